From an optimization exercise on the open Yosys and OpenROAD flow, aimed at small area, a short achievable clock period and few clock cycles; shortcuts taken in it are not production practice.
In this exercise RTL edits were held to simulation tests only and were not proved equivalent to the original.
Order is by start time. A run may have started before the one above it ended, and the first run may already hold edits.
The series may have gaps, and a smaller design here may also do less where the tests do not look.

`flow/run.sh`:
```
#!/bin/bash
# synth_recipe.tcl (not shown) runs the flow's synth.tcl, then flattens the netlist and writes it again
# the make line also repeats each setting of config.mk as NAME=value (left out here)
make -C /OpenROAD-flow-scripts/flow DESIGN_CONFIG=/design/flow/config.mk WORK_HOME=/design/flow/orfs CLKGATE_MAP_FILE= SYNTH_SCRIPT=/design/flow/synth_recipe.tcl finish
```
`flow/constraint.sdc`:
```
create_clock -name core_clock -period 12.0 [get_ports {clk}]
set_input_delay 2.4000 -clock core_clock [delete_from_list [all_inputs] [get_ports {clk}]]
set_output_delay 2.4000 -clock core_clock [all_outputs]
set_load 0.01 [all_outputs]
```
`flow/config.mk`:
```
export PLATFORM = sky130hd
export DESIGN_NAME = qpsk_carrier_recovery_loop
export DESIGN_NICKNAME = qpsk_carrier_recovery_loop
export VERILOG_FILES = /design/flow/design.v
export SDC_FILE = /design/flow/constraint.sdc
export NUM_CORES = 4
export LEC_CHECK = 0
export CAP_MARGIN = 20
export CORE_MARGIN = 2
export CORE_UTILIZATION = 40
export SLEW_MARGIN = 20
export SYNTH_MEMORY_MAX_BITS = 32768
```
`flow/design.v`:
```
`timescale 1ns / 1ps
package qcrl_pkg;
    localparam int unsigned TANH_TABLE_DEPTH = 32;
    localparam int unsigned TANH_IW = $clog2(TANH_TABLE_DEPTH);
    localparam logic [30:0] ONE_RAD_UNITS = 31'd683565276;
    localparam logic [30:0] FREQ_LIMIT_RESET = 31'd205069583;
    localparam logic [31:0] AVG_RESET = 32'd1000 << 16;
    localparam logic [31:0] LOCK_ON_Q16 = 32'd85 << 16;
    localparam logic [31:0] LOCK_OFF_Q16 = 32'd105 << 16;
    localparam logic [10:0] POLE_Q20 = 11'd1049;
    localparam logic [19:0] POLE_KEEP_Q20 = 20'd1047527;
    localparam logic [9:0] SWEEP_STEP = 10'd684;
    localparam logic [1:0] CFG_ALPHA = 2'd0;
    localparam logic [1:0] CFG_BETA = 2'd1;
    localparam logic [1:0] CFG_LIMIT = 2'd2;
    localparam logic [1:0] CFG_OQPSK = 2'd3;
    localparam logic OPC_MIX = 1'b0;
    localparam logic OPC_UPDATE = 1'b1;
    typedef enum logic [4:0] {
        S_IDLE, S_SIDX, S_SRD, S_CRD, S_MRE1, S_MRE2, S_MIM1, S_MIM2, S_MFIN,
        S_TANH, S_ERR1, S_ERR2, S_PLO, S_PHI, S_PAPPLY, S_FHI, S_FSUM,
        S_AVG, S_LOCK, S_CLAMP
    } ctrl_state_t;
    typedef enum logic [4:0] {
        OP_NONE, OP_SIDX, OP_SRD, OP_CRD, OP_MRE1, OP_MRE2, OP_MIM1, OP_MIM2,
        OP_MFIN, OP_TANH, OP_ERR1, OP_ERR2, OP_PLO, OP_PHI, OP_PAPPLY, OP_FHI,
        OP_FSUM, OP_AVG, OP_LOCK, OP_CLAMP
    } dp_op_t;
    typedef struct packed {
        logic   load_input;
        dp_op_t op;
    } dp_cmd_t;
endpackage
`timescale 1ns / 1ps
module qcrl_sine_rom (
    input  logic [9:0]         addr,
    output logic signed [16:0] data
);
    always_comb
    begin
        case (addr)
            10'd0: data = 17'sd0;
            10'd1: data = 17'sd201;
            10'd2: data = 17'sd402;
            10'd3: data = 17'sd603;
            10'd4: data = 17'sd804;
            10'd5: data = 17'sd1005;
            10'd6: data = 17'sd1206;
            10'd7: data = 17'sd1407;
            10'd8: data = 17'sd1608;
            10'd9: data = 17'sd1809;
            10'd10: data = 17'sd2009;
            10'd11: data = 17'sd2210;
            10'd12: data = 17'sd2411;
            10'd13: data = 17'sd2611;
            10'd14: data = 17'sd2811;
            10'd15: data = 17'sd3012;
            10'd16: data = 17'sd3212;
            10'd17: data = 17'sd3412;
            10'd18: data = 17'sd3612;
            10'd19: data = 17'sd3812;
            10'd20: data = 17'sd4011;
            10'd21: data = 17'sd4211;
            10'd22: data = 17'sd4410;
            10'd23: data = 17'sd4609;
            10'd24: data = 17'sd4808;
            10'd25: data = 17'sd5007;
            10'd26: data = 17'sd5205;
            10'd27: data = 17'sd5404;
            10'd28: data = 17'sd5602;
            10'd29: data = 17'sd5800;
            10'd30: data = 17'sd5998;
            10'd31: data = 17'sd6195;
            10'd32: data = 17'sd6393;
            10'd33: data = 17'sd6590;
            10'd34: data = 17'sd6787;
            10'd35: data = 17'sd6983;
            10'd36: data = 17'sd7180;
            10'd37: data = 17'sd7376;
            10'd38: data = 17'sd7571;
            10'd39: data = 17'sd7767;
            10'd40: data = 17'sd7962;
            10'd41: data = 17'sd8157;
            10'd42: data = 17'sd8351;
            10'd43: data = 17'sd8546;
            10'd44: data = 17'sd8740;
            10'd45: data = 17'sd8933;
            10'd46: data = 17'sd9127;
            10'd47: data = 17'sd9319;
            10'd48: data = 17'sd9512;
            10'd49: data = 17'sd9704;
            10'd50: data = 17'sd9896;
            10'd51: data = 17'sd10088;
            10'd52: data = 17'sd10279;
            10'd53: data = 17'sd10469;
            10'd54: data = 17'sd10660;
            10'd55: data = 17'sd10850;
            10'd56: data = 17'sd11039;
            10'd57: data = 17'sd11228;
            10'd58: data = 17'sd11417;
            10'd59: data = 17'sd11605;
            10'd60: data = 17'sd11793;
            10'd61: data = 17'sd11980;
            10'd62: data = 17'sd12167;
            10'd63: data = 17'sd12354;
            10'd64: data = 17'sd12540;
            10'd65: data = 17'sd12725;
            10'd66: data = 17'sd12910;
            10'd67: data = 17'sd13095;
            10'd68: data = 17'sd13279;
            10'd69: data = 17'sd13463;
            10'd70: data = 17'sd13646;
            10'd71: data = 17'sd13828;
            10'd72: data = 17'sd14010;
            10'd73: data = 17'sd14192;
            10'd74: data = 17'sd14373;
            10'd75: data = 17'sd14553;
            10'd76: data = 17'sd14733;
            10'd77: data = 17'sd14912;
            10'd78: data = 17'sd15091;
            10'd79: data = 17'sd15269;
            10'd80: data = 17'sd15447;
            10'd81: data = 17'sd15624;
            10'd82: data = 17'sd15800;
            10'd83: data = 17'sd15976;
            10'd84: data = 17'sd16151;
            10'd85: data = 17'sd16326;
            10'd86: data = 17'sd16500;
            10'd87: data = 17'sd16673;
            10'd88: data = 17'sd16846;
            10'd89: data = 17'sd17018;
            10'd90: data = 17'sd17190;
            10'd91: data = 17'sd17361;
            10'd92: data = 17'sd17531;
            10'd93: data = 17'sd17700;
            10'd94: data = 17'sd17869;
            10'd95: data = 17'sd18037;
            10'd96: data = 17'sd18205;
            10'd97: data = 17'sd18372;
            10'd98: data = 17'sd18538;
            10'd99: data = 17'sd18703;
            10'd100: data = 17'sd18868;
            10'd101: data = 17'sd19032;
            10'd102: data = 17'sd19195;
            10'd103: data = 17'sd19358;
            10'd104: data = 17'sd19520;
            10'd105: data = 17'sd19681;
            10'd106: data = 17'sd19841;
            10'd107: data = 17'sd20001;
            10'd108: data = 17'sd20160;
            10'd109: data = 17'sd20318;
            10'd110: data = 17'sd20475;
            10'd111: data = 17'sd20632;
            10'd112: data = 17'sd20788;
            10'd113: data = 17'sd20943;
            10'd114: data = 17'sd21097;
            10'd115: data = 17'sd21251;
            10'd116: data = 17'sd21403;
            10'd117: data = 17'sd21555;
            10'd118: data = 17'sd21706;
            10'd119: data = 17'sd21856;
            10'd120: data = 17'sd22006;
            10'd121: data = 17'sd22154;
            10'd122: data = 17'sd22302;
            10'd123: data = 17'sd22449;
            10'd124: data = 17'sd22595;
            10'd125: data = 17'sd22740;
            10'd126: data = 17'sd22884;
            10'd127: data = 17'sd23028;
            10'd128: data = 17'sd23170;
            10'd129: data = 17'sd23312;
            10'd130: data = 17'sd23453;
            10'd131: data = 17'sd23593;
            10'd132: data = 17'sd23732;
            10'd133: data = 17'sd23870;
            10'd134: data = 17'sd24008;
            10'd135: data = 17'sd24144;
            10'd136: data = 17'sd24279;
            10'd137: data = 17'sd24414;
            10'd138: data = 17'sd24548;
            10'd139: data = 17'sd24680;
            10'd140: data = 17'sd24812;
            10'd141: data = 17'sd24943;
            10'd142: data = 17'sd25073;
            10'd143: data = 17'sd25202;
            10'd144: data = 17'sd25330;
            10'd145: data = 17'sd25457;
            10'd146: data = 17'sd25583;
            10'd147: data = 17'sd25708;
            10'd148: data = 17'sd25833;
            10'd149: data = 17'sd25956;
            10'd150: data = 17'sd26078;
            10'd151: data = 17'sd26199;
            10'd152: data = 17'sd26320;
            10'd153: data = 17'sd26439;
            10'd154: data = 17'sd26557;
            10'd155: data = 17'sd26674;
            10'd156: data = 17'sd26791;
            10'd157: data = 17'sd26906;
            10'd158: data = 17'sd27020;
            10'd159: data = 17'sd27133;
            10'd160: data = 17'sd27246;
            10'd161: data = 17'sd27357;
            10'd162: data = 17'sd27467;
            10'd163: data = 17'sd27576;
            10'd164: data = 17'sd27684;
            10'd165: data = 17'sd27791;
            10'd166: data = 17'sd27897;
            10'd167: data = 17'sd28002;
            10'd168: data = 17'sd28106;
            10'd169: data = 17'sd28209;
            10'd170: data = 17'sd28311;
            10'd171: data = 17'sd28411;
            10'd172: data = 17'sd28511;
            10'd173: data = 17'sd28610;
            10'd174: data = 17'sd28707;
            10'd175: data = 17'sd28803;
            10'd176: data = 17'sd28899;
            10'd177: data = 17'sd28993;
            10'd178: data = 17'sd29086;
            10'd179: data = 17'sd29178;
            10'd180: data = 17'sd29269;
            10'd181: data = 17'sd29359;
            10'd182: data = 17'sd29448;
            10'd183: data = 17'sd29535;
            10'd184: data = 17'sd29622;
            10'd185: data = 17'sd29707;
            10'd186: data = 17'sd29792;
            10'd187: data = 17'sd29875;
            10'd188: data = 17'sd29957;
            10'd189: data = 17'sd30038;
            10'd190: data = 17'sd30118;
            10'd191: data = 17'sd30196;
            10'd192: data = 17'sd30274;
            10'd193: data = 17'sd30350;
            10'd194: data = 17'sd30425;
            10'd195: data = 17'sd30499;
            10'd196: data = 17'sd30572;
            10'd197: data = 17'sd30644;
            10'd198: data = 17'sd30715;
            10'd199: data = 17'sd30784;
            10'd200: data = 17'sd30853;
            10'd201: data = 17'sd30920;
            10'd202: data = 17'sd30986;
            10'd203: data = 17'sd31050;
            10'd204: data = 17'sd31114;
            10'd205: data = 17'sd31177;
            10'd206: data = 17'sd31238;
            10'd207: data = 17'sd31298;
            10'd208: data = 17'sd31357;
            10'd209: data = 17'sd31415;
            10'd210: data = 17'sd31471;
            10'd211: data = 17'sd31527;
            10'd212: data = 17'sd31581;
            10'd213: data = 17'sd31634;
            10'd214: data = 17'sd31686;
            10'd215: data = 17'sd31737;
            10'd216: data = 17'sd31786;
            10'd217: data = 17'sd31834;
            10'd218: data = 17'sd31881;
            10'd219: data = 17'sd31927;
            10'd220: data = 17'sd31972;
            10'd221: data = 17'sd32015;
            10'd222: data = 17'sd32058;
            10'd223: data = 17'sd32099;
            10'd224: data = 17'sd32138;
            10'd225: data = 17'sd32177;
            10'd226: data = 17'sd32214;
            10'd227: data = 17'sd32251;
            10'd228: data = 17'sd32286;
            10'd229: data = 17'sd32319;
            10'd230: data = 17'sd32352;
            10'd231: data = 17'sd32383;
            10'd232: data = 17'sd32413;
            10'd233: data = 17'sd32442;
            10'd234: data = 17'sd32470;
            10'd235: data = 17'sd32496;
            10'd236: data = 17'sd32522;
            10'd237: data = 17'sd32546;
            10'd238: data = 17'sd32568;
            10'd239: data = 17'sd32590;
            10'd240: data = 17'sd32610;
            10'd241: data = 17'sd32629;
            10'd242: data = 17'sd32647;
            10'd243: data = 17'sd32664;
            10'd244: data = 17'sd32679;
            10'd245: data = 17'sd32693;
            10'd246: data = 17'sd32706;
            10'd247: data = 17'sd32718;
            10'd248: data = 17'sd32729;
            10'd249: data = 17'sd32738;
            10'd250: data = 17'sd32746;
            10'd251: data = 17'sd32753;
            10'd252: data = 17'sd32758;
            10'd253: data = 17'sd32762;
            10'd254: data = 17'sd32766;
            10'd255: data = 17'sd32767;
            10'd256: data = 17'sd32768;
            10'd257: data = 17'sd32767;
            10'd258: data = 17'sd32766;
            10'd259: data = 17'sd32762;
            10'd260: data = 17'sd32758;
            10'd261: data = 17'sd32753;
            10'd262: data = 17'sd32746;
            10'd263: data = 17'sd32738;
            10'd264: data = 17'sd32729;
            10'd265: data = 17'sd32718;
            10'd266: data = 17'sd32706;
            10'd267: data = 17'sd32693;
            10'd268: data = 17'sd32679;
            10'd269: data = 17'sd32664;
            10'd270: data = 17'sd32647;
            10'd271: data = 17'sd32629;
            10'd272: data = 17'sd32610;
            10'd273: data = 17'sd32590;
            10'd274: data = 17'sd32568;
            10'd275: data = 17'sd32546;
            10'd276: data = 17'sd32522;
            10'd277: data = 17'sd32496;
            10'd278: data = 17'sd32470;
            10'd279: data = 17'sd32442;
            10'd280: data = 17'sd32413;
            10'd281: data = 17'sd32383;
            10'd282: data = 17'sd32352;
            10'd283: data = 17'sd32319;
            10'd284: data = 17'sd32286;
            10'd285: data = 17'sd32251;
            10'd286: data = 17'sd32214;
            10'd287: data = 17'sd32177;
            10'd288: data = 17'sd32138;
            10'd289: data = 17'sd32099;
            10'd290: data = 17'sd32058;
            10'd291: data = 17'sd32015;
            10'd292: data = 17'sd31972;
            10'd293: data = 17'sd31927;
            10'd294: data = 17'sd31881;
            10'd295: data = 17'sd31834;
            10'd296: data = 17'sd31786;
            10'd297: data = 17'sd31737;
            10'd298: data = 17'sd31686;
            10'd299: data = 17'sd31634;
            10'd300: data = 17'sd31581;
            10'd301: data = 17'sd31527;
            10'd302: data = 17'sd31471;
            10'd303: data = 17'sd31415;
            10'd304: data = 17'sd31357;
            10'd305: data = 17'sd31298;
            10'd306: data = 17'sd31238;
            10'd307: data = 17'sd31177;
            10'd308: data = 17'sd31114;
            10'd309: data = 17'sd31050;
            10'd310: data = 17'sd30986;
            10'd311: data = 17'sd30920;
            10'd312: data = 17'sd30853;
            10'd313: data = 17'sd30784;
            10'd314: data = 17'sd30715;
            10'd315: data = 17'sd30644;
            10'd316: data = 17'sd30572;
            10'd317: data = 17'sd30499;
            10'd318: data = 17'sd30425;
            10'd319: data = 17'sd30350;
            10'd320: data = 17'sd30274;
            10'd321: data = 17'sd30196;
            10'd322: data = 17'sd30118;
            10'd323: data = 17'sd30038;
            10'd324: data = 17'sd29957;
            10'd325: data = 17'sd29875;
            10'd326: data = 17'sd29792;
            10'd327: data = 17'sd29707;
            10'd328: data = 17'sd29622;
            10'd329: data = 17'sd29535;
            10'd330: data = 17'sd29448;
            10'd331: data = 17'sd29359;
            10'd332: data = 17'sd29269;
            10'd333: data = 17'sd29178;
            10'd334: data = 17'sd29086;
            10'd335: data = 17'sd28993;
            10'd336: data = 17'sd28899;
            10'd337: data = 17'sd28803;
            10'd338: data = 17'sd28707;
            10'd339: data = 17'sd28610;
            10'd340: data = 17'sd28511;
            10'd341: data = 17'sd28411;
            10'd342: data = 17'sd28311;
            10'd343: data = 17'sd28209;
            10'd344: data = 17'sd28106;
            10'd345: data = 17'sd28002;
            10'd346: data = 17'sd27897;
            10'd347: data = 17'sd27791;
            10'd348: data = 17'sd27684;
            10'd349: data = 17'sd27576;
            10'd350: data = 17'sd27467;
            10'd351: data = 17'sd27357;
            10'd352: data = 17'sd27246;
            10'd353: data = 17'sd27133;
            10'd354: data = 17'sd27020;
            10'd355: data = 17'sd26906;
            10'd356: data = 17'sd26791;
            10'd357: data = 17'sd26674;
            10'd358: data = 17'sd26557;
            10'd359: data = 17'sd26439;
            10'd360: data = 17'sd26320;
            10'd361: data = 17'sd26199;
            10'd362: data = 17'sd26078;
            10'd363: data = 17'sd25956;
            10'd364: data = 17'sd25833;
            10'd365: data = 17'sd25708;
            10'd366: data = 17'sd25583;
            10'd367: data = 17'sd25457;
            10'd368: data = 17'sd25330;
            10'd369: data = 17'sd25202;
            10'd370: data = 17'sd25073;
            10'd371: data = 17'sd24943;
            10'd372: data = 17'sd24812;
            10'd373: data = 17'sd24680;
            10'd374: data = 17'sd24548;
            10'd375: data = 17'sd24414;
            10'd376: data = 17'sd24279;
            10'd377: data = 17'sd24144;
            10'd378: data = 17'sd24008;
            10'd379: data = 17'sd23870;
            10'd380: data = 17'sd23732;
            10'd381: data = 17'sd23593;
            10'd382: data = 17'sd23453;
            10'd383: data = 17'sd23312;
            10'd384: data = 17'sd23170;
            10'd385: data = 17'sd23028;
            10'd386: data = 17'sd22884;
            10'd387: data = 17'sd22740;
            10'd388: data = 17'sd22595;
            10'd389: data = 17'sd22449;
            10'd390: data = 17'sd22302;
            10'd391: data = 17'sd22154;
            10'd392: data = 17'sd22006;
            10'd393: data = 17'sd21856;
            10'd394: data = 17'sd21706;
            10'd395: data = 17'sd21555;
            10'd396: data = 17'sd21403;
            10'd397: data = 17'sd21251;
            10'd398: data = 17'sd21097;
            10'd399: data = 17'sd20943;
            10'd400: data = 17'sd20788;
            10'd401: data = 17'sd20632;
            10'd402: data = 17'sd20475;
            10'd403: data = 17'sd20318;
            10'd404: data = 17'sd20160;
            10'd405: data = 17'sd20001;
            10'd406: data = 17'sd19841;
            10'd407: data = 17'sd19681;
            10'd408: data = 17'sd19520;
            10'd409: data = 17'sd19358;
            10'd410: data = 17'sd19195;
            10'd411: data = 17'sd19032;
            10'd412: data = 17'sd18868;
            10'd413: data = 17'sd18703;
            10'd414: data = 17'sd18538;
            10'd415: data = 17'sd18372;
            10'd416: data = 17'sd18205;
            10'd417: data = 17'sd18037;
            10'd418: data = 17'sd17869;
            10'd419: data = 17'sd17700;
            10'd420: data = 17'sd17531;
            10'd421: data = 17'sd17361;
            10'd422: data = 17'sd17190;
            10'd423: data = 17'sd17018;
            10'd424: data = 17'sd16846;
            10'd425: data = 17'sd16673;
            10'd426: data = 17'sd16500;
            10'd427: data = 17'sd16326;
            10'd428: data = 17'sd16151;
            10'd429: data = 17'sd15976;
            10'd430: data = 17'sd15800;
            10'd431: data = 17'sd15624;
            10'd432: data = 17'sd15447;
            10'd433: data = 17'sd15269;
            10'd434: data = 17'sd15091;
            10'd435: data = 17'sd14912;
            10'd436: data = 17'sd14733;
            10'd437: data = 17'sd14553;
            10'd438: data = 17'sd14373;
            10'd439: data = 17'sd14192;
            10'd440: data = 17'sd14010;
            10'd441: data = 17'sd13828;
            10'd442: data = 17'sd13646;
            10'd443: data = 17'sd13463;
            10'd444: data = 17'sd13279;
            10'd445: data = 17'sd13095;
            10'd446: data = 17'sd12910;
            10'd447: data = 17'sd12725;
            10'd448: data = 17'sd12540;
            10'd449: data = 17'sd12354;
            10'd450: data = 17'sd12167;
            10'd451: data = 17'sd11980;
            10'd452: data = 17'sd11793;
            10'd453: data = 17'sd11605;
            10'd454: data = 17'sd11417;
            10'd455: data = 17'sd11228;
            10'd456: data = 17'sd11039;
            10'd457: data = 17'sd10850;
            10'd458: data = 17'sd10660;
            10'd459: data = 17'sd10469;
            10'd460: data = 17'sd10279;
            10'd461: data = 17'sd10088;
            10'd462: data = 17'sd9896;
            10'd463: data = 17'sd9704;
            10'd464: data = 17'sd9512;
            10'd465: data = 17'sd9319;
            10'd466: data = 17'sd9127;
            10'd467: data = 17'sd8933;
            10'd468: data = 17'sd8740;
            10'd469: data = 17'sd8546;
            10'd470: data = 17'sd8351;
            10'd471: data = 17'sd8157;
            10'd472: data = 17'sd7962;
            10'd473: data = 17'sd7767;
            10'd474: data = 17'sd7571;
            10'd475: data = 17'sd7376;
            10'd476: data = 17'sd7180;
            10'd477: data = 17'sd6983;
            10'd478: data = 17'sd6787;
            10'd479: data = 17'sd6590;
            10'd480: data = 17'sd6393;
            10'd481: data = 17'sd6195;
            10'd482: data = 17'sd5998;
            10'd483: data = 17'sd5800;
            10'd484: data = 17'sd5602;
            10'd485: data = 17'sd5404;
            10'd486: data = 17'sd5205;
            10'd487: data = 17'sd5007;
            10'd488: data = 17'sd4808;
            10'd489: data = 17'sd4609;
            10'd490: data = 17'sd4410;
            10'd491: data = 17'sd4211;
            10'd492: data = 17'sd4011;
            10'd493: data = 17'sd3812;
            10'd494: data = 17'sd3612;
            10'd495: data = 17'sd3412;
            10'd496: data = 17'sd3212;
            10'd497: data = 17'sd3012;
            10'd498: data = 17'sd2811;
            10'd499: data = 17'sd2611;
            10'd500: data = 17'sd2411;
            10'd501: data = 17'sd2210;
            10'd502: data = 17'sd2009;
            10'd503: data = 17'sd1809;
            10'd504: data = 17'sd1608;
            10'd505: data = 17'sd1407;
            10'd506: data = 17'sd1206;
            10'd507: data = 17'sd1005;
            10'd508: data = 17'sd804;
            10'd509: data = 17'sd603;
            10'd510: data = 17'sd402;
            10'd511: data = 17'sd201;
            10'd512: data = 17'sd0;
            10'd513: data = -17'sd201;
            10'd514: data = -17'sd402;
            10'd515: data = -17'sd603;
            10'd516: data = -17'sd804;
            10'd517: data = -17'sd1005;
            10'd518: data = -17'sd1206;
            10'd519: data = -17'sd1407;
            10'd520: data = -17'sd1608;
            10'd521: data = -17'sd1809;
            10'd522: data = -17'sd2009;
            10'd523: data = -17'sd2210;
            10'd524: data = -17'sd2411;
            10'd525: data = -17'sd2611;
            10'd526: data = -17'sd2811;
            10'd527: data = -17'sd3012;
            10'd528: data = -17'sd3212;
            10'd529: data = -17'sd3412;
            10'd530: data = -17'sd3612;
            10'd531: data = -17'sd3812;
            10'd532: data = -17'sd4011;
            10'd533: data = -17'sd4211;
            10'd534: data = -17'sd4410;
            10'd535: data = -17'sd4609;
            10'd536: data = -17'sd4808;
            10'd537: data = -17'sd5007;
            10'd538: data = -17'sd5205;
            10'd539: data = -17'sd5404;
            10'd540: data = -17'sd5602;
            10'd541: data = -17'sd5800;
            10'd542: data = -17'sd5998;
            10'd543: data = -17'sd6195;
            10'd544: data = -17'sd6393;
            10'd545: data = -17'sd6590;
            10'd546: data = -17'sd6787;
            10'd547: data = -17'sd6983;
            10'd548: data = -17'sd7180;
            10'd549: data = -17'sd7376;
            10'd550: data = -17'sd7571;
            10'd551: data = -17'sd7767;
            10'd552: data = -17'sd7962;
            10'd553: data = -17'sd8157;
            10'd554: data = -17'sd8351;
            10'd555: data = -17'sd8546;
            10'd556: data = -17'sd8740;
            10'd557: data = -17'sd8933;
            10'd558: data = -17'sd9127;
            10'd559: data = -17'sd9319;
            10'd560: data = -17'sd9512;
            10'd561: data = -17'sd9704;
            10'd562: data = -17'sd9896;
            10'd563: data = -17'sd10088;
            10'd564: data = -17'sd10279;
            10'd565: data = -17'sd10469;
            10'd566: data = -17'sd10660;
            10'd567: data = -17'sd10850;
            10'd568: data = -17'sd11039;
            10'd569: data = -17'sd11228;
            10'd570: data = -17'sd11417;
            10'd571: data = -17'sd11605;
            10'd572: data = -17'sd11793;
            10'd573: data = -17'sd11980;
            10'd574: data = -17'sd12167;
            10'd575: data = -17'sd12354;
            10'd576: data = -17'sd12540;
            10'd577: data = -17'sd12725;
            10'd578: data = -17'sd12910;
            10'd579: data = -17'sd13095;
            10'd580: data = -17'sd13279;
            10'd581: data = -17'sd13463;
            10'd582: data = -17'sd13646;
            10'd583: data = -17'sd13828;
            10'd584: data = -17'sd14010;
            10'd585: data = -17'sd14192;
            10'd586: data = -17'sd14373;
            10'd587: data = -17'sd14553;
            10'd588: data = -17'sd14733;
            10'd589: data = -17'sd14912;
            10'd590: data = -17'sd15091;
            10'd591: data = -17'sd15269;
            10'd592: data = -17'sd15447;
            10'd593: data = -17'sd15624;
            10'd594: data = -17'sd15800;
            10'd595: data = -17'sd15976;
            10'd596: data = -17'sd16151;
            10'd597: data = -17'sd16326;
            10'd598: data = -17'sd16500;
            10'd599: data = -17'sd16673;
            10'd600: data = -17'sd16846;
            10'd601: data = -17'sd17018;
            10'd602: data = -17'sd17190;
            10'd603: data = -17'sd17361;
            10'd604: data = -17'sd17531;
            10'd605: data = -17'sd17700;
            10'd606: data = -17'sd17869;
            10'd607: data = -17'sd18037;
            10'd608: data = -17'sd18205;
            10'd609: data = -17'sd18372;
            10'd610: data = -17'sd18538;
            10'd611: data = -17'sd18703;
            10'd612: data = -17'sd18868;
            10'd613: data = -17'sd19032;
            10'd614: data = -17'sd19195;
            10'd615: data = -17'sd19358;
            10'd616: data = -17'sd19520;
            10'd617: data = -17'sd19681;
            10'd618: data = -17'sd19841;
            10'd619: data = -17'sd20001;
            10'd620: data = -17'sd20160;
            10'd621: data = -17'sd20318;
            10'd622: data = -17'sd20475;
            10'd623: data = -17'sd20632;
            10'd624: data = -17'sd20788;
            10'd625: data = -17'sd20943;
            10'd626: data = -17'sd21097;
            10'd627: data = -17'sd21251;
            10'd628: data = -17'sd21403;
            10'd629: data = -17'sd21555;
            10'd630: data = -17'sd21706;
            10'd631: data = -17'sd21856;
            10'd632: data = -17'sd22006;
            10'd633: data = -17'sd22154;
            10'd634: data = -17'sd22302;
            10'd635: data = -17'sd22449;
            10'd636: data = -17'sd22595;
            10'd637: data = -17'sd22740;
            10'd638: data = -17'sd22884;
            10'd639: data = -17'sd23028;
            10'd640: data = -17'sd23170;
            10'd641: data = -17'sd23312;
            10'd642: data = -17'sd23453;
            10'd643: data = -17'sd23593;
            10'd644: data = -17'sd23732;
            10'd645: data = -17'sd23870;
            10'd646: data = -17'sd24008;
            10'd647: data = -17'sd24144;
            10'd648: data = -17'sd24279;
            10'd649: data = -17'sd24414;
            10'd650: data = -17'sd24548;
            10'd651: data = -17'sd24680;
            10'd652: data = -17'sd24812;
            10'd653: data = -17'sd24943;
            10'd654: data = -17'sd25073;
            10'd655: data = -17'sd25202;
            10'd656: data = -17'sd25330;
            10'd657: data = -17'sd25457;
            10'd658: data = -17'sd25583;
            10'd659: data = -17'sd25708;
            10'd660: data = -17'sd25833;
            10'd661: data = -17'sd25956;
            10'd662: data = -17'sd26078;
            10'd663: data = -17'sd26199;
            10'd664: data = -17'sd26320;
            10'd665: data = -17'sd26439;
            10'd666: data = -17'sd26557;
            10'd667: data = -17'sd26674;
            10'd668: data = -17'sd26791;
            10'd669: data = -17'sd26906;
            10'd670: data = -17'sd27020;
            10'd671: data = -17'sd27133;
            10'd672: data = -17'sd27246;
            10'd673: data = -17'sd27357;
            10'd674: data = -17'sd27467;
            10'd675: data = -17'sd27576;
            10'd676: data = -17'sd27684;
            10'd677: data = -17'sd27791;
            10'd678: data = -17'sd27897;
            10'd679: data = -17'sd28002;
            10'd680: data = -17'sd28106;
            10'd681: data = -17'sd28209;
            10'd682: data = -17'sd28311;
            10'd683: data = -17'sd28411;
            10'd684: data = -17'sd28511;
            10'd685: data = -17'sd28610;
            10'd686: data = -17'sd28707;
            10'd687: data = -17'sd28803;
            10'd688: data = -17'sd28899;
            10'd689: data = -17'sd28993;
            10'd690: data = -17'sd29086;
            10'd691: data = -17'sd29178;
            10'd692: data = -17'sd29269;
            10'd693: data = -17'sd29359;
            10'd694: data = -17'sd29448;
            10'd695: data = -17'sd29535;
            10'd696: data = -17'sd29622;
            10'd697: data = -17'sd29707;
            10'd698: data = -17'sd29792;
            10'd699: data = -17'sd29875;
            10'd700: data = -17'sd29957;
            10'd701: data = -17'sd30038;
            10'd702: data = -17'sd30118;
            10'd703: data = -17'sd30196;
            10'd704: data = -17'sd30274;
            10'd705: data = -17'sd30350;
            10'd706: data = -17'sd30425;
            10'd707: data = -17'sd30499;
            10'd708: data = -17'sd30572;
            10'd709: data = -17'sd30644;
            10'd710: data = -17'sd30715;
            10'd711: data = -17'sd30784;
            10'd712: data = -17'sd30853;
            10'd713: data = -17'sd30920;
            10'd714: data = -17'sd30986;
            10'd715: data = -17'sd31050;
            10'd716: data = -17'sd31114;
            10'd717: data = -17'sd31177;
            10'd718: data = -17'sd31238;
            10'd719: data = -17'sd31298;
            10'd720: data = -17'sd31357;
            10'd721: data = -17'sd31415;
            10'd722: data = -17'sd31471;
            10'd723: data = -17'sd31527;
            10'd724: data = -17'sd31581;
            10'd725: data = -17'sd31634;
            10'd726: data = -17'sd31686;
            10'd727: data = -17'sd31737;
            10'd728: data = -17'sd31786;
            10'd729: data = -17'sd31834;
            10'd730: data = -17'sd31881;
            10'd731: data = -17'sd31927;
            10'd732: data = -17'sd31972;
            10'd733: data = -17'sd32015;
            10'd734: data = -17'sd32058;
            10'd735: data = -17'sd32099;
            10'd736: data = -17'sd32138;
            10'd737: data = -17'sd32177;
            10'd738: data = -17'sd32214;
            10'd739: data = -17'sd32251;
            10'd740: data = -17'sd32286;
            10'd741: data = -17'sd32319;
            10'd742: data = -17'sd32352;
            10'd743: data = -17'sd32383;
            10'd744: data = -17'sd32413;
            10'd745: data = -17'sd32442;
            10'd746: data = -17'sd32470;
            10'd747: data = -17'sd32496;
            10'd748: data = -17'sd32522;
            10'd749: data = -17'sd32546;
            10'd750: data = -17'sd32568;
            10'd751: data = -17'sd32590;
            10'd752: data = -17'sd32610;
            10'd753: data = -17'sd32629;
            10'd754: data = -17'sd32647;
            10'd755: data = -17'sd32664;
            10'd756: data = -17'sd32679;
            10'd757: data = -17'sd32693;
            10'd758: data = -17'sd32706;
            10'd759: data = -17'sd32718;
            10'd760: data = -17'sd32729;
            10'd761: data = -17'sd32738;
            10'd762: data = -17'sd32746;
            10'd763: data = -17'sd32753;
            10'd764: data = -17'sd32758;
            10'd765: data = -17'sd32762;
            10'd766: data = -17'sd32766;
            10'd767: data = -17'sd32767;
            10'd768: data = -17'sd32768;
            10'd769: data = -17'sd32767;
            10'd770: data = -17'sd32766;
            10'd771: data = -17'sd32762;
            10'd772: data = -17'sd32758;
            10'd773: data = -17'sd32753;
            10'd774: data = -17'sd32746;
            10'd775: data = -17'sd32738;
            10'd776: data = -17'sd32729;
            10'd777: data = -17'sd32718;
            10'd778: data = -17'sd32706;
            10'd779: data = -17'sd32693;
            10'd780: data = -17'sd32679;
            10'd781: data = -17'sd32664;
            10'd782: data = -17'sd32647;
            10'd783: data = -17'sd32629;
            10'd784: data = -17'sd32610;
            10'd785: data = -17'sd32590;
            10'd786: data = -17'sd32568;
            10'd787: data = -17'sd32546;
            10'd788: data = -17'sd32522;
            10'd789: data = -17'sd32496;
            10'd790: data = -17'sd32470;
            10'd791: data = -17'sd32442;
            10'd792: data = -17'sd32413;
            10'd793: data = -17'sd32383;
            10'd794: data = -17'sd32352;
            10'd795: data = -17'sd32319;
            10'd796: data = -17'sd32286;
            10'd797: data = -17'sd32251;
            10'd798: data = -17'sd32214;
            10'd799: data = -17'sd32177;
            10'd800: data = -17'sd32138;
            10'd801: data = -17'sd32099;
            10'd802: data = -17'sd32058;
            10'd803: data = -17'sd32015;
            10'd804: data = -17'sd31972;
            10'd805: data = -17'sd31927;
            10'd806: data = -17'sd31881;
            10'd807: data = -17'sd31834;
            10'd808: data = -17'sd31786;
            10'd809: data = -17'sd31737;
            10'd810: data = -17'sd31686;
            10'd811: data = -17'sd31634;
            10'd812: data = -17'sd31581;
            10'd813: data = -17'sd31527;
            10'd814: data = -17'sd31471;
            10'd815: data = -17'sd31415;
            10'd816: data = -17'sd31357;
            10'd817: data = -17'sd31298;
            10'd818: data = -17'sd31238;
            10'd819: data = -17'sd31177;
            10'd820: data = -17'sd31114;
            10'd821: data = -17'sd31050;
            10'd822: data = -17'sd30986;
            10'd823: data = -17'sd30920;
            10'd824: data = -17'sd30853;
            10'd825: data = -17'sd30784;
            10'd826: data = -17'sd30715;
            10'd827: data = -17'sd30644;
            10'd828: data = -17'sd30572;
            10'd829: data = -17'sd30499;
            10'd830: data = -17'sd30425;
            10'd831: data = -17'sd30350;
            10'd832: data = -17'sd30274;
            10'd833: data = -17'sd30196;
            10'd834: data = -17'sd30118;
            10'd835: data = -17'sd30038;
            10'd836: data = -17'sd29957;
            10'd837: data = -17'sd29875;
            10'd838: data = -17'sd29792;
            10'd839: data = -17'sd29707;
            10'd840: data = -17'sd29622;
            10'd841: data = -17'sd29535;
            10'd842: data = -17'sd29448;
            10'd843: data = -17'sd29359;
            10'd844: data = -17'sd29269;
            10'd845: data = -17'sd29178;
            10'd846: data = -17'sd29086;
            10'd847: data = -17'sd28993;
            10'd848: data = -17'sd28899;
            10'd849: data = -17'sd28803;
            10'd850: data = -17'sd28707;
            10'd851: data = -17'sd28610;
            10'd852: data = -17'sd28511;
            10'd853: data = -17'sd28411;
            10'd854: data = -17'sd28311;
            10'd855: data = -17'sd28209;
            10'd856: data = -17'sd28106;
            10'd857: data = -17'sd28002;
            10'd858: data = -17'sd27897;
            10'd859: data = -17'sd27791;
            10'd860: data = -17'sd27684;
            10'd861: data = -17'sd27576;
            10'd862: data = -17'sd27467;
            10'd863: data = -17'sd27357;
            10'd864: data = -17'sd27246;
            10'd865: data = -17'sd27133;
            10'd866: data = -17'sd27020;
            10'd867: data = -17'sd26906;
            10'd868: data = -17'sd26791;
            10'd869: data = -17'sd26674;
            10'd870: data = -17'sd26557;
            10'd871: data = -17'sd26439;
            10'd872: data = -17'sd26320;
            10'd873: data = -17'sd26199;
            10'd874: data = -17'sd26078;
            10'd875: data = -17'sd25956;
            10'd876: data = -17'sd25833;
            10'd877: data = -17'sd25708;
            10'd878: data = -17'sd25583;
            10'd879: data = -17'sd25457;
            10'd880: data = -17'sd25330;
            10'd881: data = -17'sd25202;
            10'd882: data = -17'sd25073;
            10'd883: data = -17'sd24943;
            10'd884: data = -17'sd24812;
            10'd885: data = -17'sd24680;
            10'd886: data = -17'sd24548;
            10'd887: data = -17'sd24414;
            10'd888: data = -17'sd24279;
            10'd889: data = -17'sd24144;
            10'd890: data = -17'sd24008;
            10'd891: data = -17'sd23870;
            10'd892: data = -17'sd23732;
            10'd893: data = -17'sd23593;
            10'd894: data = -17'sd23453;
            10'd895: data = -17'sd23312;
            10'd896: data = -17'sd23170;
            10'd897: data = -17'sd23028;
            10'd898: data = -17'sd22884;
            10'd899: data = -17'sd22740;
            10'd900: data = -17'sd22595;
            10'd901: data = -17'sd22449;
            10'd902: data = -17'sd22302;
            10'd903: data = -17'sd22154;
            10'd904: data = -17'sd22006;
            10'd905: data = -17'sd21856;
            10'd906: data = -17'sd21706;
            10'd907: data = -17'sd21555;
            10'd908: data = -17'sd21403;
            10'd909: data = -17'sd21251;
            10'd910: data = -17'sd21097;
            10'd911: data = -17'sd20943;
            10'd912: data = -17'sd20788;
            10'd913: data = -17'sd20632;
            10'd914: data = -17'sd20475;
            10'd915: data = -17'sd20318;
            10'd916: data = -17'sd20160;
            10'd917: data = -17'sd20001;
            10'd918: data = -17'sd19841;
            10'd919: data = -17'sd19681;
            10'd920: data = -17'sd19520;
            10'd921: data = -17'sd19358;
            10'd922: data = -17'sd19195;
            10'd923: data = -17'sd19032;
            10'd924: data = -17'sd18868;
            10'd925: data = -17'sd18703;
            10'd926: data = -17'sd18538;
            10'd927: data = -17'sd18372;
            10'd928: data = -17'sd18205;
            10'd929: data = -17'sd18037;
            10'd930: data = -17'sd17869;
            10'd931: data = -17'sd17700;
            10'd932: data = -17'sd17531;
            10'd933: data = -17'sd17361;
            10'd934: data = -17'sd17190;
            10'd935: data = -17'sd17018;
            10'd936: data = -17'sd16846;
            10'd937: data = -17'sd16673;
            10'd938: data = -17'sd16500;
            10'd939: data = -17'sd16326;
            10'd940: data = -17'sd16151;
            10'd941: data = -17'sd15976;
            10'd942: data = -17'sd15800;
            10'd943: data = -17'sd15624;
            10'd944: data = -17'sd15447;
            10'd945: data = -17'sd15269;
            10'd946: data = -17'sd15091;
            10'd947: data = -17'sd14912;
            10'd948: data = -17'sd14733;
            10'd949: data = -17'sd14553;
            10'd950: data = -17'sd14373;
            10'd951: data = -17'sd14192;
            10'd952: data = -17'sd14010;
            10'd953: data = -17'sd13828;
            10'd954: data = -17'sd13646;
            10'd955: data = -17'sd13463;
            10'd956: data = -17'sd13279;
            10'd957: data = -17'sd13095;
            10'd958: data = -17'sd12910;
            10'd959: data = -17'sd12725;
            10'd960: data = -17'sd12540;
            10'd961: data = -17'sd12354;
            10'd962: data = -17'sd12167;
            10'd963: data = -17'sd11980;
            10'd964: data = -17'sd11793;
            10'd965: data = -17'sd11605;
            10'd966: data = -17'sd11417;
            10'd967: data = -17'sd11228;
            10'd968: data = -17'sd11039;
            10'd969: data = -17'sd10850;
            10'd970: data = -17'sd10660;
            10'd971: data = -17'sd10469;
            10'd972: data = -17'sd10279;
            10'd973: data = -17'sd10088;
            10'd974: data = -17'sd9896;
            10'd975: data = -17'sd9704;
            10'd976: data = -17'sd9512;
            10'd977: data = -17'sd9319;
            10'd978: data = -17'sd9127;
            10'd979: data = -17'sd8933;
            10'd980: data = -17'sd8740;
            10'd981: data = -17'sd8546;
            10'd982: data = -17'sd8351;
            10'd983: data = -17'sd8157;
            10'd984: data = -17'sd7962;
            10'd985: data = -17'sd7767;
            10'd986: data = -17'sd7571;
            10'd987: data = -17'sd7376;
            10'd988: data = -17'sd7180;
            10'd989: data = -17'sd6983;
            10'd990: data = -17'sd6787;
            10'd991: data = -17'sd6590;
            10'd992: data = -17'sd6393;
            10'd993: data = -17'sd6195;
            10'd994: data = -17'sd5998;
            10'd995: data = -17'sd5800;
            10'd996: data = -17'sd5602;
            10'd997: data = -17'sd5404;
            10'd998: data = -17'sd5205;
            10'd999: data = -17'sd5007;
            10'd1000: data = -17'sd4808;
            10'd1001: data = -17'sd4609;
            10'd1002: data = -17'sd4410;
            10'd1003: data = -17'sd4211;
            10'd1004: data = -17'sd4011;
            10'd1005: data = -17'sd3812;
            10'd1006: data = -17'sd3612;
            10'd1007: data = -17'sd3412;
            10'd1008: data = -17'sd3212;
            10'd1009: data = -17'sd3012;
            10'd1010: data = -17'sd2811;
            10'd1011: data = -17'sd2611;
            10'd1012: data = -17'sd2411;
            10'd1013: data = -17'sd2210;
            10'd1014: data = -17'sd2009;
            10'd1015: data = -17'sd1809;
            10'd1016: data = -17'sd1608;
            10'd1017: data = -17'sd1407;
            10'd1018: data = -17'sd1206;
            10'd1019: data = -17'sd1005;
            10'd1020: data = -17'sd804;
            10'd1021: data = -17'sd603;
            10'd1022: data = -17'sd402;
            10'd1023: data = -17'sd201;
            default: data = 17'sd0;
        endcase
    end
endmodule
`timescale 1ns / 1ps
import qcrl_pkg::*;
module qcrl_ctrl
(
    input  logic    clk,
    input  logic    rst_n,
    input  logic    in_valid,
    input  logic    opcode,
    output logic    in_stall,
    output logic    out_valid,
    input  logic    out_stall,
    output qcrl_pkg::dp_cmd_t cmd
);
    qcrl_pkg::ctrl_state_t state_reg, state_next;
    logic        out_valid_reg, out_valid_next;
    logic        out_free;
    assign out_free = !out_valid_reg || !out_stall;
    assign out_valid = out_valid_reg;
    assign in_stall = (state_reg != S_IDLE);
    always_ff @(posedge clk or negedge rst_n)
    begin
        if (!rst_n)
        begin
            state_reg <= S_IDLE;
            out_valid_reg <= 1'b0;
        end
        else
        begin
            state_reg <= state_next;
            out_valid_reg <= out_valid_next;
        end
    end
    always_comb
    begin
        state_next = state_reg;
        cmd.load_input = 1'b0;
        cmd.op = OP_NONE;
        out_valid_next = out_valid_reg && out_stall;
        unique case (state_reg)
            S_IDLE:
            begin
                if (in_valid)
                begin
                    cmd.load_input = 1'b1;
                    state_next = (opcode == OPC_UPDATE) ? S_TANH : S_SIDX;
                end
            end
            S_SIDX:   begin cmd.op = OP_SIDX;   state_next = S_SRD;    end
            S_SRD:    begin cmd.op = OP_SRD;    state_next = S_CRD;    end
            S_CRD:    begin cmd.op = OP_CRD;    state_next = S_MRE1;   end
            S_MRE1:   begin cmd.op = OP_MRE1;   state_next = S_MRE2;   end
            S_MRE2:   begin cmd.op = OP_MRE2;   state_next = S_MIM1;   end
            S_MIM1:   begin cmd.op = OP_MIM1;   state_next = S_MIM2;   end
            S_MIM2:   begin cmd.op = OP_MIM2;   state_next = S_MFIN;   end
            S_TANH:   begin cmd.op = OP_TANH;   state_next = S_ERR1;   end
            S_ERR1:   begin cmd.op = OP_ERR1;   state_next = S_ERR2;   end
            S_ERR2:   begin cmd.op = OP_ERR2;   state_next = S_PLO;    end
            S_PLO:    begin cmd.op = OP_PLO;    state_next = S_PHI;    end
            S_PHI:    begin cmd.op = OP_PHI;    state_next = S_PAPPLY; end
            S_PAPPLY: begin cmd.op = OP_PAPPLY; state_next = S_FHI;    end
            S_FHI:    begin cmd.op = OP_FHI;    state_next = S_FSUM;   end
            S_FSUM:   begin cmd.op = OP_FSUM;   state_next = S_AVG;    end
            S_AVG:    begin cmd.op = OP_AVG;    state_next = S_LOCK;   end
            S_LOCK:   begin cmd.op = OP_LOCK;   state_next = S_CLAMP;  end
            S_MFIN, S_CLAMP:
            begin
                if (out_free)
                begin
                    cmd.op = (state_reg == S_MFIN) ? OP_MFIN : OP_CLAMP;
                    out_valid_next = 1'b1;
                    state_next = S_IDLE;
                end
            end
            default:  state_next = S_IDLE;
        endcase
    end
endmodule
`timescale 1ns / 1ps
import qcrl_pkg::*;
module qcrl_datapath
#(
    parameter int SAMPLE_WIDTH = 16
)
(
    input  logic                           clk,
    input  logic                           rst_n,
    input  qcrl_pkg::dp_cmd_t              cmd,
    input  logic                           cfg_write,
    input  logic [1:0]                     cfg_index,
    input  logic [31:0]                    cfg_data,
    input  logic signed [SAMPLE_WIDTH-1:0] sample_re,
    input  logic signed [SAMPLE_WIDTH-1:0] sample_im,
    input  logic signed [SAMPLE_WIDTH-1:0] cosample_im,
    output logic signed [SAMPLE_WIDTH-1:0] mixed_re,
    output logic signed [SAMPLE_WIDTH-1:0] mixed_im,
    output logic signed [31:0]             freq_estimate,
    output logic                           locked,
    output logic                           locked_once
);
    localparam int SINE_TABLE_DEPTH = 1024;
    localparam int SW = SAMPLE_WIDTH;
    localparam int IW = $clog2(SINE_TABLE_DEPTH);
    localparam int AW = SW + 18;
    localparam int EW = SW + 18;
    localparam int MW = EW + 32;
    localparam int FW = (SW + 21 > 34) ? SW + 21 : 34;
    localparam logic signed [AW-1:0] SMAX = (2 ** (SW - 1)) - 1;
    localparam logic signed [AW-1:0] SMIN = -(2 ** (SW - 1));
    localparam logic signed [SW-1:0] T_HI = 15;
    localparam logic signed [SW-1:0] T_LO = -16;
    function automatic logic signed [16:0] tanh_q15(input logic [TANH_IW-1:0] ix);
        case (ix)
            5'd0: tanh_q15 = -17'sd32768;
            5'd1: tanh_q15 = -17'sd32768;
            5'd2: tanh_q15 = -17'sd32768;
            5'd3: tanh_q15 = -17'sd32768;
            5'd4: tanh_q15 = -17'sd32768;
            5'd5: tanh_q15 = -17'sd32768;
            5'd6: tanh_q15 = -17'sd32768;
            5'd7: tanh_q15 = -17'sd32768;
            5'd8: tanh_q15 = -17'sd32768;
            5'd9: tanh_q15 = -17'sd32768;
            5'd10: tanh_q15 = -17'sd32768;
            5'd11: tanh_q15 = -17'sd32765;
            5'd12: tanh_q15 = -17'sd32746;
            5'd13: tanh_q15 = -17'sd32606;
            5'd14: tanh_q15 = -17'sd31589;
            5'd15: tanh_q15 = -17'sd24956;
            5'd16: tanh_q15 = 17'sd0;
            5'd17: tanh_q15 = 17'sd24956;
            5'd18: tanh_q15 = 17'sd31589;
            5'd19: tanh_q15 = 17'sd32606;
            5'd20: tanh_q15 = 17'sd32746;
            5'd21: tanh_q15 = 17'sd32765;
            5'd22: tanh_q15 = 17'sd32768;
            5'd23: tanh_q15 = 17'sd32768;
            5'd24: tanh_q15 = 17'sd32768;
            5'd25: tanh_q15 = 17'sd32768;
            5'd26: tanh_q15 = 17'sd32768;
            5'd27: tanh_q15 = 17'sd32768;
            5'd28: tanh_q15 = 17'sd32768;
            5'd29: tanh_q15 = 17'sd32768;
            5'd30: tanh_q15 = 17'sd32768;
            5'd31: tanh_q15 = 17'sd32768;
            default: tanh_q15 = 17'sd0;
        endcase
    endfunction
    function automatic logic signed [16:0] tanh_of(input logic signed [SW-1:0] v);
        logic [TANH_IW-1:0] ix;
        ix = {~v[TANH_IW-1], v[TANH_IW-2:0]};
        if (v > T_HI)
            tanh_of = 17'sd32768;
        else if (v < T_LO)
            tanh_of = -17'sd32768;
        else
            tanh_of = tanh_q15(ix);
    endfunction
    function automatic logic signed [SW-1:0] round_sat(input logic signed [AW-1:0] v);
        logic signed [AW-1:0] r;
        r = (v + (v[AW-1] ? AW'(16383) : AW'(16384))) >>> 15;
        if (r > SMAX)
            round_sat = SMAX[SW-1:0];
        else if (r < SMIN)
            round_sat = SMIN[SW-1:0];
        else
            round_sat = r[SW-1:0];
    endfunction
    logic [31:0]        alpha_reg, beta_reg;
    logic [30:0]        limit_reg;
    logic               oqpsk_reg;
    logic [31:0]        phase_reg, phase_next;
    logic signed [31:0] freq_reg;
    logic [31:0]        avg_reg, avg_next;
    logic               lock_reg, lock_next, seen_reg, sweep_down_reg;
    logic signed [SW-1:0]   re_reg, im_reg, cq_reg;
    logic [IW-1:0]          idx_reg;
    logic signed [16:0]     rom_q_reg, s_reg, c_reg, t_re_reg, t_cq_reg;
    logic signed [AW-1:0]   acc_re_reg, acc_im_reg;
    logic signed [SW+16:0]  prod_reg;
    logic signed [EW-1:0]   e_reg;
    logic [MW-1:0]          m_reg;
    logic signed [FW-1:0]   f_reg;
    logic [51:0]            avg_prod_reg;
    logic signed [SW-1:0]   mixed_re_reg, mixed_im_reg;
    logic signed [31:0]     freq_out_reg;
    logic                   locked_reg, locked_once_reg;
    logic signed [16:0]     rom_data;
    logic [31:0]            idx_src;
    logic [63:0]            idx_prod;
    logic signed [SW+16:0]  mul_a, mul_b;
    logic                   e_neg;
    logic [EW-1:0]          e_mag;
    logic [15:0]            gain_half;
    logic [EW+15:0]         g_prod;
    logic [MW-1:0]          m_round;
    logic [EW:0]            rnd;
    logic signed [FW-1:0]   rnd_s, f_sum;
    logic [EW:0]            e2;
    logic [31:0]            ae32;
    logic [42:0]            ae_w;
    logic [52:0]            avg_sum;
    logic [32:0]            avg_shift;
    logic [30:0]            lim_cap, lim;
    logic signed [FW-1:0]   lim_s;
    logic signed [FW-1:0]   f_clamped;
    assign idx_src = (cmd.op == OP_SIDX) ? phase_reg : phase_reg + 32'h4000_0000;
    assign idx_prod = 64'(idx_src) * 64'(SINE_TABLE_DEPTH);
    qcrl_sine_rom u_rom (
        .addr (idx_reg),
        .data (rom_data)
    );
    always_comb
    begin
        mul_a = re_reg * rom_q_reg;
        mul_b = im_reg * s_reg;
        case (cmd.op)
            OP_MRE1: begin mul_a = re_reg * rom_q_reg;  mul_b = im_reg * rom_q_reg; end
            OP_MRE2: begin mul_a = im_reg * s_reg;      mul_b = re_reg * s_reg;     end
            OP_MIM1: begin mul_a = im_reg * c_reg;      mul_b = im_reg * c_reg;     end
            OP_MIM2: begin mul_a = re_reg * s_reg;      mul_b = re_reg * s_reg;     end
            OP_ERR1: begin mul_a = t_re_reg * cq_reg;   mul_b = t_re_reg * cq_reg;  end
            OP_ERR2: begin mul_a = t_cq_reg * re_reg;   mul_b = t_cq_reg * re_reg;  end
            default: begin mul_a = re_reg * rom_q_reg;  mul_b = im_reg * s_reg;     end
        endcase
    end
    assign e_neg = e_reg[EW-1];
    assign e_mag = e_neg ? EW'(-e_reg) : EW'(e_reg);
    always_comb
    begin
        case (cmd.op)
            OP_PLO:    gain_half = alpha_reg[15:0];
            OP_PHI:    gain_half = alpha_reg[31:16];
            OP_PAPPLY: gain_half = beta_reg[15:0];
            default:   gain_half = beta_reg[31:16];
        endcase
    end
    assign g_prod = gain_half * e_mag;
    assign m_round = m_reg + MW'(2 ** 30);
    assign rnd = m_round[MW-1:31];
    assign rnd_s = $signed(FW'(rnd));
    assign phase_next = e_neg ? phase_reg - 32'(rnd) : phase_reg + 32'(rnd);
    assign f_sum = e_neg ? FW'(freq_reg) - rnd_s : FW'(freq_reg) + rnd_s;
    assign e2 = {e_mag, 1'b0};
    assign ae32 = (e2 > (EW+1)'(33'h0_FFFF_FFFF)) ? 32'hFFFF_FFFF : 32'(e2);
    assign ae_w = ae32 * POLE_Q20;
    assign avg_sum = 53'(avg_prod_reg) + 53'(ae_w) + 53'(2 ** 19);
    assign avg_shift = avg_sum[52:20];
    assign avg_next = avg_shift[32] ? 32'hFFFF_FFFF : avg_shift[31:0];
    assign lock_next = (!lock_reg && avg_reg < LOCK_ON_Q16) ? 1'b1 :
                       (lock_reg && avg_reg > LOCK_OFF_Q16) ? 1'b0 : lock_reg;
    assign lim_cap = (limit_reg > ONE_RAD_UNITS) ? ONE_RAD_UNITS : limit_reg;
    assign lim = oqpsk_reg ? (lim_cap >> 1) : lim_cap;
    assign lim_s = $signed(FW'(lim));
    assign f_clamped = (f_reg > lim_s) ? lim_s : ((f_reg < -lim_s) ? -lim_s : f_reg);
    always_ff @(posedge clk or negedge rst_n)
    begin
        if (!rst_n)
        begin
            alpha_reg <= '0;
            beta_reg <= '0;
            limit_reg <= FREQ_LIMIT_RESET;
            oqpsk_reg <= 1'b0;
            phase_reg <= '0;
            freq_reg <= '0;
            avg_reg <= AVG_RESET;
            lock_reg <= 1'b0;
            seen_reg <= 1'b0;
            sweep_down_reg <= 1'b0;
            mixed_re_reg <= '0;
            mixed_im_reg <= '0;
            freq_out_reg <= '0;
            locked_reg <= 1'b0;
            locked_once_reg <= 1'b0;
        end
        else
        begin
            if (cfg_write)
            begin
                unique case (cfg_index)
                    CFG_ALPHA: alpha_reg <= cfg_data;
                    CFG_BETA:  beta_reg <= cfg_data;
                    CFG_LIMIT: limit_reg <= cfg_data[30:0];
                    CFG_OQPSK: oqpsk_reg <= cfg_data[0];
                    default:   alpha_reg <= alpha_reg;
                endcase
            end
            case (cmd.op)
                OP_MFIN:
                begin
                    phase_reg <= phase_reg + freq_reg;
                    mixed_re_reg <= round_sat(acc_re_reg);
                    mixed_im_reg <= round_sat(acc_im_reg);
                    freq_out_reg <= freq_reg;
                    locked_reg <= lock_reg;
                    locked_once_reg <= seen_reg;
                end
                OP_PAPPLY: phase_reg <= phase_next;
                OP_AVG:    avg_reg <= avg_next;
                OP_LOCK:
                begin
                    lock_reg <= lock_next;
                    if (lock_next && !lock_reg)
                        seen_reg <= 1'b1;
                end
                OP_CLAMP:
                begin
                    if (f_reg >= lim_s)
                        sweep_down_reg <= 1'b1;
                    else if (f_reg <= -lim_s)
                        sweep_down_reg <= 1'b0;
                    freq_reg <= f_clamped[31:0];
                    mixed_re_reg <= '0;
                    mixed_im_reg <= '0;
                    freq_out_reg <= f_clamped[31:0];
                    locked_reg <= lock_reg;
                    locked_once_reg <= seen_reg;
                end
                default: ;
            endcase
        end
    end
    always_ff @(posedge clk)
    begin
        if (cmd.load_input)
        begin
            re_reg <= sample_re;
            im_reg <= sample_im;
            cq_reg <= cosample_im;
        end
        case (cmd.op)
            OP_SIDX: idx_reg <= idx_prod[32 +: IW];
            OP_SRD:
            begin
                rom_q_reg <= rom_data;
                idx_reg <= idx_prod[32 +: IW];
            end
            OP_CRD:
            begin
                s_reg <= rom_q_reg;
                rom_q_reg <= rom_data;
            end
            OP_MRE1:
            begin
                c_reg <= rom_q_reg;
                acc_re_reg <= AW'(mul_a);
            end
            OP_MRE2: acc_re_reg <= acc_re_reg + AW'(mul_a);
            OP_MIM1: acc_im_reg <= AW'(mul_a);
            OP_MIM2: acc_im_reg <= acc_im_reg - AW'(mul_b);
            OP_TANH:
            begin
                t_re_reg <= tanh_of(re_reg);
                t_cq_reg <= tanh_of(cq_reg);
            end
            OP_ERR1: prod_reg <= mul_a;
            OP_ERR2: e_reg <= EW'(prod_reg) - EW'(mul_b);
            OP_PLO:    m_reg <= MW'(g_prod);
            OP_PHI:    m_reg <= m_reg + {g_prod, 16'b0};
            OP_PAPPLY: m_reg <= MW'(g_prod);
            OP_FHI:    m_reg <= m_reg + {g_prod, 16'b0};
            OP_FSUM:
            begin
                f_reg <= f_sum;
                avg_prod_reg <= avg_reg * POLE_KEEP_Q20;
            end
            OP_LOCK:
            begin
                if (!lock_next)
                    f_reg <= sweep_down_reg ? f_reg - FW'(SWEEP_STEP) : f_reg + FW'(SWEEP_STEP);
            end
            default: ;
        endcase
    end
    assign mixed_re = mixed_re_reg;
    assign mixed_im = mixed_im_reg;
    assign freq_estimate = freq_out_reg;
    assign locked = locked_reg;
    assign locked_once = locked_once_reg;
endmodule
`timescale 1ns / 1ps
import qcrl_pkg::*;
module qpsk_carrier_recovery_loop
#(
    parameter int SAMPLE_WIDTH = 16
)
(
    input  logic                           clk,
    input  logic                           rst_n,
    input  logic                           in_valid,
    output logic                           in_stall,
    input  logic                           opcode,
    input  logic signed [SAMPLE_WIDTH-1:0] sample_re,
    input  logic signed [SAMPLE_WIDTH-1:0] sample_im,
    input  logic signed [SAMPLE_WIDTH-1:0] cosample_im,
    output logic                           out_valid,
    input  logic                           out_stall,
    output logic signed [SAMPLE_WIDTH-1:0] mixed_re,
    output logic signed [SAMPLE_WIDTH-1:0] mixed_im,
    output logic signed [31:0]             freq_estimate,
    output logic                           locked,
    output logic                           locked_once,
    input  logic                           cfg_write,
    input  logic [1:0]                     cfg_index,
    input  logic [31:0]                    cfg_data
);
    qcrl_pkg::dp_cmd_t cmd;
    qcrl_ctrl u_ctrl (
        .clk       (clk),
        .rst_n     (rst_n),
        .in_valid  (in_valid),
        .opcode    (opcode),
        .in_stall  (in_stall),
        .out_valid (out_valid),
        .out_stall (out_stall),
        .cmd       (cmd)
    );
    qcrl_datapath #(
        .SAMPLE_WIDTH     (SAMPLE_WIDTH)
    ) u_dp (
        .clk           (clk),
        .rst_n         (rst_n),
        .cmd           (cmd),
        .cfg_write     (cfg_write),
        .cfg_index     (cfg_index),
        .cfg_data      (cfg_data),
        .sample_re     (sample_re),
        .sample_im     (sample_im),
        .cosample_im   (cosample_im),
        .mixed_re      (mixed_re),
        .mixed_im      (mixed_im),
        .freq_estimate (freq_estimate),
        .locked        (locked),
        .locked_once   (locked_once)
    );
endmodule
```
==> flow_summary.json, run 1 <==
{
  "cts_root_buf": "clkbuf_16",
  "critical_path_arrival_ns": 12.15,
  "antenna_found_initial": 67,
  "cpPeakStageDelay_ns": 0.99,
  "post-route-period-util": 0.964,
  "first_pass_iters": 9,
  "htreeDepth": 3,
  "initial_core_util": 0.402,
  "critPathLaunchType": "register",
  "slew_headroom": 0.117,
  "syn-mean-instance-area_um2": 8.78,
  "cp_slowest_cell": "edfxtp_1",
  "overflow": 0,
  "finalSetupTns_ns": 0,
  "ys_async_sr_fraction": 0.396,
  "num_rows": 236,
  "synth_edf_count": 407,
  "wl_per_cell_um": 26.3,
  "grt_max_degree": 137,
  "final_common_cell": "inv_1",
  "cts_buffer_depth": 4,
  "drc": 0,
  "drv_slew": 0,
  "postCtsHoldBufs": 0,
  "dr_wl_met3_um": 58800,
  "dieArea_um2": 421000,
  "tightestPinTransition_ns": 1.31,
  "cp_common_cell": "fa_1",
  "vias_per_cell": 5.71,
  "synth_ff_type": "edfxtp_1",
  "cap_violations": 0,
  "top_layer": "met5",
  "synth.distinct_cells": 114,
  "numCtsBuffers": 98,
  "grt_pass1_vias": 141000,
  "ys_seq_area_frac": 0.114,
  "rsz0062_at_grt": "false",
  "cts_tree": "built",
  "wl_met1_um": 261000,
  "layout_common_cells": "3405 x inv_1, 2820 x fa_1, 2109 x nand2_1",
  "hold_path_class": "register to register",
  "design_area_um2": 179000,
  "met2_length_um": 282000,
  "layout.nets": 23200,
  "gp_congestion": 1.06,
  "path_clk_slew_ns": 0.06,
  "drt_iter0_drc": 13300,
  "fillers": 41100,
  "hpwl_um": 509000,
  "worstSetupPathType": "register to register",
  "vias": 139000,
  "worstPathRequired_ns": 12.59,
  "yosysWarningCount": 3,
  "syn_inst": 19000,
  "grt_first_pass_wirelength_um": 950000,
  "syn_area_um2": 167000,
  "area.growth.synth_to_final_pct": 7.43,
  "globalRouteTotalUtil": 0.302,
  "ys_ff_latch": 674,
  "clk_latency_ns": 0.89,
  "io_buffers": 155,
  "worst_clock_skew_ns": 0.0931,
  "layout-drive-gt1-share": 0.0515,
  "cp-end-kind": "register",
  "worst-path-max-fanout": 17,
  "clkSinkCount": 674,
  "status": "complete, no violations",
  "place_area_um2": 176000,
  "fin_crit_ns": 11.57,
  "die_h_um": 649,
  "core_um2": 414000,
  "hold_viol": 0,
  "setup_viol": 0,
  "ios": 156,
  "ant_nets": 0,
  "die_w_um": 649,
  "largest_reg_flops": 52,
  "fmax_ghz": 0.0865,
  "synth.net_count": 23400,
  "wl_um": 641000
}
-- critical path: cells and delay by family, from the launching register on --
family | cells | cell delay (ns)
buffers and inverters | 6 | 0.69
DFF | 1 | 0.99
xor gates and xnor gates | 2 | 0.65
AOI/OAI and AO/OA | 16 | 4.35
muxes | 1 | 0.12
adders and majority gates | 8 | 3.83
and+or+nand+nor | 3 | 0.64
-- per-layer routing --
layer,track usage,vias up
li1,-,61000
met1,0.394,70400
met2,0.470,6154
met4,0.149,46
met3,0.0734,1482
met5,0,-
-- path summary, 6_finish.rpt --
kind,startpoint,to,slack (ns),depth (start not counted)
hold reg to reg,u_dp.phase_reg[11]$_DFFE_PN0P_,u_dp.phase_reg[11]$_DFFE_PN0P_,0.49,2
max in group asynchronous,rst_n,u_dp.beta_reg[31]$_DFFE_PN0P_,8.08,3
setup / recovery,u_dp.s_reg[7]$_DFFE_PP_,u_dp.acc_im_reg[33]$_DFFE_PP_,0.43,36
hold / removal,u_dp.phase_reg[11]$_DFFE_PN0P_,u_dp.phase_reg[11]$_DFFE_PN0P_,0.49,2
setup reg to reg,u_dp.s_reg[7]$_DFFE_PP_,u_dp.acc_im_reg[33]$_DFFE_PP_,0.43,36
min in group asynchronous,rst_n,u_dp.sweep_down_reg$_DFFE_PN0P_,1.58,1
-- per-stage QoR --
step	setup WS, ns	std cells	utilization	hold WS [ns]
final	0.433	24400	0.432	0.489
after global routing	0.0443	24300	0.432	0.510
after CTS	0.159	24300	0.432	0.484
after detailed placement	0.202	24200	0.424	0.472
after global placement	0.292	24200	0.424	0.460
after floorplan	0.897	19000	-	0.439
-- area by class of cell --
cell class,count,area (um^2),share of cell area
Antenna cell,30,75.1,0.000420
Tap cell,5474,6850,0.0383
Clock inverter,52,428,0.00239
Multi-Input combinational cell,14000,132000,0.737
Inverter,3414,12800,0.0716
Clock buffer,126,2700,0.0151
Timing Repair Buffer,617,5240,0.0293
Sequential cell,674,18900,0.106
-- what timing repair did --
| action | CTS | global route |
|---|---|---|
| setup buffers | 0 | 3 |
| gates resized for setup | 0 | 2 |
| setup endpoints to repair | 0 | 2 |
-- cells in the mapped netlist (29+ instances only) --
cell,instances,area share
o21a_1,107,0.0048
o311ai_0,53,0.0028
buf_1,81,0.0018
o31ai_1,60,0.0027
nor3_1,195,0.0059
nor2_1,1029,0.023
a211oi_1,117,0.0053
and3_1,92,0.0035
nand2b_1,211,0.0079
o221ai_1,56,0.0029
edfxtp_1,407,0.073
or2_2,36,0.0014
a22oi_1,51,0.0023
a21o_1,333,0.015
o211ai_1,114,0.0051
mux2_2,129,0.0087
a22o_1,29,0.0015
nor4_1,48,0.0018
xnor2_1,493,0.026
o22ai_1,77,0.0029
a211o_1,40,0.0021
dfrtp_1,247,0.037
ha_1,1546,0.12
xor2_1,278,0.015
nand3_1,227,0.0068
fa_1,2820,0.34
o2111ai_1,32,0.0017
nand2_1,2115,0.048
a311oi_1,31,0.0016
nand4_1,91,0.0034
inv_1,3409,0.077
nor2b_1,95,0.0036
and2_1,857,0.032
a31oi_1,162,0.0061
a221oi_1,66,0.0035
a21oi_1,937,0.028
mux2i_1,55,0.0033
clkbuf_1,789,0.018
or3_1,70,0.0026
o21bai_1,74,0.0033
a221o_1,54,0.0032
o21ai_0,808,0.024
-- cells by family after synthesis --
| kind of cell | share of synthesized area |
|---|---|
| AO/OA/AOI/OAI | 0.134 |
| XOR/XNOR | 0.0410 |
| adder cells (fa/ha/maj) | 0.455 |
| buffers and inverters | 0.0973 |
| flip-flops | 0.114 |
| multiplexers | 0.0128 |
| other | 0.0000451 |
| AND/OR/NAND/NOR | 0.146 |
Testbench counts, summed over its fixed seeds: cycles 33,608.
Power of run 1 is not shown: default switching activity piles up to over one toggle a cycle in this logic, so the estimate is an artifact.
==> run 2: too many edits to list; what changed since run 1 <==
flow/design.v: 1504 -> 2769 lines; modules unchanged: 0
  qcrl_sine_rom: edited, 1035 -> 268 lines
  qcrl_ctrl: edited, 75 -> 51 lines
  qcrl_gain_unit: new, 469 lines, not shown
  qcrl_mix_mul: new, 365 lines, not shown
  qcrl_phase_error: new, 442 lines, not shown
  qcrl_avg_update: new, 484 lines, shown in part
  qcrl_freq_sum: new, 139 lines
  qcrl_add3_32: new, 74 lines
  qpsk_carrier_recovery_loop: edited, 54 -> 457 lines, not shown
  removed: qcrl_datapath
  code outside the modules changed too, not shown
==> module qcrl_sine_rom as of run 2 <==
module qcrl_sine_rom (
    input  logic [8:0]  addr,
    output logic [15:0] data
);
    always_comb
    begin
        case (addr)
            9'd0: data = 16'd0;
            9'd1: data = 16'd201;
            9'd2: data = 16'd402;
            9'd3: data = 16'd603;
            9'd4: data = 16'd804;
            9'd5: data = 16'd1005;
            9'd6: data = 16'd1206;
            9'd7: data = 16'd1407;
            9'd8: data = 16'd1608;
            9'd9: data = 16'd1809;
            9'd10: data = 16'd2009;
            9'd11: data = 16'd2210;
            9'd12: data = 16'd2411;
            9'd13: data = 16'd2611;
            9'd14: data = 16'd2811;
            9'd15: data = 16'd3012;
            9'd16: data = 16'd3212;
            9'd17: data = 16'd3412;
            9'd18: data = 16'd3612;
            9'd19: data = 16'd3812;
            9'd20: data = 16'd4011;
            9'd21: data = 16'd4211;
            9'd22: data = 16'd4410;
            9'd23: data = 16'd4609;
            9'd24: data = 16'd4808;
            9'd25: data = 16'd5007;
            9'd26: data = 16'd5205;
            9'd27: data = 16'd5404;
            9'd28: data = 16'd5602;
            9'd29: data = 16'd5800;
            9'd30: data = 16'd5998;
            9'd31: data = 16'd6195;
            9'd32: data = 16'd6393;
            9'd33: data = 16'd6590;
            9'd34: data = 16'd6787;
            9'd35: data = 16'd6983;
            9'd36: data = 16'd7180;
            9'd37: data = 16'd7376;
            9'd38: data = 16'd7571;
            9'd39: data = 16'd7767;
            9'd40: data = 16'd7962;
            9'd41: data = 16'd8157;
            9'd42: data = 16'd8351;
            9'd43: data = 16'd8546;
            9'd44: data = 16'd8740;
            9'd45: data = 16'd8933;
            9'd46: data = 16'd9127;
            9'd47: data = 16'd9319;
            9'd48: data = 16'd9512;
            9'd49: data = 16'd9704;
            9'd50: data = 16'd9896;
            9'd51: data = 16'd10088;
            9'd52: data = 16'd10279;
            9'd53: data = 16'd10469;
            9'd54: data = 16'd10660;
            9'd55: data = 16'd10850;
            9'd56: data = 16'd11039;
            9'd57: data = 16'd11228;
            9'd58: data = 16'd11417;
            9'd59: data = 16'd11605;
            9'd60: data = 16'd11793;
            9'd61: data = 16'd11980;
            9'd62: data = 16'd12167;
            9'd63: data = 16'd12354;
            9'd64: data = 16'd12540;
            9'd65: data = 16'd12725;
            9'd66: data = 16'd12910;
            9'd67: data = 16'd13095;
            9'd68: data = 16'd13279;
            9'd69: data = 16'd13463;
            9'd70: data = 16'd13646;
            9'd71: data = 16'd13828;
            9'd72: data = 16'd14010;
            9'd73: data = 16'd14192;
            9'd74: data = 16'd14373;
            9'd75: data = 16'd14553;
            9'd76: data = 16'd14733;
            9'd77: data = 16'd14912;
            9'd78: data = 16'd15091;
            9'd79: data = 16'd15269;
            9'd80: data = 16'd15447;
            9'd81: data = 16'd15624;
            9'd82: data = 16'd15800;
            9'd83: data = 16'd15976;
            9'd84: data = 16'd16151;
            9'd85: data = 16'd16326;
            9'd86: data = 16'd16500;
            9'd87: data = 16'd16673;
            9'd88: data = 16'd16846;
            9'd89: data = 16'd17018;
            9'd90: data = 16'd17190;
            9'd91: data = 16'd17361;
            9'd92: data = 16'd17531;
            9'd93: data = 16'd17700;
            9'd94: data = 16'd17869;
            9'd95: data = 16'd18037;
            9'd96: data = 16'd18205;
            9'd97: data = 16'd18372;
            9'd98: data = 16'd18538;
            9'd99: data = 16'd18703;
            9'd100: data = 16'd18868;
            9'd101: data = 16'd19032;
            9'd102: data = 16'd19195;
            9'd103: data = 16'd19358;
            9'd104: data = 16'd19520;
            9'd105: data = 16'd19681;
            9'd106: data = 16'd19841;
            9'd107: data = 16'd20001;
            9'd108: data = 16'd20160;
            9'd109: data = 16'd20318;
            9'd110: data = 16'd20475;
            9'd111: data = 16'd20632;
            9'd112: data = 16'd20788;
            9'd113: data = 16'd20943;
            9'd114: data = 16'd21097;
            9'd115: data = 16'd21251;
            9'd116: data = 16'd21403;
            9'd117: data = 16'd21555;
            9'd118: data = 16'd21706;
            9'd119: data = 16'd21856;
            9'd120: data = 16'd22006;
            9'd121: data = 16'd22154;
            9'd122: data = 16'd22302;
            9'd123: data = 16'd22449;
            9'd124: data = 16'd22595;
            9'd125: data = 16'd22740;
            9'd126: data = 16'd22884;
            9'd127: data = 16'd23028;
            9'd128: data = 16'd23170;
            9'd129: data = 16'd23312;
            9'd130: data = 16'd23453;
            9'd131: data = 16'd23593;
            9'd132: data = 16'd23732;
            9'd133: data = 16'd23870;
            9'd134: data = 16'd24008;
            9'd135: data = 16'd24144;
            9'd136: data = 16'd24279;
            9'd137: data = 16'd24414;
            9'd138: data = 16'd24548;
            9'd139: data = 16'd24680;
            9'd140: data = 16'd24812;
            9'd141: data = 16'd24943;
            9'd142: data = 16'd25073;
            9'd143: data = 16'd25202;
            9'd144: data = 16'd25330;
            9'd145: data = 16'd25457;
            9'd146: data = 16'd25583;
            9'd147: data = 16'd25708;
            9'd148: data = 16'd25833;
            9'd149: data = 16'd25956;
            9'd150: data = 16'd26078;
            9'd151: data = 16'd26199;
            9'd152: data = 16'd26320;
            9'd153: data = 16'd26439;
            9'd154: data = 16'd26557;
            9'd155: data = 16'd26674;
            9'd156: data = 16'd26791;
            9'd157: data = 16'd26906;
            9'd158: data = 16'd27020;
            9'd159: data = 16'd27133;
            9'd160: data = 16'd27246;
            9'd161: data = 16'd27357;
            9'd162: data = 16'd27467;
            9'd163: data = 16'd27576;
            9'd164: data = 16'd27684;
            9'd165: data = 16'd27791;
            9'd166: data = 16'd27897;
            9'd167: data = 16'd28002;
            9'd168: data = 16'd28106;
            9'd169: data = 16'd28209;
            9'd170: data = 16'd28311;
            9'd171: data = 16'd28411;
            9'd172: data = 16'd28511;
            9'd173: data = 16'd28610;
            9'd174: data = 16'd28707;
            9'd175: data = 16'd28803;
            9'd176: data = 16'd28899;
            9'd177: data = 16'd28993;
            9'd178: data = 16'd29086;
            9'd179: data = 16'd29178;
            9'd180: data = 16'd29269;
            9'd181: data = 16'd29359;
            9'd182: data = 16'd29448;
            9'd183: data = 16'd29535;
            9'd184: data = 16'd29622;
            9'd185: data = 16'd29707;
            9'd186: data = 16'd29792;
            9'd187: data = 16'd29875;
            9'd188: data = 16'd29957;
            9'd189: data = 16'd30038;
            9'd190: data = 16'd30118;
            9'd191: data = 16'd30196;
            9'd192: data = 16'd30274;
            9'd193: data = 16'd30350;
            9'd194: data = 16'd30425;
            9'd195: data = 16'd30499;
            9'd196: data = 16'd30572;
            9'd197: data = 16'd30644;
            9'd198: data = 16'd30715;
            9'd199: data = 16'd30784;
            9'd200: data = 16'd30853;
            9'd201: data = 16'd30920;
            9'd202: data = 16'd30986;
            9'd203: data = 16'd31050;
            9'd204: data = 16'd31114;
            9'd205: data = 16'd31177;
            9'd206: data = 16'd31238;
            9'd207: data = 16'd31298;
            9'd208: data = 16'd31357;
            9'd209: data = 16'd31415;
            9'd210: data = 16'd31471;
            9'd211: data = 16'd31527;
            9'd212: data = 16'd31581;
            9'd213: data = 16'd31634;
            9'd214: data = 16'd31686;
            9'd215: data = 16'd31737;
            9'd216: data = 16'd31786;
            9'd217: data = 16'd31834;
            9'd218: data = 16'd31881;
            9'd219: data = 16'd31927;
            9'd220: data = 16'd31972;
            9'd221: data = 16'd32015;
            9'd222: data = 16'd32058;
            9'd223: data = 16'd32099;
            9'd224: data = 16'd32138;
            9'd225: data = 16'd32177;
            9'd226: data = 16'd32214;
            9'd227: data = 16'd32251;
            9'd228: data = 16'd32286;
            9'd229: data = 16'd32319;
            9'd230: data = 16'd32352;
            9'd231: data = 16'd32383;
            9'd232: data = 16'd32413;
            9'd233: data = 16'd32442;
            9'd234: data = 16'd32470;
            9'd235: data = 16'd32496;
            9'd236: data = 16'd32522;
            9'd237: data = 16'd32546;
            9'd238: data = 16'd32568;
            9'd239: data = 16'd32590;
            9'd240: data = 16'd32610;
            9'd241: data = 16'd32629;
            9'd242: data = 16'd32647;
            9'd243: data = 16'd32664;
            9'd244: data = 16'd32679;
            9'd245: data = 16'd32693;
            9'd246: data = 16'd32706;
            9'd247: data = 16'd32718;
            9'd248: data = 16'd32729;
            9'd249: data = 16'd32738;
            9'd250: data = 16'd32746;
            9'd251: data = 16'd32753;
            9'd252: data = 16'd32758;
            9'd253: data = 16'd32762;
            9'd254: data = 16'd32766;
            9'd255: data = 16'd32767;
            9'd256: data = 16'd32768;
            default: data = 16'd0;
        endcase
    end
endmodule
==> module qcrl_ctrl as of run 2 <==
module qcrl_ctrl
#(
    parameter int W = 66
)
(
    input  logic         clk,
    input  logic         rst_n,
    input  logic         new_valid,
    input  logic [W-1:0] new_data,
    output logic         advance,
    output logic         out_valid,
    input  logic         out_stall,
    output logic [W-1:0] out_data
);
    logic         r_valid, k_valid;
    logic [W-1:0] r_data, k_data;
    logic         take;
    assign take = r_valid && !out_stall;
    assign advance = !k_valid;
    assign out_valid = r_valid;
    assign out_data = r_data;
    always_ff @(posedge clk or negedge rst_n)
    begin
        if (!rst_n)
        begin
            r_valid <= 1'b0;
            k_valid <= 1'b0;
        end
        else if (!k_valid)
        begin
            if (!r_valid || take)
                r_valid <= new_valid;
            else
                k_valid <= new_valid;
        end
        else if (take)
            k_valid <= 1'b0;
    end
    always_ff @(posedge clk)
    begin
        if (!k_valid)
        begin
            if (!r_valid || take)
                r_data <= new_data;
            else
                k_data <= new_data;
        end
        else if (take)
            r_data <= k_data;
    end
endmodule
==> module qcrl_avg_update as of run 2, first 38 of 484 lines <==
module qcrl_avg_update (
    input  logic [30:0] avg,
    input  logic [30:0] e_ones,
    input  logic        e_neg,
    output logic [30:0] avg_next
);
    logic [51:0] total;
    wire a_t0 = ~avg[0] ^ ~avg[1];
    wire a_t1 = ~avg[0] & ~avg[1];
    wire a_t2 = ~avg[1] ^ ~avg[2] ^ ~avg[5];
    wire a_t3 = (~avg[1] & ~avg[2]) | (~avg[1] & ~avg[5]) | (~avg[2] & ~avg[5]);
    wire a_t4 = ~avg[2] ^ ~avg[3];
    wire a_t5 = ~avg[2] & ~avg[3];
    wire a_t6 = ~avg[3] ^ ~avg[4];
    wire a_t7 = ~avg[3] & ~avg[4];
    wire a_t8 = ~avg[4] ^ ~avg[5];
    wire a_t9 = ~avg[4] & ~avg[5];
    wire a_t10 = ~avg[5] ^ ~avg[6];
    wire a_t11 = ~avg[5] & ~avg[6];
    wire a_t12 = ~avg[0] ^ ~avg[6] ^ ~avg[7];
    wire a_t13 = (~avg[0] & ~avg[6]) | (~avg[0] & ~avg[7]) | (~avg[6] & ~avg[7]);
    wire a_t14 = ~avg[10] ^ e_ones[5];
    wire a_t15 = ~avg[10] & e_ones[5];
    wire a_t16 = ~avg[1] ^ ~avg[7] ^ ~avg[8];
    wire a_t17 = (~avg[1] & ~avg[7]) | (~avg[1] & ~avg[8]) | (~avg[7] & ~avg[8]);
    wire a_t18 = ~avg[11] ^ e_ones[0] ^ e_neg;
    wire a_t19 = (~avg[11] & e_ones[0]) | (~avg[11] & e_neg) | (e_ones[0] & e_neg);
    wire a_t20 = e_ones[6] ^ e_ones[7];
    wire a_t21 = e_ones[6] & e_ones[7];
    wire a_t22 = ~avg[2] ^ ~avg[8] ^ ~avg[9];
    wire a_t23 = (~avg[2] & ~avg[8]) | (~avg[2] & ~avg[9]) | (~avg[8] & ~avg[9]);
    wire a_t24 = ~avg[12] ^ e_ones[1] ^ e_ones[7];
    wire a_t25 = (~avg[12] & e_ones[1]) | (~avg[12] & e_ones[7]) | (e_ones[1] & e_ones[7]);
    wire a_t26 = e_ones[8] ^ e_ones[11];
    wire a_t27 = e_ones[8] & e_ones[11];
    wire a_t28 = ~avg[3] ^ ~avg[9] ^ ~avg[10];
    wire a_t29 = (~avg[3] & ~avg[9]) | (~avg[3] & ~avg[10]) | (~avg[9] & ~avg[10]);
    wire a_t30 = ~avg[13] ^ e_ones[2] ^ e_ones[8];
==> module qcrl_freq_sum as of run 2 <==
module qcrl_freq_sum (
    input  logic signed [31:0] freq,
    input  logic signed [32:0] dfr,
    input  logic               sweep_on,
    input  logic               sweep_down,
    output logic signed [33:0] f
);
    wire        sn = sweep_on & sweep_down;
    wire [10:0] sw = sweep_on ? (11'd684 ^ {11{sweep_down}}) : 11'd0;
    wire f_t0 = freq[0] ^ dfr[0];
    wire f_t1 = freq[0] & dfr[0];
    wire f_t2 = freq[1] ^ dfr[1];
    wire f_t3 = freq[1] & dfr[1];
    wire f_t4 = freq[2] ^ dfr[2];
    wire f_t5 = freq[2] & dfr[2];
    wire f_t6 = freq[3] ^ dfr[3];
    wire f_t7 = freq[3] & dfr[3];
    wire f_t8 = freq[4] ^ dfr[4];
    wire f_t9 = freq[4] & dfr[4];
    wire f_t10 = freq[5] ^ dfr[5];
    wire f_t11 = freq[5] & dfr[5];
    wire f_t12 = freq[6] ^ dfr[6];
    wire f_t13 = freq[6] & dfr[6];
    wire f_t14 = freq[7] ^ dfr[7];
    wire f_t15 = freq[7] & dfr[7];
    wire f_t16 = freq[8] ^ dfr[8];
    wire f_t17 = freq[8] & dfr[8];
    wire f_t18 = freq[9] ^ dfr[9];
    wire f_t19 = freq[9] & dfr[9];
    wire f_t20 = freq[10] ^ dfr[10];
    wire f_t21 = freq[10] & dfr[10];
    wire f_t22 = freq[11] ^ dfr[11] ^ ~(sn);
    wire f_t23 = (freq[11] & dfr[11]) | (freq[11] & ~(sn)) | (dfr[11] & ~(sn));
    wire f_t24 = freq[12] ^ dfr[12];
    wire f_t25 = freq[12] & dfr[12];
    wire f_t26 = freq[13] ^ dfr[13];
    wire f_t27 = freq[13] & dfr[13];
    wire f_t28 = freq[14] ^ dfr[14];
    wire f_t29 = freq[14] & dfr[14];
    wire f_t30 = freq[15] ^ dfr[15];
    wire f_t31 = freq[15] & dfr[15];
    wire f_t32 = freq[16] ^ dfr[16];
    wire f_t33 = freq[16] & dfr[16];
    wire f_t34 = freq[17] ^ dfr[17];
    wire f_t35 = freq[17] & dfr[17];
    wire f_t36 = freq[18] ^ dfr[18];
    wire f_t37 = freq[18] & dfr[18];
    wire f_t38 = freq[19] ^ dfr[19];
    wire f_t39 = freq[19] & dfr[19];
    wire f_t40 = freq[20] ^ dfr[20];
    wire f_t41 = freq[20] & dfr[20];
    wire f_t42 = freq[21] ^ dfr[21];
    wire f_t43 = freq[21] & dfr[21];
    wire f_t44 = freq[22] ^ dfr[22];
    wire f_t45 = freq[22] & dfr[22];
    wire f_t46 = freq[23] ^ dfr[23];
    wire f_t47 = freq[23] & dfr[23];
    wire f_t48 = freq[24] ^ dfr[24];
    wire f_t49 = freq[24] & dfr[24];
    wire f_t50 = freq[25] ^ dfr[25];
    wire f_t51 = freq[25] & dfr[25];
    wire f_t52 = freq[26] ^ dfr[26];
    wire f_t53 = freq[26] & dfr[26];
    wire f_t54 = freq[27] ^ dfr[27];
    wire f_t55 = freq[27] & dfr[27];
    wire f_t56 = freq[28] ^ dfr[28];
    wire f_t57 = freq[28] & dfr[28];
    wire f_t58 = freq[29] ^ dfr[29];
    wire f_t59 = freq[29] & dfr[29];
    wire f_t60 = freq[30] ^ dfr[30];
    wire f_t61 = freq[30] & dfr[30];
    wire f_t62 = sw[0] ^ sn;
    wire f_t63 = sw[0] & sn;
    wire f_t64 = sw[1] ^ f_t2 ^ f_t1;
    wire f_t65 = (sw[1] & f_t2) | (sw[1] & f_t1) | (f_t2 & f_t1);
    wire f_t66 = sw[2] ^ f_t4 ^ f_t3;
    wire f_t67 = (sw[2] & f_t4) | (sw[2] & f_t3) | (f_t4 & f_t3);
    wire f_t68 = sw[3] ^ f_t6 ^ f_t5;
    wire f_t69 = (sw[3] & f_t6) | (sw[3] & f_t5) | (f_t6 & f_t5);
    wire f_t70 = sw[4] ^ f_t8 ^ f_t7;
    wire f_t71 = (sw[4] & f_t8) | (sw[4] & f_t7) | (f_t8 & f_t7);
    wire f_t72 = sw[5] ^ f_t10 ^ f_t9;
    wire f_t73 = (sw[5] & f_t10) | (sw[5] & f_t9) | (f_t10 & f_t9);
    wire f_t74 = sw[6] ^ f_t12 ^ f_t11;
    wire f_t75 = (sw[6] & f_t12) | (sw[6] & f_t11) | (f_t12 & f_t11);
    wire f_t76 = sw[7] ^ f_t14 ^ f_t13;
    wire f_t77 = (sw[7] & f_t14) | (sw[7] & f_t13) | (f_t14 & f_t13);
    wire f_t78 = sw[8] ^ f_t16 ^ f_t15;
    wire f_t79 = (sw[8] & f_t16) | (sw[8] & f_t15) | (f_t16 & f_t15);
    wire f_t80 = sw[9] ^ f_t18 ^ f_t17;
    wire f_t81 = (sw[9] & f_t18) | (sw[9] & f_t17) | (f_t18 & f_t17);
    wire f_t82 = sw[10] ^ f_t20 ^ f_t19;
    wire f_t83 = (sw[10] & f_t20) | (sw[10] & f_t19) | (f_t20 & f_t19);
    wire f_t84 = 1'b1 ^ f_t22 ^ f_t21;
    wire f_t85 = (1'b1 & f_t22) | (1'b1 & f_t21) | (f_t22 & f_t21);
    wire f_t86 = 1'b1 ^ f_t24 ^ f_t23;
    wire f_t87 = (1'b1 & f_t24) | (1'b1 & f_t23) | (f_t24 & f_t23);
    wire f_t88 = 1'b1 ^ f_t26 ^ f_t25;
    wire f_t89 = (1'b1 & f_t26) | (1'b1 & f_t25) | (f_t26 & f_t25);
    wire f_t90 = 1'b1 ^ f_t28 ^ f_t27;
    wire f_t91 = (1'b1 & f_t28) | (1'b1 & f_t27) | (f_t28 & f_t27);
    wire f_t92 = 1'b1 ^ f_t30 ^ f_t29;
    wire f_t93 = (1'b1 & f_t30) | (1'b1 & f_t29) | (f_t30 & f_t29);
    wire f_t94 = 1'b1 ^ f_t32 ^ f_t31;
    wire f_t95 = (1'b1 & f_t32) | (1'b1 & f_t31) | (f_t32 & f_t31);
    wire f_t96 = 1'b1 ^ f_t34 ^ f_t33;
    wire f_t97 = (1'b1 & f_t34) | (1'b1 & f_t33) | (f_t34 & f_t33);
    wire f_t98 = 1'b1 ^ f_t36 ^ f_t35;
    wire f_t99 = (1'b1 & f_t36) | (1'b1 & f_t35) | (f_t36 & f_t35);
    wire f_t100 = 1'b1 ^ f_t38 ^ f_t37;
    wire f_t101 = (1'b1 & f_t38) | (1'b1 & f_t37) | (f_t38 & f_t37);
    wire f_t102 = 1'b1 ^ f_t40 ^ f_t39;
    wire f_t103 = (1'b1 & f_t40) | (1'b1 & f_t39) | (f_t40 & f_t39);
    wire f_t104 = 1'b1 ^ f_t42 ^ f_t41;
    wire f_t105 = (1'b1 & f_t42) | (1'b1 & f_t41) | (f_t42 & f_t41);
    wire f_t106 = 1'b1 ^ f_t44 ^ f_t43;
    wire f_t107 = (1'b1 & f_t44) | (1'b1 & f_t43) | (f_t44 & f_t43);
    wire f_t108 = 1'b1 ^ f_t46 ^ f_t45;
    wire f_t109 = (1'b1 & f_t46) | (1'b1 & f_t45) | (f_t46 & f_t45);
    wire f_t110 = 1'b1 ^ f_t48 ^ f_t47;
    wire f_t111 = (1'b1 & f_t48) | (1'b1 & f_t47) | (f_t48 & f_t47);
    wire f_t112 = 1'b1 ^ f_t50 ^ f_t49;
    wire f_t113 = (1'b1 & f_t50) | (1'b1 & f_t49) | (f_t50 & f_t49);
    wire f_t114 = 1'b1 ^ f_t52 ^ f_t51;
    wire f_t115 = (1'b1 & f_t52) | (1'b1 & f_t51) | (f_t52 & f_t51);
    wire f_t116 = 1'b1 ^ f_t54 ^ f_t53;
    wire f_t117 = (1'b1 & f_t54) | (1'b1 & f_t53) | (f_t54 & f_t53);
    wire f_t118 = 1'b1 ^ f_t56 ^ f_t55;
    wire f_t119 = (1'b1 & f_t56) | (1'b1 & f_t55) | (f_t56 & f_t55);
    wire f_t120 = 1'b1 ^ f_t58 ^ f_t57;
    wire f_t121 = (1'b1 & f_t58) | (1'b1 & f_t57) | (f_t58 & f_t57);
    wire f_t122 = 1'b1 ^ f_t60 ^ f_t59;
    wire f_t123 = (1'b1 & f_t60) | (1'b1 & f_t59) | (f_t60 & f_t59);
    wire f_t124 = ~(freq[31]) ^ dfr[31] ^ f_t61;
    wire f_t125 = (~(freq[31]) & dfr[31]) | (~(freq[31]) & f_t61) | (dfr[31] & f_t61);
    wire [33:0] f_ra = {1'b1, ~(dfr[32]), f_t124, f_t122, f_t120, f_t118, f_t116, f_t114, f_t112, f_t110, f_t108, f_t106, f_t104, f_t102, f_t100, f_t98, f_t96, f_t94, f_t92, f_t90, f_t88, f_t86, f_t84, f_t82, f_t80, f_t78, f_t76, f_t74, f_t72, f_t70, f_t68, f_t66, f_t64, f_t0};
    wire [33:0] f_rb = {1'b0, f_t125, f_t123, f_t121, f_t119, f_t117, f_t115, f_t113, f_t111, f_t109, f_t107, f_t105, f_t103, f_t101, f_t99, f_t97, f_t95, f_t93, f_t91, f_t89, f_t87, f_t85, f_t83, f_t81, f_t79, f_t77, f_t75, f_t73, f_t71, f_t69, f_t67, f_t65, f_t63, f_t62};
    assign f = f_ra + f_rb;
endmodule
==> module qcrl_add3_32 as of run 2 <==
module qcrl_add3_32 (
    input  logic [31:0] phase,
    input  logic [31:0] a,
    input  logic [31:0] b,
    output logic [31:0] p
);
    wire p_t0 = phase[0] ^ a[0];
    wire p_t1 = phase[0] & a[0];
    wire p_t2 = phase[1] ^ a[1] ^ b[1];
    wire p_t3 = (phase[1] & a[1]) | (phase[1] & b[1]) | (a[1] & b[1]);
    wire p_t4 = phase[2] ^ a[2] ^ b[2];
    wire p_t5 = (phase[2] & a[2]) | (phase[2] & b[2]) | (a[2] & b[2]);
    wire p_t6 = phase[3] ^ a[3] ^ b[3];
    wire p_t7 = (phase[3] & a[3]) | (phase[3] & b[3]) | (a[3] & b[3]);
    wire p_t8 = phase[4] ^ a[4] ^ b[4];
    wire p_t9 = (phase[4] & a[4]) | (phase[4] & b[4]) | (a[4] & b[4]);
    wire p_t10 = phase[5] ^ a[5] ^ b[5];
    wire p_t11 = (phase[5] & a[5]) | (phase[5] & b[5]) | (a[5] & b[5]);
    wire p_t12 = phase[6] ^ a[6] ^ b[6];
    wire p_t13 = (phase[6] & a[6]) | (phase[6] & b[6]) | (a[6] & b[6]);
    wire p_t14 = phase[7] ^ a[7] ^ b[7];
    wire p_t15 = (phase[7] & a[7]) | (phase[7] & b[7]) | (a[7] & b[7]);
    wire p_t16 = phase[8] ^ a[8] ^ b[8];
    wire p_t17 = (phase[8] & a[8]) | (phase[8] & b[8]) | (a[8] & b[8]);
    wire p_t18 = phase[9] ^ a[9] ^ b[9];
    wire p_t19 = (phase[9] & a[9]) | (phase[9] & b[9]) | (a[9] & b[9]);
    wire p_t20 = phase[10] ^ a[10] ^ b[10];
    wire p_t21 = (phase[10] & a[10]) | (phase[10] & b[10]) | (a[10] & b[10]);
    wire p_t22 = phase[11] ^ a[11] ^ b[11];
    wire p_t23 = (phase[11] & a[11]) | (phase[11] & b[11]) | (a[11] & b[11]);
    wire p_t24 = phase[12] ^ a[12] ^ b[12];
    wire p_t25 = (phase[12] & a[12]) | (phase[12] & b[12]) | (a[12] & b[12]);
    wire p_t26 = phase[13] ^ a[13] ^ b[13];
    wire p_t27 = (phase[13] & a[13]) | (phase[13] & b[13]) | (a[13] & b[13]);
    wire p_t28 = phase[14] ^ a[14] ^ b[14];
    wire p_t29 = (phase[14] & a[14]) | (phase[14] & b[14]) | (a[14] & b[14]);
    wire p_t30 = phase[15] ^ a[15] ^ b[15];
    wire p_t31 = (phase[15] & a[15]) | (phase[15] & b[15]) | (a[15] & b[15]);
    wire p_t32 = phase[16] ^ a[16] ^ b[16];
    wire p_t33 = (phase[16] & a[16]) | (phase[16] & b[16]) | (a[16] & b[16]);
    wire p_t34 = phase[17] ^ a[17] ^ b[17];
    wire p_t35 = (phase[17] & a[17]) | (phase[17] & b[17]) | (a[17] & b[17]);
    wire p_t36 = phase[18] ^ a[18] ^ b[18];
    wire p_t37 = (phase[18] & a[18]) | (phase[18] & b[18]) | (a[18] & b[18]);
    wire p_t38 = phase[19] ^ a[19] ^ b[19];
    wire p_t39 = (phase[19] & a[19]) | (phase[19] & b[19]) | (a[19] & b[19]);
    wire p_t40 = phase[20] ^ a[20] ^ b[20];
    wire p_t41 = (phase[20] & a[20]) | (phase[20] & b[20]) | (a[20] & b[20]);
    wire p_t42 = phase[21] ^ a[21] ^ b[21];
    wire p_t43 = (phase[21] & a[21]) | (phase[21] & b[21]) | (a[21] & b[21]);
    wire p_t44 = phase[22] ^ a[22] ^ b[22];
    wire p_t45 = (phase[22] & a[22]) | (phase[22] & b[22]) | (a[22] & b[22]);
    wire p_t46 = phase[23] ^ a[23] ^ b[23];
    wire p_t47 = (phase[23] & a[23]) | (phase[23] & b[23]) | (a[23] & b[23]);
    wire p_t48 = phase[24] ^ a[24] ^ b[24];
    wire p_t49 = (phase[24] & a[24]) | (phase[24] & b[24]) | (a[24] & b[24]);
    wire p_t50 = phase[25] ^ a[25] ^ b[25];
    wire p_t51 = (phase[25] & a[25]) | (phase[25] & b[25]) | (a[25] & b[25]);
    wire p_t52 = phase[26] ^ a[26] ^ b[26];
    wire p_t53 = (phase[26] & a[26]) | (phase[26] & b[26]) | (a[26] & b[26]);
    wire p_t54 = phase[27] ^ a[27] ^ b[27];
    wire p_t55 = (phase[27] & a[27]) | (phase[27] & b[27]) | (a[27] & b[27]);
    wire p_t56 = phase[28] ^ a[28] ^ b[28];
    wire p_t57 = (phase[28] & a[28]) | (phase[28] & b[28]) | (a[28] & b[28]);
    wire p_t58 = phase[29] ^ a[29] ^ b[29];
    wire p_t59 = (phase[29] & a[29]) | (phase[29] & b[29]) | (a[29] & b[29]);
    wire p_t60 = phase[30] ^ a[30] ^ b[30];
    wire p_t61 = (phase[30] & a[30]) | (phase[30] & b[30]) | (a[30] & b[30]);
    wire p_t62 = phase[31] ^ a[31] ^ b[31];
    wire p_t63 = (phase[31] & a[31]) | (phase[31] & b[31]) | (a[31] & b[31]);
    wire [31:0] p_ra = {p_t62, p_t60, p_t58, p_t56, p_t54, p_t52, p_t50, p_t48, p_t46, p_t44, p_t42, p_t40, p_t38, p_t36, p_t34, p_t32, p_t30, p_t28, p_t26, p_t24, p_t22, p_t20, p_t18, p_t16, p_t14, p_t12, p_t10, p_t8, p_t6, p_t4, p_t2, b[0]};
    wire [31:0] p_rb = {p_t61, p_t59, p_t57, p_t55, p_t53, p_t51, p_t49, p_t47, p_t45, p_t43, p_t41, p_t39, p_t37, p_t35, p_t33, p_t31, p_t29, p_t27, p_t25, p_t23, p_t21, p_t19, p_t17, p_t15, p_t13, p_t11, p_t9, p_t7, p_t5, p_t3, p_t1, p_t0};
    assign p = p_ra + p_rb;
endmodule
--- a/flow/config.mk
+++ b/flow/config.mk
@@ -8,5 +8,6 @@
 export CAP_MARGIN = 20
 export CORE_MARGIN = 2
 export CORE_UTILIZATION = 40
+export SETUP_SLACK_MARGIN = 5
 export SLEW_MARGIN = 20
 export SYNTH_MEMORY_MAX_BITS = 32768
==> run 2 against run 1 <==
Against the previous run: die area fell by 34%; synthesized cell count down 40%; first-iteration DRC count decreased by 24%; sequential cell count rose by 371; routed wire length down 39%; non-clock buffer count is 167 lower; count of clock-buffer cells in the layout grew 41; sequential share of layout area grew 14 points; via count fell by 36%; worst hold slack worse by 0.074 ns; synthesized area fell by 34%; fmax rose by 69%.
==> flow_summary.json, run 2 <==
{
  "holdPathStages": 0,
  "layout_common_cells": "1414 x inv_1, 980 x fa_1, 869 x xnor2_1",
  "wl_um": 389000,
  "cp_common_cell": "fa_1",
  "initial_core_util": 0.403,
  "synth_top_area_cell": "edfxtp_1",
  "hold_viol": 0,
  "critPathLaunchType": "register",
  "synth_commonest_cells": "1421 x inv_1, 984 x fa_1, 889 x xnor2_1",
  "cp_slowest_cell": "xnor2_1",
  "layout-drive-gt1-share": 0.0979,
  "cts_buffer_depth": 4,
  "cts_tree": "built",
  "hold_path_class": "register to register",
  "setup_viol": 0,
  "syn-mean-instance-area_um2": 9.66,
  "vias": 89400,
  "yosysTopAreaCellShare": 0.203,
  "cp.depth": 25,
  "startpoint": "xsel0$_DFFE_PN_",
  "drv_slew": 0,
  "antenna_found_initial": 22,
  "worst_slack_ns": 5.15,
  "htreeDepth": 4,
  "min-delay-start": "fo5[11]$_DFFE_PN_",
  "core_um2": 274000,
  "wl_per_cell_um": 26.0,
  "clkSinkCount": 1045,
  "fillers": 26000,
  "reg2reg_depth": 25,
  "first_pass_iters": 9,
  "die_w_um": 529,
  "dp_slack_ns": 4.13,
  "place_area_um2": 115000,
  "cp-end-kind": "register",
  "ant_nets": 0,
  "ys_async_sr_fraction": 0.194,
  "synth_edf_count": 744,
  "num_rows": 192,
  "worst_clock_skew_ns": 0.0658,
  "ios": 156,
  "final_common_cell": "inv_1",
  "synth.net_count": 13200,
  "status": "complete, no violations",
  "ys_seq_area_frac": 0.267,
  "drt_iter0_drc": 10000,
  "area.growth.synth_to_final_pct": 10.7,
  "grt_first_pass_wirelength_um": 576000,
  "synth_ff_type": "edfxtp_1",
  "slew_headroom": 0.224,
  "worstSetupPathType": "register to register",
  "fin_crit_ns": 6.85,
  "post-route-period-util": 0.571,
  "rsz0062_at_grt": "true",
  "vias_per_cell": 5.97,
  "synth_most_common_cell": "inv_1",
  "gp_congestion": 0.962,
  "path_delay_family": "adder cells",
  "syn_inst": 11400,
  "synth.distinct_cells": 100,
  "overflow": 0,
  "critical_path_arrival_ns": 7.43,
  "ys_ff_latch": 1045,
  "die_h_um": 529,
  "crit_buf_inv": 5,
  "grt_max_degree": 171,
  "syn_area_um2": 110000,
  "clk_latency_ns": 0.86,
  "globalRouteTotalUtil": 0.270,
  "design_area_um2": 122000,
  "cap_violations": 0,
  "worstReg2RegStart": "xsel0$_DFFE_PN_",
  "dieArea_um2": 280000,
  "synth_area_leaders": "edfxtp_1 20%, fa_1 18%, ha_1 8.4%, xnor2_1 7.1%, inv_1 4.8%",
  "numCtsBuffers": 139,
  "layout.nets": 13100,
  "grt_pass1_vias": 88900,
  "drc": 0,
  "hpwl_um": 287000,
  "worstPathRequired_ns": 12.57,
  "tightestPinTransition_ns": 1.16,
  "worst-path-max-fanout": 7,
  "fmax_ghz": 0.146,
  "postCtsHoldBufs": 0,
  "cts_root_buf": "clkbuf_16",
  "yosysWarningCount": 4,
  "io_buffers": 155,
  "cpPeakStageDelay_ns": 0.63,
  "path_clk_slew_ns": 0.06,
  "finalSetupTns_ns": 0
}
## run 2: cell types whose count changed after synthesis, moves of 176 or more
| cell | previous run | this run |
|---|---|---|
| inv_1 | 3409 | 1421 |
| fa_1 | 2820 | 984 |
| nand2_1 | 2115 | 619 |
| ha_1 | 1546 | 738 |
| and2_1 | 857 | 163 |
| a21oi_1 | 937 | 490 |
| nor2_1 | 1029 | 619 |
| o21ai_0 | 808 | 407 |
| xnor2_1 | 493 | 889 |
| edfxtp_1 | 407 | 744 |
| a22o_1 | 29 | 340 |
| a221oi_1 | 66 | 313 |
| o22ai_1 | 77 | 265 |
| clkbuf_1 | 789 | 613 |
## run 2: per-stage QoR
step | hold slack [ns] | instances | util
finish | 0.415 | 15000 | 0.446
global route | 0.422 | 15000 | 0.446
CTS | 0.417 | 14900 | 0.439
detailed placement | 0.405 | 14600 | 0.421
global placement | 0.401 | 14600 | 0.421
floorplan | 0.372 | 11400 | -
## run 2: timing repair
action                                  in CTS  in global routing
pin swaps                                   18                 65
setup buffers                               28                 62
endpoints found under the setup margin     123                161
resized for setup                           86                203
gates cloned                                 3                 11
## run 2: kinds of logic after synthesis
kind of cell	synth area share
compound gates	0.172
xor+xnor	0.0929
fa+ha+maj	0.262
buf+inv	0.0745
flops	0.267
mux	0.0332
simple gates	0.0981
## run 2: final cells by class
type,count,area (um^2),area share
Multi-Input combinational cell,8196,73900,0.606
Sequential cell,1045,29400,0.241
Inverter,1439,5440,0.0445
Tap cell,3589,4490,0.0368
Timing Repair Buffer,450,4340,0.0356
Clock buffer,167,3750,0.0307
Clock inverter,76,693,0.00568
Antenna cell,10,25.0,0.000205
## run 2: path summary, 6_finish.rpt
kind	slack [ns]	to
worst min register to register	0.41	fo6[11]$_DFFE_PN_
worst max register to register	5.15	d1[23]$_DFFE_PN_
min in group asynchronous	1.47	freq_reg[11]$_DFFE_PN0P_
max in group asynchronous	8.48	alpha_reg[25]$_DFFE_PN0P_
worst max-delay path	5.15	d1[23]$_DFFE_PN_
worst min-delay path	0.41	fo6[11]$_DFFE_PN_
## run 2: metal layers
metal	GRT usage	vias to the layer above	wire length (um)
li1	-	39500	-
met1	0.369	44500	162000
met2	0.421	4513	172000
met3	0.0479	858	34200
met4	0.110	6	19800
met5	0	-	42
Testbench counts for the RTL of run 2, summed over its fixed seeds: cycles 3,264.
Power of run 2 is left out for the same reason.
## Run 3: large edit since run 2, in outline
flow/design.v: 2769 -> 2527 lines; modules unchanged: 4
  qcrl_ctrl: edited, 51 -> 32 lines
  qcrl_gain_unit: edited, 469 -> 472 lines, shown in part
  qcrl_phase_error: edited, 442 -> 418 lines
  qcrl_avg_update: edited, 484 -> 205 lines
  qpsk_carrier_recovery_loop: edited, 457 -> 534 lines, not shown
==> module qcrl_ctrl as of run 3 <==
module qcrl_ctrl
#(
    parameter int W = 66
)
(
    input  logic         clk,
    input  logic         rst_n,
    input  logic         new_valid,
    input  logic [W-1:0] new_data,
    output logic         advance,
    output logic         out_valid,
    input  logic         out_stall,
    output logic [W-1:0] out_data
);
    logic         r_valid;
    logic [W-1:0] r_data;
    assign advance = !r_valid || !out_stall;
    assign out_valid = r_valid;
    assign out_data = r_data;
    always_ff @(posedge clk or negedge rst_n)
    begin
        if (!rst_n)
            r_valid <= 1'b0;
        else if (advance)
            r_valid <= new_valid;
    end
    always_ff @(posedge clk)
    begin
        if (advance)
            r_data <= new_data;
    end
endmodule
==> module qcrl_gain_unit as of run 3, first 31 of 472 lines <==
module qcrl_gain_unit (
    input  logic [31:0]        m,
    input  logic [33:0]        m3,
    input  logic [5:0]         s1,
    input  logic [5:0]         s2,
    input  logic [5:0]         s3,
    input  logic [5:0]         s4,
    input  logic [5:0]         ng,
    input  logic signed [49:0] addend,
    input  logic               cin,
    output logic signed [49:0] sum
);
    wire [33:0] g0_pp = (({34{s1[0]}} & {2'b00, m}) | ({34{s2[0]}} & {1'b0, m, 1'b0})
                        | ({34{s3[0]}} & m3) | ({34{s4[0]}} & {m, 2'b00})) ^ {34{ng[0]}};
    wire [33:0] g1_pp = (({34{s1[1]}} & {2'b00, m}) | ({34{s2[1]}} & {1'b0, m, 1'b0})
                        | ({34{s3[1]}} & m3) | ({34{s4[1]}} & {m, 2'b00})) ^ {34{ng[1]}};
    wire [33:0] g2_pp = (({34{s1[2]}} & {2'b00, m}) | ({34{s2[2]}} & {1'b0, m, 1'b0})
                        | ({34{s3[2]}} & m3) | ({34{s4[2]}} & {m, 2'b00})) ^ {34{ng[2]}};
    wire [33:0] g3_pp = (({34{s1[3]}} & {2'b00, m}) | ({34{s2[3]}} & {1'b0, m, 1'b0})
                        | ({34{s3[3]}} & m3) | ({34{s4[3]}} & {m, 2'b00})) ^ {34{ng[3]}};
    wire [33:0] g4_pp = (({34{s1[4]}} & {2'b00, m}) | ({34{s2[4]}} & {1'b0, m, 1'b0})
                        | ({34{s3[4]}} & m3) | ({34{s4[4]}} & {m, 2'b00})) ^ {34{ng[4]}};
    wire [33:0] g5_pp = (({34{s1[5]}} & {2'b00, m}) | ({34{s2[5]}} & {1'b0, m, 1'b0})
                        | ({34{s3[5]}} & m3) | ({34{s4[5]}} & {m, 2'b00})) ^ {34{ng[5]}};
    wire g_t0 = g0_pp[12] ^ g1_pp[9];
    wire g_t1 = g0_pp[12] & g1_pp[9];
    wire g_t2 = g0_pp[13] ^ g1_pp[10];
    wire g_t3 = g0_pp[13] & g1_pp[10];
    wire g_t4 = g0_pp[14] ^ g1_pp[11];
    wire g_t5 = g0_pp[14] & g1_pp[11];
    wire g_t6 = g0_pp[15] ^ g1_pp[12] ^ g2_pp[9];
==> module qcrl_phase_error, changes in run 3 <==
@@ -1,69 +1,45 @@
 module qcrl_phase_error (
-    input  logic signed [15:0] re,
-    input  logic signed [15:0] cq,
-    input  logic               a_zero,
-    input  logic               c_zero,
-    input  logic [5:1]         kh,
-    input  logic               xsel,       
+    input  logic [15:0]        tc,
+    input  logic               tcn,
+    input  logic [15:0]        ta,
+    input  logic               tan,
+    input  logic [15:0]        xp,
     input  logic               xn,
-    input  logic               zon,
-    input  logic [2:0]         ka,
-    input  logic [2:0]         kc,
+    input  logic [5:1]         kh,
+    input  logic [5:1]         khn,        
+    input  logic [15:0]        z,
+    input  logic               zn,
     output logic signed [30:0] e
 );
-    wire a_neg = re[15];
-    wire c_neg = cq[15];
-    wire [16:0] re17 = {re[15], re};
-    wire [16:0] cq17 = {cq[15], cq};
-    wire tc_n = a_neg & ~a_zero;
-    wire [16:0] tc = a_zero ? 17'd0 : (cq17 ^ {17{a_neg}});
-    wire ta_n = ~c_neg & ~c_zero;
-    wire [16:0] ta = c_zero ? 17'd0 : (re17 ^ {17{~c_neg}});
-    wire [16:0] x = xsel ? re17 : cq17;
-    wire [16:0] xp = x ^ {17{xn}};
-    wire [16:0] xm = x ^ {17{~xn}};
-    wire [30:0] r0 = ({31{kh[1]}} & ({{14{xp[16]}}, xp} << 13))
-                    | ({31{kh[2]}} & ({{14{xp[16]}}, xp} << 10))
-                    | ({31{kh[3]}} & ({{14{xp[16]}}, xp} << 7))
-                    | ({31{kh[4]}} & ({{14{xp[16]}}, xp} << 4))
-                    | ({31{kh[5]}} & ({{14{xp[16]}}, xp} << 1));
-    wire [30:0] r1 = ({31{kh[1]}} & ({{14{xm[16]}}, xm} << 9))
-                    | ({31{kh[2]}} & ({{14{xp[16]}}, xp} << 7))
-                    | ({31{kh[3]}} & ({{14{xp[16]}}, xp} << 5))
-                    | ({31{kh[4]}} & ({{14{xp[16]}}, xp} << 2))
-                    | ({31{kh[5]}} & ({{14{xp[16]}}, xp} << 0));
-    wire [30:0] r2 = ({31{kh[1]}} & ({{14{xp[16]}}, xp} << 7))
-                    | ({31{kh[2]}} & ({{14{xp[16]}}, xp} << 5))
-                    | ({31{kh[3]}} & ({{14{xp[16]}}, xp} << 1))
-                    | ({31{kh[4]}} & ({{14{xp[16]}}, xp} << 1));
-    wire [30:0] r3 = ({31{kh[1]}} & ({{14{xp[16]}}, xp} << 2))
-                    | ({31{kh[2]}} & ({{14{xm[16]}}, xm} << 2));
-    wire [30:0] r4 = ({31{kh[2]}} & ({{14{xm[16]}}, xm} << 0));
-    wire rn0 = (kh[2] & ~xn) | (kh[5] & xn);
-    wire rn1 = (kh[3] & xn) | (kh[4] & xn) | (kh[5] & xn);
-    wire rn2 = (kh[1] & xn) | (kh[2] & ~xn) | (kh[4] & xn);
-    wire rn4 = (kh[4] & xn);
-    wire rn5 = (kh[2] & xn) | (kh[3] & xn);
-    wire rn7 = (kh[1] & xn) | (kh[2] & xn) | (kh[3] & xn);
-    wire rn9 = (kh[1] & ~xn);
-    wire rn10 = (kh[2] & xn);
-    wire rn13 = (kh[1] & xn);
-    logic [15:0] zmag;
-    always_comb
-    begin
-        case (kc)
-            3'd1:    zmag = 16'd7812 * {13'd0, ka};
-            3'd2:    zmag = 16'd1179 * {13'd0, ka};
-            3'd3:    zmag = 16'd162 * {13'd0, ka};
-            3'd4:    zmag = 16'd22 * {13'd0, ka};
-            3'd5:    zmag = 16'd3 * {13'd0, ka};
-            default: zmag = 16'd0;
-        endcase
-    end
-    wire zn = zon & (a_neg ^ c_neg);
-    wire [15:0] z = zon ? (zmag ^ {16{zn}}) : 16'd0;
-    wire e_t0 = tc[0] ^ tc_n;
-    wire e_t1 = tc[0] & tc_n;
+    wire [15:0] xm = ~xp;
+    wire [30:0] r0 = ({31{kh[1]}} & ({{15{xp[15]}}, xp} << 13))
+                    | ({31{kh[2]}} & ({{15{xp[15]}}, xp} << 10))
+                    | ({31{kh[3]}} & ({{15{xp[15]}}, xp} << 7))
+                    | ({31{kh[4]}} & ({{15{xp[15]}}, xp} << 4))
+                    | ({31{kh[5]}} & ({{15{xp[15]}}, xp} << 1));
+    wire [30:0] r1 = ({31{kh[1]}} & ({{15{xm[15]}}, xm} << 9))
+                    | ({31{kh[2]}} & ({{15{xp[15]}}, xp} << 7))
+                    | ({31{kh[3]}} & ({{15{xp[15]}}, xp} << 5))
+                    | ({31{kh[4]}} & ({{15{xp[15]}}, xp} << 2))
+                    | ({31{kh[5]}} & ({{15{xp[15]}}, xp} << 0));
+    wire [30:0] r2 = ({31{~khn[1]}} & ({{15{xp[15]}}, xp} << 7))
+                    | ({31{~khn[2]}} & ({{15{xp[15]}}, xp} << 5))
+                    | ({31{~khn[3]}} & ({{15{xp[15]}}, xp} << 1))
+                    | ({31{~khn[4]}} & ({{15{xp[15]}}, xp} << 1));
+    wire [30:0] r3 = ({31{~khn[1]}} & ({{15{xp[15]}}, xp} << 2))
+                    | ({31{~khn[2]}} & ({{15{xm[15]}}, xm} << 2));
+    wire [30:0] r4 = ({31{~khn[2]}} & ({{15{xm[15]}}, xm} << 0));
+    wire rn0 = (~khn[2] & ~xn) | (~khn[5] & xn);
+    wire rn1 = (~khn[3] & xn) | (~khn[4] & xn) | (~khn[5] & xn);
+    wire rn2 = (~khn[1] & xn) | (~khn[2] & ~xn) | (~khn[4] & xn);
+    wire rn4 = (~khn[4] & xn);
+    wire rn5 = (~khn[2] & xn) | (~khn[3] & xn);
+    wire rn7 = (~khn[1] & xn) | (~khn[2] & xn) | (~khn[3] & xn);
+    wire rn9 = (~khn[1] & ~xn);
+    wire rn10 = (~khn[2] & xn);
+    wire rn13 = (~khn[1] & xn);
+    wire e_t0 = tc[0] ^ tcn;
+    wire e_t1 = tc[0] & tcn;
     wire e_t2 = tc[1] ^ ta[1];
     wire e_t3 = tc[1] & ta[1];
     wire e_t4 = r0[0] ^ r1[0] ^ r2[0];
@@ -96,8 +72,8 @@
     wire e_t31 = (r0[13] & r1[13]) | (r0[13] & r2[13]) | (r1[13] & r2[13]);
     wire e_t32 = r0[14] ^ r1[14];
     wire e_t33 = r0[14] & r1[14];
-    wire e_t34 = ta[0] ^ ta_n ^ r0[15];
-    wire e_t35 = (ta[0] & ta_n) | (ta[0] & r0[15]) | (ta_n & r0[15]);
+    wire e_t34 = ta[0] ^ tan ^ r0[15];
+    wire e_t35 = (ta[0] & tan) | (ta[0] & r0[15]) | (tan & r0[15]);
     wire e_t36 = r1[15] ^ r2[15] ^ r3[15];
     wire e_t37 = (r1[15] & r2[15]) | (r1[15] & r3[15]) | (r2[15] & r3[15]);
     wire e_t38 = r0[16] ^ r1[16] ^ r2[16];
@@ -184,8 +160,8 @@
     wire e_t119 = (r1[29] & r2[29]) | (r1[29] & r3[29]) | (r2[29] & r3[29]);
     wire e_t120 = r4[29] ^ 1'b1;
     wire e_t121 = r4[29] & 1'b1;
-    wire e_t122 = tc[15] ^ ta[15] ^ r0[30];
-    wire e_t123 = (tc[15] & ta[15]) | (tc[15] & r0[30]) | (ta[15] & r0[30]);
+    wire e_t122 = ~(tc[15]) ^ ~(ta[15]) ^ r0[30];
+    wire e_t123 = (~(tc[15]) & ~(ta[15])) | (~(tc[15]) & r0[30]) | (~(ta[15]) & r0[30]);
     wire e_t124 = r1[30] ^ r2[30] ^ r3[30];
     wire e_t125 = (r1[30] & r2[30]) | (r1[30] & r3[30]) | (r2[30] & r3[30]);
     wire e_t126 = r4[30] ^ 1'b1;
==> module qcrl_avg_update as of run 3 <==
module qcrl_avg_update (
    input  logic [30:0]        avg,
    input  logic signed [31:0] d,
    output logic [30:0]        avg_next
);
    logic [51:0] x;
    wire x_t0 = d[9] ^ d[15];
    wire x_t1 = d[9] & d[15];
    wire x_t2 = avg[0] ^ d[10] ^ d[16];
    wire x_t3 = (avg[0] & d[10]) | (avg[0] & d[16]) | (d[10] & d[16]);
    wire x_t4 = avg[1] ^ d[11] ^ d[17];
    wire x_t5 = (avg[1] & d[11]) | (avg[1] & d[17]) | (d[11] & d[17]);
    wire x_t6 = avg[2] ^ d[12] ^ d[18];
    wire x_t7 = (avg[2] & d[12]) | (avg[2] & d[18]) | (d[12] & d[18]);
    wire x_t8 = avg[3] ^ d[13] ^ d[19];
    wire x_t9 = (avg[3] & d[13]) | (avg[3] & d[19]) | (d[13] & d[19]);
    wire x_t10 = avg[4] ^ d[14] ^ d[20];
    wire x_t11 = (avg[4] & d[14]) | (avg[4] & d[20]) | (d[14] & d[20]);
    wire x_t12 = avg[5] ^ d[15] ^ d[21];
    wire x_t13 = (avg[5] & d[15]) | (avg[5] & d[21]) | (d[15] & d[21]);
    wire x_t14 = avg[6] ^ d[16] ^ d[22];
    wire x_t15 = (avg[6] & d[16]) | (avg[6] & d[22]) | (d[16] & d[22]);
    wire x_t16 = avg[7] ^ d[17] ^ d[23];
    wire x_t17 = (avg[7] & d[17]) | (avg[7] & d[23]) | (d[17] & d[23]);
    wire x_t18 = avg[8] ^ d[18] ^ d[24];
    wire x_t19 = (avg[8] & d[18]) | (avg[8] & d[24]) | (d[18] & d[24]);
    wire x_t20 = avg[9] ^ d[19] ^ d[25];
    wire x_t21 = (avg[9] & d[19]) | (avg[9] & d[25]) | (d[19] & d[25]);
    wire x_t22 = avg[10] ^ d[20] ^ d[26];
    wire x_t23 = (avg[10] & d[20]) | (avg[10] & d[26]) | (d[20] & d[26]);
    wire x_t24 = avg[11] ^ d[21] ^ d[27];
    wire x_t25 = (avg[11] & d[21]) | (avg[11] & d[27]) | (d[21] & d[27]);
    wire x_t26 = d[28] ^ ~(d[31]);
    wire x_t27 = d[28] & ~(d[31]);
    wire x_t28 = avg[12] ^ d[22] ^ d[28];
    wire x_t29 = (avg[12] & d[22]) | (avg[12] & d[28]) | (d[22] & d[28]);
    wire x_t30 = d[29] ^ 1'b1;
    wire x_t31 = d[29] & 1'b1;
    wire x_t32 = avg[13] ^ d[23] ^ d[29];
    wire x_t33 = (avg[13] & d[23]) | (avg[13] & d[29]) | (d[23] & d[29]);
    wire x_t34 = d[30] ^ 1'b1;
    wire x_t35 = d[30] & 1'b1;
    wire x_t36 = avg[14] ^ d[24] ^ d[30];
    wire x_t37 = (avg[14] & d[24]) | (avg[14] & d[30]) | (d[24] & d[30]);
    wire x_t38 = d[0] ^ d[6];
    wire x_t39 = d[0] & d[6];
    wire x_t40 = d[1] ^ d[7] ^ d[8];
    wire x_t41 = (d[1] & d[7]) | (d[1] & d[8]) | (d[7] & d[8]);
    wire x_t42 = d[2] ^ d[8] ^ d[9];
    wire x_t43 = (d[2] & d[8]) | (d[2] & d[9]) | (d[8] & d[9]);
    wire x_t44 = d[3] ^ d[9] ^ d[10];
    wire x_t45 = (d[3] & d[9]) | (d[3] & d[10]) | (d[9] & d[10]);
    wire x_t46 = d[4] ^ d[10] ^ d[11];
    wire x_t47 = (d[4] & d[10]) | (d[4] & d[11]) | (d[10] & d[11]);
    wire x_t48 = d[5] ^ d[11] ^ d[12];
    wire x_t49 = (d[5] & d[11]) | (d[5] & d[12]) | (d[11] & d[12]);
    wire x_t50 = d[6] ^ d[12] ^ d[13];
    wire x_t51 = (d[6] & d[12]) | (d[6] & d[13]) | (d[12] & d[13]);
    wire x_t52 = d[7] ^ d[13] ^ d[14];
    wire x_t53 = (d[7] & d[13]) | (d[7] & d[14]) | (d[13] & d[14]);
    wire x_t54 = d[8] ^ d[14] ^ d[15];
    wire x_t55 = (d[8] & d[14]) | (d[8] & d[15]) | (d[14] & d[15]);
    wire x_t56 = d[16] ^ d[19] ^ 1'b1;
    wire x_t57 = (d[16] & d[19]) | (d[16] & 1'b1) | (d[19] & 1'b1);
    wire x_t58 = d[17] ^ d[20] ^ x_t2;
    wire x_t59 = (d[17] & d[20]) | (d[17] & x_t2) | (d[20] & x_t2);
    wire x_t60 = d[18] ^ d[21] ^ x_t4;
    wire x_t61 = (d[18] & d[21]) | (d[18] & x_t4) | (d[21] & x_t4);
    wire x_t62 = d[19] ^ d[22] ^ x_t6;
    wire x_t63 = (d[19] & d[22]) | (d[19] & x_t6) | (d[22] & x_t6);
    wire x_t64 = d[20] ^ d[23] ^ x_t8;
    wire x_t65 = (d[20] & d[23]) | (d[20] & x_t8) | (d[23] & x_t8);
    wire x_t66 = d[21] ^ d[24] ^ x_t10;
    wire x_t67 = (d[21] & d[24]) | (d[21] & x_t10) | (d[24] & x_t10);
    wire x_t68 = d[22] ^ d[25] ^ x_t12;
    wire x_t69 = (d[22] & d[25]) | (d[22] & x_t12) | (d[25] & x_t12);
    wire x_t70 = d[23] ^ d[26] ^ x_t14;
    wire x_t71 = (d[23] & d[26]) | (d[23] & x_t14) | (d[26] & x_t14);
    wire x_t72 = d[24] ^ d[27] ^ x_t16;
    wire x_t73 = (d[24] & d[27]) | (d[24] & x_t16) | (d[27] & x_t16);
    wire x_t74 = d[25] ^ d[28] ^ x_t18;
    wire x_t75 = (d[25] & d[28]) | (d[25] & x_t18) | (d[28] & x_t18);
    wire x_t76 = d[26] ^ d[29] ^ x_t20;
    wire x_t77 = (d[26] & d[29]) | (d[26] & x_t20) | (d[29] & x_t20);
    wire x_t78 = d[27] ^ d[30] ^ x_t22;
    wire x_t79 = (d[27] & d[30]) | (d[27] & x_t22) | (d[30] & x_t22);
    wire x_t80 = 1'b1 ^ x_t24 ^ x_t26;
    wire x_t81 = (1'b1 & x_t24) | (1'b1 & x_t26) | (x_t24 & x_t26);
    wire x_t82 = x_t28 ^ x_t30 ^ x_t25;
    wire x_t83 = (x_t28 & x_t30) | (x_t28 & x_t25) | (x_t30 & x_t25);
    wire x_t84 = x_t32 ^ x_t34 ^ x_t29;
    wire x_t85 = (x_t32 & x_t34) | (x_t32 & x_t29) | (x_t34 & x_t29);
    wire x_t86 = ~(d[31]) ^ x_t36 ^ x_t33;
    wire x_t87 = (~(d[31]) & x_t36) | (~(d[31]) & x_t33) | (x_t36 & x_t33);
    wire x_t88 = avg[15] ^ d[25] ^ ~(d[31]);
    wire x_t89 = (avg[15] & d[25]) | (avg[15] & ~(d[31])) | (d[25] & ~(d[31]));
    wire x_t90 = avg[16] ^ d[26];
    wire x_t91 = avg[16] & d[26];
    wire x_t92 = avg[17] ^ d[27];
    wire x_t93 = avg[17] & d[27];
    wire x_t94 = avg[18] ^ d[28];
    wire x_t95 = avg[18] & d[28];
    wire x_t96 = avg[19] ^ d[29];
    wire x_t97 = avg[19] & d[29];
    wire x_t98 = avg[20] ^ d[30];
    wire x_t99 = avg[20] & d[30];
    wire x_t100 = d[0] ^ d[1];
    wire x_t101 = d[0] & d[1];
    wire x_t102 = d[1] ^ d[2] ^ d[5];
    wire x_t103 = (d[1] & d[2]) | (d[1] & d[5]) | (d[2] & d[5]);
    wire x_t104 = d[2] ^ d[3] ^ d[6];
    wire x_t105 = (d[2] & d[3]) | (d[2] & d[6]) | (d[3] & d[6]);
    wire x_t106 = d[3] ^ d[4] ^ d[7];
    wire x_t107 = (d[3] & d[4]) | (d[3] & d[7]) | (d[4] & d[7]);
    wire x_t108 = d[4] ^ d[5] ^ d[8];
    wire x_t109 = (d[4] & d[5]) | (d[4] & d[8]) | (d[5] & d[8]);
    wire x_t110 = d[5] ^ d[6] ^ d[9];
    wire x_t111 = (d[5] & d[6]) | (d[5] & d[9]) | (d[6] & d[9]);
    wire x_t112 = d[7] ^ d[10] ^ x_t38;
    wire x_t113 = (d[7] & d[10]) | (d[7] & x_t38) | (d[10] & x_t38);
    wire x_t114 = d[11] ^ x_t40 ^ x_t39;
    wire x_t115 = (d[11] & x_t40) | (d[11] & x_t39) | (x_t40 & x_t39);
    wire x_t116 = d[12] ^ x_t42 ^ x_t41;
    wire x_t117 = (d[12] & x_t42) | (d[12] & x_t41) | (x_t42 & x_t41);
    wire x_t118 = d[13] ^ x_t44 ^ x_t43;
    wire x_t119 = (d[13] & x_t44) | (d[13] & x_t43) | (x_t44 & x_t43);
    wire x_t120 = d[14] ^ x_t46 ^ x_t45;
    wire x_t121 = (d[14] & x_t46) | (d[14] & x_t45) | (x_t46 & x_t45);
    wire x_t122 = d[15] ^ x_t48 ^ x_t47;
    wire x_t123 = (d[15] & x_t48) | (d[15] & x_t47) | (x_t48 & x_t47);
    wire x_t124 = d[16] ^ x_t50 ^ x_t49;
    wire x_t125 = (d[16] & x_t50) | (d[16] & x_t49) | (x_t50 & x_t49);
    wire x_t126 = d[17] ^ x_t52 ^ x_t51;
    wire x_t127 = (d[17] & x_t52) | (d[17] & x_t51) | (x_t52 & x_t51);
    wire x_t128 = d[18] ^ x_t54 ^ x_t53;
    wire x_t129 = (d[18] & x_t54) | (d[18] & x_t53) | (x_t54 & x_t53);
    wire x_t130 = x_t0 ^ x_t56 ^ x_t55;
    wire x_t131 = (x_t0 & x_t56) | (x_t0 & x_t55) | (x_t56 & x_t55);
    wire x_t132 = x_t1 ^ x_t58 ^ x_t57;
    wire x_t133 = (x_t1 & x_t58) | (x_t1 & x_t57) | (x_t58 & x_t57);
    wire x_t134 = x_t3 ^ x_t60 ^ x_t59;
    wire x_t135 = (x_t3 & x_t60) | (x_t3 & x_t59) | (x_t60 & x_t59);
    wire x_t136 = x_t5 ^ x_t62 ^ x_t61;
    wire x_t137 = (x_t5 & x_t62) | (x_t5 & x_t61) | (x_t62 & x_t61);
    wire x_t138 = x_t7 ^ x_t64 ^ x_t63;
    wire x_t139 = (x_t7 & x_t64) | (x_t7 & x_t63) | (x_t64 & x_t63);
    wire x_t140 = x_t9 ^ x_t66 ^ x_t65;
    wire x_t141 = (x_t9 & x_t66) | (x_t9 & x_t65) | (x_t66 & x_t65);
    wire x_t142 = x_t11 ^ x_t68 ^ x_t67;
    wire x_t143 = (x_t11 & x_t68) | (x_t11 & x_t67) | (x_t68 & x_t67);
    wire x_t144 = x_t13 ^ x_t70 ^ x_t69;
    wire x_t145 = (x_t13 & x_t70) | (x_t13 & x_t69) | (x_t70 & x_t69);
    wire x_t146 = x_t15 ^ x_t72 ^ x_t71;
    wire x_t147 = (x_t15 & x_t72) | (x_t15 & x_t71) | (x_t72 & x_t71);
    wire x_t148 = x_t17 ^ x_t74 ^ x_t73;
    wire x_t149 = (x_t17 & x_t74) | (x_t17 & x_t73) | (x_t74 & x_t73);
    wire x_t150 = x_t19 ^ x_t76 ^ x_t75;
    wire x_t151 = (x_t19 & x_t76) | (x_t19 & x_t75) | (x_t76 & x_t75);
    wire x_t152 = x_t21 ^ x_t78 ^ x_t77;
    wire x_t153 = (x_t21 & x_t78) | (x_t21 & x_t77) | (x_t78 & x_t77);
    wire x_t154 = x_t23 ^ x_t80 ^ x_t79;
    wire x_t155 = (x_t23 & x_t80) | (x_t23 & x_t79) | (x_t80 & x_t79);
    wire x_t156 = x_t27 ^ x_t82 ^ x_t81;
    wire x_t157 = (x_t27 & x_t82) | (x_t27 & x_t81) | (x_t82 & x_t81);
    wire x_t158 = x_t31 ^ x_t84 ^ x_t83;
    wire x_t159 = (x_t31 & x_t84) | (x_t31 & x_t83) | (x_t84 & x_t83);
    wire x_t160 = x_t35 ^ x_t86 ^ x_t85;
    wire x_t161 = (x_t35 & x_t86) | (x_t35 & x_t85) | (x_t86 & x_t85);
    wire x_t162 = x_t37 ^ x_t88 ^ x_t87;
    wire x_t163 = (x_t37 & x_t88) | (x_t37 & x_t87) | (x_t88 & x_t87);
    wire x_t164 = 1'b1 ^ x_t90 ^ x_t89;
    wire x_t165 = (1'b1 & x_t90) | (1'b1 & x_t89) | (x_t90 & x_t89);
    wire x_t166 = 1'b1 ^ x_t92 ^ x_t91;
    wire x_t167 = (1'b1 & x_t92) | (1'b1 & x_t91) | (x_t92 & x_t91);
    wire x_t168 = 1'b1 ^ x_t94 ^ x_t93;
    wire x_t169 = (1'b1 & x_t94) | (1'b1 & x_t93) | (x_t94 & x_t93);
    wire x_t170 = 1'b1 ^ x_t96 ^ x_t95;
    wire x_t171 = (1'b1 & x_t96) | (1'b1 & x_t95) | (x_t96 & x_t95);
    wire x_t172 = 1'b1 ^ x_t98 ^ x_t97;
    wire x_t173 = (1'b1 & x_t98) | (1'b1 & x_t97) | (x_t98 & x_t97);
    wire x_t174 = avg[21] ^ ~(d[31]) ^ x_t99;
    wire x_t175 = (avg[21] & ~(d[31])) | (avg[21] & x_t99) | (~(d[31]) & x_t99);
    wire x_t176 = avg[22] ^ 1'b1;
    wire x_t177 = avg[22] & 1'b1;
    wire x_t178 = avg[23] ^ 1'b1;
    wire x_t179 = avg[23] & 1'b1;
    wire x_t180 = avg[24] ^ 1'b1;
    wire x_t181 = avg[24] & 1'b1;
    wire x_t182 = avg[25] ^ 1'b1;
    wire x_t183 = avg[25] & 1'b1;
    wire x_t184 = avg[26] ^ 1'b1;
    wire x_t185 = avg[26] & 1'b1;
    wire x_t186 = avg[27] ^ 1'b1;
    wire x_t187 = avg[27] & 1'b1;
    wire x_t188 = avg[28] ^ 1'b1;
    wire x_t189 = avg[28] & 1'b1;
    wire x_t190 = avg[29] ^ 1'b1;
    wire x_t191 = avg[29] & 1'b1;
    wire x_t192 = avg[30] ^ 1'b1;
    wire x_t193 = avg[30] & 1'b1;
    wire [51:0] x_ra = {1'b1, x_t192, x_t190, x_t188, x_t186, x_t184, x_t182, x_t180, x_t178, x_t176, x_t174, x_t172, x_t170, x_t168, x_t166, x_t164, x_t162, x_t160, x_t158, x_t156, x_t154, x_t152, x_t150, x_t148, x_t146, x_t144, x_t142, x_t140, x_t138, x_t136, x_t134, x_t132, x_t130, x_t128, x_t126, x_t124, x_t122, x_t120, x_t118, x_t116, x_t114, x_t112, x_t110, x_t108, x_t106, x_t104, x_t102, d[4], d[0], d[2], d[1], d[0]};
    wire [51:0] x_rb = {x_t193, x_t191, x_t189, x_t187, x_t185, x_t183, x_t181, x_t179, x_t177, x_t175, x_t173, x_t171, x_t169, x_t167, x_t165, x_t163, x_t161, x_t159, x_t157, x_t155, x_t153, x_t151, x_t149, x_t147, x_t145, x_t143, x_t141, x_t139, x_t137, x_t135, x_t133, x_t131, x_t129, x_t127, x_t125, x_t123, x_t121, x_t119, x_t117, x_t115, x_t113, x_t111, x_t109, x_t107, x_t105, x_t103, x_t101, x_t100, d[3], 1'b0, 1'b0, 1'b0};
    assign x = x_ra + x_rb;
    assign avg_next = x[50:20];
endmodule
--- a/flow/config.mk
+++ b/flow/config.mk
@@ -7,7 +7,8 @@
 export LEC_CHECK = 0
 export CAP_MARGIN = 20
 export CORE_MARGIN = 2
-export CORE_UTILIZATION = 40
+export CORE_UTILIZATION = 50
+export PLACE_DENSITY = 0.7
 export SETUP_SLACK_MARGIN = 5
 export SLEW_MARGIN = 20
 export SYNTH_MEMORY_MAX_BITS = 32768
==> run 3 against run 2 <==
Against the previous run: utilization grew 9.7 points; first-iteration DRC count grew 3.5%; count of clock-buffer cells in the layout shrank 17; die area shrank 23%; synthesized cell count shrank 2.0%; non-clock buffer count shrank 95; register-to-register slack lost 0.07 ns; via count shrank 4.6%; synthesized area shrank 4.5%; worst hold slack gained 0.0026 ns; cell count shrank 7.6%; critical endpoint is now gadd_b[27]$_SDFFCE_PP1N_; largest cell class unchanged.
==> flow_summary.json, run 3 <==
{
  "synthMuxAreaShare": 0.0211,
  "drc": 0,
  "worst-path-max-fanout": 17,
  "overflow": 0,
  "setup_viol": 0,
  "synth_comb_area_leader": "adder cells",
  "cp-end-kind": "register",
  "dieArea_um2": 214000,
  "drt_iter0_drc": 10400,
  "worst_clock_skew_ns": 0.0668,
  "syn_inst": 11200,
  "tightestPinTransition_ns": 1.16,
  "ios": 156,
  "first_pass_iters": 8,
  "fmax_ghz": 0.144,
  "final_util": 0.542,
  "clkSinkCount": 1005,
  "numCtsBuffers": 117,
  "die_w_um": 463,
  "htreeDepth": 3,
  "final_common_cell": "inv_1",
  "synth_commonest_cells": "1466 x inv_1, 1022 x nand2_1, 870 x fa_1",
  "io_buffers": 155,
  "yosysTopAreaCellShare": 0.200,
  "cts_buffer_depth": 3,
  "synth.distinct_cells": 103,
  "drv_slew": 0,
  "clk_latency_ns": 0.80,
  "syn_area_um2": 105000,
  "wl_per_cell_um": 25.7,
  "rsz0062_at_grt": "true",
  "synthAdderAreaFrac": 0.256,
  "vias_per_cell": 6.16,
  "worstPathRequired_ns": 12.55,
  "wl_um": 356000,
  "path_clk_slew_ns": 0.06,
  "cts_root_buf": "clkbuf_16",
  "cts_tree": "built",
  "synth_compound_area_frac": 0.171,
  "largest_reg_flops": 66,
  "post_synth_and_or_nand_nor_area_fraction": 0.0988,
  "synth.net_count": 12900,
  "slew_headroom": 0.223,
  "yosysWarningCount": 3,
  "grt_pass1_vias": 84400,
  "hold_viol": 0,
  "cap_violations": 0,
  "grt_max_degree": 184,
  "hpwl_um": 273000,
  "post-route-period-util": 0.577,
  "grt_first_pass_wirelength_um": 537000,
  "status": "complete, no violations",
  "layout.nets": 12600,
  "ys_async_sr_fraction": 0.301,
  "core_um2": 210000,
  "synth_ff_type": "edfxtp_1",
  "ys_seq_area_frac": 0.272,
  "antenna_found_initial": 19,
  "ant_nets": 0,
  "synth_most_common_cell": "inv_1",
  "fillers": 18700,
  "layout-drive-gt1-share": 0.0608,
  "ys_ff_latch": 1005,
  "initial_core_util": 0.503,
  "worstSetupPathType": "register to register",
  "synth_edf_count": 702,
  "finalSetupTns_ns": 0,
  "syn-mean-instance-area_um2": 9.42,
  "critPathLaunchType": "register",
  "num_rows": 168,
  "critical_path_arrival_ns": 7.48,
  "ff2ff_setup_slack_ns": 5.07,
  "area.growth.synth_to_final_pct": 7.94,
  "synth_area_leaders": "edfxtp_1 20%, fa_1 17%, ha_1 9.0%, xnor2_1 6.9%, dfrtp_1 6.7%",
  "layout_common_cells": "1456 x inv_1, 1019 x nand2_1, 870 x fa_1",
  "die_h_um": 463,
  "synth-xor-area-share": 0.101,
  "vias": 85300,
  "fin_crit_ns": 6.93,
  "postCtsHoldBufs": 0,
  "globalRouteTotalUtil": 0.326,
  "synth_top_area_cell": "edfxtp_1",
  "hold_path_class": "register to register",
  "gp_congestion": 1.03
}
-- run 3: cell types whose count changed in the layout (fill, tap and decap cells not counted), sizes merged, moves of 61 or more --
cell / previous run / this run
nand2: 619 / 1022
mux2: 267 / 61
a22o: 340 / 153
a22oi: 41 / 189
nor2: 623 / 475
fa: 984 / 870
dfrtp: 183 / 282
dfxtp: 98 / 0
xor2: 280 / 378
buf: 287 / 202
o21ai: 411 / 472
xnor2: 889 / 828
-- run 3: final cells by class --
type	count	area (um^2)	share of cell area
clock buffers	150	3270	0.0288
repair buffers	355	3140	0.0276
multi-input cells	7935	68500	0.603
repair inverters	2	15.0	0.000132
inverters	1497	5700	0.0501
clock inverters	70	766	0.00674
diodes	13	32.5	0.000286
well taps	2805	3510	0.0309
flip-flops and latches	1005	28700	0.252
-- run 3: metal layers --
layer	global-route usage	share of wire	up-vias
li1	-	-	38000
met1	0.458	0.42	42100
met2	0.493	0.43	4365
met3	0.0768	0.10	847
met4	0.117	0.043	10
met5	0	0.00019	-
-- run 3: critical path: stages, from the launching register on --
cell	delay, ns
edfxtp_1	0.67
inv_1	0.27
buf_4	0.30
a221oi_1	0.98
xnor2_1	0.19
ha_1	0.34
fa_1	0.46
fa_1	0.52
inv_1	0.05
fa_1	0.51
inv_1	0.05
ha_1	0.33
nand4_1	0.14
o21ai_0	0.31
a21oi_4	0.09
o31ai_4	0.32
a41oi_2	0.14
buf_4	0.18
o31ai_1	0.37
a21oi_1	0.14
xnor2_1	0.16
a21o_1	0.18
-- run 3: final timing paths --
check / start / to / depth (start not counted)
worst max-delay path: gseln[3]$_DFFE_PN_ / gadd_b[27]$_SDFFCE_PP1N_ / 21
worst min-delay path: ab3[21]$_DFFE_PN_ / mx_ab[21]$_DFFE_PP_ / 0
worst max register to register: gseln[3]$_DFFE_PN_ / gadd_b[27]$_SDFFCE_PP1N_ / 21
worst min register to register: ab3[21]$_DFFE_PN_ / mx_ab[21]$_DFFE_PP_ / 0
max in group asynchronous: rst_n / phase_reg[1]$_DFFE_PN0N_ / 3
min in group asynchronous: rst_n / beta_reg[19]$_DFFE_PN0P_ / 1
-- run 3: cells by family after synthesis --
group / count (synthesis)
compound gates: 2630
mux: 174
fa+ha+maj: 1631
xor+xnor: 1207
buf+inv: 2243
flops: 1005
simple gates: 2293
-- run 3: stage by stage --
step                      setup WS, ns  std cells  cell area, um^2  hold slack (ns)
after floorplan                   5.37      11200           105000            0.400
after global placement            4.16      13500           109000            0.401
after detailed placement          4.46      13500           109000            0.405
after CTS                         5.00      13800           113000            0.419
after global routing              4.91      13800           114000            0.425
final                             5.07      13800           114000            0.417
-- run 3: timing repair --
item	CTS	global route
gates resized for setup	12	62
setup buffers	7	45
cloned	1	1
setup endpoints to repair	43	107
endpoints found under the hold margin	0	0
pin swaps	2	1
Testbench counts for the RTL of run 3, summed over its fixed seeds: cycles 3,264.
Power of run 3 is left out for the same reason.
==> run 4: changes to the inputs <==
--- a/flow/design.v
+++ b/flow/design.v
@@ -324,7 +324,7 @@
     input  logic [5:0]         s3,
     input  logic [5:0]         s4,
     input  logic [5:0]         ng,
-    input  logic signed [49:0] addend,
+    input  logic signed [32:0] addend,
     input  logic               cin,
     output logic signed [49:0] sum
 );
@@ -416,376 +416,342 @@
     wire g_t73 = g3_pp[22] & g4_pp[19];
     wire g_t74 = g0_pp[32] ^ g1_pp[29] ^ g2_pp[26];
     wire g_t75 = (g0_pp[32] & g1_pp[29]) | (g0_pp[32] & g2_pp[26]) | (g1_pp[29] & g2_pp[26]);
-    wire g_t76 = g3_pp[23] ^ g4_pp[20];
-    wire g_t77 = g3_pp[23] & g4_pp[20];
+    wire g_t76 = g3_pp[23] ^ g4_pp[20] ^ g5_pp[17];
+    wire g_t77 = (g3_pp[23] & g4_pp[20]) | (g3_pp[23] & g5_pp[17]) | (g4_pp[20] & g5_pp[17]);
     wire g_t78 = g0_pp[33] ^ g1_pp[30] ^ g2_pp[27];
     wire g_t79 = (g0_pp[33] & g1_pp[30]) | (g0_pp[33] & g2_pp[27]) | (g1_pp[30] & g2_pp[27]);
     wire g_t80 = g3_pp[24] ^ g4_pp[21];
     wire g_t81 = g3_pp[24] & g4_pp[21];
     wire g_t82 = ~(ng[0]) ^ g1_pp[31] ^ g2_pp[28];
     wire g_t83 = (~(ng[0]) & g1_pp[31]) | (~(ng[0]) & g2_pp[28]) | (g1_pp[31] & g2_pp[28]);
-    wire g_t84 = g3_pp[25] ^ g4_pp[22] ^ g5_pp[19];
-    wire g_t85 = (g3_pp[25] & g4_pp[22]) | (g3_pp[25] & g5_pp[19]) | (g4_pp[22] & g5_pp[19]);
-    wire g_t86 = g1_pp[32] ^ g2_pp[29] ^ g3_pp[26];
-    wire g_t87 = (g1_pp[32] & g2_pp[29]) | (g1_pp[32] & g3_pp[26]) | (g2_pp[29] & g3_pp[26]);
-    wire g_t88 = g4_pp[23] ^ g5_pp[20];
-    wire g_t89 = g4_pp[23] & g5_pp[20];
-    wire g_t90 = g1_pp[33] ^ g2_pp[30] ^ g3_pp[27];
-    wire g_t91 = (g1_pp[33] & g2_pp[30]) | (g1_pp[33] & g3_pp[27]) | (g2_pp[30] & g3_pp[27]);
-    wire g_t92 = g4_pp[24] ^ g5_pp[21];
-    wire g_t93 = g4_pp[24] & g5_pp[21];
-    wire g_t94 = ~(ng[1]) ^ g2_pp[31] ^ g3_pp[28];
-    wire g_t95 = (~(ng[1]) & g2_pp[31]) | (~(ng[1]) & g3_pp[28]) | (g2_pp[31] & g3_pp[28]);
-    wire g_t96 = g2_pp[32] ^ g3_pp[29];
-    wire g_t97 = g2_pp[32] & g3_pp[29];
-    wire g_t98 = g2_pp[33] ^ g3_pp[30];
-    wire g_t99 = g2_pp[33] & g3_pp[30];
-    wire g_t100 = g0_pp[6] ^ g1_pp[3];
-    wire g_t101 = g0_pp[6] & g1_pp[3];
-    wire g_t102 = g0_pp[7] ^ g1_pp[4];
-    wire g_t103 = g0_pp[7] & g1_pp[4];
-    wire g_t104 = g0_pp[8] ^ g1_pp[5];
-    wire g_t105 = g0_pp[8] & g1_pp[5];
-    wire g_t106 = g0_pp[9] ^ g1_pp[6] ^ g2_pp[3];
-    wire g_t107 = (g0_pp[9] & g1_pp[6]) | (g0_pp[9] & g2_pp[3]) | (g1_pp[6] & g2_pp[3]);
-    wire g_t108 = g3_pp[0] ^ ng[3];
-    wire g_t109 = g3_pp[0] & ng[3];
-    wire g_t110 = g0_pp[10] ^ g1_pp[7] ^ g2_pp[4];
-    wire g_t111 = (g0_pp[10] & g1_pp[7]) | (g0_pp[10] & g2_pp[4]) | (g1_pp[7] & g2_pp[4]);
-    wire g_t112 = g3_pp[1] ^ addend[10];
-    wire g_t113 = g3_pp[1] & addend[10];
-    wire g_t114 = g0_pp[11] ^ g1_pp[8] ^ g2_pp[5];
-    wire g_t115 = (g0_pp[11] & g1_pp[8]) | (g0_pp[11] & g2_pp[5]) | (g1_pp[8] & g2_pp[5]);
-    wire g_t116 = g3_pp[2] ^ addend[11];
-    wire g_t117 = g3_pp[2] & addend[11];
-    wire g_t118 = g2_pp[6] ^ g3_pp[3] ^ g4_pp[0];
-    wire g_t119 = (g2_pp[6] & g3_pp[3]) | (g2_pp[6] & g4_pp[0]) | (g3_pp[3] & g4_pp[0]);
-    wire g_t120 = ng[4] ^ addend[12] ^ g_t0;
-    wire g_t121 = (ng[4] & addend[12]) | (ng[4] & g_t0) | (addend[12] & g_t0);
-    wire g_t122 = g2_pp[7] ^ g3_pp[4] ^ g4_pp[1];
-    wire g_t123 = (g2_pp[7] & g3_pp[4]) | (g2_pp[7] & g4_pp[1]) | (g3_pp[4] & g4_pp[1]);
-    wire g_t124 = addend[13] ^ g_t2 ^ g_t1;
-    wire g_t125 = (addend[13] & g_t2) | (addend[13] & g_t1) | (g_t2 & g_t1);
-    wire g_t126 = g2_pp[8] ^ g3_pp[5] ^ g4_pp[2];
-    wire g_t127 = (g2_pp[8] & g3_pp[5]) | (g2_pp[8] & g4_pp[2]) | (g3_pp[5] & g4_pp[2]);
-    wire g_t128 = addend[14] ^ g_t4 ^ g_t3;
-    wire g_t129 = (addend[14] & g_t4) | (addend[14] & g_t3) | (g_t4 & g_t3);
-    wire g_t130 = g5_pp[0] ^ ng[5] ^ addend[15];
-    wire g_t131 = (g5_pp[0] & ng[5]) | (g5_pp[0] & addend[15]) | (ng[5] & addend[15]);
-    wire g_t132 = g_t6 ^ g_t8 ^ g_t5;
-    wire g_t133 = (g_t6 & g_t8) | (g_t6 & g_t5) | (g_t8 & g_t5);
-    wire g_t134 = g5_pp[1] ^ addend[16] ^ g_t10;
-    wire g_t135 = (g5_pp[1] & addend[16]) | (g5_pp[1] & g_t10) | (addend[16] & g_t10);
-    wire g_t136 = g_t12 ^ g_t7 ^ g_t9;
-    wire g_t137 = (g_t12 & g_t7) | (g_t12 & g_t9) | (g_t7 & g_t9);
-    wire g_t138 = g5_pp[2] ^ addend[17] ^ g_t14;
-    wire g_t139 = (g5_pp[2] & addend[17]) | (g5_pp[2] & g_t14) | (addend[17] & g_t14);
-    wire g_t140 = g_t16 ^ g_t11 ^ g_t13;
-    wire g_t141 = (g_t16 & g_t11) | (g_t16 & g_t13) | (g_t11 & g_t13);
-    wire g_t142 = g5_pp[3] ^ addend[18] ^ g_t18;
-    wire g_t143 = (g5_pp[3] & addend[18]) | (g5_pp[3] & g_t18) | (addend[18] & g_t18);
-    wire g_t144 = g_t20 ^ g_t15 ^ g_t17;
-    wire g_t145 = (g_t20 & g_t15) | (g_t20 & g_t17) | (g_t15 & g_t17);
-    wire g_t146 = g5_pp[4] ^ addend[19] ^ g_t22;
-    wire g_t147 = (g5_pp[4] & addend[19]) | (g5_pp[4] & g_t22) | (addend[19] & g_t22);
-    wire g_t148 = g_t24 ^ g_t19 ^ g_t21;
-    wire g_t149 = (g_t24 & g_t19) | (g_t24 & g_t21) | (g_t19 & g_t21);
-    wire g_t150 = g5_pp[5] ^ addend[20] ^ g_t26;
-    wire g_t151 = (g5_pp[5] & addend[20]) | (g5_pp[5] & g_t26) | (addend[20] & g_t26);
-    wire g_t152 = g_t28 ^ g_t23 ^ g_t25;
-    wire g_t153 = (g_t28 & g_t23) | (g_t28 & g_t25) | (g_t23 & g_t25);
-    wire g_t154 = g5_pp[6] ^ addend[21] ^ g_t30;
-    wire g_t155 = (g5_pp[6] & addend[21]) | (g5_pp[6] & g_t30) | (addend[21] & g_t30);
-    wire g_t156 = g_t32 ^ g_t27 ^ g_t29;
-    wire g_t157 = (g_t32 & g_t27) | (g_t32 & g_t29) | (g_t27 & g_t29);
-    wire g_t158 = g5_pp[7] ^ addend[22] ^ g_t34;
-    wire g_t159 = (g5_pp[7] & addend[22]) | (g5_pp[7] & g_t34) | (addend[22] & g_t34);
-    wire g_t160 = g_t36 ^ g_t31 ^ g_t33;
-    wire g_t161 = (g_t36 & g_t31) | (g_t36 & g_t33) | (g_t31 & g_t33);
-    wire g_t162 = g5_pp[8] ^ addend[23] ^ g_t38;
-    wire g_t163 = (g5_pp[8] & addend[23]) | (g5_pp[8] & g_t38) | (addend[23] & g_t38);
-    wire g_t164 = g_t40 ^ g_t35 ^ g_t37;
-    wire g_t165 = (g_t40 & g_t35) | (g_t40 & g_t37) | (g_t35 & g_t37);
-    wire g_t166 = g5_pp[9] ^ addend[24] ^ g_t42;
-    wire g_t167 = (g5_pp[9] & addend[24]) | (g5_pp[9] & g_t42) | (addend[24] & g_t42);
-    wire g_t168 = g_t44 ^ g_t39 ^ g_t41;
-    wire g_t169 = (g_t44 & g_t39) | (g_t44 & g_t41) | (g_t39 & g_t41);
-    wire g_t170 = g5_pp[10] ^ addend[25] ^ g_t46;
-    wire g_t171 = (g5_pp[10] & addend[25]) | (g5_pp[10] & g_t46) | (addend[25] & g_t46);
-    wire g_t172 = g_t48 ^ g_t43 ^ g_t45;
-    wire g_t173 = (g_t48 & g_t43) | (g_t48 & g_t45) | (g_t43 & g_t45);
-    wire g_t174 = g5_pp[11] ^ addend[26] ^ g_t50;
-    wire g_t175 = (g5_pp[11] & addend[26]) | (g5_pp[11] & g_t50) | (addend[26] & g_t50);
-    wire g_t176 = g_t52 ^ g_t47 ^ g_t49;
-    wire g_t177 = (g_t52 & g_t47) | (g_t52 & g_t49) | (g_t47 & g_t49);
-    wire g_t178 = g5_pp[12] ^ addend[27] ^ g_t54;
-    wire g_t179 = (g5_pp[12] & addend[27]) | (g5_pp[12] & g_t54) | (addend[27] & g_t54);
-    wire g_t180 = g_t56 ^ g_t51 ^ g_t53;
-    wire g_t181 = (g_t56 & g_t51) | (g_t56 & g_t53) | (g_t51 & g_t53);
-    wire g_t182 = g5_pp[13] ^ addend[28] ^ g_t58;
-    wire g_t183 = (g5_pp[13] & addend[28]) | (g5_pp[13] & g_t58) | (addend[28] & g_t58);
-    wire g_t184 = g_t60 ^ g_t55 ^ g_t57;
-    wire g_t185 = (g_t60 & g_t55) | (g_t60 & g_t57) | (g_t55 & g_t57);
-    wire g_t186 = g5_pp[14] ^ addend[29] ^ g_t62;
-    wire g_t187 = (g5_pp[14] & addend[29]) | (g5_pp[14] & g_t62) | (addend[29] & g_t62);
-    wire g_t188 = g_t64 ^ g_t59 ^ g_t61;
-    wire g_t189 = (g_t64 & g_t59) | (g_t64 & g_t61) | (g_t59 & g_t61);
-    wire g_t190 = g5_pp[15] ^ addend[30] ^ g_t66;
-    wire g_t191 = (g5_pp[15] & addend[30]) | (g5_pp[15] & g_t66) | (addend[30] & g_t66);
-    wire g_t192 = g_t68 ^ g_t63 ^ g_t65;
-    wire g_t193 = (g_t68 & g_t63) | (g_t68 & g_t65) | (g_t63 & g_t65);
-    wire g_t194 = g5_pp[16] ^ addend[31] ^ g_t70;
-    wire g_t195 = (g5_pp[16] & addend[31]) | (g5_pp[16] & g_t70) | (addend[31] & g_t70);
-    wire g_t196 = g_t72 ^ g_t67 ^ g_t69;
-    wire g_t197 = (g_t72 & g_t67) | (g_t72 & g_t69) | (g_t67 & g_t69);
-    wire g_t198 = g5_pp[17] ^ addend[32] ^ g_t74;
-    wire g_t199 = (g5_pp[17] & addend[32]) | (g5_pp[17] & g_t74) | (addend[32] & g_t74);
-    wire g_t200 = g_t76 ^ g_t71 ^ g_t73;
-    wire g_t201 = (g_t76 & g_t71) | (g_t76 & g_t73) | (g_t71 & g_t73);
-    wire g_t202 = g5_pp[18] ^ addend[33] ^ g_t78;
-    wire g_t203 = (g5_pp[18] & addend[33]) | (g5_pp[18] & g_t78) | (addend[33] & g_t78);
-    wire g_t204 = g_t80 ^ g_t75 ^ g_t77;
-    wire g_t205 = (g_t80 & g_t75) | (g_t80 & g_t77) | (g_t75 & g_t77);
-    wire g_t206 = addend[34] ^ 1'b1 ^ g_t82;
-    wire g_t207 = (addend[34] & 1'b1) | (addend[34] & g_t82) | (1'b1 & g_t82);
-    wire g_t208 = g_t84 ^ g_t79 ^ g_t81;
-    wire g_t209 = (g_t84 & g_t79) | (g_t84 & g_t81) | (g_t79 & g_t81);
-    wire g_t210 = addend[35] ^ 1'b1 ^ g_t86;
-    wire g_t211 = (addend[35] & 1'b1) | (addend[35] & g_t86) | (1'b1 & g_t86);
-    wire g_t212 = g_t88 ^ g_t83 ^ g_t85;
-    wire g_t213 = (g_t88 & g_t83) | (g_t88 & g_t85) | (g_t83 & g_t85);
-    wire g_t214 = addend[36] ^ 1'b1 ^ g_t90;
-    wire g_t215 = (addend[36] & 1'b1) | (addend[36] & g_t90) | (1'b1 & g_t90);
-    wire g_t216 = g_t92 ^ g_t87 ^ g_t89;
-    wire g_t217 = (g_t92 & g_t87) | (g_t92 & g_t89) | (g_t87 & g_t89);
-    wire g_t218 = g4_pp[25] ^ g5_pp[22] ^ addend[37];
-    wire g_t219 = (g4_pp[25] & g5_pp[22]) | (g4_pp[25] & addend[37]) | (g5_pp[22] & addend[37]);
-    wire g_t220 = g_t94 ^ g_t91 ^ g_t93;
-    wire g_t221 = (g_t94 & g_t91) | (g_t94 & g_t93) | (g_t91 & g_t93);
-    wire g_t222 = g4_pp[26] ^ g5_pp[23] ^ addend[38];
-    wire g_t223 = (g4_pp[26] & g5_pp[23]) | (g4_pp[26] & addend[38]) | (g5_pp[23] & addend[38]);
-    wire g_t224 = 1'b1 ^ g_t96 ^ g_t95;
-    wire g_t225 = (1'b1 & g_t96) | (1'b1 & g_t95) | (g_t96 & g_t95);
-    wire g_t226 = g4_pp[27] ^ g5_pp[24] ^ addend[39];
-    wire g_t227 = (g4_pp[27] & g5_pp[24]) | (g4_pp[27] & addend[39]) | (g5_pp[24] & addend[39]);
-    wire g_t228 = 1'b1 ^ g_t98 ^ g_t97;
-    wire g_t229 = (1'b1 & g_t98) | (1'b1 & g_t97) | (g_t98 & g_t97);
-    wire g_t230 = ~(ng[2]) ^ g3_pp[31] ^ g4_pp[28];
-    wire g_t231 = (~(ng[2]) & g3_pp[31]) | (~(ng[2]) & g4_pp[28]) | (g3_pp[31] & g4_pp[28]);
-    wire g_t232 = g5_pp[25] ^ addend[40] ^ g_t99;
-    wire g_t233 = (g5_pp[25] & addend[40]) | (g5_pp[25] & g_t99) | (addend[40] & g_t99);
-    wire g_t234 = g3_pp[32] ^ g4_pp[29] ^ g5_pp[26];
-    wire g_t235 = (g3_pp[32] & g4_pp[29]) | (g3_pp[32] & g5_pp[26]) | (g4_pp[29] & g5_pp[26]);
-    wire g_t236 = addend[41] ^ 1'b1;
-    wire g_t237 = addend[41] & 1'b1;
-    wire g_t238 = g3_pp[33] ^ g4_pp[30] ^ g5_pp[27];
-    wire g_t239 = (g3_pp[33] & g4_pp[30]) | (g3_pp[33] & g5_pp[27]) | (g4_pp[30] & g5_pp[27]);
-    wire g_t240 = addend[42] ^ 1'b1;
-    wire g_t241 = addend[42] & 1'b1;
-    wire g_t242 = ~(ng[3]) ^ g4_pp[31] ^ g5_pp[28];
-    wire g_t243 = (~(ng[3]) & g4_pp[31]) | (~(ng[3]) & g5_pp[28]) | (g4_pp[31] & g5_pp[28]);
-    wire g_t244 = g4_pp[32] ^ g5_pp[29];
-    wire g_t245 = g4_pp[32] & g5_pp[29];
-    wire g_t246 = g4_pp[33] ^ g5_pp[30];
-    wire g_t247 = g4_pp[33] & g5_pp[30];
-    wire g_t248 = cin ^ g0_pp[0];
-    wire g_t249 = cin & g0_pp[0];
-    wire g_t250 = g0_pp[3] ^ g1_pp[0];
-    wire g_t251 = g0_pp[3] & g1_pp[0];
-    wire g_t252 = g0_pp[4] ^ g1_pp[1];
-    wire g_t253 = g0_pp[4] & g1_pp[1];
-    wire g_t254 = g0_pp[5] ^ g1_pp[2];
-    wire g_t255 = g0_pp[5] & g1_pp[2];
-    wire g_t256 = g2_pp[0] ^ ng[2] ^ addend[6];
-    wire g_t257 = (g2_pp[0] & ng[2]) | (g2_pp[0] & addend[6]) | (ng[2] & addend[6]);
-    wire g_t258 = g2_pp[1] ^ addend[7] ^ g_t102;
-    wire g_t259 = (g2_pp[1] & addend[7]) | (g2_pp[1] & g_t102) | (addend[7] & g_t102);
-    wire g_t260 = g2_pp[2] ^ addend[8] ^ g_t104;
-    wire g_t261 = (g2_pp[2] & addend[8]) | (g2_pp[2] & g_t104) | (addend[8] & g_t104);
-    wire g_t262 = addend[9] ^ g_t106 ^ g_t108;
-    wire g_t263 = (addend[9] & g_t106) | (addend[9] & g_t108) | (g_t106 & g_t108);
-    wire g_t264 = g_t110 ^ g_t112 ^ g_t107;
-    wire g_t265 = (g_t110 & g_t112) | (g_t110 & g_t107) | (g_t112 & g_t107);
-    wire g_t266 = g_t114 ^ g_t116 ^ g_t111;
-    wire g_t267 = (g_t114 & g_t116) | (g_t114 & g_t111) | (g_t116 & g_t111);
-    wire g_t268 = g_t118 ^ g_t120 ^ g_t115;
-    wire g_t269 = (g_t118 & g_t120) | (g_t118 & g_t115) | (g_t120 & g_t115);
-    wire g_t270 = g_t122 ^ g_t124 ^ g_t119;
-    wire g_t271 = (g_t122 & g_t124) | (g_t122 & g_t119) | (g_t124 & g_t119);
-    wire g_t272 = g_t126 ^ g_t128 ^ g_t123;
-    wire g_t273 = (g_t126 & g_t128) | (g_t126 & g_t123) | (g_t128 & g_t123);
-    wire g_t274 = g_t130 ^ g_t132 ^ g_t127;
-    wire g_t275 = (g_t130 & g_t132) | (g_t130 & g_t127) | (g_t132 & g_t127);
-    wire g_t276 = g_t134 ^ g_t136 ^ g_t131;
-    wire g_t277 = (g_t134 & g_t136) | (g_t134 & g_t131) | (g_t136 & g_t131);
-    wire g_t278 = g_t138 ^ g_t140 ^ g_t135;
-    wire g_t279 = (g_t138 & g_t140) | (g_t138 & g_t135) | (g_t140 & g_t135);
-    wire g_t280 = g_t142 ^ g_t144 ^ g_t139;
-    wire g_t281 = (g_t142 & g_t144) | (g_t142 & g_t139) | (g_t144 & g_t139);
-    wire g_t282 = g_t146 ^ g_t148 ^ g_t143;
-    wire g_t283 = (g_t146 & g_t148) | (g_t146 & g_t143) | (g_t148 & g_t143);
-    wire g_t284 = g_t150 ^ g_t152 ^ g_t147;
-    wire g_t285 = (g_t150 & g_t152) | (g_t150 & g_t147) | (g_t152 & g_t147);
-    wire g_t286 = g_t154 ^ g_t156 ^ g_t151;
-    wire g_t287 = (g_t154 & g_t156) | (g_t154 & g_t151) | (g_t156 & g_t151);
-    wire g_t288 = g_t158 ^ g_t160 ^ g_t155;
-    wire g_t289 = (g_t158 & g_t160) | (g_t158 & g_t155) | (g_t160 & g_t155);
-    wire g_t290 = g_t162 ^ g_t164 ^ g_t159;
-    wire g_t291 = (g_t162 & g_t164) | (g_t162 & g_t159) | (g_t164 & g_t159);
-    wire g_t292 = g_t166 ^ g_t168 ^ g_t163;
-    wire g_t293 = (g_t166 & g_t168) | (g_t166 & g_t163) | (g_t168 & g_t163);
-    wire g_t294 = g_t170 ^ g_t172 ^ g_t167;
-    wire g_t295 = (g_t170 & g_t172) | (g_t170 & g_t167) | (g_t172 & g_t167);
-    wire g_t296 = g_t174 ^ g_t176 ^ g_t171;
-    wire g_t297 = (g_t174 & g_t176) | (g_t174 & g_t171) | (g_t176 & g_t171);
-    wire g_t298 = g_t178 ^ g_t180 ^ g_t175;
-    wire g_t299 = (g_t178 & g_t180) | (g_t178 & g_t175) | (g_t180 & g_t175);
-    wire g_t300 = g_t182 ^ g_t184 ^ g_t179;
-    wire g_t301 = (g_t182 & g_t184) | (g_t182 & g_t179) | (g_t184 & g_t179);
-    wire g_t302 = g_t186 ^ g_t188 ^ g_t183;
-    wire g_t303 = (g_t186 & g_t188) | (g_t186 & g_t183) | (g_t188 & g_t183);
-    wire g_t304 = g_t190 ^ g_t192 ^ g_t187;
-    wire g_t305 = (g_t190 & g_t192) | (g_t190 & g_t187) | (g_t192 & g_t187);
-    wire g_t306 = g_t194 ^ g_t196 ^ g_t191;
-    wire g_t307 = (g_t194 & g_t196) | (g_t194 & g_t191) | (g_t196 & g_t191);
-    wire g_t308 = g_t198 ^ g_t200 ^ g_t195;
-    wire g_t309 = (g_t198 & g_t200) | (g_t198 & g_t195) | (g_t200 & g_t195);
-    wire g_t310 = g_t202 ^ g_t204 ^ g_t199;
-    wire g_t311 = (g_t202 & g_t204) | (g_t202 & g_t199) | (g_t204 & g_t199);
-    wire g_t312 = g_t206 ^ g_t208 ^ g_t203;
-    wire g_t313 = (g_t206 & g_t208) | (g_t206 & g_t203) | (g_t208 & g_t203);
-    wire g_t314 = g_t210 ^ g_t212 ^ g_t207;
-    wire g_t315 = (g_t210 & g_t212) | (g_t210 & g_t207) | (g_t212 & g_t207);
-    wire g_t316 = g_t214 ^ g_t216 ^ g_t211;
-    wire g_t317 = (g_t214 & g_t216) | (g_t214 & g_t211) | (g_t216 & g_t211);
-    wire g_t318 = g_t218 ^ g_t220 ^ g_t215;
-    wire g_t319 = (g_t218 & g_t220) | (g_t218 & g_t215) | (g_t220 & g_t215);
-    wire g_t320 = g_t222 ^ g_t224 ^ g_t219;
-    wire g_t321 = (g_t222 & g_t224) | (g_t222 & g_t219) | (g_t224 & g_t219);
-    wire g_t322 = g_t226 ^ g_t228 ^ g_t223;
-    wire g_t323 = (g_t226 & g_t228) | (g_t226 & g_t223) | (g_t228 & g_t223);
-    wire g_t324 = g_t230 ^ g_t232 ^ g_t227;
-    wire g_t325 = (g_t230 & g_t232) | (g_t230 & g_t227) | (g_t232 & g_t227);
-    wire g_t326 = g_t234 ^ g_t236 ^ g_t231;
-    wire g_t327 = (g_t234 & g_t236) | (g_t234 & g_t231) | (g_t236 & g_t231);
-    wire g_t328 = g_t238 ^ g_t240 ^ g_t235;
-    wire g_t329 = (g_t238 & g_t240) | (g_t238 & g_t235) | (g_t240 & g_t235);
-    wire g_t330 = addend[43] ^ g_t242 ^ g_t239;
-    wire g_t331 = (addend[43] & g_t242) | (addend[43] & g_t239) | (g_t242 & g_t239);
-    wire g_t332 = addend[44] ^ 1'b1 ^ g_t244;
-    wire g_t333 = (addend[44] & 1'b1) | (addend[44] & g_t244) | (1'b1 & g_t244);
-    wire g_t334 = addend[45] ^ 1'b1 ^ g_t246;
-    wire g_t335 = (addend[45] & 1'b1) | (addend[45] & g_t246) | (1'b1 & g_t246);
-    wire g_t336 = ~(ng[4]) ^ g5_pp[31] ^ addend[46];
-    wire g_t337 = (~(ng[4]) & g5_pp[31]) | (~(ng[4]) & addend[46]) | (g5_pp[31] & addend[46]);
-    wire g_t338 = g5_pp[32] ^ addend[47];
-    wire g_t339 = g5_pp[32] & addend[47];
-    wire g_t340 = g5_pp[33] ^ addend[48];
-    wire g_t341 = g5_pp[33] & addend[48];
-    wire g_t342 = ~(ng[5]) ^ ~(addend[49]);
-    wire g_t343 = ~(ng[5]) & ~(addend[49]);
-    wire g_t344 = ng[0] ^ addend[0];
-    wire g_t345 = ng[0] & addend[0];
-    wire g_t346 = g0_pp[1] ^ addend[1] ^ g_t249;
-    wire g_t347 = (g0_pp[1] & addend[1]) | (g0_pp[1] & g_t249) | (addend[1] & g_t249);
-    wire g_t348 = g0_pp[2] ^ addend[2];
-    wire g_t349 = g0_pp[2] & addend[2];
-    wire g_t350 = ng[1] ^ addend[3] ^ g_t250;
-    wire g_t351 = (ng[1] & addend[3]) | (ng[1] & g_t250) | (addend[3] & g_t250);
-    wire g_t352 = addend[4] ^ g_t252 ^ g_t251;
-    wire g_t353 = (addend[4] & g_t252) | (addend[4] & g_t251) | (g_t252 & g_t251);
-    wire g_t354 = addend[5] ^ g_t254 ^ g_t253;
-    wire g_t355 = (addend[5] & g_t254) | (addend[5] & g_t253) | (g_t254 & g_t253);
-    wire g_t356 = g_t100 ^ g_t256 ^ g_t255;
-    wire g_t357 = (g_t100 & g_t256) | (g_t100 & g_t255) | (g_t256 & g_t255);
-    wire g_t358 = g_t101 ^ g_t258 ^ g_t257;
-    wire g_t359 = (g_t101 & g_t258) | (g_t101 & g_t257) | (g_t258 & g_t257);
-    wire g_t360 = g_t103 ^ g_t260 ^ g_t259;
-    wire g_t361 = (g_t103 & g_t260) | (g_t103 & g_t259) | (g_t260 & g_t259);
-    wire g_t362 = g_t105 ^ g_t262 ^ g_t261;
-    wire g_t363 = (g_t105 & g_t262) | (g_t105 & g_t261) | (g_t262 & g_t261);
-    wire g_t364 = g_t109 ^ g_t264 ^ g_t263;
-    wire g_t365 = (g_t109 & g_t264) | (g_t109 & g_t263) | (g_t264 & g_t263);
-    wire g_t366 = g_t113 ^ g_t266 ^ g_t265;
-    wire g_t367 = (g_t113 & g_t266) | (g_t113 & g_t265) | (g_t266 & g_t265);
-    wire g_t368 = g_t117 ^ g_t268 ^ g_t267;
-    wire g_t369 = (g_t117 & g_t268) | (g_t117 & g_t267) | (g_t268 & g_t267);
-    wire g_t370 = g_t121 ^ g_t270 ^ g_t269;
-    wire g_t371 = (g_t121 & g_t270) | (g_t121 & g_t269) | (g_t270 & g_t269);
-    wire g_t372 = g_t125 ^ g_t272 ^ g_t271;
-    wire g_t373 = (g_t125 & g_t272) | (g_t125 & g_t271) | (g_t272 & g_t271);
-    wire g_t374 = g_t129 ^ g_t274 ^ g_t273;
-    wire g_t375 = (g_t129 & g_t274) | (g_t129 & g_t273) | (g_t274 & g_t273);
-    wire g_t376 = g_t133 ^ g_t276 ^ g_t275;
-    wire g_t377 = (g_t133 & g_t276) | (g_t133 & g_t275) | (g_t276 & g_t275);
-    wire g_t378 = g_t137 ^ g_t278 ^ g_t277;
-    wire g_t379 = (g_t137 & g_t278) | (g_t137 & g_t277) | (g_t278 & g_t277);
-    wire g_t380 = g_t141 ^ g_t280 ^ g_t279;
-    wire g_t381 = (g_t141 & g_t280) | (g_t141 & g_t279) | (g_t280 & g_t279);
-    wire g_t382 = g_t145 ^ g_t282 ^ g_t281;
-    wire g_t383 = (g_t145 & g_t282) | (g_t145 & g_t281) | (g_t282 & g_t281);
-    wire g_t384 = g_t149 ^ g_t284 ^ g_t283;
-    wire g_t385 = (g_t149 & g_t284) | (g_t149 & g_t283) | (g_t284 & g_t283);
-    wire g_t386 = g_t153 ^ g_t286 ^ g_t285;
-    wire g_t387 = (g_t153 & g_t286) | (g_t153 & g_t285) | (g_t286 & g_t285);
-    wire g_t388 = g_t157 ^ g_t288 ^ g_t287;
-    wire g_t389 = (g_t157 & g_t288) | (g_t157 & g_t287) | (g_t288 & g_t287);
-    wire g_t390 = g_t161 ^ g_t290 ^ g_t289;
-    wire g_t391 = (g_t161 & g_t290) | (g_t161 & g_t289) | (g_t290 & g_t289);
-    wire g_t392 = g_t165 ^ g_t292 ^ g_t291;
-    wire g_t393 = (g_t165 & g_t292) | (g_t165 & g_t291) | (g_t292 & g_t291);
-    wire g_t394 = g_t169 ^ g_t294 ^ g_t293;
-    wire g_t395 = (g_t169 & g_t294) | (g_t169 & g_t293) | (g_t294 & g_t293);
-    wire g_t396 = g_t173 ^ g_t296 ^ g_t295;
-    wire g_t397 = (g_t173 & g_t296) | (g_t173 & g_t295) | (g_t296 & g_t295);
-    wire g_t398 = g_t177 ^ g_t298 ^ g_t297;
-    wire g_t399 = (g_t177 & g_t298) | (g_t177 & g_t297) | (g_t298 & g_t297);
-    wire g_t400 = g_t181 ^ g_t300 ^ g_t299;
-    wire g_t401 = (g_t181 & g_t300) | (g_t181 & g_t299) | (g_t300 & g_t299);
-    wire g_t402 = g_t185 ^ g_t302 ^ g_t301;
-    wire g_t403 = (g_t185 & g_t302) | (g_t185 & g_t301) | (g_t302 & g_t301);
-    wire g_t404 = g_t189 ^ g_t304 ^ g_t303;
-    wire g_t405 = (g_t189 & g_t304) | (g_t189 & g_t303) | (g_t304 & g_t303);
-    wire g_t406 = g_t193 ^ g_t306 ^ g_t305;
-    wire g_t407 = (g_t193 & g_t306) | (g_t193 & g_t305) | (g_t306 & g_t305);
-    wire g_t408 = g_t197 ^ g_t308 ^ g_t307;
-    wire g_t409 = (g_t197 & g_t308) | (g_t197 & g_t307) | (g_t308 & g_t307);
-    wire g_t410 = g_t201 ^ g_t310 ^ g_t309;
-    wire g_t411 = (g_t201 & g_t310) | (g_t201 & g_t309) | (g_t310 & g_t309);
-    wire g_t412 = g_t205 ^ g_t312 ^ g_t311;
-    wire g_t413 = (g_t205 & g_t312) | (g_t205 & g_t311) | (g_t312 & g_t311);
-    wire g_t414 = g_t209 ^ g_t314 ^ g_t313;
-    wire g_t415 = (g_t209 & g_t314) | (g_t209 & g_t313) | (g_t314 & g_t313);
-    wire g_t416 = g_t213 ^ g_t316 ^ g_t315;
-    wire g_t417 = (g_t213 & g_t316) | (g_t213 & g_t315) | (g_t316 & g_t315);
-    wire g_t418 = g_t217 ^ g_t318 ^ g_t317;
-    wire g_t419 = (g_t217 & g_t318) | (g_t217 & g_t317) | (g_t318 & g_t317);
-    wire g_t420 = g_t221 ^ g_t320 ^ g_t319;
-    wire g_t421 = (g_t221 & g_t320) | (g_t221 & g_t319) | (g_t320 & g_t319);
-    wire g_t422 = g_t225 ^ g_t322 ^ g_t321;
-    wire g_t423 = (g_t225 & g_t322) | (g_t225 & g_t321) | (g_t322 & g_t321);
-    wire g_t424 = g_t229 ^ g_t324 ^ g_t323;
-    wire g_t425 = (g_t229 & g_t324) | (g_t229 & g_t323) | (g_t324 & g_t323);
-    wire g_t426 = g_t233 ^ g_t326 ^ g_t325;
-    wire g_t427 = (g_t233 & g_t326) | (g_t233 & g_t325) | (g_t326 & g_t325);
-    wire g_t428 = g_t237 ^ g_t328 ^ g_t327;
-    wire g_t429 = (g_t237 & g_t328) | (g_t237 & g_t327) | (g_t328 & g_t327);
-    wire g_t430 = g_t241 ^ g_t330 ^ g_t329;
-    wire g_t431 = (g_t241 & g_t330) | (g_t241 & g_t329) | (g_t330 & g_t329);
-    wire g_t432 = g_t243 ^ g_t332 ^ g_t331;
-    wire g_t433 = (g_t243 & g_t332) | (g_t243 & g_t331) | (g_t332 & g_t331);
-    wire g_t434 = g_t245 ^ g_t334 ^ g_t333;
-    wire g_t435 = (g_t245 & g_t334) | (g_t245 & g_t333) | (g_t334 & g_t333);
-    wire g_t436 = g_t247 ^ g_t336 ^ g_t335;
-    wire g_t437 = (g_t247 & g_t336) | (g_t247 & g_t335) | (g_t336 & g_t335);
-    wire g_t438 = 1'b1 ^ g_t338 ^ g_t337;
-    wire g_t439 = (1'b1 & g_t338) | (1'b1 & g_t337) | (g_t338 & g_t337);
-    wire g_t440 = 1'b1 ^ g_t340 ^ g_t339;
-    wire g_t441 = (1'b1 & g_t340) | (1'b1 & g_t339) | (g_t340 & g_t339);
-    wire g_t442 = 1'b1 ^ g_t342 ^ g_t341;
-    wire g_t443 = (1'b1 & g_t342) | (1'b1 & g_t341) | (g_t342 & g_t341);
-    wire [49:0] g_ra = {g_t442, g_t440, g_t438, g_t436, g_t434, g_t432, g_t430, g_t428, g_t426, g_t424, g_t422, g_t420, g_t418, g_t416, g_t414, g_t412, g_t410, g_t408, g_t406, g_t404, g_t402, g_t400, g_t398, g_t396, g_t394, g_t392, g_t390, g_t388, g_t386, g_t384, g_t382, g_t380, g_t378, g_t376, g_t374, g_t372, g_t370, g_t368, g_t366, g_t364, g_t362, g_t360, g_t358, g_t356, g_t354, g_t352, g_t350, g_t348, g_t346, g_t248};
-    wire [49:0] g_rb = {g_t441, g_t439, g_t437, g_t435, g_t433, g_t431, g_t429, g_t427, g_t425, g_t423, g_t421, g_t419, g_t417, g_t415, g_t413, g_t411, g_t409, g_t407, g_t405, g_t403, g_t401, g_t399, g_t397, g_t395, g_t393, g_t391, g_t389, g_t387, g_t385, g_t383, g_t381, g_t379, g_t377, g_t375, g_t373, g_t371, g_t369, g_t367, g_t365, g_t363, g_t361, g_t359, g_t357, g_t355, g_t353, g_t351, g_t349, g_t347, g_t345, g_t344};
+    wire g_t84 = g1_pp[32] ^ g2_pp[29];
+    wire g_t85 = g1_pp[32] & g2_pp[29];
+    wire g_t86 = g1_pp[33] ^ g2_pp[30];
+    wire g_t87 = g1_pp[33] & g2_pp[30];
+    wire g_t88 = g0_pp[6] ^ g1_pp[3];
+    wire g_t89 = g0_pp[6] & g1_pp[3];
+    wire g_t90 = g0_pp[7] ^ g1_pp[4];
+    wire g_t91 = g0_pp[7] & g1_pp[4];
+    wire g_t92 = g0_pp[8] ^ g1_pp[5];
+    wire g_t93 = g0_pp[8] & g1_pp[5];
+    wire g_t94 = g0_pp[9] ^ g1_pp[6] ^ g2_pp[3];
+    wire g_t95 = (g0_pp[9] & g1_pp[6]) | (g0_pp[9] & g2_pp[3]) | (g1_pp[6] & g2_pp[3]);
+    wire g_t96 = g3_pp[0] ^ ng[3];
+    wire g_t97 = g3_pp[0] & ng[3];
+    wire g_t98 = g0_pp[10] ^ g1_pp[7] ^ g2_pp[4];
+    wire g_t99 = (g0_pp[10] & g1_pp[7]) | (g0_pp[10] & g2_pp[4]) | (g1_pp[7] & g2_pp[4]);
+    wire g_t100 = g3_pp[1] ^ addend[10];
+    wire g_t101 = g3_pp[1] & addend[10];
+    wire g_t102 = g0_pp[11] ^ g1_pp[8] ^ g2_pp[5];
+    wire g_t103 = (g0_pp[11] & g1_pp[8]) | (g0_pp[11] & g2_pp[5]) | (g1_pp[8] & g2_pp[5]);
+    wire g_t104 = g3_pp[2] ^ addend[11];
+    wire g_t105 = g3_pp[2] & addend[11];
+    wire g_t106 = g2_pp[6] ^ g3_pp[3] ^ g4_pp[0];
+    wire g_t107 = (g2_pp[6] & g3_pp[3]) | (g2_pp[6] & g4_pp[0]) | (g3_pp[3] & g4_pp[0]);
+    wire g_t108 = ng[4] ^ addend[12] ^ g_t0;
+    wire g_t109 = (ng[4] & addend[12]) | (ng[4] & g_t0) | (addend[12] & g_t0);
+    wire g_t110 = g2_pp[7] ^ g3_pp[4] ^ g4_pp[1];
+    wire g_t111 = (g2_pp[7] & g3_pp[4]) | (g2_pp[7] & g4_pp[1]) | (g3_pp[4] & g4_pp[1]);
+    wire g_t112 = addend[13] ^ g_t2 ^ g_t1;
+    wire g_t113 = (addend[13] & g_t2) | (addend[13] & g_t1) | (g_t2 & g_t1);
+    wire g_t114 = g2_pp[8] ^ g3_pp[5] ^ g4_pp[2];
+    wire g_t115 = (g2_pp[8] & g3_pp[5]) | (g2_pp[8] & g4_pp[2]) | (g3_pp[5] & g4_pp[2]);
+    wire g_t116 = addend[14] ^ g_t4 ^ g_t3;
+    wire g_t117 = (addend[14] & g_t4) | (addend[14] & g_t3) | (g_t4 & g_t3);
+    wire g_t118 = g5_pp[0] ^ ng[5] ^ addend[15];
+    wire g_t119 = (g5_pp[0] & ng[5]) | (g5_pp[0] & addend[15]) | (ng[5] & addend[15]);
+    wire g_t120 = g_t6 ^ g_t8 ^ g_t5;
+    wire g_t121 = (g_t6 & g_t8) | (g_t6 & g_t5) | (g_t8 & g_t5);
+    wire g_t122 = g5_pp[1] ^ addend[16] ^ g_t10;
+    wire g_t123 = (g5_pp[1] & addend[16]) | (g5_pp[1] & g_t10) | (addend[16] & g_t10);
+    wire g_t124 = g_t12 ^ g_t7 ^ g_t9;
+    wire g_t125 = (g_t12 & g_t7) | (g_t12 & g_t9) | (g_t7 & g_t9);
+    wire g_t126 = g5_pp[2] ^ addend[17] ^ g_t14;
+    wire g_t127 = (g5_pp[2] & addend[17]) | (g5_pp[2] & g_t14) | (addend[17] & g_t14);
+    wire g_t128 = g_t16 ^ g_t11 ^ g_t13;
+    wire g_t129 = (g_t16 & g_t11) | (g_t16 & g_t13) | (g_t11 & g_t13);
+    wire g_t130 = g5_pp[3] ^ addend[18] ^ g_t18;
+    wire g_t131 = (g5_pp[3] & addend[18]) | (g5_pp[3] & g_t18) | (addend[18] & g_t18);
+    wire g_t132 = g_t20 ^ g_t15 ^ g_t17;
+    wire g_t133 = (g_t20 & g_t15) | (g_t20 & g_t17) | (g_t15 & g_t17);
+    wire g_t134 = g5_pp[4] ^ addend[19] ^ g_t22;
+    wire g_t135 = (g5_pp[4] & addend[19]) | (g5_pp[4] & g_t22) | (addend[19] & g_t22);
+    wire g_t136 = g_t24 ^ g_t19 ^ g_t21;
+    wire g_t137 = (g_t24 & g_t19) | (g_t24 & g_t21) | (g_t19 & g_t21);
+    wire g_t138 = g5_pp[5] ^ addend[20] ^ g_t26;
+    wire g_t139 = (g5_pp[5] & addend[20]) | (g5_pp[5] & g_t26) | (addend[20] & g_t26);
+    wire g_t140 = g_t28 ^ g_t23 ^ g_t25;
+    wire g_t141 = (g_t28 & g_t23) | (g_t28 & g_t25) | (g_t23 & g_t25);
+    wire g_t142 = g5_pp[6] ^ addend[21] ^ g_t30;
+    wire g_t143 = (g5_pp[6] & addend[21]) | (g5_pp[6] & g_t30) | (addend[21] & g_t30);
+    wire g_t144 = g_t32 ^ g_t27 ^ g_t29;
+    wire g_t145 = (g_t32 & g_t27) | (g_t32 & g_t29) | (g_t27 & g_t29);
+    wire g_t146 = g5_pp[7] ^ addend[22] ^ g_t34;
+    wire g_t147 = (g5_pp[7] & addend[22]) | (g5_pp[7] & g_t34) | (addend[22] & g_t34);
+    wire g_t148 = g_t36 ^ g_t31 ^ g_t33;
+    wire g_t149 = (g_t36 & g_t31) | (g_t36 & g_t33) | (g_t31 & g_t33);
+    wire g_t150 = g5_pp[8] ^ addend[23] ^ g_t38;
+    wire g_t151 = (g5_pp[8] & addend[23]) | (g5_pp[8] & g_t38) | (addend[23] & g_t38);
+    wire g_t152 = g_t40 ^ g_t35 ^ g_t37;
+    wire g_t153 = (g_t40 & g_t35) | (g_t40 & g_t37) | (g_t35 & g_t37);
+    wire g_t154 = g5_pp[9] ^ addend[24] ^ g_t42;
+    wire g_t155 = (g5_pp[9] & addend[24]) | (g5_pp[9] & g_t42) | (addend[24] & g_t42);
+    wire g_t156 = g_t44 ^ g_t39 ^ g_t41;
+    wire g_t157 = (g_t44 & g_t39) | (g_t44 & g_t41) | (g_t39 & g_t41);
+    wire g_t158 = g5_pp[10] ^ addend[25] ^ g_t46;
+    wire g_t159 = (g5_pp[10] & addend[25]) | (g5_pp[10] & g_t46) | (addend[25] & g_t46);
+    wire g_t160 = g_t48 ^ g_t43 ^ g_t45;
+    wire g_t161 = (g_t48 & g_t43) | (g_t48 & g_t45) | (g_t43 & g_t45);
+    wire g_t162 = g5_pp[11] ^ addend[26] ^ g_t50;
+    wire g_t163 = (g5_pp[11] & addend[26]) | (g5_pp[11] & g_t50) | (addend[26] & g_t50);
+    wire g_t164 = g_t52 ^ g_t47 ^ g_t49;
+    wire g_t165 = (g_t52 & g_t47) | (g_t52 & g_t49) | (g_t47 & g_t49);
+    wire g_t166 = g5_pp[12] ^ addend[27] ^ g_t54;
+    wire g_t167 = (g5_pp[12] & addend[27]) | (g5_pp[12] & g_t54) | (addend[27] & g_t54);
+    wire g_t168 = g_t56 ^ g_t51 ^ g_t53;
+    wire g_t169 = (g_t56 & g_t51) | (g_t56 & g_t53) | (g_t51 & g_t53);
+    wire g_t170 = g5_pp[13] ^ addend[28] ^ g_t58;
+    wire g_t171 = (g5_pp[13] & addend[28]) | (g5_pp[13] & g_t58) | (addend[28] & g_t58);
+    wire g_t172 = g_t60 ^ g_t55 ^ g_t57;
+    wire g_t173 = (g_t60 & g_t55) | (g_t60 & g_t57) | (g_t55 & g_t57);
+    wire g_t174 = g5_pp[14] ^ addend[29] ^ g_t62;
+    wire g_t175 = (g5_pp[14] & addend[29]) | (g5_pp[14] & g_t62) | (addend[29] & g_t62);
+    wire g_t176 = g_t64 ^ g_t59 ^ g_t61;
+    wire g_t177 = (g_t64 & g_t59) | (g_t64 & g_t61) | (g_t59 & g_t61);
+    wire g_t178 = g5_pp[15] ^ addend[30] ^ g_t66;
+    wire g_t179 = (g5_pp[15] & addend[30]) | (g5_pp[15] & g_t66) | (addend[30] & g_t66);
+    wire g_t180 = g_t68 ^ g_t63 ^ g_t65;
+    wire g_t181 = (g_t68 & g_t63) | (g_t68 & g_t65) | (g_t63 & g_t65);
+    wire g_t182 = g5_pp[16] ^ addend[31] ^ g_t70;
+    wire g_t183 = (g5_pp[16] & addend[31]) | (g5_pp[16] & g_t70) | (addend[31] & g_t70);
+    wire g_t184 = g_t72 ^ g_t67 ^ g_t69;
+    wire g_t185 = (g_t72 & g_t67) | (g_t72 & g_t69) | (g_t67 & g_t69);
+    wire g_t186 = ~(addend[32]) ^ 1'b1 ^ g_t74;
+    wire g_t187 = (~(addend[32]) & 1'b1) | (~(addend[32]) & g_t74) | (1'b1 & g_t74);
+    wire g_t188 = g_t76 ^ g_t71 ^ g_t73;
+    wire g_t189 = (g_t76 & g_t71) | (g_t76 & g_t73) | (g_t71 & g_t73);
+    wire g_t190 = g5_pp[18] ^ 1'b1 ^ g_t78;
+    wire g_t191 = (g5_pp[18] & 1'b1) | (g5_pp[18] & g_t78) | (1'b1 & g_t78);
+    wire g_t192 = g_t80 ^ g_t75 ^ g_t77;
+    wire g_t193 = (g_t80 & g_t75) | (g_t80 & g_t77) | (g_t75 & g_t77);
+    wire g_t194 = g3_pp[25] ^ g4_pp[22] ^ g5_pp[19];
+    wire g_t195 = (g3_pp[25] & g4_pp[22]) | (g3_pp[25] & g5_pp[19]) | (g4_pp[22] & g5_pp[19]);
+    wire g_t196 = g_t82 ^ g_t79 ^ g_t81;
+    wire g_t197 = (g_t82 & g_t79) | (g_t82 & g_t81) | (g_t79 & g_t81);
+    wire g_t198 = g3_pp[26] ^ g4_pp[23] ^ g5_pp[20];
+    wire g_t199 = (g3_pp[26] & g4_pp[23]) | (g3_pp[26] & g5_pp[20]) | (g4_pp[23] & g5_pp[20]);
+    wire g_t200 = 1'b1 ^ g_t84 ^ g_t83;
+    wire g_t201 = (1'b1 & g_t84) | (1'b1 & g_t83) | (g_t84 & g_t83);
+    wire g_t202 = g3_pp[27] ^ g4_pp[24] ^ g5_pp[21];
+    wire g_t203 = (g3_pp[27] & g4_pp[24]) | (g3_pp[27] & g5_pp[21]) | (g4_pp[24] & g5_pp[21]);
+    wire g_t204 = 1'b1 ^ g_t86 ^ g_t85;
+    wire g_t205 = (1'b1 & g_t86) | (1'b1 & g_t85) | (g_t86 & g_t85);
+    wire g_t206 = ~(ng[1]) ^ g2_pp[31] ^ g3_pp[28];
+    wire g_t207 = (~(ng[1]) & g2_pp[31]) | (~(ng[1]) & g3_pp[28]) | (g2_pp[31] & g3_pp[28]);
+    wire g_t208 = g4_pp[25] ^ g5_pp[22] ^ g_t87;
+    wire g_t209 = (g4_pp[25] & g5_pp[22]) | (g4_pp[25] & g_t87) | (g5_pp[22] & g_t87);
+    wire g_t210 = g2_pp[32] ^ g3_pp[29] ^ g4_pp[26];
+    wire g_t211 = (g2_pp[32] & g3_pp[29]) | (g2_pp[32] & g4_pp[26]) | (g3_pp[29] & g4_pp[26]);
+    wire g_t212 = g5_pp[23] ^ 1'b1;
+    wire g_t213 = g5_pp[23] & 1'b1;
+    wire g_t214 = g2_pp[33] ^ g3_pp[30] ^ g4_pp[27];
+    wire g_t215 = (g2_pp[33] & g3_pp[30]) | (g2_pp[33] & g4_pp[27]) | (g3_pp[30] & g4_pp[27]);
+    wire g_t216 = g5_pp[24] ^ 1'b1;
+    wire g_t217 = g5_pp[24] & 1'b1;
+    wire g_t218 = ~(ng[2]) ^ g3_pp[31] ^ g4_pp[28];
+    wire g_t219 = (~(ng[2]) & g3_pp[31]) | (~(ng[2]) & g4_pp[28]) | (g3_pp[31] & g4_pp[28]);
+    wire g_t220 = g3_pp[32] ^ g4_pp[29];
+    wire g_t221 = g3_pp[32] & g4_pp[29];
+    wire g_t222 = g3_pp[33] ^ g4_pp[30];
+    wire g_t223 = g3_pp[33] & g4_pp[30];
+    wire g_t224 = cin ^ g0_pp[0];
+    wire g_t225 = cin & g0_pp[0];
+    wire g_t226 = g0_pp[3] ^ g1_pp[0];
+    wire g_t227 = g0_pp[3] & g1_pp[0];
+    wire g_t228 = g0_pp[4] ^ g1_pp[1];
+    wire g_t229 = g0_pp[4] & g1_pp[1];
+    wire g_t230 = g0_pp[5] ^ g1_pp[2];
+    wire g_t231 = g0_pp[5] & g1_pp[2];
+    wire g_t232 = g2_pp[0] ^ ng[2] ^ addend[6];
+    wire g_t233 = (g2_pp[0] & ng[2]) | (g2_pp[0] & addend[6]) | (ng[2] & addend[6]);
+    wire g_t234 = g2_pp[1] ^ addend[7] ^ g_t90;
+    wire g_t235 = (g2_pp[1] & addend[7]) | (g2_pp[1] & g_t90) | (addend[7] & g_t90);
+    wire g_t236 = g2_pp[2] ^ addend[8] ^ g_t92;
+    wire g_t237 = (g2_pp[2] & addend[8]) | (g2_pp[2] & g_t92) | (addend[8] & g_t92);
+    wire g_t238 = addend[9] ^ g_t94 ^ g_t96;
+    wire g_t239 = (addend[9] & g_t94) | (addend[9] & g_t96) | (g_t94 & g_t96);
+    wire g_t240 = g_t98 ^ g_t100 ^ g_t95;
+    wire g_t241 = (g_t98 & g_t100) | (g_t98 & g_t95) | (g_t100 & g_t95);
+    wire g_t242 = g_t102 ^ g_t104 ^ g_t99;
+    wire g_t243 = (g_t102 & g_t104) | (g_t102 & g_t99) | (g_t104 & g_t99);
+    wire g_t244 = g_t106 ^ g_t108 ^ g_t103;
+    wire g_t245 = (g_t106 & g_t108) | (g_t106 & g_t103) | (g_t108 & g_t103);
+    wire g_t246 = g_t110 ^ g_t112 ^ g_t107;
+    wire g_t247 = (g_t110 & g_t112) | (g_t110 & g_t107) | (g_t112 & g_t107);
+    wire g_t248 = g_t114 ^ g_t116 ^ g_t111;
+    wire g_t249 = (g_t114 & g_t116) | (g_t114 & g_t111) | (g_t116 & g_t111);
+    wire g_t250 = g_t118 ^ g_t120 ^ g_t115;
+    wire g_t251 = (g_t118 & g_t120) | (g_t118 & g_t115) | (g_t120 & g_t115);
+    wire g_t252 = g_t122 ^ g_t124 ^ g_t119;
+    wire g_t253 = (g_t122 & g_t124) | (g_t122 & g_t119) | (g_t124 & g_t119);
+    wire g_t254 = g_t126 ^ g_t128 ^ g_t123;
+    wire g_t255 = (g_t126 & g_t128) | (g_t126 & g_t123) | (g_t128 & g_t123);
+    wire g_t256 = g_t130 ^ g_t132 ^ g_t127;
+    wire g_t257 = (g_t130 & g_t132) | (g_t130 & g_t127) | (g_t132 & g_t127);
+    wire g_t258 = g_t134 ^ g_t136 ^ g_t131;
+    wire g_t259 = (g_t134 & g_t136) | (g_t134 & g_t131) | (g_t136 & g_t131);
+    wire g_t260 = g_t138 ^ g_t140 ^ g_t135;
+    wire g_t261 = (g_t138 & g_t140) | (g_t138 & g_t135) | (g_t140 & g_t135);
+    wire g_t262 = g_t142 ^ g_t144 ^ g_t139;
+    wire g_t263 = (g_t142 & g_t144) | (g_t142 & g_t139) | (g_t144 & g_t139);
+    wire g_t264 = g_t146 ^ g_t148 ^ g_t143;
+    wire g_t265 = (g_t146 & g_t148) | (g_t146 & g_t143) | (g_t148 & g_t143);
+    wire g_t266 = g_t150 ^ g_t152 ^ g_t147;
+    wire g_t267 = (g_t150 & g_t152) | (g_t150 & g_t147) | (g_t152 & g_t147);
+    wire g_t268 = g_t154 ^ g_t156 ^ g_t151;
+    wire g_t269 = (g_t154 & g_t156) | (g_t154 & g_t151) | (g_t156 & g_t151);
+    wire g_t270 = g_t158 ^ g_t160 ^ g_t155;
+    wire g_t271 = (g_t158 & g_t160) | (g_t158 & g_t155) | (g_t160 & g_t155);
+    wire g_t272 = g_t162 ^ g_t164 ^ g_t159;
+    wire g_t273 = (g_t162 & g_t164) | (g_t162 & g_t159) | (g_t164 & g_t159);
+    wire g_t274 = g_t166 ^ g_t168 ^ g_t163;
+    wire g_t275 = (g_t166 & g_t168) | (g_t166 & g_t163) | (g_t168 & g_t163);
+    wire g_t276 = g_t170 ^ g_t172 ^ g_t167;
+    wire g_t277 = (g_t170 & g_t172) | (g_t170 & g_t167) | (g_t172 & g_t167);
+    wire g_t278 = g_t174 ^ g_t176 ^ g_t171;
+    wire g_t279 = (g_t174 & g_t176) | (g_t174 & g_t171) | (g_t176 & g_t171);
+    wire g_t280 = g_t178 ^ g_t180 ^ g_t175;
+    wire g_t281 = (g_t178 & g_t180) | (g_t178 & g_t175) | (g_t180 & g_t175);
+    wire g_t282 = g_t182 ^ g_t184 ^ g_t179;
+    wire g_t283 = (g_t182 & g_t184) | (g_t182 & g_t179) | (g_t184 & g_t179);
+    wire g_t284 = g_t186 ^ g_t188 ^ g_t183;
+    wire g_t285 = (g_t186 & g_t188) | (g_t186 & g_t183) | (g_t188 & g_t183);
+    wire g_t286 = g_t190 ^ g_t192 ^ g_t187;
+    wire g_t287 = (g_t190 & g_t192) | (g_t190 & g_t187) | (g_t192 & g_t187);
+    wire g_t288 = g_t194 ^ g_t196 ^ g_t191;
+    wire g_t289 = (g_t194 & g_t196) | (g_t194 & g_t191) | (g_t196 & g_t191);
+    wire g_t290 = g_t198 ^ g_t200 ^ g_t195;
+    wire g_t291 = (g_t198 & g_t200) | (g_t198 & g_t195) | (g_t200 & g_t195);
+    wire g_t292 = g_t202 ^ g_t204 ^ g_t199;
+    wire g_t293 = (g_t202 & g_t204) | (g_t202 & g_t199) | (g_t204 & g_t199);
+    wire g_t294 = g_t206 ^ g_t208 ^ g_t203;
+    wire g_t295 = (g_t206 & g_t208) | (g_t206 & g_t203) | (g_t208 & g_t203);
+    wire g_t296 = g_t210 ^ g_t212 ^ g_t207;
+    wire g_t297 = (g_t210 & g_t212) | (g_t210 & g_t207) | (g_t212 & g_t207);
+    wire g_t298 = g_t214 ^ g_t216 ^ g_t211;
+    wire g_t299 = (g_t214 & g_t216) | (g_t214 & g_t211) | (g_t216 & g_t211);
+    wire g_t300 = g5_pp[25] ^ g_t218 ^ g_t215;
+    wire g_t301 = (g5_pp[25] & g_t218) | (g5_pp[25] & g_t215) | (g_t218 & g_t215);
+    wire g_t302 = g5_pp[26] ^ 1'b1 ^ g_t220;
+    wire g_t303 = (g5_pp[26] & 1'b1) | (g5_pp[26] & g_t220) | (1'b1 & g_t220);
+    wire g_t304 = g5_pp[27] ^ 1'b1 ^ g_t222;
+    wire g_t305 = (g5_pp[27] & 1'b1) | (g5_pp[27] & g_t222) | (1'b1 & g_t222);
+    wire g_t306 = ~(ng[3]) ^ g4_pp[31] ^ g5_pp[28];
+    wire g_t307 = (~(ng[3]) & g4_pp[31]) | (~(ng[3]) & g5_pp[28]) | (g4_pp[31] & g5_pp[28]);
+    wire g_t308 = g4_pp[32] ^ g5_pp[29];
+    wire g_t309 = g4_pp[32] & g5_pp[29];
+    wire g_t310 = g4_pp[33] ^ g5_pp[30];
+    wire g_t311 = g4_pp[33] & g5_pp[30];
+    wire g_t312 = ng[0] ^ addend[0];
+    wire g_t313 = ng[0] & addend[0];
+    wire g_t314 = g0_pp[1] ^ addend[1] ^ g_t225;
+    wire g_t315 = (g0_pp[1] & addend[1]) | (g0_pp[1] & g_t225) | (addend[1] & g_t225);
+    wire g_t316 = g0_pp[2] ^ addend[2];
+    wire g_t317 = g0_pp[2] & addend[2];
+    wire g_t318 = ng[1] ^ addend[3] ^ g_t226;
+    wire g_t319 = (ng[1] & addend[3]) | (ng[1] & g_t226) | (addend[3] & g_t226);
+    wire g_t320 = addend[4] ^ g_t228 ^ g_t227;
+    wire g_t321 = (addend[4] & g_t228) | (addend[4] & g_t227) | (g_t228 & g_t227);
+    wire g_t322 = addend[5] ^ g_t230 ^ g_t229;
+    wire g_t323 = (addend[5] & g_t230) | (addend[5] & g_t229) | (g_t230 & g_t229);
+    wire g_t324 = g_t88 ^ g_t232 ^ g_t231;
+    wire g_t325 = (g_t88 & g_t232) | (g_t88 & g_t231) | (g_t232 & g_t231);
+    wire g_t326 = g_t89 ^ g_t234 ^ g_t233;
+    wire g_t327 = (g_t89 & g_t234) | (g_t89 & g_t233) | (g_t234 & g_t233);
+    wire g_t328 = g_t91 ^ g_t236 ^ g_t235;
+    wire g_t329 = (g_t91 & g_t236) | (g_t91 & g_t235) | (g_t236 & g_t235);
+    wire g_t330 = g_t93 ^ g_t238 ^ g_t237;
+    wire g_t331 = (g_t93 & g_t238) | (g_t93 & g_t237) | (g_t238 & g_t237);
+    wire g_t332 = g_t97 ^ g_t240 ^ g_t239;
+    wire g_t333 = (g_t97 & g_t240) | (g_t97 & g_t239) | (g_t240 & g_t239);
+    wire g_t334 = g_t101 ^ g_t242 ^ g_t241;
+    wire g_t335 = (g_t101 & g_t242) | (g_t101 & g_t241) | (g_t242 & g_t241);
+    wire g_t336 = g_t105 ^ g_t244 ^ g_t243;
+    wire g_t337 = (g_t105 & g_t244) | (g_t105 & g_t243) | (g_t244 & g_t243);
+    wire g_t338 = g_t109 ^ g_t246 ^ g_t245;
+    wire g_t339 = (g_t109 & g_t246) | (g_t109 & g_t245) | (g_t246 & g_t245);
+    wire g_t340 = g_t113 ^ g_t248 ^ g_t247;
+    wire g_t341 = (g_t113 & g_t248) | (g_t113 & g_t247) | (g_t248 & g_t247);
+    wire g_t342 = g_t117 ^ g_t250 ^ g_t249;
+    wire g_t343 = (g_t117 & g_t250) | (g_t117 & g_t249) | (g_t250 & g_t249);
+    wire g_t344 = g_t121 ^ g_t252 ^ g_t251;
+    wire g_t345 = (g_t121 & g_t252) | (g_t121 & g_t251) | (g_t252 & g_t251);
+    wire g_t346 = g_t125 ^ g_t254 ^ g_t253;
+    wire g_t347 = (g_t125 & g_t254) | (g_t125 & g_t253) | (g_t254 & g_t253);
+    wire g_t348 = g_t129 ^ g_t256 ^ g_t255;
+    wire g_t349 = (g_t129 & g_t256) | (g_t129 & g_t255) | (g_t256 & g_t255);
+    wire g_t350 = g_t133 ^ g_t258 ^ g_t257;
+    wire g_t351 = (g_t133 & g_t258) | (g_t133 & g_t257) | (g_t258 & g_t257);
+    wire g_t352 = g_t137 ^ g_t260 ^ g_t259;
+    wire g_t353 = (g_t137 & g_t260) | (g_t137 & g_t259) | (g_t260 & g_t259);
+    wire g_t354 = g_t141 ^ g_t262 ^ g_t261;
+    wire g_t355 = (g_t141 & g_t262) | (g_t141 & g_t261) | (g_t262 & g_t261);
+    wire g_t356 = g_t145 ^ g_t264 ^ g_t263;
+    wire g_t357 = (g_t145 & g_t264) | (g_t145 & g_t263) | (g_t264 & g_t263);
+    wire g_t358 = g_t149 ^ g_t266 ^ g_t265;
+    wire g_t359 = (g_t149 & g_t266) | (g_t149 & g_t265) | (g_t266 & g_t265);
+    wire g_t360 = g_t153 ^ g_t268 ^ g_t267;
+    wire g_t361 = (g_t153 & g_t268) | (g_t153 & g_t267) | (g_t268 & g_t267);
+    wire g_t362 = g_t157 ^ g_t270 ^ g_t269;
+    wire g_t363 = (g_t157 & g_t270) | (g_t157 & g_t269) | (g_t270 & g_t269);
+    wire g_t364 = g_t161 ^ g_t272 ^ g_t271;
+    wire g_t365 = (g_t161 & g_t272) | (g_t161 & g_t271) | (g_t272 & g_t271);
+    wire g_t366 = g_t165 ^ g_t274 ^ g_t273;
+    wire g_t367 = (g_t165 & g_t274) | (g_t165 & g_t273) | (g_t274 & g_t273);
+    wire g_t368 = g_t169 ^ g_t276 ^ g_t275;
+    wire g_t369 = (g_t169 & g_t276) | (g_t169 & g_t275) | (g_t276 & g_t275);
+    wire g_t370 = g_t173 ^ g_t278 ^ g_t277;
+    wire g_t371 = (g_t173 & g_t278) | (g_t173 & g_t277) | (g_t278 & g_t277);
+    wire g_t372 = g_t177 ^ g_t280 ^ g_t279;
+    wire g_t373 = (g_t177 & g_t280) | (g_t177 & g_t279) | (g_t280 & g_t279);
+    wire g_t374 = g_t181 ^ g_t282 ^ g_t281;
+    wire g_t375 = (g_t181 & g_t282) | (g_t181 & g_t281) | (g_t282 & g_t281);
+    wire g_t376 = g_t185 ^ g_t284 ^ g_t283;
+    wire g_t377 = (g_t185 & g_t284) | (g_t185 & g_t283) | (g_t284 & g_t283);
+    wire g_t378 = g_t189 ^ g_t286 ^ g_t285;
+    wire g_t379 = (g_t189 & g_t286) | (g_t189 & g_t285) | (g_t286 & g_t285);
+    wire g_t380 = g_t193 ^ g_t288 ^ g_t287;
+    wire g_t381 = (g_t193 & g_t288) | (g_t193 & g_t287) | (g_t288 & g_t287);
+    wire g_t382 = g_t197 ^ g_t290 ^ g_t289;
+    wire g_t383 = (g_t197 & g_t290) | (g_t197 & g_t289) | (g_t290 & g_t289);
+    wire g_t384 = g_t201 ^ g_t292 ^ g_t291;
+    wire g_t385 = (g_t201 & g_t292) | (g_t201 & g_t291) | (g_t292 & g_t291);
+    wire g_t386 = g_t205 ^ g_t294 ^ g_t293;
+    wire g_t387 = (g_t205 & g_t294) | (g_t205 & g_t293) | (g_t294 & g_t293);
+    wire g_t388 = g_t209 ^ g_t296 ^ g_t295;
+    wire g_t389 = (g_t209 & g_t296) | (g_t209 & g_t295) | (g_t296 & g_t295);
+    wire g_t390 = g_t213 ^ g_t298 ^ g_t297;
+    wire g_t391 = (g_t213 & g_t298) | (g_t213 & g_t297) | (g_t298 & g_t297);
+    wire g_t392 = g_t217 ^ g_t300 ^ g_t299;
+    wire g_t393 = (g_t217 & g_t300) | (g_t217 & g_t299) | (g_t300 & g_t299);
+    wire g_t394 = g_t219 ^ g_t302 ^ g_t301;
+    wire g_t395 = (g_t219 & g_t302) | (g_t219 & g_t301) | (g_t302 & g_t301);
+    wire g_t396 = g_t221 ^ g_t304 ^ g_t303;
+    wire g_t397 = (g_t221 & g_t304) | (g_t221 & g_t303) | (g_t304 & g_t303);
+    wire g_t398 = g_t223 ^ g_t306 ^ g_t305;
+    wire g_t399 = (g_t223 & g_t306) | (g_t223 & g_t305) | (g_t306 & g_t305);
+    wire g_t400 = 1'b1 ^ g_t308 ^ g_t307;
+    wire g_t401 = (1'b1 & g_t308) | (1'b1 & g_t307) | (g_t308 & g_t307);
+    wire g_t402 = 1'b1 ^ g_t310 ^ g_t309;
+    wire g_t403 = (1'b1 & g_t310) | (1'b1 & g_t309) | (g_t310 & g_t309);
+    wire g_t404 = ~(ng[4]) ^ g5_pp[31] ^ g_t311;
+    wire g_t405 = (~(ng[4]) & g5_pp[31]) | (~(ng[4]) & g_t311) | (g5_pp[31] & g_t311);
+    wire g_t406 = g5_pp[32] ^ 1'b1;
+    wire g_t407 = g5_pp[32] & 1'b1;
+    wire g_t408 = g5_pp[33] ^ 1'b1;
+    wire g_t409 = g5_pp[33] & 1'b1;
+    wire [49:0] g_ra = {~(ng[5]), g_t408, g_t406, g_t404, g_t402, g_t400, g_t398, g_t396, g_t394, g_t392, g_t390, g_t388, g_t386, g_t384, g_t382, g_t380, g_t378, g_t376, g_t374, g_t372, g_t370, g_t368, g_t366, g_t364, g_t362, g_t360, g_t358, g_t356, g_t354, g_t352, g_t350, g_t348, g_t346, g_t344, g_t342, g_t340, g_t338, g_t336, g_t334, g_t332, g_t330, g_t328, g_t326, g_t324, g_t322, g_t320, g_t318, g_t316, g_t314, g_t224};
+    wire [49:0] g_rb = {g_t409, g_t407, g_t405, g_t403, g_t401, g_t399, g_t397, g_t395, g_t393, g_t391, g_t389, g_t387, g_t385, g_t383, g_t381, g_t379, g_t377, g_t375, g_t373, g_t371, g_t369, g_t367, g_t365, g_t363, g_t361, g_t359, g_t357, g_t355, g_t353, g_t351, g_t349, g_t347, g_t345, g_t343, g_t341, g_t339, g_t337, g_t335, g_t333, g_t331, g_t329, g_t327, g_t325, g_t323, g_t321, g_t319, g_t317, g_t315, g_t313, g_t312};
     assign sum = g_ra + g_rb;
 endmodule
 module qcrl_mix_mul (
@@ -2219,7 +2185,7 @@
         end
     end
     assign gcin = u1 && !en1;
-    logic [29:0]        gsel, gseln;      
+    logic [29:0]        gsel;
     logic               gcin;
     logic signed [32:0] gadd_a, gadd_b;
     logic [31:0]        dph3;         
@@ -2232,21 +2198,18 @@
             if (go1 && o0 == OPC_UPDATE)
             begin
                 gsel <= booth8x6({e0[14], e0[14], e0[14], e0[14:0], 1'b0});
-                gseln <= ~booth8x6({e0[14], e0[14], e0[14], e0[14:0], 1'b0});
                 gadd_a <= 33'(32'd1 << 30) - 33'd1;
                 gadd_b <= 33'(32'd1 << 30) - 33'd1;
             end
             else if (u1)
             begin
                 gsel <= booth8x6({en1, en1, e1[30:14]});
-                gseln <= ~booth8x6({en1, en1, e1[30:14]});
                 gadd_a <= ga_sum[47:15];
                 gadd_b <= gb_sum[47:15];
             end
             else
             begin
                 gsel <= '0;
-                gseln <= '1;
                 gadd_a <= '0;
                 gadd_b <= '0;
             end
@@ -2260,19 +2223,19 @@
         .s3     (gsel[17:12]),
         .s4     (gsel[23:18]),
         .ng     (gsel[29:24]),
-        .addend (50'(gadd_a)),
+        .addend (gadd_a),
         .cin    (gcin),
         .sum    (ga_sum)
     );
     qcrl_gain_unit u_gb (
         .m      (beta_reg),
         .m3     (beta3_reg),
-        .s1     (~gseln[5:0]),
-        .s2     (~gseln[11:6]),
-        .s3     (~gseln[17:12]),
-        .s4     (~gseln[23:18]),
-        .ng     (~gseln[29:24]),
-        .addend (50'(gadd_b)),
+        .s1     (gsel[5:0]),
+        .s2     (gsel[11:6]),
+        .s3     (gsel[17:12]),
+        .s4     (gsel[23:18]),
+        .ng     (gsel[29:24]),
+        .addend (gadd_b),
         .cin    (gcin),
         .sum    (gb_sum)
     );
@@ -2403,7 +2366,6 @@
     logic [1:0]         qd4, qd5, qd6;
     logic [31:0]        mx_ab;
     logic [8:0]         mx_one, mx_two, mx_neg1, mx_neg2;
-    logic [8:0]         mx_onen, mx_twon;     
     always_ff @(posedge clk)
     begin
         if (adv)
@@ -2418,8 +2380,6 @@
                 mx_ab <= ab3;
             mx_one <= rom_booth[8:0];
             mx_two <= rom_booth[17:9];
-            mx_onen <= ~rom_booth[8:0];
-            mx_twon <= ~rom_booth[17:9];
             mx_neg1 <= m3 ? ~rom_booth[26:18] : rom_booth[26:18];
             mx_neg2 <= rom_booth[26:18];
         end
@@ -2438,8 +2398,8 @@
     );
     qcrl_mix_mul u_mul2 (
         .a   (mx_ab[15:0]),
-        .one (~mx_onen),
-        .two (~mx_twon),
+        .one (mx_one),
+        .two (mx_two),
         .neg (mx_neg2),
         .add (mx_add2),
         .p   (mx_p2)
@@ -2479,31 +2439,26 @@
         else
             sat16 = v[15:0];
     endfunction
-    logic cp, cq;
-    logic signed [18:0] tp1, tp2, tq1, tq2;
-    logic signed [15:0] sp, spn, sq, sqn;
+    logic        cp, cq, re_p, re_n, im_p, im_n;
+    logic [17:0] re_k, im_k;
+    logic        re_c, im_c;
+    logic [18:0] re_t, im_t;
     assign cp = zp6 && (wp6[17] || wp6 == 18'd0);
     assign cq = zq6 && (wq6[17] || wq6 == 18'd0);
-    logic [18:0] wpn, wqn;     
-    assign wpn = ~{wp6[17], wp6};
-    assign wqn = ~{wq6[17], wq6};
-    assign tp1 = wpn + {18'd0, cp};
-    assign tp2 = wpn + {17'd0, cp, !cp};
-    assign tq1 = wqn + {18'd0, cq};
-    assign tq2 = wqn + {17'd0, cq, !cq};
-    assign sp = sat16(~tp1);
-    assign spn = sat16(tp2);
-    assign sq = sat16(~tq1);
-    assign sqn = sat16(tq2);
-    always_comb
-    begin
-        case (qd6)
-            2'd0:    begin re_r = sp;  im_r = sq;  end
-            2'd1:    begin re_r = sq;  im_r = spn; end
-            2'd2:    begin re_r = spn; im_r = sqn; end
-            default: begin re_r = sqn; im_r = sp;  end
-        endcase
-    end
+    assign re_p = !qd6[0];                   
+    assign re_n = qd6[1];                    
+    assign im_p = qd6[0];                    
+    assign im_n = qd6[0] ^ qd6[1];           
+    assign re_k = re_p ? wp6 : wq6;
+    assign re_c = re_p ? cp : cq;
+    assign im_k = im_p ? wp6 : wq6;
+    assign im_c = im_p ? cp : cq;
+    assign re_t = ({re_k[17], re_k} ^ {19{re_n}})
+                + (re_n ? {17'd0, re_c, !re_c} : {19{re_c}});
+    assign im_t = ({im_k[17], im_k} ^ {19{im_n}})
+                + (im_n ? {17'd0, im_c, !im_c} : {19{im_c}});
+    assign re_r = sat16(re_t);
+    assign im_r = sat16(im_t);
     assign re_s = (o6 == OPC_UPDATE) ? 16'sd0 : re_r;
     assign im_s = (o6 == OPC_UPDATE) ? 16'sd0 : im_r;
     logic [65:0] res6, out_data;
==> run 4 against run 3 <==
Against the previous run: largest cell class unchanged; global-route usage shrank 1.4 points; first-iteration DRC count shrank 4.9%; utilization shrank 0.24 points; worst setup slack gained 0.093 ns; cell area shrank 1.5%; critical path type is now input port to output port; still clean on timing, DRC and antenna; synthesized cell count shrank 1.2%; non-clock buffer count grew 18; clock skew shrank 0.019 ns; via count shrank 0.39%; die area shrank 0.99%; worst hold slack lost 0.00051 ns.
==> flow_summary.json, run 4 <==
{
  "worst-path-max-fanout": 52,
  "vias": 84900,
  "clk_latency_ns": 0.82,
  "io_buffers": 155,
  "vias_per_cell": 6.23,
  "ant_nets": 0,
  "slew_headroom": 0.243,
  "tightestPinTransition_ns": 1.11,
  "rsz0062_at_grt": "true",
  "synth.distinct_cells": 99,
  "synth_edf_count": 658,
  "grt_first_pass_wirelength_um": 513000,
  "num_rows": 167,
  "core_um2": 207000,
  "critPathLaunchType": "input port",
  "critical_path_arrival_ns": 4.44,
  "synth.net_count": 12800,
  "post-route-period-util": 0.570,
  "synth_commonest_cells": "1361 x inv_1, 974 x nand2_1, 943 x xnor2_1",
  "worstSetupPathType": "input port to output port",
  "ys_async_sr_fraction": 0.315,
  "syn-mean-instance-area_um2": 9.44,
  "drt_iter0_drc": 9864,
  "drv_slew": 0,
  "initial_core_util": 0.503,
  "clkSinkCount": 961,
  "area.growth.synth_to_final_pct": 7.37,
  "dieArea_um2": 212000,
  "wl_per_cell_um": 24.6,
  "grt_max_degree": 113,
  "status": "complete, no violations",
  "ios": 156,
  "final_common_cell": "inv_1",
  "path_clk_slew_ns": 0.06,
  "yosysTopAreaCellShare": 0.190,
  "overflow": 0,
  "globalRouteTotalUtil": 0.312,
  "die_h_um": 461,
  "setup_viol": 0,
  "grt_pass1_vias": 84100,
  "ys_seq_area_frac": 0.263,
  "hold_viol": 0,
  "syn_area_um2": 104000,
  "die_w_um": 461,
  "synth_ff_type": "edfxtp_1",
  "cts_tree": "built",
  "synth_area_leaders": "edfxtp_1 19%, fa_1 16%, ha_1 9.5%, xnor2_1 7.9%, dfrtp_1 6.8%",
  "layout-drive-gt1-share": 0.0555,
  "finalSetupTns_ns": 0,
  "cp-end-kind": "output port",
  "worstPathRequired_ns": 9.60,
  "yosysWarningCount": 3,
  "gp_congestion": 1.01,
  "cts_root_buf": "clkbuf_16",
  "synth_most_common_cell": "inv_1",
  "wl_um": 335000,
  "cap_violations": 0,
  "antenna_found_initial": 18,
  "layout.nets": 12500,
  "ys_ff_latch": 961,
  "worst_clock_skew_ns": 0.0477,
  "syn_inst": 11000,
  "hold_path_class": "register to register",
  "postCtsHoldBufs": 0,
  "fillers": 18500,
  "fin_crit_ns": 6.84,
  "synth_top_area_cell": "edfxtp_1",
  "hpwl_um": 251000,
  "htreeDepth": 3,
  "first_pass_iters": 10,
  "numCtsBuffers": 107,
  "layout_common_cells": "1358 x inv_1, 972 x nand2_1, 942 x xnor2_1",
  "cts_buffer_depth": 3,
  "largest_reg_flops": 66,
  "fmax_ghz": 0.146,
  "drc": 0
}
## run 4: cell types whose count changed in the layout (fill, tap and decap cells not counted), moves of 55 or more
| cell | change |
|---|---|
| nor2_1 | -78 |
| a22oi_1 | +90 |
| xnor2_1 | +117 |
| inv_1 | -98 |
| o22ai_1 | -247 |
| a221oi_1 | +55 |
| xor2_1 | -112 |
| a22o_1 | +153 |
| a21o_1 | +69 |
## run 4: what timing repair did
action / in CTS / in global routing
resized for setup: 8 / 28
endpoints found under the setup margin: 18 / 62
cloned: 0 / 0
pin swaps: 0 / 0
hold endpoints to repair: 0 / 0
setup buffers: 0 / 50
## run 4: cell type report
type	count	area (um^2)	area share
multi-input combinational	7924	68900	0.616
sequential	961	27400	0.244
inverter	1372	5170	0.0462
tap	2788	3490	0.0312
timing repair buffer	373	3350	0.0299
clock buffer	123	2780	0.0248
clock inverter	80	856	0.00765
antenna	10	25.0	0.000224
## run 4: worst max-delay path: stages
cell             delay [ns]
clkdlybuf4s50_1        0.45
and2_2                 0.16
buf_12                 0.22
inv_12                 0.16
nand2_1                0.15
nand2_4                0.13
inv_1                  0.11
clkdlybuf4s50_1        0.59
## run 4: path summary, 6_finish.rpt
check,start,to,slack (ns),cells after the start
min in group asynchronous,rst_n,beta_reg[20]$_DFFE_PN0P_,1.63,1
setup reg to reg,gsel[12]$_DFFE_PN_,gadd_a[32]$_SDFFCE_PP0N_,5.19,22
hold reg to reg,ab3[19]$_DFFE_PN_,mx_ab[19]$_DFFE_PP_,0.42,0
max in group asynchronous,rst_n,u_out.r_valid$_DFFE_PN0N_,8.05,3
hold / removal,ab3[19]$_DFFE_PN_,mx_ab[19]$_DFFE_PP_,0.42,0
setup / recovery,out_stall,in_stall,5.16,8
## run 4: kinds of logic (layout without fill, tap and decap cells)
| kind of cell | after synthesis | count (layout) | share of synthesized area |
|---|---|---|---|
| flip-flops | 961 | 961 | 0.263 |
| AO/OA/AOI/OAI | 2727 | 2727 | 0.186 |
| AND/OR/NAND/NOR | 2174 | 2174 | 0.0961 |
| other | 0 | 10 | 0 |
| buffers and inverters | 2163 | 1948 | 0.0785 |
| XOR/XNOR | 1210 | 1210 | 0.102 |
| adder cells (fa/ha/maj) | 1634 | 1634 | 0.257 |
| multiplexers | 179 | 179 | 0.0182 |
## run 4: metal layers
| layer | vias up | track usage | wire, um |
|---|---|---|---|
| met5 | - | 0 | 114 |
| met4 | 16 | 0.107 | 12000 |
| li1 | 37800 | - | - |
| met3 | 750 | 0.0849 | 37600 |
| met2 | 4449 | 0.479 | 148000 |
| met1 | 41900 | 0.425 | 138000 |
## run 4: per-stage QoR
| stage | hold slack [ns] | area [um^2] | std cells | utilization | setup slack, ns |
|---|---|---|---|---|---|
| after floorplan | 0.400 | 104000 | 11000 | - | 5.32 |
| after global placement | 0.401 | 108000 | 13400 | 0.519 | 4.61 |
| after detailed placement | 0.405 | 108000 | 13400 | 0.519 | 4.57 |
| after CTS | 0.419 | 111000 | 13600 | 0.537 | 4.99 |
| after global routing | 0.428 | 112000 | 13600 | 0.540 | 4.93 |
| final | 0.417 | 112000 | 13600 | 0.540 | 5.16 |
Testbench counts for the RTL of run 4, summed over its fixed seeds: cycles 3,264.
Power of run 4 is left out for the same reason.
==> run 5: changes to the inputs <==
--- a/flow/config.mk
+++ b/flow/config.mk
@@ -7,8 +7,8 @@
 export LEC_CHECK = 0
 export CAP_MARGIN = 20
 export CORE_MARGIN = 2
-export CORE_UTILIZATION = 50
-export PLACE_DENSITY = 0.7
+export CORE_UTILIZATION = 60
+export PLACE_DENSITY = 0.75
 export SETUP_SLACK_MARGIN = 5
 export SLEW_MARGIN = 20
 export SYNTH_MEMORY_MAX_BITS = 32768
==> run 5 against run 4 <==
Against the previous run: still clean; fmax shrank 0.94%; non-clock buffer count fell by 27; worst hold slack barely moved; cell area shrank 0.43%; clock skew down 0.0031 ns; critical path type unchanged; largest cell class unchanged.
==> flow_summary.json, run 5 <==
{
  "htreeDepth": 3,
  "overflow": 0,
  "clkSinkCount": 961,
  "synth_area_leaders": "edfxtp_1 19%, fa_1 16%, ha_1 9.5%, xnor2_1 7.9%, dfrtp_1 6.8%",
  "cts_tree": "built",
  "hold_viol": 0,
  "grt_first_pass_wirelength_um": 500000,
  "yosysTopAreaCellShare": 0.190,
  "vias_per_cell": 6.51,
  "synth_commonest_cells": "1361 x inv_1, 974 x nand2_1, 943 x xnor2_1",
  "numCtsBuffers": 110,
  "die_w_um": 421,
  "final_common_cell": "inv_1",
  "grt_pass1_vias": 83400,
  "fin_crit_ns": 6.90,
  "synth_most_common_cell": "inv_1",
  "syn_area_um2": 104000,
  "cp-end-kind": "output port",
  "critPathLaunchType": "input port",
  "synthMuxAreaShare": 0.0182,
  "dp.cells": 12900,
  "yosysWarningCount": 3,
  "path_clk_slew_ns": 0.06,
  "wl_per_cell_um": 25.2,
  "drt_iter0_drc": 11300,
  "area.growth.synth_to_final_pct": 6.91,
  "drv_slew": 0,
  "layout_common_cells": "1358 x inv_1, 971 x nand2_1, 942 x xnor2_1",
  "status": "complete, no violations",
  "worstPathRequired_ns": 9.60,
  "clk_latency_ns": 0.79,
  "rsz0062_at_grt": "false",
  "holdPathStages": 0,
  "die_h_um": 421,
  "synth_comb_area_leader": "adder cells",
  "synth_top_area_cell": "edfxtp_1",
  "dieArea_um2": 177000,
  "post-route-period-util": 0.575,
  "setup_viol": 0,
  "postCtsHoldBufs": 0,
  "antenna_found_initial": 21,
  "initial_core_util": 0.606,
  "slew_headroom": 0.225,
  "syn-mean-instance-area_um2": 9.44,
  "globalRouteTotalUtil": 0.366,
  "tightestPinTransition_ns": 1.16,
  "synthAdderAreaFrac": 0.257,
  "layout.nets": 12400,
  "stdcell_count": 13100,
  "ys_async_sr_fraction": 0.315,
  "io_buffers": 155,
  "vias": 85600,
  "wl_um": 330000,
  "core_um2": 172000,
  "synth_edf_count": 658,
  "critical_path_arrival_ns": 4.50,
  "grt_max_degree": 179,
  "synth.distinct_cells": 99,
  "gp_congestion": 0.991,
  "layout-drive-gt1-share": 0.0536,
  "reg2reg_depth": 21,
  "ys_seq_area_frac": 0.263,
  "synth-xor-area-share": 0.102,
  "cts_buffer_depth": 3,
  "finalSetupTns_ns": 0,
  "fmax_ghz": 0.145,
  "cts_root_buf": "clkbuf_16",
  "cap_violations": 0,
  "final_util": 0.648,
  "worst-path-max-fanout": 66,
  "hold_path_class": "register to register",
  "first_pass_iters": 10,
  "num_rows": 152,
  "drc": 0,
  "worst_clock_skew_ns": 0.0446,
  "worstSetupPathType": "input port to output port",
  "hpwl_um": 244000,
  "synth_compound_area_frac": 0.186,
  "ant_nets": 0,
  "largest_reg_flops": 66,
  "synth.net_count": 12800,
  "synth_ff_type": "edfxtp_1",
  "syn_inst": 11000,
  "post_synth_and_or_nand_nor_area_fraction": 0.0961,
  "ys_ff_latch": 961,
  "ios": 156
}
==> run 5: cell types whose count changed in the layout (fill, tap and decap cells not counted), moves of 7 or more <==
cell	delta
buf_6	+8
clkinv_1	-7
buf_4	-41
inv_6	+10
clkinvlp_4	-7
clkbuf_16	+7
clkbuf_8	+7
==> run 5: layout make-up <==
cell class	count	area (um^2)
repair buffers	346	3260
repair inverters	1	8.76
flip-flops and latches	961	27400
inverters	1372	5170
diodes	10	25.0
multi-input cells	7925	68900
clock buffers	134	2990
fillers	13900	60700
clock inverters	74	868
well taps	2310	2890
==> run 5: layer usage <==
metal  wire (um)  up-vias  global-route usage  share of wire
met5         434        -                   0         0.0013
met4       17800       36               0.156          0.054
met3       38500     1180              0.0980           0.12
met2      144000     5084               0.563           0.44
met1      129000    41500               0.490           0.39
li1            -    37700                   -              -
==> run 5: final timing paths <==
path	start	to	slack [ns]
max	out_stall	in_stall	5.10
min	ab3[25]$_DFFE_PN_	mx_ab[25]$_DFFE_PP_	0.42
max reg2reg	gsel[9]$_DFFE_PN_	dph3[31]$_DFFE_PN_	5.11
min reg2reg	ab3[25]$_DFFE_PN_	mx_ab[25]$_DFFE_PP_	0.42
max in group asynchronous	rst_n	avg_reg[14]$_DFFE_PN0P_	8.78
min in group asynchronous	rst_n	freq_prev[30]$_DFFE_PN0P_	1.67
==> run 5: metrics by stage <==
stage                     instance area [um^2]  setup WS, ns  hold slack (ns)
after floorplan                         104000          5.32            0.400
after global placement                  107000          4.46            0.401
after detailed placement                107000          4.44            0.405
after CTS                               111000          5.00            0.418
after global routing                    111000          4.94            0.424
final                                   111000          5.10            0.417
==> run 5: worst max-delay path, cell delays in order <==
cell,delay [ns]
clkdlybuf4s50_1,0.47
and2_4,0.26
buf_16,0.22
inv_16,0.12
nand2_1,0.16
nand2_4,0.13
inv_2,0.12
clkdlybuf4s50_1,0.54
==> run 5: kinds of logic (layout without fill, tap and decap cells) <==
group,Yosys count,in the layout
other,0,10
and+or+nand+nor,2174,2175
buffers and inverters,2163,1927
xor gates and xnor gates,1210,1210
DFF,961,961
adders and majority gates,1634,1634
muxes,179,179
AOI/OAI and AO/OA,2727,2727
==> run 5: repair_timing <==
item | in CTS | in global routing
setup buffers | 2 | 50
pin swaps | 0 | 0
endpoints found under the setup margin | 11 | 66
gates cloned | 1 | 3
gates resized for setup | 14 | 31
Power of run 5 is left out for the same reason.
==> run 6: changes to the inputs <==
--- a/flow/design.v
+++ b/flow/design.v
@@ -2308,11 +2308,16 @@
         .f          (f0)
     );
     assign lim_s = $signed({4'd0, oqpsk_reg ? {1'b0, limit_reg[29:1]} : limit_reg});
-    assign f_ge = f04 >= lim_s;
-    assign f_gt = f04 > lim_s;
-    assign f_le = f04 <= -lim_s;
-    assign f_lt = f04 < -lim_s;
-    assign f_new = f_gt ? 32'(lim_s) : (f_lt ? 32'(-lim_s) : f04[31:0]);
+    logic signed [34:0] f_ml, f_pl;
+    logic signed [31:0] nlim;
+    assign f_ml = {f04[33], f04} - {1'b0, lim_s};
+    assign f_pl = {f04[33], f04} + {1'b0, lim_s};
+    assign nlim = 32'd0 - lim_s[31:0];
+    assign f_ge = !f_ml[34];
+    assign f_gt = !f_ml[34] && (f_ml != 35'sd0);
+    assign f_lt = f_pl[34];
+    assign f_le = f_pl[34] || (f_pl == 35'sd0);
+    assign f_new = f_gt ? 32'(lim_s) : (f_lt ? nlim : f04[31:0]);
     always_ff @(posedge clk or negedge rst_n)
     begin
         if (!rst_n)
--- a/flow/config.mk
+++ b/flow/config.mk
@@ -7,8 +7,8 @@
 export LEC_CHECK = 0
 export CAP_MARGIN = 20
 export CORE_MARGIN = 2
-export CORE_UTILIZATION = 60
-export PLACE_DENSITY = 0.75
+export CORE_UTILIZATION = 50
+export PLACE_DENSITY = 0.7
 export SETUP_SLACK_MARGIN = 5
 export SLEW_MARGIN = 20
 export SYNTH_MEMORY_MAX_BITS = 32768
==> run 6 against run 5 <==
Against the previous run: global-route usage decreased by 5.0 points; largest cell class unchanged; worst setup slack improved by 0.015 ns; synthesized area increased by 1.6%; die area increased by 22%; clock skew increased by 0.014 ns; non-clock buffer count increased by 22; still clean; register-to-register slack improved by 0.04 ns; first-iteration DRC count decreased by 0.26%; cell area increased by 2.0%.
==> flow_summary.json, run 6 <==
{
  "ys_seq_area_frac": 0.258,
  "htreeDepth": 3,
  "gp_congestion": 0.991,
  "crit_chain": "clkdlybuf4s50_1 > and2_2 > buf_8 > inv_8 > nand2_1 > nand2_4 > inv_1 > clkdlybuf4s50_1",
  "stdcell_count": 13900,
  "path_clk_slew_ns": 0.06,
  "cpPeakStageDelay_ns": 0.52,
  "first_pass_iters": 11,
  "grt_first_pass_wirelength_um": 531000,
  "synth_top_area_cell": "edfxtp_1",
  "hold_viol": 0,
  "critPathLaunchType": "input port",
  "fmax_ghz": 0.145,
  "cts_root_buf": "clkbuf_16",
  "grt_pass1_vias": 85700,
  "cp_common_cell": "clkdlybuf4s50_1",
  "synth_area_leaders": "edfxtp_1 19%, fa_1 16%, ha_1 9.3%, xnor2_1 7.9%, dfrtp_1 6.7%",
  "worst-path-max-fanout": 53,
  "post-route-period-util": 0.574,
  "numCtsBuffers": 108,
  "synth_commonest_cells": "1342 x inv_1, 1001 x nand2_1, 957 x xnor2_1",
  "met2_length_um": 154000,
  "finalSetupTns_ns": 0,
  "worstSetupPathType": "input port to output port",
  "die_h_um": 464,
  "clkSinkCount": 961,
  "dp.cells": 13700,
  "reg2reg_depth": 23,
  "synth_ff_type": "edfxtp_1",
  "synth_most_common_cell": "inv_1",
  "ant_nets": 0,
  "syn_area_um2": 106000,
  "dieArea_um2": 216000,
  "fin_crit_ns": 6.89,
  "cts_buffer_depth": 3,
  "drv_slew": 0,
  "hold_path_class": "register to register",
  "ys_ff_latch": 961,
  "dr_wl_met3_um": 37200,
  "io_buffers": 155,
  "synth.distinct_cells": 98,
  "yosysTopAreaCellShare": 0.187,
  "worstPathRequired_ns": 9.60,
  "syn_inst": 11400,
  "grt_max_degree": 149,
  "wl_um": 349000,
  "synth_edf_count": 658,
  "globalRouteTotalUtil": 0.316,
  "layout-drive-gt1-share": 0.0576,
  "core_um2": 210000,
  "cp-end-kind": "output port",
  "num_rows": 168,
  "fillers": 18700,
  "tightestPinTransition_ns": 1.18,
  "wl_met1_um": 142000,
  "ys_async_sr_fraction": 0.315,
  "synth.net_count": 13100,
  "critical_path_arrival_ns": 4.49,
  "layout.nets": 12700,
  "vias": 87500,
  "drc": 0,
  "overflow": 0,
  "vias_per_cell": 6.28,
  "ios": 156,
  "cp_slowest_cell": "clkdlybuf4s50_1",
  "yosysWarningCount": 3,
  "cts_tree": "built",
  "postCtsHoldBufs": 0,
  "rsz0062_at_grt": "true",
  "layout_common_cells": "1340 x inv_1, 998 x nand2_1, 955 x xnor2_1",
  "die_w_um": 464,
  "final_util": 0.541,
  "largest_reg_flops": 66,
  "holdPathStages": 0,
  "worst_clock_skew_ns": 0.0581,
  "cap_violations": 0,
  "top_layer": "met5",
  "final_common_cell": "inv_1",
  "antenna_found_initial": 10,
  "status": "complete, no violations",
  "area.growth.synth_to_final_pct": 7.33,
  "slew_headroom": 0.211,
  "syn-mean-instance-area_um2": 9.31,
  "initial_core_util": 0.504,
  "hpwl_um": 261000,
  "clk_latency_ns": 0.80,
  "wl_per_cell_um": 25.0,
  "setup_viol": 0,
  "drt_iter0_drc": 11300
}
run 6: cell types whose count changed in the layout (fill, tap and decap cells not counted), sizes merged, moves of 15 or more:
cell    change
a21o       -93
nor2       +76
o21ai      +64
a21oi      +56
nand3      +36
mux2       +27
nand2      +27
buf        +24
inv        -24
o211ai     +18
o22a       -15
run 6: area by class of cell:
class / count / area (um^2) / area share
clock buffers: 131 / 2880 / 0.0254
diodes: 8 / 20.0 / 0.000176
flip-flops and latches: 961 / 27400 / 0.241
repair buffers: 368 / 3430 / 0.0301
clock inverters: 72 / 756 / 0.00665
inverters: 1352 / 5080 / 0.0447
multi-input cells: 8235 / 70700 / 0.621
well taps: 2805 / 3510 / 0.0309
run 6: per-layer routing:
layer / GRT usage / vias to the layer above
li1: - / 38900
met1: 0.429 / 42800
met2: 0.491 / 4859
met3: 0.0752 / 952
met4: 0.118 / 12
met5: 0 / -
run 6: cell families (layout without fill, tap and decap cells):
family | after synthesis | after routing | share of synthesized area
AOI/OAI and AO/OA | 2840 | 2840 | 0.188
and+or+nand+nor | 2345 | 2345 | 0.102
buffers and inverters | 2181 | 1923 | 0.0778
adders and majority gates | 1633 | 1633 | 0.253
xor gates and xnor gates | 1213 | 1213 | 0.100
DFF | 961 | 961 | 0.258
muxes | 204 | 204 | 0.0206
other | 0 | 8 | 0
run 6: final timing paths:
check	from	slack, ns	end
worst max-delay path	out_stall	5.11	in_stall
worst min-delay path	ab3[1]$_DFFE_PN_	0.41	mx_ab[1]$_DFFE_PP_
worst max register to register	gsel[14]$_DFFE_PN_	5.15	gadd_b[32]$_SDFFCE_PP0N_
worst min register to register	ab3[1]$_DFFE_PN_	0.41	mx_ab[1]$_DFFE_PP_
max in group asynchronous	rst_n	8.21	freq_prev[25]$_DFFE_PN0P_
min in group asynchronous	rst_n	1.69	beta3_reg[33]$_DFFE_PN0P_
run 6: timing repair:
action                     CTS  global route
pin swaps                    1             9
resized for setup           16            59
setup endpoints to repair   52            49
hold endpoints to repair     0             0
setup buffers                3            51
gates cloned                 0             0
run 6: stage by stage:
stage,area [um^2],setup WS [ns],hold WS (ns)
finish,114000,5.11,0.415
global route,114000,4.90,0.425
CTS,113000,4.92,0.409
detailed placement,109000,4.22,0.405
global placement,109000,4.25,0.403
floorplan,106000,5.18,0.400
run 6: critical path: cells and delay by family:
| family | cells | cell delay (ns) |
|---|---|---|
| buffers and inverters | 5 | 1.58 |
| and+or+nand+nor | 3 | 0.43 |
Testbench counts for the RTL of run 6, summed over its fixed seeds: cycles 3,264.
Power of run 6 is left out for the same reason.
==> run 7: changes to the inputs <==
--- a/flow/config.mk
+++ b/flow/config.mk
@@ -8,6 +8,9 @@
 export CAP_MARGIN = 20
 export CORE_MARGIN = 2
 export CORE_UTILIZATION = 50
+export CTS_BUF_LIST = sky130_fd_sc_hd__clkbuf_8 sky130_fd_sc_hd__clkbuf_16
+export CTS_CLUSTER_DIAMETER = 80
+export CTS_CLUSTER_SIZE = 25
 export PLACE_DENSITY = 0.7
 export SETUP_SLACK_MARGIN = 5
 export SLEW_MARGIN = 20
==> run 7 against run 6 <==
Against the previous run: synthesized cell count stayed put; first-iteration DRC count fell by 1.1%; sequential cell count is the same; global-route usage decreased by 0.10 points; count of clock-buffer cells in the layout down 52; worst hold slack worse by 0.0035 ns; fmax shrank 0.37%; still clean on timing, DRC and antenna; die area did not move; highest routed layer unchanged.
==> flow_summary.json, run 7 <==
{
  "status": "complete, no violations",
  "first_pass_iters": 11,
  "wl_um": 348000,
  "tightestPinTransition_ns": 1.19,
  "ant_nets": 0,
  "vias": 87300,
  "yosysWarningCount": 3,
  "layout_common_cells": "1345 x inv_1, 998 x nand2_1, 955 x xnor2_1",
  "crit_chain": "a22o_1 > a221oi_1 > xnor2_1 > fa_2 > fa_1 > fa_1 > fa_1 > inv_1 > ha_1 > a21o_1 > a21o_1 > a221oi_1 > o21ai_1 > nor4_2 > o31ai_2 > buf_4 > and3_1 > o41a_1 > a21oi_2 > o21bai_1 > xnor2_1 > and2_1",
  "overflow": 0,
  "syn_area_um2": 106000,
  "cpPeakStageDelay_ns": 0.64,
  "final_util": 0.537,
  "syn-mean-instance-area_um2": 9.31,
  "fmax_ghz": 0.145,
  "stdcell_count": 13900,
  "post-route-period-util": 0.576,
  "synth_area_leaders": "edfxtp_1 19%, fa_1 16%, ha_1 9.3%, xnor2_1 7.9%, dfrtp_1 6.7%",
  "worstSetupPathType": "register to register",
  "path_clk_slew_ns": 0.10,
  "hpwl_um": 261000,
  "wl_per_cell_um": 25.1,
  "die_h_um": 464,
  "worst-path-max-fanout": 17,
  "dp.cells": 13700,
  "synth_ff_type": "edfxtp_1",
  "multi_input_area_um2": 70700,
  "postCtsHoldBufs": 0,
  "ios": 156,
  "synth_edf_count": 658,
  "antenna_found_initial": 10,
  "globalRouteTotalUtil": 0.315,
  "area.growth.synth_to_final_pct": 6.49,
  "cts_buffer_depth": 3,
  "path_delay_family": "adder cells",
  "gp_congestion": 0.991,
  "cap_violations": 0,
  "io_buffers": 155,
  "core_um2": 210000,
  "slew_headroom": 0.207,
  "numCtsBuffers": 75,
  "vias_per_cell": 6.30,
  "fillers": 18800,
  "cp_common_cell": "fa_1",
  "cp-end-kind": "register",
  "synth.net_count": 13100,
  "rsz0062_at_grt": "true",
  "worst_clock_skew_ns": 0.0472,
  "htreeDepth": 3,
  "ff2ff_setup_slack_ns": 5.09,
  "ys_seq_area_frac": 0.258,
  "num_rows": 168,
  "fin_crit_ns": 6.91,
  "clkSinkCount": 961,
  "cts_tree": "built",
  "final_common_cell": "inv_1",
  "hold_viol": 0,
  "seq_area_um2": 27400,
  "cp_slowest_cell": "dfrtp_1",
  "drv_slew": 0,
  "synth_commonest_cells": "1342 x inv_1, 1001 x nand2_1, 957 x xnor2_1",
  "crit_buf_inv": 2,
  "initial_core_util": 0.504,
  "synth_most_common_cell": "inv_1",
  "synth_top_area_cell": "edfxtp_1",
  "critPathLaunchType": "register",
  "clk_latency_ns": 0.78,
  "grt_pass1_vias": 85600,
  "drc": 0,
  "critical_path_arrival_ns": 7.42,
  "yosysTopAreaCellShare": 0.187,
  "drt_iter0_drc": 11100,
  "cts_root_buf": "clkbuf_16",
  "largest_reg_flops": 66,
  "layout.nets": 12700,
  "dieArea_um2": 216000,
  "setup_viol": 0,
  "worstPathRequired_ns": 12.51,
  "finalSetupTns_ns": 0,
  "syn_inst": 11400,
  "layout-drive-gt1-share": 0.0537,
  "die_w_um": 464,
  "grt_first_pass_wirelength_um": 530000,
  "grt_max_degree": 149,
  "synth.distinct_cells": 98,
  "hold_path_class": "register to register",
  "ys_ff_latch": 961,
  "ys_async_sr_fraction": 0.315
}
run 7: cell counts after synthesis:
No cell type changed its count.
run 7: worst paths after layout:
kind                                      startpoint                         to  cells after the start
max                        alpha_reg[14]$_DFFE_PN0P_   gadd_a[32]$_SDFFCE_PP0N_                     22
min                                    sn4$_DFFE_PN_              sn5$_DFFE_PN_                      0
max reg2reg                alpha_reg[14]$_DFFE_PN0P_   gadd_a[32]$_SDFFCE_PP0N_                     22
min reg2reg                            sn4$_DFFE_PN_              sn5$_DFFE_PN_                      0
max in group asynchronous                      rst_n   freq_prev[0]$_DFFE_PN0P_                      3
min in group asynchronous                      rst_n  beta3_reg[33]$_DFFE_PN0P_                      1
run 7: per-layer routing:
metal | vias to the layer above | global-route usage | part of all wire
met2 | 4764 | 0.490 | 0.44
li1 | 38800 | - | -
met5 | - | 0 | 0.00018
met1 | 42800 | 0.428 | 0.41
met4 | 10 | 0.118 | 0.042
met3 | 898 | 0.0738 | 0.11
run 7: worst reg2reg max path, cell delays in order (launching register included):
cell and delay [ns]:
dfrtp_1 0.64, a22o_1 0.34, a221oi_1 0.28, xnor2_1 0.25
fa_2 0.56, fa_1 0.54, fa_1 0.44, fa_1 0.53
inv_1 0.05, ha_1 0.33, a21o_1 0.17, a21o_1 0.20
a221oi_1 0.32, o21ai_1 0.15, nor4_2 0.37, o31ai_2 0.10
buf_4 0.18, and3_1 0.19, o41a_1 0.43, a21oi_2 0.20
o21bai_1 0.09, xnor2_1 0.14, and2_1 0.16
run 7: per-stage QoR:
stage | area, um^2 | hold WS, ns | setup WS, ns
floorplan | 106000 | 0.400 | 5.18
global route | 113000 | 0.418 | 4.87
global placement | 109000 | 0.403 | 4.25
detailed placement | 109000 | 0.405 | 4.22
finish | 113000 | 0.411 | 5.09
CTS | 112000 | 0.405 | 4.91
run 7: repair_timing:
action,4_1_cts,5_1_grt
endpoints found under the hold margin,0,0
pin swaps,1,9
setup buffers,3,48
setup endpoints to repair,55,55
resized for setup,16,56
run 7: layout make-up:
type,instances,share of cell area
timing repair buffer,364,0.0300
clock buffer,79,0.0174
sequential,961,0.243
inverter,1352,0.0451
clock inverter,60,0.00739
antenna,3,0.0000665
multi-input combinational,8235,0.626
tap,2805,0.0311
run 7: cell families (layout without fill, tap and decap cells):
| family | after synthesis | after routing | share of synthesized area |
|---|---|---|---|
| mux | 204 | 204 | 0.0206 |
| buf+inv | 2181 | 1855 | 0.0778 |
| compound gates | 2840 | 2840 | 0.188 |
| xor+xnor | 1213 | 1213 | 0.100 |
| fa+ha+maj | 1633 | 1633 | 0.253 |
| flops | 961 | 961 | 0.258 |
| other cells | 0 | 3 | 0 |
| simple gates | 2345 | 2345 | 0.102 |
Power of run 7 is left out for the same reason.
==> run 8: changes to the inputs <==
--- a/flow/design.v
+++ b/flow/design.v
@@ -2308,16 +2308,11 @@
         .f          (f0)
     );
     assign lim_s = $signed({4'd0, oqpsk_reg ? {1'b0, limit_reg[29:1]} : limit_reg});
-    logic signed [34:0] f_ml, f_pl;
-    logic signed [31:0] nlim;
-    assign f_ml = {f04[33], f04} - {1'b0, lim_s};
-    assign f_pl = {f04[33], f04} + {1'b0, lim_s};
-    assign nlim = 32'd0 - lim_s[31:0];
-    assign f_ge = !f_ml[34];
-    assign f_gt = !f_ml[34] && (f_ml != 35'sd0);
-    assign f_lt = f_pl[34];
-    assign f_le = f_pl[34] || (f_pl == 35'sd0);
-    assign f_new = f_gt ? 32'(lim_s) : (f_lt ? nlim : f04[31:0]);
+    assign f_ge = f04 >= lim_s;
+    assign f_gt = f04 > lim_s;
+    assign f_le = f04 <= -lim_s;
+    assign f_lt = f04 < -lim_s;
+    assign f_new = f_gt ? 32'(lim_s) : (f_lt ? 32'(-lim_s) : f04[31:0]);
     always_ff @(posedge clk or negedge rst_n)
     begin
         if (!rst_n)
==> run 8 against run 7 <==
Against the previous run: sequential cell count is the same; routed wire length down 4.1%; non-clock buffer count rose by 14; synthesized cell count decreased by 2.9%; worst hold slack improved by 0.015 ns; via count down 3.2%; cell area shrank 1.6%; global-route usage fell by 0.45 points; synthesized area shrank 1.6%.
==> flow_summary.json, run 8 <==
{
  "synth_most_common_cell": "inv_1",
  "vias": 84500,
  "post-route-period-util": 0.570,
  "synth.distinct_cells": 99,
  "reg2reg_depth": 23,
  "die_w_um": 461,
  "layout.nets": 12400,
  "overflow": 0,
  "ys_async_sr_fraction": 0.315,
  "ys_ff_latch": 961,
  "syn_area_um2": 104000,
  "yosysWarningCount": 3,
  "fmax_ghz": 0.146,
  "synthAdderAreaFrac": 0.257,
  "finalSetupTns_ns": 0,
  "synth_top_area_cell": "edfxtp_1",
  "worstReg2RegEnd": "gadd_a[32]$_SDFFCE_PP0N_",
  "gp_congestion": 1.01,
  "path_clk_slew_ns": 0.09,
  "tightestPinTransition_ns": 1.15,
  "ios": 156,
  "post_synth_and_or_nand_nor_area_fraction": 0.0961,
  "grt_first_pass_wirelength_um": 512000,
  "dieArea_um2": 212000,
  "core_um2": 207000,
  "drt_iter0_drc": 9814,
  "vias_per_cell": 6.23,
  "cts_root_buf": "clkbuf_16",
  "hold_path_class": "register to register",
  "cts_tree": "built",
  "synth.net_count": 12800,
  "clk_latency_ns": 0.77,
  "whs_endpoint": "mx_ab[1]$_DFFE_PP_",
  "syn_inst": 11000,
  "worst-path-max-fanout": 52,
  "area.growth.synth_to_final_pct": 6.48,
  "worstReg2RegStart": "gsel[7]$_DFFE_PN_",
  "die_h_um": 461,
  "cap_violations": 0,
  "yosysTopAreaCellShare": 0.190,
  "ant_nets": 0,
  "numCtsBuffers": 72,
  "rsz0062_at_grt": "true",
  "wl_um": 334000,
  "syn-mean-instance-area_um2": 9.44,
  "slew_headroom": 0.226,
  "fin_crit_ns": 6.84,
  "synthMuxAreaShare": 0.0182,
  "io_buffers": 155,
  "synth_commonest_cells": "1361 x inv_1, 974 x nand2_1, 943 x xnor2_1",
  "ys_seq_area_frac": 0.263,
  "hpwl_um": 251000,
  "synth_edf_count": 658,
  "synth_area_leaders": "edfxtp_1 19%, fa_1 16%, ha_1 9.5%, xnor2_1 7.9%, dfrtp_1 6.8%",
  "globalRouteTotalUtil": 0.311,
  "worstPathRequired_ns": 9.60,
  "num_rows": 167,
  "antenna_found_initial": 20,
  "critPathLaunchType": "input port",
  "cts_buffer_depth": 3,
  "drc": 0,
  "htreeDepth": 3,
  "holdPathStages": 0,
  "hold_viol": 0,
  "postCtsHoldBufs": 0,
  "initial_core_util": 0.503,
  "synth_compound_area_frac": 0.186,
  "setup_viol": 0,
  "clkSinkCount": 961,
  "first_pass_iters": 10,
  "drv_slew": 0,
  "synth_comb_area_leader": "adder cells",
  "synth-xor-area-share": 0.102,
  "cp-end-kind": "output port",
  "worst_clock_skew_ns": 0.0574,
  "layout-drive-gt1-share": 0.0515,
  "ff2ff_setup_slack_ns": 5.21,
  "min-delay-start": "ab3[1]$_DFFE_PN_",
  "synth_ff_type": "edfxtp_1",
  "worstSetupPathType": "input port to output port",
  "wl_per_cell_um": 24.6,
  "layout_common_cells": "1365 x inv_1, 971 x nand2_1, 942 x xnor2_1",
  "grt_max_degree": 113,
  "largest_reg_flops": 66,
  "status": "complete, no violations",
  "grt_pass1_vias": 83700,
  "critical_path_arrival_ns": 4.44,
  "final_common_cell": "inv_1"
}
-- run 8: cell count changes in the layout (fill, tap and decap cells not counted), moves of 14 or more --
cell / change
nand3_1: -34
inv_1: +20
o21ai_1: -15
nor2_1: -74
o22ai_1: -14
nand2_1: -27
o22a_1: +15
a21o_1: +91
mux2_2: -26
o211ai_1: -18
o21ai_0: -47
a21oi_1: -58
buf_4: +32
-- run 8: worst max-delay path: stages --
cell and delay (ns):
clkdlybuf4s50_1 0.46, and2_2 0.16, buf_12 0.23, inv_12 0.16
nand2_1 0.15, nand2_4 0.13, inv_1 0.10, clkdlybuf4s50_1 0.59
-- run 8: area by class of cell --
| cell class | instances | area, um^2 |
|---|---|---|
| fill | 18600 | 96300 |
| multi-input combinational | 7924 | 68900 |
| sequential | 961 | 27400 |
| inverter | 1372 | 5170 |
| tap | 2788 | 3490 |
| timing repair buffer | 378 | 3360 |
| clock buffer | 76 | 1890 |
| clock inverter | 57 | 812 |
| antenna | 8 | 20.0 |
-- run 8: per-stage QoR --
stage / worst slack (ns) / utilization / area, um^2 / instances / hold WS, ns
after CTS: 4.97 / 0.533 / 110000 / 13500 / 0.428
after global placement: 4.61 / 0.519 / 108000 / 13400 / 0.401
after detailed placement: 4.57 / 0.519 / 108000 / 13400 / 0.405
after global routing: 4.98 / 0.535 / 111000 / 13600 / 0.436
after floorplan: 5.32 / - / 104000 / 11000 / 0.400
final: 5.16 / 0.536 / 111000 / 13600 / 0.426
-- run 8: metal layers --
metal	global-route usage	wire (um)
met1	0.424	138000
met4	0.107	12600
met2	0.479	148000
met5	0	228
met3	0.0807	35600
-- run 8: how the worst max path moves through the flow --
stage / from / end / slack, ns
floorplan: out_stall / in_stall / 5.32
global placement: gsel[24]$_DFFE_PN_ / gadd_a[32]$_SDFFCE_PP0N_ / 4.61
detailed placement: gsel[24]$_DFFE_PN_ / gadd_a[32]$_SDFFCE_PP0N_ / 4.57
CTS: gsel[13]$_DFFE_PN_ / gadd_a[32]$_SDFFCE_PP0N_ / 4.97
global route: mx_one[4]$_DFFE_PN_ / ira5[30]$_DFFE_PP_ / 4.98
finish: out_stall / in_stall / 5.16
-- run 8: what timing repair did --
item                                   in CTS  in global routing
setup endpoints to repair                  24                 62
setup buffers                               0                 55
endpoints found under the hold margin       0                  0
resized for setup                           8                 25
-- run 8: logic make-up (layout without fill, tap and decap cells) --
group	Yosys count	after routing
AOI/OAI and AO/OA	2727	2727
muxes	179	179
xor gates and xnor gates	1210	1210
and+or+nand+nor	2174	2174
adders and majority gates	1634	1634
buffers and inverters	2163	1883
DFF	961	961
other	0	8
Testbench counts for the RTL of run 8, summed over its fixed seeds: cycles 3,264.
Power of run 8 is left out for the same reason.
==> run 9: changes to the inputs <==
--- a/flow/config.mk
+++ b/flow/config.mk
@@ -5,7 +5,7 @@
 export SDC_FILE = /design/flow/constraint.sdc
 export NUM_CORES = 4
 export LEC_CHECK = 0
-export CAP_MARGIN = 20
+export CAP_MARGIN = 10
 export CORE_MARGIN = 2
 export CORE_UTILIZATION = 50
 export CTS_BUF_LIST = sky130_fd_sc_hd__clkbuf_8 sky130_fd_sc_hd__clkbuf_16
@@ -13,5 +13,5 @@
 export CTS_CLUSTER_SIZE = 25
 export PLACE_DENSITY = 0.7
 export SETUP_SLACK_MARGIN = 5
-export SLEW_MARGIN = 20
+export SLEW_MARGIN = 10
 export SYNTH_MEMORY_MAX_BITS = 32768
==> run 9 against run 8 <==
Against the previous run: first-iteration DRC count shrank 3.5%; fmax shrank 0.13%; sequential cell count is the same; cell area shrank 0.14%; utilization shrank 0.074 points; worst hold slack lost 0.011 ns; via count shrank 0.29%; cell count shrank 0.17%; synthesized cell count is the same; sequential share of layout area is essentially flat; register-to-register slack gained 0.02 ns; non-clock buffer count shrank 20; largest cell class unchanged; highest routed layer unchanged.
==> flow_summary.json, run 9 <==
{
  "setup_viol": 0,
  "layout.nets": 12400,
  "htreeDepth": 3,
  "holdPathStages": 0,
  "ios": 156,
  "io_buffers": 155,
  "synth_compound_area_frac": 0.186,
  "synth_top_area_cell": "edfxtp_1",
  "cts_tree": "built",
  "cp-end-kind": "output port",
  "drv_slew": 0,
  "hold_path_class": "register to register",
  "path_clk_slew_ns": 0.09,
  "drc": 0,
  "critPathLaunchType": "input port",
  "die_w_um": 461,
  "cpPeakStageDelay_ns": 0.59,
  "gp_congestion": 1.01,
  "layout_common_cells": "1364 x inv_1, 971 x nand2_1, 942 x xnor2_1",
  "synth_most_common_cell": "inv_1",
  "worstReg2RegEnd": "gadd_a[30]$_SDFFCE_PP0N_",
  "grt_pass1_vias": 83700,
  "post_synth_and_or_nand_nor_area_fraction": 0.0961,
  "syn_inst": 11000,
  "vias": 84300,
  "path_delay_family": "buffers and inverters",
  "reg2reg_depth": 22,
  "yosysTopAreaCellShare": 0.190,
  "cap_violations": 0,
  "whs_endpoint": "mx_ab[25]$_DFFE_PP_",
  "dieArea_um2": 212000,
  "finalSetupTns_ns": 0,
  "wl_per_cell_um": 24.6,
  "cts_root_buf": "clkbuf_16",
  "ff2ff_setup_slack_ns": 5.23,
  "worstSetupPathType": "input port to output port",
  "vias_per_cell": 6.22,
  "synth.net_count": 12800,
  "critical_path_arrival_ns": 4.45,
  "die_h_um": 461,
  "layout-drive-gt1-share": 0.0494,
  "hpwl_um": 251000,
  "synth_ff_type": "edfxtp_1",
  "crit_chain": "clkdlybuf4s50_1 > and2_2 > buf_12 > inv_12 > nand2_1 > nand2_4 > inv_1 > clkdlybuf4s50_1",
  "ys_seq_area_frac": 0.263,
  "synth.distinct_cells": 99,
  "fin_crit_ns": 6.85,
  "final_common_cell": "inv_1",
  "post-route-period-util": 0.571,
  "yosysWarningCount": 3,
  "cp_slowest_cell": "clkdlybuf4s50_1",
  "first_pass_iters": 9,
  "postCtsHoldBufs": 0,
  "worst_clock_skew_ns": 0.0378,
  "slew_headroom": 0.206,
  "cp_common_cell": "clkdlybuf4s50_1",
  "fmax_ghz": 0.146,
  "rsz0062_at_grt": "false",
  "synthMuxAreaShare": 0.0182,
  "status": "complete, no violations",
  "final_util": 0.535,
  "drt_iter0_drc": 9474,
  "fillers": 18600,
  "syn-mean-instance-area_um2": 9.44,
  "synthAdderAreaFrac": 0.257,
  "clk_latency_ns": 0.76,
  "tightestPinTransition_ns": 1.19,
  "crit_buf_inv": 5,
  "hold_viol": 0,
  "wl_um": 333000,
  "core_um2": 207000,
  "overflow": 0,
  "num_rows": 167,
  "globalRouteTotalUtil": 0.311,
  "area.growth.synth_to_final_pct": 6.33,
  "grt_max_degree": 113,
  "antenna_found_initial": 24,
  "synth_area_leaders": "edfxtp_1 19%, fa_1 16%, ha_1 9.5%, xnor2_1 7.9%, dfrtp_1 6.8%",
  "clkSinkCount": 961,
  "ys_ff_latch": 961,
  "synth_comb_area_leader": "adder cells",
  "worstPathRequired_ns": 9.60,
  "cts_buffer_depth": 3,
  "ys_async_sr_fraction": 0.315,
  "worst-path-max-fanout": 52,
  "design_area_um2": 111000,
  "place_area_um2": 108000,
  "synth_commonest_cells": "1361 x inv_1, 974 x nand2_1, 943 x xnor2_1",
  "largest_reg_flops": 66,
  "min-delay-start": "ab3[25]$_DFFE_PN_",
  "initial_core_util": 0.503,
  "grt_first_pass_wirelength_um": 511000,
  "numCtsBuffers": 72,
  "synth_edf_count": 658,
  "synth-xor-area-share": 0.102,
  "worstReg2RegStart": "gsel[2]$_DFFE_PN_",
  "ant_nets": 0,
  "syn_area_um2": 104000
}
-- run 9: changes by cell type in the layout (fill, tap and decap cells not counted), moves of 3 or more --
| cell | change |
|---|---|
| clkinv_16 | +4 |
| buf_4 | -21 |
| clkinv_8 | -7 |
| inv_12 | +6 |
| inv_8 | -3 |
| inv_16 | -3 |
-- run 9: logic make-up (layout without fill, tap and decap cells) --
kind of cell	count (synthesis)	count (layout)
fa+ha+maj	1634	1634
buf+inv	2163	1862
simple gates	2174	2174
xor+xnor	1210	1210
mux	179	179
other cells	0	6
flops	961	961
compound gates	2727	2727
-- run 9: layout make-up --
cell class | count | area (um^2) | area share
Multi-Input combinational cell | 7924 | 68900 | 0.621
Tap cell | 2788 | 3490 | 0.0315
Clock buffer | 73 | 1830 | 0.0165
Antenna cell | 6 | 15.0 | 0.000135
Inverter | 1372 | 5170 | 0.0467
Sequential cell | 961 | 27400 | 0.247
Timing Repair Buffer | 358 | 3210 | 0.0290
Clock inverter | 59 | 885 | 0.00798
-- run 9: timing repair --
item / 4_1_cts / 5_1_grt
setup endpoints to repair: 17 / 62
setup buffers: 0 / 35
resized for setup: 8 / 26
-- run 9: per-stage QoR --
step | hold WS (ns) | setup WS [ns] | std cells
6_report | 0.415 | 5.15 | 13500
5_1_grt | 0.435 | 4.99 | 13500
4_1_cts | 0.424 | 5.00 | 13500
3_5_place_dp | 0.405 | 4.57 | 13400
3_3_place_gp | 0.401 | 4.61 | 13400
2_1_floorplan | 0.400 | 5.32 | 11000
-- run 9: routing by layer --
metal,vias up,track usage,part of all wire
met1,41500,0.422,0.41
li1,37600,-,-
met2,4334,0.476,0.44
met5,-,0,0.00037
met4,18,0.111,0.039
met3,785,0.0828,0.11
-- run 9: worst max-delay path by stage --
| stage | slack (ns) | startpoint | cells past startpoint | end |
|---|---|---|---|---|
| final | 5.15 | out_stall | 8 | in_stall |
| after global placement | 4.61 | gsel[24]$_DFFE_PN_ | 23 | gadd_a[32]$_SDFFCE_PP0N_ |
| after floorplan | 5.32 | out_stall | 7 | in_stall |
| after global routing | 4.99 | mx_one[3]$_DFFE_PN_ | 22 | ira5[30]$_DFFE_PP_ |
| after CTS | 5.00 | gsel[25]$_DFFE_PN_ | 22 | gadd_a[32]$_SDFFCE_PP0N_ |
| after detailed placement | 4.57 | gsel[24]$_DFFE_PN_ | 23 | gadd_a[32]$_SDFFCE_PP0N_ |
Power of run 9 is left out for the same reason.
==> run 10: changes to the inputs <==
--- a/flow/config.mk
+++ b/flow/config.mk
@@ -8,9 +8,9 @@
 export CAP_MARGIN = 10
 export CORE_MARGIN = 2
 export CORE_UTILIZATION = 50
-export CTS_BUF_LIST = sky130_fd_sc_hd__clkbuf_8 sky130_fd_sc_hd__clkbuf_16
-export CTS_CLUSTER_DIAMETER = 80
-export CTS_CLUSTER_SIZE = 25
+export CTS_BUF_LIST = sky130_fd_sc_hd__clkbuf_16
+export CTS_CLUSTER_DIAMETER = 100
+export CTS_CLUSTER_SIZE = 30
 export PLACE_DENSITY = 0.7
 export SETUP_SLACK_MARGIN = 5
 export SLEW_MARGIN = 10
==> run 10 against run 9 <==
Against the previous run: worst hold slack improved by 0.011 ns; critical endpoint unchanged; critical path depth unchanged; die area unchanged; clock skew rose by 0.017 ns; utilization decreased by 0.35 points; cell area decreased by 0.66%; worst setup slack improved by 0.0029 ns; first-iteration DRC count grew 2.6%; highest routed layer unchanged; cell count decreased by 0.25%; synthesized area did not move.
==> flow_summary.json, run 10 <==
{
  "top_layer": "met5",
  "critPathLaunchType": "input port",
  "drt_iter0_drc": 9724,
  "cp-end-kind": "output port",
  "dr_wl_met3_um": 34900,
  "fin_crit_ns": 6.85,
  "drc": 0,
  "ys_ff_latch": 961,
  "worstPathRequired_ns": 9.60,
  "die_w_um": 461,
  "fillers": 18600,
  "hpwl_um": 251000,
  "hold_viol": 0,
  "met2_length_um": 147000,
  "worst_clock_skew_ns": 0.0543,
  "critical_path_arrival_ns": 4.45,
  "overflow": 0,
  "synth_edf_count": 658,
  "finalSetupTns_ns": 0,
  "wl_um": 332000,
  "synth_area_leaders": "edfxtp_1 19%, fa_1 16%, ha_1 9.5%, xnor2_1 7.9%, dfrtp_1 6.8%",
  "gp_congestion": 1.01,
  "rsz0062_at_grt": "false",
  "numCtsBuffers": 52,
  "dieArea_um2": 212000,
  "drv_slew": 0,
  "cap_violations": 0,
  "cts_buffer_depth": 3,
  "htreeDepth": 2,
  "setup_viol": 0,
  "layout.nets": 12400,
  "post-route-period-util": 0.571,
  "cts_tree": "built",
  "yosysWarningCount": 3,
  "fmax_ghz": 0.146,
  "synth.distinct_cells": 99,
  "largest_reg_flops": 66,
  "die_h_um": 461,
  "area.growth.synth_to_final_pct": 5.63,
  "hold_path_class": "register to register",
  "yosysTopAreaCellShare": 0.190,
  "layout_common_cells": "1364 x inv_1, 972 x nand2_1, 942 x xnor2_1",
  "synth_most_common_cell": "inv_1",
  "ff2ff_setup_slack_ns": 5.19,
  "first_pass_iters": 8,
  "antenna_found_initial": 23,
  "final_common_cell": "inv_1",
  "vias_per_cell": 6.21,
  "synth_commonest_cells": "1361 x inv_1, 974 x nand2_1, 943 x xnor2_1",
  "ys_seq_area_frac": 0.263,
  "syn_inst": 11000,
  "clk_latency_ns": 0.76,
  "grt_first_pass_wirelength_um": 509000,
  "io_buffers": 155,
  "syn-mean-instance-area_um2": 9.44,
  "layout-drive-gt1-share": 0.0464,
  "wl_met1_um": 138000,
  "postCtsHoldBufs": 0,
  "slew_headroom": 0.201,
  "ios": 156,
  "hold_slack_ns": 0.427,
  "synth_top_area_cell": "edfxtp_1",
  "worstSetupPathType": "input port to output port",
  "tightestPinTransition_ns": 1.19,
  "wl_per_cell_um": 24.6,
  "num_rows": 167,
  "status": "complete, no violations",
  "worst-path-max-fanout": 52,
  "ant_nets": 0,
  "grt_max_degree": 113,
  "core_um2": 207000,
  "globalRouteTotalUtil": 0.309,
  "cts_root_buf": "clkbuf_16",
  "clkSinkCount": 961,
  "ys_async_sr_fraction": 0.315,
  "grt_pass1_vias": 83400,
  "synth.net_count": 12800,
  "synth_ff_type": "edfxtp_1",
  "path_clk_slew_ns": 0.09,
  "vias": 83900,
  "syn_area_um2": 104000,
  "initial_core_util": 0.503
}
run 10: changes by cell type in the layout (fill, tap and decap cells not counted), moves of 2 or more:
cell	change
buf_4	+4
inv_8	+2
inv_16	-6
clkinv_8	-5
inv_12	-3
clkinv_4	-2
clkinv_2	-2
buf_6	-2
clkbuf_16	-19
run 10: repair_timing:
action,in CTS,in global routing
setup buffers,0,38
endpoints found under the setup margin,17,62
resized for setup,7,24
run 10: worst paths after layout:
kind | start | end | depth (start not counted)
max | out_stall | in_stall | 8
min | ab3[29]$_DFFE_PN_ | mx_ab[29]$_DFFE_PP_ | 0
max reg2reg | gsel[12]$_DFFE_PN_ | gadd_a[30]$_SDFFCE_PP0N_ | 22
min reg2reg | ab3[29]$_DFFE_PN_ | mx_ab[29]$_DFFE_PP_ | 0
max in group asynchronous | rst_n | freq_reg[3]$_DFFE_PN0P_ | 3
min in group asynchronous | rst_n | beta_reg[20]$_DFFE_PN0P_ | 1
run 10: final cells by class:
class / instances / area (um^2) / area share
antenna: 6 / 15.0 / 0.000136
clock buffer: 54 / 1350 / 0.0123
clock inverter: 41 / 594 / 0.00540
inverter: 1372 / 5170 / 0.0470
multi-input combinational: 7924 / 68900 / 0.626
sequential: 961 / 27400 / 0.249
tap: 2788 / 3490 / 0.0317
timing repair buffer: 361 / 3240 / 0.0294
run 10: worst max-delay path: stages:
cell             delay [ns]
clkdlybuf4s50_1        0.46
and2_2                 0.17
buf_12                 0.24
inv_12                 0.16
nand2_1                0.15
nand2_4                0.13
inv_1                  0.10
clkdlybuf4s50_1        0.59
run 10: per-layer routing:
| metal | up-vias | GRT usage |
|---|---|---|
| li1 | 37600 | - |
| met3 | 779 | 0.0800 |
| met5 | - | 0 |
| met2 | 3981 | 0.475 |
| met4 | 26 | 0.107 |
| met1 | 41500 | 0.422 |
run 10: cell families after synthesis:
| kind of cell | count (synthesis) | synth area share |
|---|---|---|
| compound gates | 2727 | 0.186 |
| xor+xnor | 1210 | 0.102 |
| fa+ha+maj | 1634 | 0.257 |
| buf+inv | 2163 | 0.0785 |
| flops | 961 | 0.263 |
| mux | 179 | 0.0182 |
| simple gates | 2174 | 0.0961 |
run 10: metrics by stage:
stage | utilization | setup slack [ns] | cell area [um^2] | instances
after floorplan | - | 5.32 | 104000 | 11000
after global placement | 0.519 | 4.61 | 108000 | 13400
after detailed placement | 0.519 | 4.57 | 108000 | 13400
after CTS | 0.529 | 4.99 | 110000 | 13500
after global routing | 0.531 | 5.00 | 110000 | 13500
final | 0.531 | 5.15 | 110000 | 13500
Power of run 10 is left out for the same reason.

[afterwards: timing with drivers on the ports]
No port has a modelled driver above. Below, the same layouts with a new extraction and two added sets of constraints. Step 1 assumes that a clkbuf_16 drives the clock port and a buf_2 every other input. Step 2 also shifts input and output timing later by t, the mid clock arrival at the registers, as if the neighbouring blocks saw the same clock. Three values: no drivers, after step 1, after step 2; two values: the first two.
run | t, ns | slack for setup (ns) | hold slack, ns | slew at the worst register clock pin (ns)
run 1 | 0.953 | 0.433 / 0.433 / 0.433 | 0.489 / 0.489 / 0.489 | 0.08 / 0.08
run 2 | 0.923 | 5.146 / 5.146 / 5.146 | 0.415 / 0.415 / 0.415 | 0.07 / 0.07
run 3 | 0.868 | 5.072 / 5.072 / 5.072 | 0.417 / 0.417 / 0.417 | 0.08 / 0.08
run 4 | 0.875 | 5.165 / 5.130 / 5.041 | 0.417 / 0.417 / 0.417 | 0.08 / 0.08
run 5 | 0.860 | 5.100 / 5.066 / 4.959 | 0.417 / 0.417 / 0.417 | 0.07 / 0.07
run 6 | 0.855 | 5.115 / 5.092 / 4.790 | 0.415 / 0.415 / 0.415 | 0.07 / 0.07
run 7 | 0.841 | 5.089 / 5.089 / 4.776 | 0.411 / 0.411 / 0.411 | 0.10 / 0.10
run 8 | 0.839 | 5.155 / 5.119 / 5.077 | 0.426 / 0.426 / 0.426 | 0.10 / 0.10
run 9 | 0.837 | 5.146 / 5.118 / 5.020 | 0.415 / 0.415 / 0.415 | 0.10 / 0.10
run 10 | 0.828 | 5.149 / 5.121 / 5.055 | 0.427 / 0.427 / 0.427 | 0.12 / 0.12
After both steps setup and hold are still met in every run listed. The setup slack of run 6, which loses most, moves by -0.023 ns with the drivers and by -0.325 ns with both steps.
